Context: an optimization exercise on an open-source flow, tuned for small area. The choices shown serve that exercise and are no tape-out recipe. At most, simulation tests tie the RTL to the original design; equivalence was not proved. Runs are listed by start time; runs that overlapped did not see each other's results, and the first one shown may already differ from the original design. Some runs may be left out. An edit can pass the tests and still lose a function that they never use. The RTL of runs 2 and 3 was laid out without a check of its function.

==> design.v <==
`timescale 1ns/1ps
module playfield_rotator #(
  parameter int ITER = 12,
  parameter int CW   = 11
) (
  input  logic                 clk,
  input  logic                 reset,
  input  logic [9:0]           angle,
  input  logic                 update,
  input  logic [7:0]           scale,
  output logic                 busy,
  output logic                 coef_done,
  input  logic                 pix_valid,
  input  logic signed [CW-1:0] pix_x,
  input  logic signed [CW-1:0] pix_y,
  output logic                 out_valid,
  output logic signed [CW-1:0] rx,
  output logic signed [CW-1:0] ry
);
  localparam int CNTW = 4;
  localparam int PW   = CW + 16;
  localparam int SW   = CW + 17;
  typedef enum logic [1:0] {IDLE, RUN, COMMIT} state_t;
  state_t             state;
  logic [CNTW-1:0]    iter_cnt;
  logic [1:0]         quad;
  logic signed [17:0] cx, cy;
  logic signed [15:0] cz;
  logic signed [15:0] cos_c, sin_c;
  function automatic logic signed [15:0] atan_lut(input logic [CNTW-1:0] i);
    case (i)
      4'd0:    atan_lut = 16'sd8192;
      4'd1:    atan_lut = 16'sd4836;
      4'd2:    atan_lut = 16'sd2555;
      4'd3:    atan_lut = 16'sd1297;
      4'd4:    atan_lut = 16'sd651;
      4'd5:    atan_lut = 16'sd326;
      4'd6:    atan_lut = 16'sd163;
      4'd7:    atan_lut = 16'sd81;
      4'd8:    atan_lut = 16'sd41;
      4'd9:    atan_lut = 16'sd20;
      4'd10:   atan_lut = 16'sd10;
      4'd11:   atan_lut = 16'sd5;
      4'd12:   atan_lut = 16'sd3;
      4'd13:   atan_lut = 16'sd1;
      default: atan_lut = 16'sd0;
    endcase
  endfunction
  logic signed [17:0] x_sh, y_sh;
  logic signed [15:0] at;
  logic               dir;
  logic signed [15:0] uc, us;
  always_comb begin
    x_sh = cx >>> iter_cnt;
    y_sh = cy >>> iter_cnt;
    at   = atan_lut(iter_cnt);
    dir  = ~cz[15];
  end
  always_comb begin
    uc = cx[15:0];
    us = cy[15:0];
    case (quad)
      2'd1:    begin uc = -cy[15:0]; us =  cx[15:0]; end
      2'd2:    begin uc = -cx[15:0]; us = -cy[15:0]; end
      2'd3:    begin uc =  cy[15:0]; us = -cx[15:0]; end
      default: ;
    endcase
  end
  logic [7:0]         scale_q;
  logic               commit_ph;
  logic signed [15:0] sc_c, sc_s;
  logic signed [22:0] prod_c, prod_s;
  assign prod_c = 23'(uc) * 23'($signed({1'b0, scale_q}));
  assign prod_s = 23'(us) * 23'($signed({1'b0, scale_q}));
  always_ff @(posedge clk) begin
    if (reset) begin
      state     <= IDLE;
      iter_cnt  <= '0;
      quad      <= '0;
      cx        <= '0;
      cy        <= '0;
      cz        <= '0;
      busy      <= 1'b0;
      coef_done <= 1'b0;
      cos_c     <= 16'sd16384;
      sin_c     <= 16'sd0;
      scale_q   <= 8'd128;
      commit_ph <= 1'b0;
      sc_c      <= '0;
      sc_s      <= '0;
    end else begin
      coef_done <= 1'b0;
      if (update) begin
        quad     <= angle[9:8];
        cz       <= {2'b00, angle[7:0], 6'b0};
        cx       <= 18'sd9949;
        cy       <= '0;
        iter_cnt <= '0;
        state    <= RUN;
        busy     <= 1'b1;
        scale_q   <= scale;
        commit_ph <= 1'b0;
      end else begin
        case (state)
          RUN: begin
            cx <= dir ? cx - y_sh : cx + y_sh;
            cy <= dir ? cy + x_sh : cy - x_sh;
            cz <= dir ? cz - at : cz + at;
            if (iter_cnt == CNTW'(ITER - 1)) state <= COMMIT;
            else iter_cnt <= iter_cnt + 1'b1;
          end
          COMMIT: begin
            if (!commit_ph) begin
              sc_c      <= 16'(prod_c >>> 7);
              sc_s      <= 16'(prod_s >>> 7);
              commit_ph <= 1'b1;
            end else begin
              cos_c     <= sc_c;
              sin_c     <= sc_s;
              coef_done <= 1'b1;
              busy      <= 1'b0;
              commit_ph <= 1'b0;
              state     <= IDLE;
            end
          end
          IDLE:    ;
          default: state <= IDLE;
        endcase
      end
    end
  end
  logic                 v1, v2;
  logic signed [CW-1:0] x1, y1;
  logic signed [PW-1:0] pxc, pys, pxs, pyc;
  logic signed [SW-1:0] sum_x, sum_y;
  function automatic logic signed [CW-1:0] sat(input logic signed [SW-1:0] v);
    if (v[SW-1:CW-1] == '0 || v[SW-1:CW-1] == '1) sat = v[CW-1:0];
    else if (v[SW-1]) sat = {1'b1, {(CW-1){1'b0}}};
    else sat = {1'b0, {(CW-1){1'b1}}};
  endfunction
  always_comb begin
    sum_x = SW'(pxc) - SW'(pys);
    sum_y = SW'(pxs) + SW'(pyc);
  end
  always_ff @(posedge clk) begin
    if (reset) begin
      v1        <= 1'b0;
      v2        <= 1'b0;
      out_valid <= 1'b0;
      x1        <= '0;
      y1        <= '0;
      pxc       <= '0;
      pys       <= '0;
      pxs       <= '0;
      pyc       <= '0;
      rx        <= '0;
      ry        <= '0;
    end else begin
      v1        <= pix_valid;
      v2        <= v1;
      out_valid <= v2;
      if (pix_valid) begin
        x1 <= pix_x;
        y1 <= pix_y;
      end
      if (v1) begin
        pxc <= PW'(x1) * PW'(cos_c);
        pys <= PW'(y1) * PW'(sin_c);
        pxs <= PW'(x1) * PW'(sin_c);
        pyc <= PW'(y1) * PW'(cos_c);
      end
      if (v2) begin
        rx <= sat(sum_x >>> 14);
        ry <= sat(sum_y >>> 14);
      end
    end
  end
endmodule
==> run.sh <==
#!/bin/bash
# synth_recipe.tcl (not shown) runs the flow's synth.tcl, then flattens the netlist and writes it again
# the make line also repeats each setting of config.mk as NAME=value (left out here)
make -C /OpenROAD-flow-scripts/flow DESIGN_CONFIG=/design/flow/config.mk WORK_HOME=/design/flow/orfs CLKGATE_MAP_FILE= SYNTH_SCRIPT=/design/flow/synth_recipe.tcl finish
==> config.mk <==
export PLATFORM = sky130hd
export DESIGN_NAME = playfield_rotator
export DESIGN_NICKNAME = playfield_rotator
export VERILOG_FILES = /design/flow/design.v
export SDC_FILE = /design/flow/constraint.sdc
export NUM_CORES = 4
export LEC_CHECK = 0
export CAP_MARGIN = 20
export CORE_MARGIN = 2
export CORE_UTILIZATION = 40
export SLEW_MARGIN = 20
==> constraint.sdc <==
create_clock -name core_clock -period 10.0 [get_ports {clk}]
set_input_delay 2.0000 -clock core_clock [delete_from_list [all_inputs] [get_ports {clk}]]
set_output_delay 2.0000 -clock core_clock [all_outputs]
set_load 0.01 [all_outputs]
==> Flow_metrics.wiki, run 1 <==
{| class="wikitable"
! Metric !! Value
|-
| Unrepaired setup endpoints after global routing || false
|-
| Critical-path maximum fanout || 12
|-
| Final cycle utilization of the critical path || 80.15%
|-
| Area fraction of the dominant cell type after synthesis || 32.12%
|-
| Cell area after synthesis || 52540 um^2
|-
| R2R depth || 25
|-
| Master of the slowest instance on the critical path || o41ai_1
|-
| Required time of the critical path || 10.55 ns
|-
| Signed area change from the synthesized netlist to the final layout || 7.518%
|-
| Number of gates on the worst path with buffers counted || 25
|-
| Arrival time worst endpoint || 8.56 ns
|-
| EDFF count, synth || 0
|-
| Hold Path Class || flop to flop
|-
| Via count of the routed design || 40410
|-
| Part of the Yosys area used for sequential elements || 11.58%
|-
| Number of post-CTS setup repair buffers || 0
|-
| Drt via density || 5.227
|-
| Maximum number of pins on one net before global-route repair || 64
|-
| First-pass GRT wire length || 224400 um
|-
| Worst clock skew || 0.03442 ns
|-
| Flop and latch count out of synthesis || 304
|-
| Resized Gates After CTS || 0
|-
| Row count || 132
|-
| Share of post-route cells with drive strength above 1 || 4.893%
|-
| Tightest slew margin relative to the limit || 29.36%
|-
| Kind of start point of the critical path || flop
|-
| Buffer levels on the longest clock path || 3
|-
| Post-detailed-route wirelength per cell || 17.85 um
|-
| Post-CTS Hold Fix Bufs || 0
|-
| Remaining DRCs || 0
|-
| Result of the run || complete, no violations
|-
| Final cell area excluding filler cells || 56490 um^2
|-
| First DRT Iteration DRCs || 2978
|-
| Fin crit period || 8.015 ns
|-
| Worst path max stage delay || 0.80 ns
|-
| Initial Util || 40.42%
|-
| Synth Instances || 6067
|-
| Antenna violations before repair || 4
|-
| Final slew viol count || 0
|-
| I/O pin count || 69
|-
| Hold Path Stages || 2
|-
| Number of violations of the max-capacitance limit || 0
|-
| Avg Inst Size Synth || 8.660 um^2
|-
| Clock sink total || 304
|-
| Number of buffers inserted during clock tree synthesis || 46
|-
| Kind of critical path || flop to flop
|-
| CTS tree || built
|-
| Core outline area || 130000 um^2
|-
| Cell type with the largest total area after synthesis || fa_1
|-
| Clock latency at the later pin of the worst-skew pair || 0.64 ns
|-
| Detail Route Antenna Nets || 0
|-
| Main synth FF type || dfxtp_1
|-
| Final-stage net count || 7266
|-
| X dimension of the die || 366.4 um
|-
| Clock transition time at the flip-flop clock pins of the worst setup and hold paths || 0.06 ns
|-
| Warning count from the yosys run || 1
|-
| Async set-reset flop share out of synthesis || 0%
|-
| Area taken by flip-flops and latches || 6100 um^2
|-
| Filler Cells Inserted || 12850
|-
| Final setup viols || 0
|-
| Floorplan die area || 134300 um^2
|-
| Cell with the most instances on the worst path || fa_1
|-
| H-tree depth || 2
|-
| Synth unique cells || 86
|-
| Gp weighted congestion || 0.8783
|-
| Height of the chip || 366.4 um
|-
| First-pass iteration count of the detailed router || 6
|-
| Vias in the first global route || 40780
|-
| Total Routing Usage GR || 20.78%
|-
| Detailed Route WL || 138000 um
|-
| Hpwl dp || 104700 um
|-
| Total overflow reported by the global router || 0
|-
| Worst-margin pin slew || 1.033 ns
|-
| Category of the worst setup path capture point || flop
|-
| Count of final hold-check violations || 0
|-
| CTS root buf || clkbuf_16
|-
| Area of combinational cells with multiple inputs || 41230 um^2
|-
| Top post-synthesis cells by area || fa_1, dfxtp_1, ha_1, inv_1, and2_1
|-
| Achievable Freq || 124.8 MHz
|-
| Summed negative setup slack over all endpoints || 0 ns
|-
| Area post-placement || 54870 um^2
|-
| CP Buf/Inv Count || 3
|-
| Number of port buffers || 68
|-
| Family with the most delay on the worst path || compound AO/OA/AOI/OAI gates
|}
-- layout make-up --
type,instances,share of cell area (%)
clock buffers,60,2.328
inverters,1065,7.077
well taps,1742,3.859
repair buffers,162,2.439
multi-input cells,4378,72.99
diodes,1,0.004430
clock inverters,19,0.5050
flip-flops and latches,304,10.80
-- tightest hold or removal path, cell delays in order, from the launching register on --
cell     delay, ns
dfxtp_1       0.30
nand2_1       0.05
a21oi_1       0.05
-- path summary, 6_finish.rpt --
kind | slack, ns | from | end
worst min register to register | 0.45 | sc_s[2]$_SDFFE_PP0P_ | sin_c[2]$_SDFFE_PP0P_
worst max register to register | 1.99 | cx[2]$_SDFFE_PP0P_ | sc_s[15]$_SDFFE_PP0P_
worst min-delay path | 0.45 | sc_s[2]$_SDFFE_PP0P_ | sin_c[2]$_SDFFE_PP0P_
worst max-delay path | 1.99 | cx[2]$_SDFFE_PP0P_ | sc_s[15]$_SDFFE_PP0P_
-- synthesized netlist by cell type (all sizes together) (11+ instances only) --
cell and count:
nor2 349, or3 23, mux4 44, o21a 40, a22o 17, dfxtp 304
a221o 20, nor2b 36, mux2 33, o41ai 11, a21oi 273, inv 1063
nor3 65, nor4 17, buf 40, mux2i 138, xor2 79, nand4 13
nand2b 71, and3 33, fa 843, o21bai 24, o31ai 18, a21o 62
nand2 710, a31oi 30, o21ai 106, nand3 49, clkbuf 280, a211oi 53
ha 422, nand3b 11, and2 469, xnor2 177, or2 11
-- per-stage QoR --
stage / utilization (%) / hold WS, ns / worst slack [ns] / cells
after detailed placement: 42.21 / 0.4424 / 1.859 / 7650
after global placement: 42.21 / 0.4399 / 2.061 / 7650
after CTS: 43.44 / 0.4482 / 1.794 / 7729
final: 43.46 / 0.4482 / 1.985 / 7731
after floorplan: - / 0.4250 / 3.167 / 6067
after global routing: 43.46 / 0.4644 / 1.419 / 7730
-- sequential cells by signal, summed over array words and instances (netlist names), 2 cells and up --
signal	cells
at	14
cos_c	16
cx	18
cy	18
cz	16
iter_cnt	4
pxc	27
pxs	27
pyc	27
pys	27
quad	2
rx	11
ry	11
sc_c	16
sc_s	16
scale_q	8
sin_c	16
state	2
x1	11
y1	11
-- per-layer routing --
metal | track usage (%) | part of all wire (%) | up-vias
met5 | 0 | 0 | -
met4 | 6.766 | 3.4 | 0
met3 | 1.961 | 4.9 | 180
met2 | 33.83 | 46 | 973
met1 | 29.05 | 45 | 20360
li1 | - | - | 18900
-- placed cells by master (no fill, tap or decap), types with 24 or more instances in the layout --
cell type	netlist	layout
nor2_1	349	348
mux2_2	33	33
clkbuf_16	0	47
xnor2_1	177	177
nand3_1	49	49
fa_1	843	843
a211oi_1	52	49
and2_1	469	469
nor3_1	65	64
o21ai_0	106	106
ha_1	422	422
mux2i_1	138	138
o21bai_1	24	24
clkdlybuf4s50_1	0	65
a31oi_1	30	30
nor2b_1	36	35
a21oi_1	273	273
dfxtp_1	304	295
o21a_1	40	40
nand2_1	709	709
inv_1	1061	1061
and3_1	33	33
nand2b_1	71	70
a21o_1	62	62
xor2_1	79	79
mux4_2	44	44
buf_4	2	93
-- cells by family after synthesis --
| group | share of synthesized area (%) |
|---|---|
| and+or+nand+nor | 17.31 |
| buffers and inverters | 10.00 |
| adders and majority gates | 42.17 |
| AOI/OAI and AO/OA | 9.445 |
| DFF | 11.58 |
| xor gates and xnor gates | 4.268 |
| muxes | 5.223 |
Power of run 1 is not shown: the default activity estimate is doubtful for this run.
## Run 2: large edit since run 1, in outline
design.v: 178 -> 1599 lines; modules unchanged: 0
  playfield_rotator: edited, 177 -> 1598 lines, shown in part
==> module playfield_rotator, changes in run 2, first 51 of 1728 lines <==
@@ -18,160 +18,1581 @@
 );
-  localparam int CNTW = 4;
-  localparam int PW   = CW + 16;
-  localparam int SW   = CW + 17;
-  typedef enum logic [1:0] {IDLE, RUN, COMMIT} state_t;
-  state_t             state;
-  logic [CNTW-1:0]    iter_cnt;
+  logic [3:0] t;
+  always_ff @(posedge clk) begin
+    if (reset)          t <= 4'd0;
+    else if (update)    t <= 4'd1;
+    else if (t != 4'd0) t <= t + 4'd1;
+  end
+  assign busy      = (t != 4'd0) && (t != 4'd15);
+  assign coef_done = (t == 4'd15);
+  wire t12    = (t == 4'd12);
+  wire t13    = (t == 4'd13);
+  wire commit = (t == 4'd14) && !update;
   logic [1:0]         quad;
-  logic signed [17:0] cx, cy;
-  logic signed [15:0] cz;
-  logic signed [15:0] cos_c, sin_c;
-  function automatic logic signed [15:0] atan_lut(input logic [CNTW-1:0] i);
+  logic [7:0]         sq;
+  logic signed [15:0] cx, cy;
+  logic signed [13:0] cz;
+  function automatic logic signed [13:0] atan_lut(input logic [3:0] i);
     case (i)
-      4'd0:    atan_lut = 16'sd8192;
-      4'd1:    atan_lut = 16'sd4836;
-      4'd2:    atan_lut = 16'sd2555;
-      4'd3:    atan_lut = 16'sd1297;
-      4'd4:    atan_lut = 16'sd651;
-      4'd5:    atan_lut = 16'sd326;
-      4'd6:    atan_lut = 16'sd163;
-      4'd7:    atan_lut = 16'sd81;
-      4'd8:    atan_lut = 16'sd41;
-      4'd9:    atan_lut = 16'sd20;
-      4'd10:   atan_lut = 16'sd10;
-      4'd11:   atan_lut = 16'sd5;
-      4'd12:   atan_lut = 16'sd3;
-      4'd13:   atan_lut = 16'sd1;
-      default: atan_lut = 16'sd0;
+      4'd1:    atan_lut = 14'sd4836;
+      4'd2:    atan_lut = 14'sd2555;
+      4'd3:    atan_lut = 14'sd1297;
+      4'd4:    atan_lut = 14'sd651;
+      4'd5:    atan_lut = 14'sd326;
+      4'd6:    atan_lut = 14'sd163;
+      4'd7:    atan_lut = 14'sd81;
==> run 2 against run 1 <==
  * Still clean
  * Area after synthesis is 44% lower
  * Utilization is 3.1 points higher
  * Hold slack worse by 0.13 ns
  * Critical path depth is 11 higher
  * Sequential share of layout area is 0.12 points higher
  * Routed wire length is 24% lower
  * Critical endpoint is now cy[15]$_SDFF_PP0_
  * Highest routed layer unchanged
==> Flow_metrics.wiki, run 2 <==
{| class="wikitable"
! Metric !! Value
|-
| Floorplan die area || 75600 um^2 (-44%)
|-
| Number of gates on the worst path with buffers counted || 36 (+44%)
|-
| Initial Util || 40.32% (-0.10 points)
|-
| Category of the worst setup path capture point || flop
|-
| Via count of the routed design || 26700 (-34%)
|-
| Final worst setup slack || 0.1482 ns (-1.837 ns)
|-
| Post-detailed-route wirelength per cell || 22.39 um (+25%)
|-
| Critical-path maximum fanout || 7 (-5)
|-
| First element of the critical path || t[1]$_SDFFE_PP0P_
|-
| Total overflow reported by the global router || 0 (unchanged)
|-
| I/O pin count || 69 (unchanged)
|-
| Total inserted antenna cells || 0 (-1)
|-
| Hold Path Stages || 0 (-2)
|-
| Start of the worst register-to-register path || t[1]$_SDFFE_PP0P_
|-
| Flop and latch count out of synthesis || 178 (-41%)
|-
| Total Routing Usage GR || 28.33% (+7.6 points)
|-
| Top post-synthesis cells by area || fa_1, dfxtp_1, nand2_1, o21ai_0, mux2i_1
|-
| Family with the most delay on the worst path || adder cells
|-
| Signed area change from the synthesized netlist to the final layout || 15.52%
|-
| Warning count from the yosys run || 1 (unchanged)
|-
| Most common cell after layout, fill and taps aside || nand2_1
|-
| Kind of start point of the critical path || flop
|-
| Height of the chip || 275.0 um (-25%)
|-
| Number of violations of the max-capacitance limit || 0 (unchanged)
|-
| Area fraction of the dominant cell type after synthesis || 28.29% (-3.8 points)
|-
| Antenna violations before repair || 0 (-4)
|-
| Number of flip-flops in the largest register || 17
|-
| Final slew viol count || 0 (unchanged)
|-
| Buffer levels on the longest clock path || 2 (-1)
|-
| Reg with most FFs || e
|-
| Cell type with the largest total area after synthesis || fa_1
|-
| Synth unique cells || 93 (+8.1%)
|-
| Result of the run || complete, no violations
|-
| Number of port buffers || 68 (unchanged)
|-
| Util after Layout || 46.58% (+3.1 points)
|-
| Share of post-route cells with drive strength above 1 || 14.56% (+9.7 points)
|-
| Worst-margin pin slew || 0.8547 ns (-0.1781 ns)
|-
| Arrival time worst endpoint || 10.24 ns (+1.68 ns)
|-
| Clock transition time at the flip-flop clock pins of the worst setup and hold paths || 0.08 ns (+0.02 ns)
|-
| EDFF count, synth || 10 (+10)
|-
| Hold slack || 0.3214 ns (-0.1268 ns)
|-
| Row count || 99 (-25%)
|-
| CP Buf/Inv Count || 5 (+2)
|-
| Hold Path Class || flop to flop
|-
| CTS tree || built
|-
| Async set-reset flop share out of synthesis || 0% (unchanged)
|-
| Worst clock skew || 0.02033 ns (-0.01408 ns)
|-
| X dimension of the die || 275.0 um (-25%)
|-
| Hpwl dp || 83000 um (-21%)
|-
| Worst flop-to-flop path endpoint || cy[15]$_SDFF_PP0_
|-
| First-pass GRT wire length || 163200 um (-27%)
|-
| Detailed Route WL || 105500 um (-24%)
|-
| Vias in the first global route || 26520 (-35%)
|-
| Achievable Freq || 101.5 MHz (-19%)
|-
| Final-stage net count || 4288 (-41%)
|-
| Required time of the critical path || 10.39 ns (-0.16 ns)
|-
| Clock sink total || 178 (-41%)
|-
| Final setup viols || 0 (unchanged)
|-
| Worst slack at placement || -0.4700 ns (-2.329 ns)
|-
| Summed negative setup slack over all endpoints || 0 ns (unchanged)
|-
| Maximum number of pins on one net before global-route repair || 79 (+23%)
|-
| Number of buffers inserted during clock tree synthesis || 17 (-63%)
|-
| Clock latency at the later pin of the worst-skew pair || 0.50 ns (-0.14 ns)
|-
| Worst reg2reg setup slack || 0.15 ns (-1.84 ns)
|-
| R2R depth || 36 (+44%)
|-
| Part of the Yosys area used for sequential elements || 12.48% (+0.89 points)
|-
| Count of final hold-check violations || 0 (unchanged)
|-
| Ranking of synthesized cells by instance count || nand2_1, fa_1, inv_1, o21ai_0, clkbuf_1
|-
| Tightest slew margin relative to the limit || 42.87% (+14 points)
|-
| Unrepaired setup endpoints after global routing || true
|-
| CTS root buf || clkbuf_16
|-
| Synth Instances || 3602 (-41%)
|-
| First DRT Iteration DRCs || 2862 (-3.9%)
|-
| Fin crit period || 9.852 ns (+1.837 ns)
|-
| Most frequent cell after synthesis || nand2_1
|-
| Worst path max stage delay || 0.50 ns (-0.30 ns)
|-
| Cell area after synthesis || 29370 um^2 (-44%)
|-
| Capturing instance or port of the critical path || cy[15]$_SDFF_PP0_
|-
| Cell with the most instances on the worst path || fa_2
|-
| Detail Route Antenna Nets || 0 (unchanged)
|-
| Gp weighted congestion || 0.9933 (+13%)
|-
| Drt via density || 5.668 (+8.4%)
|-
| First-pass iteration count of the detailed router || 7 (+1)
|-
| Commonest cells after routing, fill and taps aside || nand2_1, inv_1, fa_1
|-
| Master of the slowest instance on the critical path || fa_1
|-
| Final cycle utilization of the critical path || 98.52% (+18 points)
|-
| Kind of critical path || flop to flop
|-
| Main synth FF type || dfxtp_1
|-
| Avg Inst Size Synth || 8.153 um^2 (-5.9%)
|-
| Remaining DRCs || 0 (unchanged)
|-
| H-tree depth || 4 (+2)
|-
| Core outline area || 72830 um^2 (-44%)
|}
==> run 2: cell types whose count changed after synthesis, sizes merged, moves of 45 or more <==
cell,change
nand2,-213
inv,-669
a21o,-50
ha,-331
o21ai,+255
a22oi,+77
nor3,-45
dfxtp,-136
nor2,-235
and2,-348
fa,-428
a22o,+102
xnor2,-110
a21oi,-57
==> run 2: routing by layer <==
metal	wire, um	track usage [%]	up-vias
met5	0	0	-
met4	3520	9.118	0
met3	9198	4.600	210
met2	48360	45.19	1276
met1	44390	39.24	12960
li1	-	-	12250
==> run 2: per-stage QoR <==
step	std cells	area [um^2]
6_report	4710	33920
5_1_grt	4710	33920
4_1_cts	4708	33740
3_5_place_dp	4674	33010
3_3_place_gp	4674	33010
2_1_floorplan	3602	29630
==> run 2: worst min-delay path by stage <==
stage                         from       endpoint  slack, ns
global route        rx1[0]$_DFF_P_  rx[0]$_DFF_P_       0.33
detailed placement  rx1[0]$_DFF_P_  rx[0]$_DFF_P_       0.31
finish              rx1[0]$_DFF_P_  rx[0]$_DFF_P_       0.32
global placement    ry1[7]$_DFF_P_  ry[7]$_DFF_P_       0.31
CTS                 rx1[0]$_DFF_P_  rx[0]$_DFF_P_       0.32
floorplan           rx1[0]$_DFF_P_  rx[0]$_DFF_P_       0.31
==> run 2: timing repair <==
action | in CTS | in global routing
gates cloned | 0 | 2
pin swaps | 7 | 32
endpoints found under the setup margin | 24 | 24
setup buffers | 2 | 1
hold buffers | 0 | 0
resized for setup | 40 | 56
endpoints found under the hold margin | 0 | 0
==> run 2: cell families after synthesis <==
| family | count (synthesis) | share of synthesized area, % |
|---|---|---|
| AOI/OAI and AO/OA | 976 | 21.01 |
| xor gates and xnor gates | 102 | 3.068 |
| adders and majority gates | 514 | 32.45 |
| buffers and inverters | 718 | 9.395 |
| DFF | 178 | 12.48 |
| muxes | 193 | 7.145 |
| and+or+nand+nor | 921 | 14.46 |
==> run 2: layout make-up <==
class / instances / area, um^2
repair buffers: 436 / 3583
clock buffers: 19 / 442.9
inverters: 397 / 1493
multi-input cells: 2708 / 23350
well taps: 959 / 1200
flip-flops and latches: 178 / 3704
clock inverters: 13 / 146.4
fillers: 7272 / 38910
Power of run 2 is not shown: the default activity estimate is doubtful for this run.
==> run 3: too many edits to list; what changed since run 2 <==
design.v: 1599 -> 1710 lines; modules unchanged: 0
  playfield_rotator: edited, 1598 -> 1701 lines, shown in part
  rot_fa: new, 4 lines
  rot_ha: new, 4 lines
==> module playfield_rotator, changes in run 3, first 49 of 2461 lines <==
@@ -26,39 +26,530 @@
   assign coef_done = (t == 4'd15);
+  wire t11    = (t == 4'd11);
   wire t12    = (t == 4'd12);
   wire t13    = (t == 4'd13);
-  wire commit = (t == 4'd14) && !update;
+  wire t14    = (t == 4'd14);
+  wire commit = t14 && !update;
   logic [1:0]         quad;
   logic [7:0]         sq;
-  logic signed [15:0] cx, cy;
-  logic signed [13:0] cz;
-  function automatic logic signed [13:0] atan_lut(input logic [3:0] i);
+  logic               msg;        
+  logic signed [15:0] cx, cy;     
+  logic signed [13:0] cz;         
+  function automatic logic [13:0] atan_lut(input logic [3:0] i);
     case (i)
-      4'd1:    atan_lut = 14'sd4836;
-      4'd2:    atan_lut = 14'sd2555;
-      4'd3:    atan_lut = 14'sd1297;
-      4'd4:    atan_lut = 14'sd651;
-      4'd5:    atan_lut = 14'sd326;
-      4'd6:    atan_lut = 14'sd163;
-      4'd7:    atan_lut = 14'sd81;
-      4'd8:    atan_lut = 14'sd41;
-      4'd9:    atan_lut = 14'sd20;
-      4'd10:   atan_lut = 14'sd10;
-      4'd11:   atan_lut = 14'sd5;
-      default: atan_lut = 14'sd0;
+      4'd1:    atan_lut = 14'd4836;
+      4'd2:    atan_lut = 14'd2555;
+      4'd3:    atan_lut = 14'd1297;
+      4'd4:    atan_lut = 14'd651;
+      4'd5:    atan_lut = 14'd326;
+      4'd6:    atan_lut = 14'd163;
+      4'd7:    atan_lut = 14'd81;
+      4'd8:    atan_lut = 14'd41;
+      4'd9:    atan_lut = 14'd20;
+      4'd10:   atan_lut = 14'd10;
+      4'd11:   atan_lut = 14'd5;
+      default: atan_lut = 14'd0;
     endcase
   endfunction
-  wire [3:0]          sh   = (t[3] & t[2]) ? 4'd0 : t;
-  wire                gate = t12 | t13;
-  wire signed [15:0]  xsh  = cx >>> sh;
-  wire signed [15:0]  ysh  = cy >>> sh;
-  wire signed [15:0]  xs   = xsh & {16{~gate}};
==> module rot_fa as of run 3 <==
module rot_fa (input logic a, b, c, output logic s, co);
  assign s  = a ^ b ^ c;
  assign co = (a & b) | (a & c) | (b & c);
endmodule
==> module rot_ha as of run 3 <==
module rot_ha (input logic a, b, output logic s, co);
  assign s  = a ^ b;
  assign co = a & b;
endmodule
--- a/config.mk
+++ b/config.mk
@@ -7,2 +7,3 @@
 export LEC_CHECK = 0
+export ABC_AREA = 1
 export CAP_MARGIN = 20
@@ -11 +12,3 @@
 export SLEW_MARGIN = 20
+export SYNTH_HIERARCHICAL = 1
+export SYNTH_MINIMUM_KEEP_SIZE = 0
==> run 3 against run 2 <==
  * Still clean on timing, DRC and antenna
  * Synthesized cell count fell by 20%
  * Via count fell by 13%
  * Routed wire length fell by 12%
  * Cell count fell by 21%
  * Critical path depth fell by 5
  * Die area fell by 14%
  * First-iteration DRC count rose by 12%
  * Setup slack improved by 0.18 ns
  * Fmax rose by 1.9%
  * Utilization fell by 2.4 points
  * Sequential share of layout area rose by 3.8 points
  * Sequential cell count rose by 21
==> Flow_metrics.wiki, run 3 <==
{| class="wikitable"
! Metric !! Value
|-
| Area fraction of the dominant cell type after synthesis || 38.69% (+10 points)
|-
| Gp weighted congestion || 0.9819 (-1.1%)
|-
| Worst slack at placement || -0.2163 ns (+0.2537 ns)
|-
| Worst reg2reg setup slack || 0.33 ns (+0.18 ns)
|-
| Final slew viol count || 0 (unchanged)
|-
| Commonest cells after routing, fill and taps aside || nand2_1, fa_1, o221ai_1
|-
| Result of the run || complete, no violations
|-
| Clock latency at the later pin of the worst-skew pair || 0.50 ns (about the same)
|-
| Share of post-route cells with drive strength above 1 || 7.663% (-6.9 points)
|-
| Main synth FF type || dfxtp_1
|-
| Cell area after synthesis || 25200 um^2 (-14%)
|-
| Ranking of synthesized cells by instance count || nand2_1, fa_1, o221ai_1, nor2_1, inv_1
|-
| Master of the slowest instance on the critical path || fa_1
|-
| First-pass iteration count of the detailed router || 15 (+8)
|-
| Remaining DRCs || 0 (unchanged)
|-
| Maximum number of pins on one net before global-route repair || 77 (-2.5%)
|-
| Worst flop-to-flop path endpoint || cy[15]$_SDFF_PP0_
|-
| Avg Inst Size Synth || 8.738 um^2 (+7.2%)
|-
| Start of the worst register-to-register path || msg$_DFF_P_
|-
| Synth Instances || 2884 (-20%)
|-
| Row count || 92 (-7.1%)
|-
| Tightest slew margin relative to the limit || 21.90% (-21 points)
|-
| Hold Path Class || flop to flop
|-
| Fin crit period || 9.673 ns (-0.1791 ns)
|-
| Critical-path maximum fanout || 8 (+1)
|-
| Number of port buffers || 68 (unchanged)
|-
| Vias in the first global route || 23620 (-11%)
|-
| Clock sink total || 199 (+12%)
|-
| Detail Route Antenna Nets || 0 (unchanged)
|-
| Kind of critical path || flop to flop
|-
| Cell type with the largest total area after synthesis || fa_1
|-
| Number of violations of the max-capacitance limit || 0 (unchanged)
|-
| Drt via density || 6.258 (+10%)
|-
| Required time of the critical path || 10.37 ns (-0.02 ns)
|-
| Total Routing Usage GR || 29.13% (+0.79 points)
|-
| Count of final hold-check violations || 0 (unchanged)
|-
| Worst path max stage delay || 0.56 ns (+0.06 ns)
|-
| Height of the chip || 255 um (-7.3%)
|-
| H-tree depth || 4 (unchanged)
|-
| Final cycle utilization of the critical path || 96.73% (-1.8 points)
|-
| Most common cell after layout, fill and taps aside || nand2_1
|-
| Core outline area || 62740 um^2 (-14%)
|-
| Cell with the most instances on the worst path || fa_2
|-
| Via count of the routed design || 23270 (-13%)
|-
| Post-detailed-route wirelength per cell || 24.84 um (+11%)
|-
| CTS root buf || clkbuf_16
|-
| Final-stage net count || 3436 (-20%)
|-
| Post-CTS Hold Fix Bufs || 0 (unchanged)
|-
| Largest regs || px_q (21), py_q (21), e (17)
|-
| Hold-critical path endpoint || out_valid$_DFF_P_
|-
| Unrepaired setup endpoints after global routing || false
|-
| Final cell area excluding filler cells || 27720 um^2 (-18%)
|-
| Async set-reset flop share out of synthesis || 0% (unchanged)
|-
| Buffer levels on the longest clock path || 2 (unchanged)
|-
| Arrival time worst endpoint || 10.04 ns (-0.20 ns)
|-
| Kind of start point of the critical path || flop
|-
| Worst clock skew || 0.02023 ns (-0.00009910 ns)
|-
| CP Buf/Inv Count || 1 (-4)
|-
| First-pass GRT wire length || 143100 um (-12%)
|-
| Worst-margin pin slew || 1.167 ns (+0.3125 ns)
|-
| EDFF count, synth || 10 (unchanged)
|-
| Achievable Freq || 103.4 MHz (+1.9%)
|-
| Detailed Route WL || 92350 um (-12%)
|-
| Hold Path Stages || 2 (+2)
|-
| Total overflow reported by the global router || 0 (unchanged)
|-
| Number of buffers inserted during clock tree synthesis || 17 (unchanged)
|-
| Clock transition time at the flip-flop clock pins of the worst setup and hold paths || 0.09 ns (about the same)
|-
| Flop and latch count out of synthesis || 199 (+12%)
|-
| Part of the Yosys area used for sequential elements || 16.21% (+3.7 points)
|-
| Most frequent cell after synthesis || nand2_1
|-
| Floorplan die area || 65030 um^2 (-14%)
|-
| Antenna violations before repair || 3 (+3)
|-
| Start point of the worst hold path || v2$_DFF_P_
|-
| Top post-synthesis cells by area || fa_1, dfxtp_1, o221ai_1, nand2_1, nand3_1
|-
| Initial Util || 40.17% (-0.15 points)
|-
| R2R depth || 31 (-14%)
|-
| Filler Cells Inserted || 6170 (-15%)
|-
| I/O pin count || 69 (unchanged)
|-
| Signed area change from the synthesized netlist to the final layout || 9.980%
|-
| Category of the worst setup path capture point || flop
|-
| Family with the most delay on the worst path || adder cells
|-
| Summed negative setup slack over all endpoints || 0 ns (unchanged)
|-
| Final Non-Filler Cells || 3718 (-21%)
|-
| First DRT Iteration DRCs || 3218 (+12%)
|-
| Final setup viols || 0 (unchanged)
|-
| X dimension of the die || 255 um (-7.3%)
|-
| CTS tree || built
|-
| Hpwl dp || 68960 um (-17%)
|-
| Warning count from the yosys run || 7 (+6)
|-
| Area post-placement || 27060 um^2 (-18%)
|-
| Placed Cells || 3685 (-21%)
|-
| Final worst setup slack || 0.3273 ns (+0.1791 ns)
|-
| Synth unique cells || 37 (-60%)
|}
-- run 3: metal layers --
metal / track usage [%] / vias to the layer above / part of all wire [%] / wire [um]
met5: 0 / - / 0.014 / 13
met4: 13.62 / 2 / 5.0 / 4633
met3: 7.597 / 358 / 12 / 10700
met2: 45.33 / 1774 / 45 / 41560
met1: 37.98 / 11430 / 38 / 35440
li1: - / 9705 / - / -
-- run 3: logic make-up (layout without fill, tap and decap cells) --
family | Yosys count | after routing | share of synthesized area [%]
simple gates | 979 | 979 | 15.69
mux | 5 | 5 | 0.1986
compound gates | 643 | 643 | 17.88
xor+xnor | 47 | 47 | 1.633
fa+ha+maj | 534 | 534 | 41.02
flops | 199 | 199 | 16.21
buf+inv | 477 | 464 | 7.373
other cells | 0 | 1 | 0
-- run 3: stage by stage --
step | util [%] | hold WS [ns]
finish | 44.18 | 0.4139
CTS | 44.14 | 0.4173
detailed placement | 43.14 | 0.4011
global route | 44.17 | 0.4298
global placement | 43.14 | 0.3965
floorplan | - | 0.3883
-- run 3: worst max-delay path by stage --
stage | startpoint | to | slack, ns | depth (start not counted)
2_1_floorplan | msg$_DFF_P_ | cx[15]$_SDFF_PP0_ | 0.02 | 32
3_3_place_gp | msg$_DFF_P_ | cy[15]$_SDFF_PP0_ | -0.21 | 31
3_5_place_dp | msg$_DFF_P_ | cy[15]$_SDFF_PP0_ | -0.22 | 31
4_1_cts | msg$_DFF_P_ | cy[15]$_SDFF_PP0_ | 0.04 | 31
5_1_grt | x1[1]$_DFF_P_ | px_q[5]$_DFF_P_ | 0.01 | 23
6_report | msg$_DFF_P_ | cy[15]$_SDFF_PP0_ | 0.33 | 31
-- run 3: cell type report --
type,count,area [um^2],area share [%]
clock buffers,17,425.4,1.535
multi-input cells,2208,19370,69.89
clock inverters,15,182.7,0.6591
well taps,846,1059,3.819
flip-flops and latches,199,4085,14.74
repair buffers,211,1762,6.356
inverters,221,829.5,2.993
diodes,1,2.502,0.009029
-- run 3: worst min-delay path: cells and delay by family, from the launching register on --
kind / cells / cell delay (ns)
buffers and inverters: 1 / 0.04
DFF: 1 / 0.31
and+or+nand+nor: 1 / 0.03
-- run 3: modules after synthesis (local to each module, per instance) --
module	flops+latches	area, um^2
rot_fa	0	20.02
playfield_rotator	199	15000
rot_ha	0	12.51
-- run 3: timing repair --
item | CTS | global route
setup buffers | 0 | 0
endpoints found under the setup margin | 3 | 3
endpoints found under the hold margin | 0 | 0
pin swaps | 0 | 1
gates resized for setup | 7 | 7
Power of run 3 is not shown: the default activity estimate is doubtful for this run.
## Run 4: large edit since run 3, in outline
design.v: 1710 -> 1723 lines; modules unchanged: 2
  playfield_rotator: edited, 1701 -> 1714 lines, shown in part
==> module playfield_rotator as of run 4, first 54 of 1714 lines <==
module playfield_rotator #(
  parameter int ITER = 12,
  parameter int CW   = 11
) (
  input  logic                 clk,
  input  logic                 reset,
  input  logic [9:0]           angle,
  input  logic                 update,
  input  logic [7:0]           scale,
  output logic                 busy,
  output logic                 coef_done,
  input  logic                 pix_valid,
  input  logic signed [CW-1:0] pix_x,
  input  logic signed [CW-1:0] pix_y,
  output logic                 out_valid,
  output logic signed [CW-1:0] rx,
  output logic signed [CW-1:0] ry
);
  logic [3:0] t;
  always_ff @(posedge clk) begin
    if (reset)          t <= 4'd0;
    else if (update)    t <= 4'd1;
    else if (t != 4'd0) t <= t + 4'd1;
  end
  assign busy      = (t != 4'd0) && (t != 4'd15);
  assign coef_done = (t == 4'd15);
  wire t11    = (t == 4'd11);
  wire t12    = (t == 4'd12);
  wire t13    = (t == 4'd13);
  wire t14    = (t == 4'd14);
  wire commit = t14 && !update;
  logic [1:0]         quad;
  logic [7:0]         sq;
  logic               msg;        
  logic signed [15:0] cx, cy;     
  logic signed [13:0] cz;         
  function automatic logic [13:0] atan_lut(input logic [3:0] i);
    case (i)
      4'd1:    atan_lut = 14'd4836;
      4'd2:    atan_lut = 14'd2555;
      4'd3:    atan_lut = 14'd1297;
      4'd4:    atan_lut = 14'd651;
      4'd5:    atan_lut = 14'd326;
      4'd6:    atan_lut = 14'd163;
      4'd7:    atan_lut = 14'd81;
      4'd8:    atan_lut = 14'd41;
      4'd9:    atan_lut = 14'd20;
      4'd10:   atan_lut = 14'd10;
      4'd11:   atan_lut = 14'd5;
      default: atan_lut = 14'd0;
    endcase
  endfunction
  wire               dir = t13 | (~cz[13] & ~t14);
  wire [3:0]         sh  = (t[3] & t[2]) ? 4'd0 : t;
==> run 4 against run 3 <==
  * Still clean on timing, DRC and antenna
  * Hold slack worse by 0.0018 ns
  * Non-clock buffer count shrank 64
  * Utilization fell by 0.16 points
  * Clock skew up 0.027 ns
  * Die area is 2.5% lower
  * Cell count is 5.4% lower
  * Synthesized cell count fell by 3.6%
  * Critical path type unchanged
  * Largest cell class unchanged
  * Highest routed layer unchanged
==> Flow_metrics.wiki, run 4 <==
{| class="wikitable"
! Metric !! Value
|-
| Result of the run || complete, no violations
|-
| Worst reg2reg setup slack || 0.85 ns (+0.52 ns)
|-
| Commonest cells after routing, fill and taps aside || fa_1, a21oi_1, nand2_1
|-
| Final cycle utilization of the critical path || 91.55% (-5.2 points)
|-
| Critical-path maximum fanout || 30 (+22)
|-
| Worst-margin pin slew || 1.066 ns (-0.1015 ns)
|-
| CTS tree || built
|-
| Hpwl dp || 68380 um (-0.84%)
|-
| Clock sink total || 203 (+2.0%)
|-
| Final setup viols || 0 (unchanged)
|-
| Buffer levels on the longest clock path || 3 (+1)
|-
| Number of port buffers || 68 (unchanged)
|-
| Synth unique cells || 41 (+11%)
|-
| Master of the slowest instance on the critical path || dfxtp_1
|-
| Worst flop-to-flop path endpoint || e[16]$_SDFFE_PP0P_
|-
| Start point of the worst hold path || v2$_DFF_P_
|-
| Filler Cells Inserted || 5997 (-2.8%)
|-
| First DRT Iteration DRCs || 3585 (+11%)
|-
| Final slew viol count || 0 (unchanged)
|-
| Gp weighted congestion || 0.9895 (+0.77%)
|-
| Area fraction of the dominant cell type after synthesis || 39.11% (+0.42 points)
|-
| I/O pin count || 69 (unchanged)
|-
| Flop and latch count out of synthesis || 203 (+2.0%)
|-
| Area taken by flip-flops and latches || 4164 um^2 (+1.9%)
|-
| Antenna violations before repair || 2 (-1)
|-
| Count of final hold-check violations || 0 (unchanged)
|-
| Synth Instances || 2781 (-3.6%)
|-
| Signed area change from the synthesized netlist to the final layout || 8.540%
|-
| Met3 WL post-DR || 10420 um (-2.7%)
|-
| Remaining DRCs || 0 (unchanged)
|-
| Most common cell after layout, fill and taps aside || fa_1
|-
| Total overflow reported by the global router || 0 (unchanged)
|-
| Met2 wire length || 41020 um (-1.3%)
|-
| Unrepaired setup endpoints after global routing || false
|-
| X dimension of the die || 251.8 um (-1.2%)
|-
| Resized Gates After CTS || 0 (-7)
|-
| Required time of the critical path || 10.43 ns (+0.06 ns)
|-
| Highest signal layer in the routed design || met5
|-
| Ranking of synthesized cells by instance count || fa_1, a21oi_1, nand2_1, o22ai_1, dfxtp_1
|-
| First-pass iteration count of the detailed router || 10 (-5)
|-
| Most frequent cell after synthesis || fa_1
|-
| Top post-synthesis cells by area || fa_1, dfxtp_1, o22ai_1, a21oi_1, nand2_1
|-
| Floorplan die area || 63420 um^2 (-2.5%)
|-
| Cell type with the largest total area after synthesis || fa_1
|-
| Part of the Yosys area used for sequential elements || 16.95% (+0.74 points)
|-
| Clock latency at the later pin of the worst-skew pair || 0.58 ns (+0.08 ns)
|-
| Number of buffers inserted during clock tree synthesis || 25 (+8)
|-
| Async set-reset flop share out of synthesis || 0% (unchanged)
|-
| H-tree depth || 1 (-3)
|-
| First element of the critical path || t[2]$_SDFFE_PP0P_
|-
| Hold Path Class || flop to flop
|-
| EDFF count, synth || 10 (unchanged)
|-
| Avg Inst Size Synth || 8.835 um^2 (+1.1%)
|-
| Detail Route Antenna Nets || 0 (unchanged)
|-
| Hold-critical path endpoint || out_valid$_DFF_P_
|-
| Arrival time worst endpoint || 9.58 ns (-0.46 ns)
|-
| First-pass GRT wire length || 142700 um (-0.27%)
|-
| Core outline area || 60580 um^2 (-3.4%)
|-
| Vias in the first global route || 23320 (-1.3%)
|-
| Post-detailed-route wirelength per cell || 26.34 um (+6.0%)
|-
| Row count || 90 (-2.2%)
|-
| Height of the chip || 251.8 um (-1.2%)
|-
| Number of post-CTS setup repair buffers || 0 (unchanged)
|-
| CP Buf/Inv Count || 1 (unchanged)
|-
| Cell with the most instances on the worst path || fa_1
|-
| Total Routing Usage GR || 29.33% (+0.21 points)
|-
| Cell area after synthesis || 24570 um^2 (-2.5%)
|-
| Summed negative setup slack over all endpoints || 0 ns (unchanged)
|-
| Wl on met1 || 35410 um (about the same)
|-
| Number of violations of the max-capacitance limit || 0 (unchanged)
|-
| Category of the worst setup path capture point || flop
|-
| Initial Util || 40.56% (+0.39 points)
|-
| Drt via density || 6.456 (+3.2%)
|-
| Final-stage net count || 3297 (-4.0%)
|-
| Hold Path Stages || 2 (unchanged)
|-
| Area of combinational cells with multiple inputs || 18610 um^2 (-3.9%)
|-
| CTS root buf || clkbuf_16
|-
| Clock transition time at the flip-flop clock pins of the worst setup and hold paths || 0.06 ns (-0.03 ns)
|-
| Kind of start point of the critical path || flop
|-
| R2R depth || 30 (-3.2%)
|-
| Worst path max stage delay || 0.57 ns (about the same)
|-
| Fin crit period || 9.155 ns (-0.5178 ns)
|-
| Kind of critical path || flop to flop
|-
| Detailed Route WL || 92680 um (+0.36%)
|-
| Start of the worst register-to-register path || t[2]$_SDFFE_PP0P_
|-
| Maximum number of pins on one net before global-route repair || 58 (-25%)
|-
| Largest regs || px_q (23), py_q (23), e (17)
|-
| Post-CTS Hold Fix Bufs || 0 (unchanged)
|-
| Achievable Freq || 109.2 MHz (+5.7%)
|-
| Share of post-route cells with drive strength above 1 || 5.665% (-2.0 points)
|-
| Warning count from the yosys run || 7 (unchanged)
|-
| Worst clock skew || 0.04773 ns (+0.02750 ns)
|-
| Family with the most delay on the worst path || adder cells
|-
| Via count of the routed design || 22720 (-2.4%)
|-
| Tightest slew margin relative to the limit || 28.87% (+7.0 points)
|-
| Main synth FF type || dfxtp_1
|}
## run 4: cell types whose count changed after synthesis, sizes merged, moves of 24 or more
cell    delta
clkbuf    -44
o21ai     +26
nand3     -42
a21oi    +189
o22ai    +241
o221ai   -228
nand2    -239
nor2      -31
buf       +24
## run 4: layout make-up
class / count / area share, %
antenna: 1 / 0.009383
sequential: 203 / 15.61
timing repair buffer: 147 / 4.776
multi-input combinational: 2122 / 69.78
clock buffer: 33 / 2.646
clock inverter: 11 / 0.3847
tap: 782 / 3.669
inverter: 220 / 3.125
## run 4: modules after synthesis (local to each module, per instance)
module / flops+latches / cell area (um^2)
playfield_rotator: 203 / 14720
rot_ha: 0 / 12.51
rot_fa: 0 / 20.02
## run 4: worst max path at each step
stage	endpoint	cells past startpoint	slack, ns
2_1_floorplan	e[16]$_SDFFE_PP0P_	32	1.52
3_3_place_gp	e[16]$_SDFFE_PP0P_	30	1.03
3_5_place_dp	e[16]$_SDFFE_PP0P_	30	0.96
4_1_cts	e[16]$_SDFFE_PP0P_	30	0.88
5_1_grt	e[16]$_SDFFE_PP0P_	30	0.36
6_report	e[16]$_SDFFE_PP0P_	30	0.85
## run 4: per-stage QoR
step                std cells  util [%]  hold WS [ns]  instance area, um^2  worst slack [ns]
detailed placement       3474     42.68        0.4023                25860            0.9554
global placement         3474     42.68        0.3958                25860             1.033
finish                   3519     44.02        0.4121                26670            0.8450
floorplan                2781         -        0.3883                24570             1.524
CTS                      3518     44.01        0.4121                26670            0.8843
global route             3518     44.01        0.4321                26670            0.3620
## run 4: kinds of logic (layout without fill, tap and decap cells)
group / after synthesis / count (layout) / share of synthesized area [%]
AO/OA/AOI/OAI: 866 / 866 / 20.67
AND/OR/NAND/NOR: 677 / 677 / 11.56
adder cells (fa/ha/maj): 534 / 534 / 41.86
buffers and inverters: 456 / 411 / 7.359
flip-flops: 203 / 203 / 16.95
XOR/XNOR: 45 / 45 / 1.604
other: 0 / 1 / 0
## run 4: routing by layer
layer  vias to the layer above  global-route usage, %
met3                       428                  7.077
met4                         2                  13.96
met5                         -                      0
li1                       9366                      -
met2                      1719                  45.62
met1                     11200                  38.59
## run 4: worst reg2reg max path, delay by kind of cell (launching register included)
family                   cells  cell delay [ns]
AO/OA/AOI/OAI                2             0.37
AND/OR/NAND/NOR             10             1.56
XOR/XNOR                     1             0.16
flip-flops                   1             0.57
adder cells (fa/ha/maj)     16             6.27
buffers and inverters        1             0.05
Power of run 4 is not shown: the default activity estimate is doubtful for this run.
==> inputs of run 5 (changes only) <==
--- a/config.mk
+++ b/config.mk
@@ -8,6 +8,7 @@
 export ABC_AREA = 1
-export CAP_MARGIN = 20
+export CAP_MARGIN = 10
 export CORE_MARGIN = 2
 export CORE_UTILIZATION = 40
-export SLEW_MARGIN = 20
+export CTS_BUF_LIST = sky130_fd_sc_hd__clkbuf_4 sky130_fd_sc_hd__clkbuf_8
+export SLEW_MARGIN = 10
 export SYNTH_HIERARCHICAL = 1
==> run 5 against run 4 <==
  * Still clean on timing, DRC and antenna
  * Non-clock buffer count unchanged
  * Cell count up 0.82%
  * Critical path depth unchanged
  * Setup slack better by 0.039 ns
  * Global-route usage up 0.17 points
==> Flow_metrics.wiki, run 5 <==
{| class="wikitable"
! Metric !! Value
|-
| Result of the run || complete, no violations
|-
| Largest regs || px_q (23), py_q (23), e (17)
|-
| Hold-critical path endpoint || out_valid$_DFF_P_
|-
| Worst reg2reg setup slack || 0.88 ns (+0.04 ns)
|-
| Fin crit period || 9.116 ns (-0.03859 ns)
|-
| Commonest cells after routing, fill and taps aside || fa_1, a21oi_1, nand2_1
|-
| First-pass GRT wire length || 143000 um (+0.16%)
|-
| Final worst setup slack || 0.8836 ns (+0.03860 ns)
|-
| Final cycle utilization of the critical path || 91.16% (-0.39 points)
|-
| Post-detailed-route wirelength per cell || 26.22 um (-0.44%)
|-
| Cell with the most instances on the worst path || fa_1
|-
| Hold Path Stages || 2 (unchanged)
|-
| Start of the worst register-to-register path || t[2]$_SDFFE_PP0P_
|-
| Height of the chip || 251.8 um (unchanged)
|-
| Ranking of synthesized cells by instance count || fa_1, a21oi_1, nand2_1, o22ai_1, dfxtp_1
|-
| First DRT Iteration DRCs || 3497 (-2.5%)
|-
| Warning count from the yosys run || 7 (unchanged)
|-
| Gp weighted congestion || 0.9895 (unchanged)
|-
| Kind of critical path || flop to flop
|-
| Most common cell after layout, fill and taps aside || fa_1
|-
| Async set-reset flop share out of synthesis || 0% (unchanged)
|-
| Total overflow reported by the global router || 0 (unchanged)
|-
| Number of violations of the max-capacitance limit || 0 (unchanged)
|-
| Tightest slew margin relative to the limit || 28.76% (-0.11 points)
|-
| Avg Inst Size Synth || 8.835 um^2 (unchanged)
|-
| Arrival time worst endpoint || 9.59 ns (about the same)
|-
| Worst-margin pin slew || 1.067 ns (+0.001694 ns)
|-
| Count of final hold-check violations || 0 (unchanged)
|-
| Antenna violations before repair || 2 (unchanged)
|-
| Worst flop-to-flop path endpoint || e[16]$_SDFFE_PP0P_
|-
| Start point of the worst hold path || v2$_DFF_P_
|-
| Summed negative setup slack over all endpoints || 0 ns (unchanged)
|-
| Post-CTS Hold Fix Bufs || 0 (unchanged)
|-
| Total Routing Usage GR || 29.51% (+0.17 points)
|-
| Number of port buffers || 68 (unchanged)
|-
| H-tree depth || 2 (+1)
|-
| Cell area after synthesis || 24570 um^2 (unchanged)
|-
| Maximum number of pins on one net before global-route repair || 58 (unchanged)
|-
| Area fraction of the dominant cell type after synthesis || 39.11% (unchanged)
|-
| Resized Gates After CTS || 0 (unchanged)
|-
| Top post-synthesis cells by area || fa_1, dfxtp_1, o22ai_1, a21oi_1, nand2_1
|-
| Worst path max stage delay || 0.58 ns (about the same)
|-
| Hold Path Class || flop to flop
|-
| Master of the slowest instance on the critical path || dfxtp_1
|-
| Detail Route Antenna Nets || 0 (unchanged)
|-
| R2R depth || 30 (unchanged)
|-
| Main synth FF type || dfxtp_1
|-
| Worst slack at placement || 0.9554 ns (unchanged)
|-
| Buffer levels on the longest clock path || 3 (unchanged)
|-
| Hpwl dp || 68380 um (unchanged)
|-
| Floorplan die area || 63420 um^2 (unchanged)
|-
| First-pass iteration count of the detailed router || 7 (-3)
|-
| Required time of the critical path || 10.48 ns (+0.05 ns)
|-
| Critical-path maximum fanout || 30 (unchanged)
|-
| Clock transition time at the flip-flop clock pins of the worst setup and hold paths || 0.06 ns (about the same)
|-
| Synth Instances || 2781 (unchanged)
|-
| Clock sink total || 203 (unchanged)
|-
| Flop and latch count out of synthesis || 203 (unchanged)
|-
| Unrepaired setup endpoints after global routing || false
|-
| Kind of start point of the critical path || flop
|-
| Final-stage net count || 3312 (+0.45%)
|-
| Cell type with the largest total area after synthesis || fa_1
|-
| Signed area change from the synthesized netlist to the final layout || 9.019%
|-
| Worst clock skew || 0.04068 ns (-0.007045 ns)
|-
| Category of the worst setup path capture point || flop
|-
| Number of post-CTS setup repair buffers || 0 (unchanged)
|-
| Number of buffers inserted during clock tree synthesis || 40 (+60%)
|-
| Area post-placement || 25860 um^2 (unchanged)
|-
| Synth unique cells || 41 (unchanged)
|-
| EDFF count, synth || 10 (unchanged)
|-
| Detailed Route WL || 93030 um (+0.38%)
|-
| Vias in the first global route || 23390 (+0.30%)
|-
| Final setup viols || 0 (unchanged)
|-
| Drt via density || 6.394 (-0.97%)
|-
| Achievable Freq || 109.7 MHz (+0.42%)
|-
| Via count of the routed design || 22690 (-0.15%)
|-
| CTS root buf || clkbuf_8
|-
| Row count || 90 (unchanged)
|-
| Core outline area || 60580 um^2 (unchanged)
|-
| Most frequent cell after synthesis || fa_1
|-
| Final cell area excluding filler cells || 26790 um^2 (+0.44%)
|-
| Initial Util || 40.56% (unchanged)
|-
| X dimension of the die || 251.8 um (unchanged)
|-
| I/O pin count || 69 (unchanged)
|-
| Final slew viol count || 0 (unchanged)
|-
| Clock latency at the later pin of the worst-skew pair || 0.62 ns (+0.04 ns)
|-
| Share of post-route cells with drive strength above 1 || 6.763% (+1.1 points)
|-
| Remaining DRCs || 0 (unchanged)
|-
| Part of the Yosys area used for sequential elements || 16.95% (unchanged)
|-
| CTS tree || built
|}
run 5: cell types whose count changed in the layout (fill, tap and decap cells not counted), sizes merged:
cell and delta:
clkinv +3, clkinvlp +6, clkbuf +19, inv -3, bufinv +4
run 5: routing by layer:
| layer | vias up | routed length [um] | track usage [%] |
|---|---|---|---|
| li1 | 9396 | - | - |
| met1 | 11130 | 35570 | 38.54 |
| met2 | 1723 | 41180 | 45.66 |
| met3 | 432 | 10600 | 7.603 |
| met4 | 2 | 5673 | 14.47 |
| met5 | - | 13 | 0 |
run 5: cell type report:
cell class | count | area, um^2
Fill cell | 6007 | 33800
Multi-Input combinational cell | 2122 | 18610
Sequential cell | 203 | 4164
Timing Repair Buffer | 147 | 1274
Tap cell | 782 | 978.4
Inverter | 220 | 833.3
Clock buffer | 52 | 678.2
Clock inverter | 21 | 247.7
Antenna cell | 1 | 2.502
run 5: cell families after synthesis:
logic type | count (synthesis) | share of synthesized area [%]
AO/OA/AOI/OAI | 866 | 20.67
AND/OR/NAND/NOR | 677 | 11.56
adder cells (fa/ha/maj) | 534 | 41.86
buffers and inverters | 456 | 7.359
flip-flops | 203 | 16.95
XOR/XNOR | 45 | 1.604
run 5: worst max-delay path: cells and delay by family (launching register included):
| family | cells | cell delay [ns] |
|---|---|---|
| adder cells (fa/ha/maj) | 16 | 6.27 |
| AND/OR/NAND/NOR | 10 | 1.54 |
| AO/OA/AOI/OAI | 2 | 0.36 |
| XOR/XNOR | 1 | 0.16 |
| buffers and inverters | 1 | 0.05 |
| flip-flops | 1 | 0.58 |
run 5: through the flow:
| stage | cells | hold slack (ns) | util [%] |
|---|---|---|---|
| floorplan | 2781 | 0.3883 | - |
| global placement | 3474 | 0.3958 | 42.68 |
| detailed placement | 3474 | 0.4023 | 42.68 |
| CTS | 3547 | 0.4124 | 44.21 |
| global route | 3548 | 0.4323 | 44.21 |
| finish | 3548 | 0.4082 | 44.21 |
run 5: modules after synthesis (local to each module, per instance):
module | area (um^2) | cells inside | flops+latches
rot_fa | 20.02 | 1 | 0
playfield_rotator | 14720 | 2282 | 203
rot_ha | 12.51 | 1 | 0
run 5: worst max-delay path by stage:
stage | startpoint | to | slack (ns) | cells after the start
after CTS | t[2]$_SDFFE_PP0P_ | e[16]$_SDFFE_PP0P_ | 0.92 | 30
final | t[2]$_SDFFE_PP0P_ | e[16]$_SDFFE_PP0P_ | 0.88 | 30
after global placement | t[2]$_SDFFE_PP0P_ | e[16]$_SDFFE_PP0P_ | 1.03 | 30
after floorplan | t[0]$_SDFFE_PP0P_ | e[16]$_SDFFE_PP0P_ | 1.52 | 32
after global routing | t[2]$_SDFFE_PP0P_ | e[16]$_SDFFE_PP0P_ | 0.40 | 30
after detailed placement | t[2]$_SDFFE_PP0P_ | e[16]$_SDFFE_PP0P_ | 0.96 | 30
Power of run 5 is not shown: the default activity estimate is doubtful for this run.
==> inputs of run 6 (changes only) <==
==> flow/run.sh (new file) <==
#!/bin/bash
# The standard layout (standard.sh), with two changes:
#  - the port buffers are the smallest buffer cell (buf_1);
#  - clock tree synthesis clusters up to 30 sinks per leaf buffer and inserts no
#    dummy loads.
# standard.sh's full output goes to standard.log; ORFS keeps each step's log
# under orfs/logs.
set -e
export BUFFER_PORTS_ARGS="-buffer_cell sky130_fd_sc_hd__buf_1"
export CTS_ARGS="-sink_clustering_enable -repair_clock_nets -sink_clustering_size 30 -sink_clustering_max_diameter 100 -dont_use_dummy_load"
bash standard.sh > standard.log 2>&1
==> standard.sh (new file) <==
#!/bin/bash
# synth_recipe.tcl (not shown) runs the flow's synth.tcl, then flattens the netlist and writes it again
# the make line also repeats each setting of config.mk as NAME=value (left out here)
make -C /OpenROAD-flow-scripts/flow DESIGN_CONFIG=/design/flow/config.mk WORK_HOME=/design/flow/orfs CLKGATE_MAP_FILE= SYNTH_SCRIPT=/design/flow/synth_recipe.tcl "${@:-finish}"
--- a/config.mk
+++ b/config.mk
@@ -8,7 +8,6 @@
 export ABC_AREA = 1
-export CAP_MARGIN = 10
+export CAP_MARGIN = 20
 export CORE_MARGIN = 2
 export CORE_UTILIZATION = 40
-export CTS_BUF_LIST = sky130_fd_sc_hd__clkbuf_4 sky130_fd_sc_hd__clkbuf_8
-export SLEW_MARGIN = 10
+export SLEW_MARGIN = 20
 export SYNTH_HIERARCHICAL = 1
removed: run.sh
==> run 6 against run 5 <==
  * Synthesized cell count is the same
  * Fmax grew 1.8%
  * Sequential share of layout area grew 0.59 points
  * Highest routed layer unchanged
  * Clock skew grew 0.0078 ns
  * Critical endpoint unchanged
  * Sequential cell count is the same
  * Routed wire length shrank 1.6%
  * Design area shrank 3.6%
==> Flow_metrics.wiki, run 6 <==
{| class="wikitable"
! Metric !! Value
|-
| Clock latency at the later pin of the worst-skew pair || 0.53 ns (-0.09 ns)
|-
| Maximum number of pins on one net before global-route repair || 58 (unchanged)
|-
| CP Buf/Inv Count || 1 (unchanged)
|-
| Required time of the critical path || 10.39 ns (-0.09 ns)
|-
| Achievable Freq || 111.7 MHz (+1.8%)
|-
| Flop and latch count out of synthesis || 203 (unchanged)
|-
| Worst path max stage delay || 0.57 ns (about the same)
|-
| Master of the slowest instance on the critical path || dfxtp_1
|-
| Core outline area || 60580 um^2 (unchanged)
|-
| Antenna violations before repair || 1 (-1)
|-
| Most frequent cell after synthesis || fa_1
|-
| First element of the critical path || t[2]$_SDFFE_PP0P_
|-
| R2R depth || 30 (unchanged)
|-
| Largest regs || px_q (23), py_q (23), e (17)
|-
| H-tree depth || 1 (-1)
|-
| First DRT Iteration DRCs || 3372 (-3.6%)
|-
| Total Routing Usage GR || 28.85% (-0.66 points)
|-
| I/O pin count || 69 (unchanged)
|-
| Family with the most delay on the worst path || adder cells
|-
| Buffer levels on the longest clock path || 3 (unchanged)
|-
| Tightest slew margin relative to the limit || 37.27% (+8.5 points)
|-
| Area fraction of the dominant cell type after synthesis || 39.11% (unchanged)
|-
| Number of port buffers || 68 (unchanged)
|-
| Gp weighted congestion || 1.011 (+2.2%)
|-
| Hold slack || 0.4082 ns (-0.00002700 ns)
|-
| Hpwl dp || 68090 um (-0.41%)
|-
| Part of the Yosys area used for sequential elements || 16.95% (unchanged)
|-
| Number of gates on the worst path with buffers counted || 30 (unchanged)
|-
| Number of violations of the max-capacitance limit || 0 (unchanged)
|-
| Detailed Route WL || 91520 um (-1.6%)
|-
| Fin crit period || 8.956 ns (-0.1607 ns)
|-
| Kind of start point of the critical path || flop
|-
| Drt via density || 6.467 (+1.2%)
|-
| Commonest cells after routing, fill and taps aside || fa_1, a21oi_1, nand2_1
|-
| Unrepaired setup endpoints after global routing || false
|-
| EDFF count, synth || 10 (unchanged)
|-
| Final Non-Filler Cells || 3487 (-1.7%)
|-
| Final worst setup slack || 1.044 ns (+0.1607 ns)
|-
| X dimension of the die || 251.8 um (unchanged)
|-
| Share of post-route cells with drive strength above 1 || 4.732% (-2.0 points)
|-
| CTS root buf || clkbuf_16
|-
| Final slew viol count || 0 (unchanged)
|-
| Vias in the first global route || 23000 (-1.6%)
|-
| Kind of critical path || flop to flop
|-
| Synth unique cells || 41 (unchanged)
|-
| CTS tree || built
|-
| Number of buffers inserted during clock tree synthesis || 15 (-63%)
|-
| Via count of the routed design || 22550 (-0.59%)
|-
| Clock sink total || 203 (unchanged)
|-
| Resized Gates After CTS || 0 (unchanged)
|-
| Top post-synthesis cells by area || fa_1, dfxtp_1, o22ai_1, a21oi_1, nand2_1
|-
| Category of the worst setup path capture point || flop
|-
| Start of the worst register-to-register path || t[2]$_SDFFE_PP0P_
|-
| Hold Path Class || flop to flop
|-
| Worst slack at placement || 1.109 ns (+0.1534 ns)
|-
| Height of the chip || 251.8 um (unchanged)
|-
| Row count || 90 (unchanged)
|-
| Final cycle utilization of the critical path || 89.56% (-1.6 points)
|-
| Ranking of synthesized cells by instance count || fa_1, a21oi_1, nand2_1, o22ai_1, dfxtp_1
|-
| Clock transition time at the flip-flop clock pins of the worst setup and hold paths || 0.09 ns (+0.03 ns)
|-
| Initial Util || 40.56% (unchanged)
|-
| Placed Cells || 3471 (-0.086%)
|-
| Detail Route Antenna Nets || 0 (unchanged)
|-
| Main synth FF type || dfxtp_1
|-
| Summed negative setup slack over all endpoints || 0 ns (unchanged)
|-
| Critical-path maximum fanout || 30 (unchanged)
|-
| Worst reg2reg setup slack || 1.04 ns (+0.16 ns)
|-
| Worst flop-to-flop path endpoint || e[16]$_SDFFE_PP0P_
|-
| First-pass GRT wire length || 140500 um (-1.7%)
|-
| Total inserted antenna cells || 0 (-1)
|-
| Final-stage net count || 3285 (-0.82%)
|-
| Post-detailed-route wirelength per cell || 26.25 um (about the same)
|-
| First-pass iteration count of the detailed router || 7 (unchanged)
|-
| Synth Instances || 2781 (unchanged)
|-
| Warning count from the yosys run || 7 (unchanged)
|-
| Cell area after synthesis || 24570 um^2 (unchanged)
|-
| Capturing instance or port of the critical path || e[16]$_SDFFE_PP0P_
|-
| Final setup viols || 0 (unchanged)
|-
| Cell type with the largest total area after synthesis || fa_1
|-
| Total overflow reported by the global router || 0 (unchanged)
|-
| Number of post-CTS setup repair buffers || 0 (unchanged)
|-
| Async set-reset flop share out of synthesis || 0% (unchanged)
|-
| Remaining DRCs || 0 (unchanged)
|-
| Floorplan die area || 63420 um^2 (unchanged)
|-
| Avg Inst Size Synth || 8.835 um^2 (unchanged)
|-
| Count of final hold-check violations || 0 (unchanged)
|-
| Cell with the most instances on the worst path || fa_1
|-
| Arrival time worst endpoint || 9.35 ns (-0.24 ns)
|-
| Signed area change from the synthesized netlist to the final layout || 5.062%
|-
| Most common cell after layout, fill and taps aside || fa_1
|-
| Result of the run || complete, no violations
|-
| Post-CTS Hold Fix Bufs || 0 (unchanged)
|-
| Worst clock skew || 0.04852 ns (+0.007832 ns)
|-
| Worst-margin pin slew || 0.9400 ns (-0.1275 ns)
|}
run 6: cell counts after synthesis:
Identical to the previous run, type by type.
run 6: modules after synthesis, one instance, submodules excluded:
module	cells inside	flip-flops and latches	copies in the design
playfield_rotator	2282	203	1
rot_fa	1	0	480
rot_ha	1	0	19
run 6: area by class of cell:
class	count	area, um^2
sequential	203	4164
clock buffer	15	375.4
fill	5978	34770
timing repair buffer	145	854.6
tap	782	978.4
multi-input combinational	2122	18610
inverter	220	833.3
run 6: how the worst min path moves through the flow:
stage | end | cells after the start | from | slack [ns]
final | out_valid$_DFF_P_ | 2 | v2$_DFF_P_ | 0.41
after global routing | v2$_DFF_P_ | 2 | v1$_DFF_P_ | 0.43
after CTS | out_valid$_DFF_P_ | 2 | v2$_DFF_P_ | 0.41
after detailed placement | out_valid$_DFF_P_ | 2 | v2$_DFF_P_ | 0.40
after global placement | v2$_DFF_P_ | 2 | v1$_DFF_P_ | 0.40
after floorplan | out_valid$_DFF_P_ | 2 | v2$_DFF_P_ | 0.39
run 6: metal layers:
layer  vias to the layer above  GRT usage (%)  part of all wire (%)
met4                         2          14.35                   6.5
met5                         -              0                 0.014
li1                       9317              -                     -
met1                     11160          38.30                    39
met3                       430          6.685                    11
met2                      1648          44.38                    44
run 6: per-stage QoR:
step	cell area (um^2)	util, %
floorplan	24570	-
global placement	25410	41.94
detailed placement	25410	41.94
CTS	25790	42.56
global route	25810	42.61
finish	25810	42.61
run 6: cell families (layout without fill, tap and decap cells):
family | count (synthesis) | after routing | synth area share [%]
compound gates | 866 | 866 | 20.67
simple gates | 677 | 677 | 11.56
fa+ha+maj | 534 | 534 | 41.86
buf+inv | 456 | 380 | 7.359
flops | 203 | 203 | 16.95
xor+xnor | 45 | 45 | 1.604
run 6: worst min-delay path, delay by kind of cell, from the launching register on:
family        cells  cell delay [ns]
flops             1             0.30
buf+inv           1             0.04
simple gates      1             0.03
Power of run 6 is not shown: the default activity estimate is doubtful for this run.
==> inputs of run 7 (changes only) <==
--- a/design.v
+++ b/design.v
@@ -27,2 +27,3 @@
   assign coef_done = (t == 4'd15);
+  wire t10    = (t == 4'd10);
   wire t11    = (t == 4'd11);
@@ -31,2 +32,3 @@
   wire t14    = (t == 4'd14);
+  wire mwin   = t10 | t11 | t12 | t13;    
   wire commit = t14 && !update;
@@ -36,16 +38,14 @@
   logic signed [15:0] cx, cy;     
-  logic signed [13:0] cz;         
-  function automatic logic [13:0] atan_lut(input logic [3:0] i);
-    case (i)
-      4'd1:    atan_lut = 14'd4836;
-      4'd2:    atan_lut = 14'd2555;
-      4'd3:    atan_lut = 14'd1297;
-      4'd4:    atan_lut = 14'd651;
-      4'd5:    atan_lut = 14'd326;
-      4'd6:    atan_lut = 14'd163;
-      4'd7:    atan_lut = 14'd81;
-      4'd8:    atan_lut = 14'd41;
-      4'd9:    atan_lut = 14'd20;
-      4'd10:   atan_lut = 14'd10;
-      4'd11:   atan_lut = 14'd5;
+  logic signed [15:0] cz;         
+  function automatic logic [13:0] atan_lut(input logic [3:0] t_);
+    case (t_)
+      4'd1:    atan_lut = 14'd1297;
+      4'd2:    atan_lut = 14'd651;
+      4'd3:    atan_lut = 14'd326;
+      4'd4:    atan_lut = 14'd163;
+      4'd5:    atan_lut = 14'd81;
+      4'd6:    atan_lut = 14'd41;
+      4'd7:    atan_lut = 14'd20;
+      4'd8:    atan_lut = 14'd10;
+      4'd9:    atan_lut = 14'd5;
       default: atan_lut = 14'd0;
@@ -53,8 +53,38 @@
   endfunction
-  wire               dir = t13 | (~cz[13] & ~t14);
-  wire [3:0]         sh  = (t[3] & t[2]) ? 4'd0 : t;
+  wire               d1 = angle[7];
+  wire               d2 = d1 ? (angle[7:0] >= 8'd204) : (angle[7:0] >= 8'd53);
+  logic [15:0]       x3, y3;
+  logic [13:0]       k3;      
+  always_comb begin
+    case ({d1, d2})
+      2'b11:   begin x3 = 16'd1245;  y3 = 16'd16166; k3 = -14'sd15583; end
+      2'b10:   begin x3 = 16'd8705;  y3 = 16'd13680; k3 = -14'sd10473; end
+      2'b01:   begin x3 = 16'd13680; y3 = 16'd8705;  k3 = -14'sd5911;  end
+      default: begin x3 = 16'd16166; y3 = 16'd1245;  k3 = -14'sd801;   end
+    endcase
+  end
+  wire [7:0]         zl_hi;    
+  wire zl_0, zl_1;
+  rot_ha u_zl_0 (.a(angle[0]), .b(k3[6]), .s(zl_0), .co(zl_1));
+  wire zl_2, zl_3;
+  rot_fa u_zl_2 (.a(angle[1]), .b(k3[7]), .c(zl_1), .s(zl_2), .co(zl_3));
+  wire zl_4, zl_5;
+  rot_fa u_zl_4 (.a(angle[2]), .b(k3[8]), .c(zl_3), .s(zl_4), .co(zl_5));
+  wire zl_6, zl_7;
+  rot_fa u_zl_6 (.a(angle[3]), .b(k3[9]), .c(zl_5), .s(zl_6), .co(zl_7));
+  wire zl_8, zl_9;
+  rot_fa u_zl_8 (.a(angle[4]), .b(k3[10]), .c(zl_7), .s(zl_8), .co(zl_9));
+  wire zl_10, zl_11;
+  rot_fa u_zl_10 (.a(angle[5]), .b(k3[11]), .c(zl_9), .s(zl_10), .co(zl_11));
+  wire zl_12, zl_13;
+  rot_fa u_zl_12 (.a(angle[6]), .b(k3[12]), .c(zl_11), .s(zl_12), .co(zl_13));
+  wire zl_14 = angle[7] ^ k3[13] ^ zl_13;
+  assign zl_hi = {zl_14, zl_12, zl_10, zl_8, zl_6, zl_4, zl_2, zl_0};
+  wire               dir = mwin | (~cz[13] & ~t14);
+  wire [3:0]         sh  = t + 4'd2;
   wire signed [15:0] xsh = cx >>> sh;
   wire signed [15:0] ysh = cy >>> sh;
-  wire [15:0]        xs  = xsh & {16{~t13}};
-  wire [16:0]        xop = {17{dir}} ^ {ysh[15], ysh};    
+  wire [15:0]        xs  = xsh & {16{~mwin}};
+  wire [15:0]        ys  = ysh & {16{~mwin}};
+  wire [16:0]        xop = {17{dir}} ^ {ys[15], ys};      
   wire [15:0]        yop = {16{~dir}} ^ xs;               
@@ -159,395 +189,272 @@
   assign zsum = {za_26, za_24, za_22, za_20, za_18, za_16, za_14, za_12, za_10, za_8, za_6, za_4, za_2, za_0};
-  wire [15:0]        mv = cx ^ {16{msg}};
-  wire [22:0]        mprod;
-  wire mt_0 = sq[0] & mv[0];
-  wire mt_1 = sq[0] & mv[1];
-  wire mt_2 = sq[0] & mv[2];
-  wire mt_3 = sq[0] & mv[3];
-  wire mt_4 = sq[0] & mv[4];
-  wire mt_5 = sq[0] & mv[5];
-  wire mt_6 = sq[0] & mv[6];
-  wire mt_7 = sq[0] & mv[7];
-  wire mt_8 = sq[0] & mv[8];
-  wire mt_9 = sq[0] & mv[9];
-  wire mt_10 = sq[0] & mv[10];
-  wire mt_11 = sq[0] & mv[11];
-  wire mt_12 = sq[0] & mv[12];
-  wire mt_13 = sq[0] & mv[13];
-  wire mt_14 = ~(sq[0] & mv[14]);
-  wire mt_15 = sq[1] & mv[0];
-  wire mt_16 = sq[1] & mv[1];
-  wire mt_17 = sq[1] & mv[2];
-  wire mt_18 = sq[1] & mv[3];
-  wire mt_19 = sq[1] & mv[4];
-  wire mt_20 = sq[1] & mv[5];
-  wire mt_21 = sq[1] & mv[6];
-  wire mt_22 = sq[1] & mv[7];
-  wire mt_23 = sq[1] & mv[8];
-  wire mt_24 = sq[1] & mv[9];
-  wire mt_25 = sq[1] & mv[10];
-  wire mt_26 = sq[1] & mv[11];
-  wire mt_27 = sq[1] & mv[12];
-  wire mt_28 = sq[1] & mv[13];
-  wire mt_29 = ~(sq[1] & mv[14]);
-  wire mt_30 = sq[2] & mv[0];
-  wire mt_31 = sq[2] & mv[1];
-  wire mt_32 = sq[2] & mv[2];
-  wire mt_33 = sq[2] & mv[3];
-  wire mt_34 = sq[2] & mv[4];
-  wire mt_35 = sq[2] & mv[5];
-  wire mt_36 = sq[2] & mv[6];
-  wire mt_37 = sq[2] & mv[7];
-  wire mt_38 = sq[2] & mv[8];
-  wire mt_39 = sq[2] & mv[9];
-  wire mt_40 = sq[2] & mv[10];
-  wire mt_41 = sq[2] & mv[11];
-  wire mt_42 = sq[2] & mv[12];
-  wire mt_43 = sq[2] & mv[13];
-  wire mt_44 = ~(sq[2] & mv[14]);
-  wire mt_45 = sq[3] & mv[0];
-  wire mt_46 = sq[3] & mv[1];
-  wire mt_47 = sq[3] & mv[2];
-  wire mt_48 = sq[3] & mv[3];
-  wire mt_49 = sq[3] & mv[4];
-  wire mt_50 = sq[3] & mv[5];
-  wire mt_51 = sq[3] & mv[6];
-  wire mt_52 = sq[3] & mv[7];
-  wire mt_53 = sq[3] & mv[8];
-  wire mt_54 = sq[3] & mv[9];
-  wire mt_55 = sq[3] & mv[10];
-  wire mt_56 = sq[3] & mv[11];
-  wire mt_57 = sq[3] & mv[12];
-  wire mt_58 = sq[3] & mv[13];
-  wire mt_59 = ~(sq[3] & mv[14]);
-  wire mt_60 = sq[4] & mv[0];
-  wire mt_61 = sq[4] & mv[1];
-  wire mt_62 = sq[4] & mv[2];
-  wire mt_63 = sq[4] & mv[3];
-  wire mt_64 = sq[4] & mv[4];
-  wire mt_65 = sq[4] & mv[5];
-  wire mt_66 = sq[4] & mv[6];
-  wire mt_67 = sq[4] & mv[7];
-  wire mt_68 = sq[4] & mv[8];
-  wire mt_69 = sq[4] & mv[9];
-  wire mt_70 = sq[4] & mv[10];
-  wire mt_71 = sq[4] & mv[11];
-  wire mt_72 = sq[4] & mv[12];
-  wire mt_73 = sq[4] & mv[13];
-  wire mt_74 = ~(sq[4] & mv[14]);
-  wire mt_75 = sq[5] & mv[0];
-  wire mt_76 = sq[5] & mv[1];
-  wire mt_77 = sq[5] & mv[2];
-  wire mt_78 = sq[5] & mv[3];
-  wire mt_79 = sq[5] & mv[4];
-  wire mt_80 = sq[5] & mv[5];
-  wire mt_81 = sq[5] & mv[6];
-  wire mt_82 = sq[5] & mv[7];
-  wire mt_83 = sq[5] & mv[8];
-  wire mt_84 = sq[5] & mv[9];
-  wire mt_85 = sq[5] & mv[10];
-  wire mt_86 = sq[5] & mv[11];
-  wire mt_87 = sq[5] & mv[12];
-  wire mt_88 = sq[5] & mv[13];
-  wire mt_89 = ~(sq[5] & mv[14]);
-  wire mt_90 = sq[6] & mv[0];
-  wire mt_91 = sq[6] & mv[1];
-  wire mt_92 = sq[6] & mv[2];
-  wire mt_93 = sq[6] & mv[3];
-  wire mt_94 = sq[6] & mv[4];
-  wire mt_95 = sq[6] & mv[5];
-  wire mt_96 = sq[6] & mv[6];
-  wire mt_97 = sq[6] & mv[7];
-  wire mt_98 = sq[6] & mv[8];
-  wire mt_99 = sq[6] & mv[9];
-  wire mt_100 = sq[6] & mv[10];
-  wire mt_101 = sq[6] & mv[11];
-  wire mt_102 = sq[6] & mv[12];
-  wire mt_103 = sq[6] & mv[13];
-  wire mt_104 = ~(sq[6] & mv[14]);
-  wire mt_105 = sq[7] & mv[0];
-  wire mt_106 = sq[7] & mv[1];
-  wire mt_107 = sq[7] & mv[2];
-  wire mt_108 = sq[7] & mv[3];
-  wire mt_109 = sq[7] & mv[4];
-  wire mt_110 = sq[7] & mv[5];
-  wire mt_111 = sq[7] & mv[6];
-  wire mt_112 = sq[7] & mv[7];
-  wire mt_113 = sq[7] & mv[8];
-  wire mt_114 = sq[7] & mv[9];
-  wire mt_115 = sq[7] & mv[10];
-  wire mt_116 = sq[7] & mv[11];
-  wire mt_117 = sq[7] & mv[12];
-  wire mt_118 = sq[7] & mv[13];
-  wire mt_119 = ~(sq[7] & mv[14]);
-  wire mt_120 = msg & sq[0];
-  wire mt_121 = msg & sq[1];
-  wire mt_122 = msg & sq[2];
-  wire mt_123 = msg & sq[3];
-  wire mt_124 = msg & sq[4];
-  wire mt_125 = msg & sq[5];
-  wire mt_126 = msg & sq[6];
-  wire mt_127 = msg & sq[7];
-  wire mt_128, mt_129;
-  rot_ha u_mt_128 (.a(mt_5), .b(mt_19), .s(mt_128), .co(mt_129));
+  wire [14:0]        mv   = cx[14:0] ^ {15{msg}};
+  wire [3:0]         md   = t[0] ? sq[7:4] : sq[3:0];
+  wire [15:0]        macc = cz & {16{t[0]}};
+  wire [19:0]        msum;
+  wire mt_0 = md[0] & mv[0];
+  wire mt_1 = md[0] & mv[1];
+  wire mt_2 = md[0] & mv[2];
+  wire mt_3 = md[0] & mv[3];
+  wire mt_4 = md[0] & mv[4];
+  wire mt_5 = md[0] & mv[5];
+  wire mt_6 = md[0] & mv[6];
+  wire mt_7 = md[0] & mv[7];
+  wire mt_8 = md[0] & mv[8];
+  wire mt_9 = md[0] & mv[9];
+  wire mt_10 = md[0] & mv[10];
+  wire mt_11 = md[0] & mv[11];
+  wire mt_12 = md[0] & mv[12];
+  wire mt_13 = md[0] & mv[13];
+  wire mt_14 = ~(md[0] & mv[14]);
+  wire mt_15 = msg & md[0];
+  wire mt_16 = md[1] & mv[0];
+  wire mt_17 = md[1] & mv[1];
+  wire mt_18 = md[1] & mv[2];
+  wire mt_19 = md[1] & mv[3];
+  wire mt_20 = md[1] & mv[4];
+  wire mt_21 = md[1] & mv[5];
+  wire mt_22 = md[1] & mv[6];
+  wire mt_23 = md[1] & mv[7];
+  wire mt_24 = md[1] & mv[8];
+  wire mt_25 = md[1] & mv[9];
+  wire mt_26 = md[1] & mv[10];
+  wire mt_27 = md[1] & mv[11];
+  wire mt_28 = md[1] & mv[12];
+  wire mt_29 = md[1] & mv[13];
+  wire mt_30 = ~(md[1] & mv[14]);
+  wire mt_31 = msg & md[1];
+  wire mt_32 = md[2] & mv[0];
+  wire mt_33 = md[2] & mv[1];
+  wire mt_34 = md[2] & mv[2];
+  wire mt_35 = md[2] & mv[3];
+  wire mt_36 = md[2] & mv[4];
+  wire mt_37 = md[2] & mv[5];
+  wire mt_38 = md[2] & mv[6];
+  wire mt_39 = md[2] & mv[7];
+  wire mt_40 = md[2] & mv[8];
+  wire mt_41 = md[2] & mv[9];
+  wire mt_42 = md[2] & mv[10];
+  wire mt_43 = md[2] & mv[11];
+  wire mt_44 = md[2] & mv[12];
+  wire mt_45 = md[2] & mv[13];
+  wire mt_46 = ~(md[2] & mv[14]);
+  wire mt_47 = msg & md[2];
+  wire mt_48 = md[3] & mv[0];
+  wire mt_49 = md[3] & mv[1];
+  wire mt_50 = md[3] & mv[2];
+  wire mt_51 = md[3] & mv[3];
+  wire mt_52 = md[3] & mv[4];
+  wire mt_53 = md[3] & mv[5];
+  wire mt_54 = md[3] & mv[6];
+  wire mt_55 = md[3] & mv[7];
+  wire mt_56 = md[3] & mv[8];
+  wire mt_57 = md[3] & mv[9];
+  wire mt_58 = md[3] & mv[10];
+  wire mt_59 = md[3] & mv[11];
+  wire mt_60 = md[3] & mv[12];
+  wire mt_61 = md[3] & mv[13];
+  wire mt_62 = ~(md[3] & mv[14]);
+  wire mt_63 = msg & md[3];
+  wire mt_64 = macc[0];
+  wire mt_65 = macc[1];
+  wire mt_66 = macc[2];
+  wire mt_67 = macc[3];
+  wire mt_68 = macc[4];
+  wire mt_69 = macc[5];
+  wire mt_70 = macc[6];
+  wire mt_71 = macc[7];
+  wire mt_72 = macc[8];
+  wire mt_73 = macc[9];
+  wire mt_74 = macc[10];
+  wire mt_75 = macc[11];
+  wire mt_76 = macc[12];
+  wire mt_77 = macc[13];
+  wire mt_78 = macc[14];
+  wire mt_79 = ~macc[15];
+  wire mt_80, mt_81;
+  rot_ha u_mt_80 (.a(mt_2), .b(mt_17), .s(mt_80), .co(mt_81));
+  wire mt_82, mt_83;
+  rot_fa u_mt_82 (.a(mt_3), .b(mt_18), .c(mt_33), .s(mt_82), .co(mt_83));
+  wire mt_84, mt_85;
+  rot_ha u_mt_84 (.a(mt_48), .b(mt_63), .s(mt_84), .co(mt_85));
+  wire mt_86, mt_87;
+  rot_fa u_mt_86 (.a(mt_4), .b(mt_19), .c(mt_34), .s(mt_86), .co(mt_87));
+  wire mt_88, mt_89;
+  rot_ha u_mt_88 (.a(mt_49), .b(mt_68), .s(mt_88), .co(mt_89));
+  wire mt_90, mt_91;
+  rot_fa u_mt_90 (.a(mt_5), .b(mt_20), .c(mt_35), .s(mt_90), .co(mt_91));
+  wire mt_92, mt_93;
+  rot_ha u_mt_92 (.a(mt_50), .b(mt_69), .s(mt_92), .co(mt_93));
+  wire mt_94, mt_95;
+  rot_fa u_mt_94 (.a(mt_6), .b(mt_21), .c(mt_36), .s(mt_94), .co(mt_95));
+  wire mt_96, mt_97;
+  rot_ha u_mt_96 (.a(mt_51), .b(mt_70), .s(mt_96), .co(mt_97));
+  wire mt_98, mt_99;
+  rot_fa u_mt_98 (.a(mt_7), .b(mt_22), .c(mt_37), .s(mt_98), .co(mt_99));
+  wire mt_100, mt_101;
+  rot_ha u_mt_100 (.a(mt_52), .b(mt_71), .s(mt_100), .co(mt_101));
+  wire mt_102, mt_103;
+  rot_fa u_mt_102 (.a(mt_8), .b(mt_23), .c(mt_38), .s(mt_102), .co(mt_103));
+  wire mt_104, mt_105;
+  rot_ha u_mt_104 (.a(mt_53), .b(mt_72), .s(mt_104), .co(mt_105));
+  wire mt_106, mt_107;
+  rot_fa u_mt_106 (.a(mt_9), .b(mt_24), .c(mt_39), .s(mt_106), .co(mt_107));
+  wire mt_108, mt_109;
+  rot_ha u_mt_108 (.a(mt_54), .b(mt_73), .s(mt_108), .co(mt_109));
+  wire mt_110, mt_111;
+  rot_fa u_mt_110 (.a(mt_10), .b(mt_25), .c(mt_40), .s(mt_110), .co(mt_111));
+  wire mt_112, mt_113;
+  rot_ha u_mt_112 (.a(mt_55), .b(mt_74), .s(mt_112), .co(mt_113));
+  wire mt_114, mt_115;
+  rot_fa u_mt_114 (.a(mt_11), .b(mt_26), .c(mt_41), .s(mt_114), .co(mt_115));
+  wire mt_116, mt_117;
+  rot_ha u_mt_116 (.a(mt_56), .b(mt_75), .s(mt_116), .co(mt_117));
+  wire mt_118, mt_119;
+  rot_fa u_mt_118 (.a(mt_12), .b(mt_27), .c(mt_42), .s(mt_118), .co(mt_119));
+  wire mt_120, mt_121;
+  rot_ha u_mt_120 (.a(mt_57), .b(mt_76), .s(mt_120), .co(mt_121));
+  wire mt_122, mt_123;
+  rot_fa u_mt_122 (.a(mt_13), .b(mt_28), .c(mt_43), .s(mt_122), .co(mt_123));
+  wire mt_124, mt_125;
+  rot_ha u_mt_124 (.a(mt_58), .b(mt_77), .s(mt_124), .co(mt_125));
+  wire mt_126, mt_127;
+  rot_fa u_mt_126 (.a(mt_14), .b(mt_29), .c(mt_44), .s(mt_126), .co(mt_127));
+  wire mt_128 = ~(mt_59 ^ mt_78);
+  wire mt_129 = mt_59 | mt_78;
   wire mt_130, mt_131;
-  rot_fa u_mt_130 (.a(mt_6), .b(mt_20), .c(mt_34), .s(mt_130), .co(mt_131));
-  wire mt_132, mt_133;
-  rot_ha u_mt_132 (.a(mt_48), .b(mt_62), .s(mt_132), .co(mt_133));
-  wire mt_134, mt_135;
-  rot_fa u_mt_134 (.a(mt_7), .b(mt_21), .c(mt_35), .s(mt_134), .co(mt_135));
-  wire mt_136, mt_137;
-  rot_fa u_mt_136 (.a(mt_49), .b(mt_63), .c(mt_77), .s(mt_136), .co(mt_137));
-  wire mt_138, mt_139;
-  rot_ha u_mt_138 (.a(mt_91), .b(mt_105), .s(mt_138), .co(mt_139));
-  wire mt_140, mt_141;
-  rot_fa u_mt_140 (.a(mt_8), .b(mt_22), .c(mt_36), .s(mt_140), .co(mt_141));
-  wire mt_142, mt_143;
-  rot_fa u_mt_142 (.a(mt_50), .b(mt_64), .c(mt_78), .s(mt_142), .co(mt_143));
-  wire mt_144, mt_145;
-  rot_ha u_mt_144 (.a(mt_92), .b(mt_106), .s(mt_144), .co(mt_145));
-  wire mt_146, mt_147;
-  rot_fa u_mt_146 (.a(mt_9), .b(mt_23), .c(mt_37), .s(mt_146), .co(mt_147));
-  wire mt_148, mt_149;
-  rot_fa u_mt_148 (.a(mt_51), .b(mt_65), .c(mt_79), .s(mt_148), .co(mt_149));
-  wire mt_150, mt_151;
-  rot_ha u_mt_150 (.a(mt_93), .b(mt_107), .s(mt_150), .co(mt_151));
-  wire mt_152, mt_153;
-  rot_fa u_mt_152 (.a(mt_10), .b(mt_24), .c(mt_38), .s(mt_152), .co(mt_153));
-  wire mt_154, mt_155;
-  rot_fa u_mt_154 (.a(mt_52), .b(mt_66), .c(mt_80), .s(mt_154), .co(mt_155));
-  wire mt_156, mt_157;
-  rot_ha u_mt_156 (.a(mt_94), .b(mt_108), .s(mt_156), .co(mt_157));
-  wire mt_158, mt_159;
-  rot_fa u_mt_158 (.a(mt_11), .b(mt_25), .c(mt_39), .s(mt_158), .co(mt_159));
-  wire mt_160, mt_161;
-  rot_fa u_mt_160 (.a(mt_53), .b(mt_67), .c(mt_81), .s(mt_160), .co(mt_161));
-  wire mt_162, mt_163;
-  rot_ha u_mt_162 (.a(mt_95), .b(mt_109), .s(mt_162), .co(mt_163));
-  wire mt_164, mt_165;
-  rot_fa u_mt_164 (.a(mt_12), .b(mt_26), .c(mt_40), .s(mt_164), .co(mt_165));
-  wire mt_166, mt_167;
-  rot_fa u_mt_166 (.a(mt_54), .b(mt_68), .c(mt_82), .s(mt_166), .co(mt_167));
-  wire mt_168, mt_169;
-  rot_ha u_mt_168 (.a(mt_96), .b(mt_110), .s(mt_168), .co(mt_169));
-  wire mt_170, mt_171;
-  rot_fa u_mt_170 (.a(mt_13), .b(mt_27), .c(mt_41), .s(mt_170), .co(mt_171));
-  wire mt_172, mt_173;
-  rot_fa u_mt_172 (.a(mt_55), .b(mt_69), .c(mt_83), .s(mt_172), .co(mt_173));
-  wire mt_174, mt_175;
-  rot_ha u_mt_174 (.a(mt_97), .b(mt_111), .s(mt_174), .co(mt_175));
-  wire mt_176, mt_177;
-  rot_fa u_mt_176 (.a(mt_14), .b(mt_28), .c(mt_42), .s(mt_176), .co(mt_177));
-  wire mt_178, mt_179;
-  rot_fa u_mt_178 (.a(mt_56), .b(mt_70), .c(mt_84), .s(mt_178), .co(mt_179));
-  wire mt_180 = ~(mt_98 ^ mt_112);
-  wire mt_181 = mt_98 | mt_112;
-  wire mt_182, mt_183;
-  rot_fa u_mt_182 (.a(mt_29), .b(mt_43), .c(mt_57), .s(mt_182), .co(mt_183));
-  wire mt_184, mt_185;
-  rot_fa u_mt_184 (.a(mt_71), .b(mt_85), .c(mt_99), .s(mt_184), .co(mt_185));
-  wire mt_186, mt_187;
-  rot_fa u_mt_186 (.a(mt_44), .b(mt_58), .c(mt_72), .s(mt_186), .co(mt_187));
-  wire mt_188, mt_189;
-  rot_ha u_mt_188 (.a(mt_3), .b(mt_17), .s(mt_188), .co(mt_189));
-  wire mt_190, mt_191;
-  rot_fa u_mt_190 (.a(mt_4), .b(mt_18), .c(mt_32), .s(mt_190), .co(mt_191));
-  wire mt_192, mt_193;
-  rot_ha u_mt_192 (.a(mt_46), .b(mt_60), .s(mt_192), .co(mt_193));
-  wire mt_194, mt_195;
-  rot_fa u_mt_194 (.a(mt_128), .b(mt_33), .c(mt_47), .s(mt_194), .co(mt_195));
-  wire mt_196, mt_197;
-  rot_fa u_mt_196 (.a(mt_61), .b(mt_75), .c(mt_125), .s(mt_196), .co(mt_197));
-  wire mt_198, mt_199;
-  rot_fa u_mt_198 (.a(mt_129), .b(mt_130), .c(mt_132), .s(mt_198), .co(mt_199));
-  wire mt_200, mt_201;
-  rot_fa u_mt_200 (.a(mt_76), .b(mt_90), .c(mt_126), .s(mt_200), .co(mt_201));
-  wire mt_202, mt_203;
-  rot_fa u_mt_202 (.a(mt_131), .b(mt_133), .c(mt_134), .s(mt_202), .co(mt_203));
-  wire mt_204, mt_205;
-  rot_fa u_mt_204 (.a(mt_136), .b(mt_138), .c(mt_127), .s(mt_204), .co(mt_205));
-  wire mt_206, mt_207;
-  rot_fa u_mt_206 (.a(mt_135), .b(mt_137), .c(mt_139), .s(mt_206), .co(mt_207));
-  wire mt_208, mt_209;
-  rot_fa u_mt_208 (.a(mt_140), .b(mt_142), .c(mt_144), .s(mt_208), .co(mt_209));
-  wire mt_210, mt_211;
-  rot_fa u_mt_210 (.a(mt_141), .b(mt_143), .c(mt_145), .s(mt_210), .co(mt_211));
-  wire mt_212, mt_213;
-  rot_fa u_mt_212 (.a(mt_146), .b(mt_148), .c(mt_150), .s(mt_212), .co(mt_213));
-  wire mt_214, mt_215;
-  rot_fa u_mt_214 (.a(mt_147), .b(mt_149), .c(mt_151), .s(mt_214), .co(mt_215));
-  wire mt_216, mt_217;
-  rot_fa u_mt_216 (.a(mt_152), .b(mt_154), .c(mt_156), .s(mt_216), .co(mt_217));
-  wire mt_218, mt_219;
-  rot_fa u_mt_218 (.a(mt_153), .b(mt_155), .c(mt_157), .s(mt_218), .co(mt_219));
-  wire mt_220, mt_221;
-  rot_fa u_mt_220 (.a(mt_158), .b(mt_160), .c(mt_162), .s(mt_220), .co(mt_221));
-  wire mt_222, mt_223;
-  rot_fa u_mt_222 (.a(mt_159), .b(mt_161), .c(mt_163), .s(mt_222), .co(mt_223));
-  wire mt_224, mt_225;
-  rot_fa u_mt_224 (.a(mt_164), .b(mt_166), .c(mt_168), .s(mt_224), .co(mt_225));
-  wire mt_226, mt_227;
-  rot_fa u_mt_226 (.a(mt_165), .b(mt_167), .c(mt_169), .s(mt_226), .co(mt_227));
-  wire mt_228, mt_229;
-  rot_fa u_mt_228 (.a(mt_170), .b(mt_172), .c(mt_174), .s(mt_228), .co(mt_229));
-  wire mt_230, mt_231;
-  rot_fa u_mt_230 (.a(mt_171), .b(mt_173), .c(mt_175), .s(mt_230), .co(mt_231));
-  wire mt_232, mt_233;
-  rot_fa u_mt_232 (.a(mt_176), .b(mt_178), .c(mt_180), .s(mt_232), .co(mt_233));
-  wire mt_234, mt_235;
-  rot_fa u_mt_234 (.a(mt_177), .b(mt_179), .c(mt_181), .s(mt_234), .co(mt_235));
-  wire mt_236, mt_237;
-  rot_fa u_mt_236 (.a(mt_182), .b(mt_184), .c(mt_113), .s(mt_236), .co(mt_237));
-  wire mt_238, mt_239;
-  rot_fa u_mt_238 (.a(mt_183), .b(mt_185), .c(mt_186), .s(mt_238), .co(mt_239));
-  wire mt_240, mt_241;
-  rot_fa u_mt_240 (.a(mt_86), .b(mt_100), .c(mt_114), .s(mt_240), .co(mt_241));
-  wire mt_242, mt_243;
-  rot_fa u_mt_242 (.a(mt_187), .b(mt_59), .c(mt_73), .s(mt_242), .co(mt_243));
-  wire mt_244, mt_245;
-  rot_fa u_mt_244 (.a(mt_87), .b(mt_101), .c(mt_115), .s(mt_244), .co(mt_245));
-  wire mt_246, mt_247;
-  rot_fa u_mt_246 (.a(mt_74), .b(mt_88), .c(mt_102), .s(mt_246), .co(mt_247));
-  wire mt_248, mt_249;
-  rot_ha u_mt_248 (.a(mt_2), .b(mt_16), .s(mt_248), .co(mt_249));
-  wire mt_250, mt_251;
-  rot_fa u_mt_250 (.a(mt_188), .b(mt_31), .c(mt_45), .s(mt_250), .co(mt_251));
-  wire mt_252, mt_253;
-  rot_fa u_mt_252 (.a(mt_189), .b(mt_190), .c(mt_192), .s(mt_252), .co(mt_253));
-  wire mt_254, mt_255;
-  rot_fa u_mt_254 (.a(mt_191), .b(mt_193), .c(mt_194), .s(mt_254), .co(mt_255));
-  wire mt_256, mt_257;
-  rot_fa u_mt_256 (.a(mt_195), .b(mt_197), .c(mt_198), .s(mt_256), .co(mt_257));
-  wire mt_258, mt_259;
-  rot_fa u_mt_258 (.a(mt_199), .b(mt_201), .c(mt_202), .s(mt_258), .co(mt_259));
-  wire mt_260, mt_261;
-  rot_fa u_mt_260 (.a(mt_203), .b(mt_205), .c(mt_206), .s(mt_260), .co(mt_261));
-  wire mt_262, mt_263;
-  rot_fa u_mt_262 (.a(mt_207), .b(mt_209), .c(mt_210), .s(mt_262), .co(mt_263));
-  wire mt_264, mt_265;
-  rot_fa u_mt_264 (.a(mt_211), .b(mt_213), .c(mt_214), .s(mt_264), .co(mt_265));
-  wire mt_266, mt_267;
-  rot_fa u_mt_266 (.a(mt_215), .b(mt_217), .c(mt_218), .s(mt_266), .co(mt_267));
-  wire mt_268, mt_269;
-  rot_fa u_mt_268 (.a(mt_219), .b(mt_221), .c(mt_222), .s(mt_268), .co(mt_269));
-  wire mt_270, mt_271;
-  rot_fa u_mt_270 (.a(mt_223), .b(mt_225), .c(mt_226), .s(mt_270), .co(mt_271));
-  wire mt_272, mt_273;
-  rot_fa u_mt_272 (.a(mt_227), .b(mt_229), .c(mt_230), .s(mt_272), .co(mt_273));
-  wire mt_274, mt_275;
-  rot_fa u_mt_274 (.a(mt_231), .b(mt_233), .c(mt_234), .s(mt_274), .co(mt_275));
-  wire mt_276, mt_277;
-  rot_fa u_mt_276 (.a(mt_235), .b(mt_237), .c(mt_238), .s(mt_276), .co(mt_277));
-  wire mt_278, mt_279;
-  rot_fa u_mt_278 (.a(mt_239), .b(mt_241), .c(mt_242), .s(mt_278), .co(mt_279));
-  wire mt_280, mt_281;
-  rot_fa u_mt_280 (.a(mt_243), .b(mt_245), .c(mt_246), .s(mt_280), .co(mt_281));
-  wire mt_282, mt_283;
-  rot_fa u_mt_282 (.a(mt_247), .b(mt_89), .c(mt_103), .s(mt_282), .co(mt_283));
-  wire mt_284, mt_285;
-  rot_ha u_mt_284 (.a(mt_1), .b(mt_15), .s(mt_284), .co(mt_285));
-  wire mt_286, mt_287;
-  rot_fa u_mt_286 (.a(mt_248), .b(mt_30), .c(mt_122), .s(mt_286), .co(mt_287));
-  wire mt_288, mt_289;
-  rot_fa u_mt_288 (.a(mt_249), .b(mt_250), .c(mt_123), .s(mt_288), .co(mt_289));
-  wire mt_290, mt_291;
-  rot_fa u_mt_290 (.a(mt_251), .b(mt_252), .c(mt_124), .s(mt_290), .co(mt_291));
-  wire mt_292, mt_293;
-  rot_fa u_mt_292 (.a(mt_253), .b(mt_254), .c(mt_196), .s(mt_292), .co(mt_293));
-  wire mt_294, mt_295;
-  rot_fa u_mt_294 (.a(mt_255), .b(mt_256), .c(mt_200), .s(mt_294), .co(mt_295));
-  wire mt_296, mt_297;
-  rot_fa u_mt_296 (.a(mt_257), .b(mt_258), .c(mt_204), .s(mt_296), .co(mt_297));
-  wire mt_298, mt_299;
-  rot_fa u_mt_298 (.a(mt_259), .b(mt_260), .c(mt_208), .s(mt_298), .co(mt_299));
-  wire mt_300, mt_301;
-  rot_fa u_mt_300 (.a(mt_261), .b(mt_262), .c(mt_212), .s(mt_300), .co(mt_301));
-  wire mt_302, mt_303;
-  rot_fa u_mt_302 (.a(mt_263), .b(mt_264), .c(mt_216), .s(mt_302), .co(mt_303));
-  wire mt_304, mt_305;
-  rot_fa u_mt_304 (.a(mt_265), .b(mt_266), .c(mt_220), .s(mt_304), .co(mt_305));
-  wire mt_306, mt_307;
-  rot_fa u_mt_306 (.a(mt_267), .b(mt_268), .c(mt_224), .s(mt_306), .co(mt_307));
-  wire mt_308, mt_309;
-  rot_fa u_mt_308 (.a(mt_269), .b(mt_270), .c(mt_228), .s(mt_308), .co(mt_309));
-  wire mt_310, mt_311;
-  rot_fa u_mt_310 (.a(mt_271), .b(mt_272), .c(mt_232), .s(mt_310), .co(mt_311));
-  wire mt_312, mt_313;
-  rot_fa u_mt_312 (.a(mt_273), .b(mt_274), .c(mt_236), .s(mt_312), .co(mt_313));
-  wire mt_314, mt_315;
-  rot_fa u_mt_314 (.a(mt_275), .b(mt_276), .c(mt_240), .s(mt_314), .co(mt_315));
-  wire mt_316, mt_317;
-  rot_fa u_mt_316 (.a(mt_277), .b(mt_278), .c(mt_244), .s(mt_316), .co(mt_317));
-  wire mt_318, mt_319;
-  rot_fa u_mt_318 (.a(mt_279), .b(mt_280), .c(mt_116), .s(mt_318), .co(mt_319));
-  wire mt_320, mt_321;
-  rot_fa u_mt_320 (.a(mt_281), .b(mt_282), .c(mt_117), .s(mt_320), .co(mt_321));
-  wire mt_322, mt_323;
-  rot_fa u_mt_322 (.a(mt_283), .b(mt_104), .c(mt_118), .s(mt_322), .co(mt_323));
-  wire mt_324, mt_325;
-  rot_ha u_mt_324 (.a(mt_0), .b(mt_120), .s(mt_324), .co(mt_325));
-  wire mt_326, mt_327;
-  rot_fa u_mt_326 (.a(mt_284), .b(mt_121), .c(mt_325), .s(mt_326), .co(mt_327));
-  wire mt_328, mt_329;
-  rot_fa u_mt_328 (.a(mt_285), .b(mt_286), .c(mt_327), .s(mt_328), .co(mt_329));
-  wire mt_330, mt_331;
-  rot_fa u_mt_330 (.a(mt_287), .b(mt_288), .c(mt_329), .s(mt_330), .co(mt_331));
-  wire mt_332, mt_333;
-  rot_fa u_mt_332 (.a(mt_289), .b(mt_290), .c(mt_331), .s(mt_332), .co(mt_333));
-  wire mt_334, mt_335;
-  rot_fa u_mt_334 (.a(mt_291), .b(mt_292), .c(mt_333), .s(mt_334), .co(mt_335));
-  wire mt_336, mt_337;
-  rot_fa u_mt_336 (.a(mt_293), .b(mt_294), .c(mt_335), .s(mt_336), .co(mt_337));
-  wire mt_338, mt_339;
-  rot_fa u_mt_338 (.a(mt_295), .b(mt_296), .c(mt_337), .s(mt_338), .co(mt_339));
-  wire mt_340, mt_341;
-  rot_fa u_mt_340 (.a(mt_297), .b(mt_298), .c(mt_339), .s(mt_340), .co(mt_341));
-  wire mt_342, mt_343;
-  rot_fa u_mt_342 (.a(mt_299), .b(mt_300), .c(mt_341), .s(mt_342), .co(mt_343));
-  wire mt_344, mt_345;
-  rot_fa u_mt_344 (.a(mt_301), .b(mt_302), .c(mt_343), .s(mt_344), .co(mt_345));
-  wire mt_346, mt_347;
-  rot_fa u_mt_346 (.a(mt_303), .b(mt_304), .c(mt_345), .s(mt_346), .co(mt_347));
-  wire mt_348, mt_349;
-  rot_fa u_mt_348 (.a(mt_305), .b(mt_306), .c(mt_347), .s(mt_348), .co(mt_349));
-  wire mt_350, mt_351;
-  rot_ha u_mt_350 (.a(mt_307), .b(mt_308), .s(mt_350), .co(mt_351));
-  wire mt_352, mt_353;
-  rot_fa u_mt_352 (.a(mt_309), .b(mt_310), .c(mt_351), .s(mt_352), .co(mt_353));
-  wire mt_354, mt_355;
-  rot_fa u_mt_354 (.a(mt_311), .b(mt_312), .c(mt_353), .s(mt_354), .co(mt_355));
-  wire mt_356, mt_357;
-  rot_fa u_mt_356 (.a(mt_313), .b(mt_314), .c(mt_355), .s(mt_356), .co(mt_357));
-  wire mt_358, mt_359;
-  rot_fa u_mt_358 (.a(mt_315), .b(mt_316), .c(mt_357), .s(mt_358), .co(mt_359));
-  wire mt_360, mt_361;
-  rot_fa u_mt_360 (.a(mt_317), .b(mt_318), .c(mt_359), .s(mt_360), .co(mt_361));
-  wire mt_362, mt_363;
-  rot_fa u_mt_362 (.a(mt_319), .b(mt_320), .c(mt_361), .s(mt_362), .co(mt_363));
-  wire mt_364, mt_365;
-  rot_fa u_mt_364 (.a(mt_321), .b(mt_322), .c(mt_363), .s(mt_364), .co(mt_365));
-  wire mt_366, mt_367;
-  rot_fa u_mt_366 (.a(mt_323), .b(mt_119), .c(mt_365), .s(mt_366), .co(mt_367));
-  wire mt_368 = ~mt_367;
-  wire mt_369 = mt_350 ^ mt_349;
-  wire mt_370 = mt_350 & mt_349;
-  wire mt_371 = mt_352 ^ mt_370;
-  wire mt_372 = mt_352 & mt_370;
-  wire mt_373 = mt_354 ^ mt_372;
-  wire mt_374 = mt_354 & mt_372;
-  wire mt_375 = mt_356 ^ mt_374;
-  wire mt_376 = mt_356 & mt_374;
-  wire mt_377 = mt_358 ^ mt_376;
-  wire mt_378 = mt_358 & mt_376;
-  wire mt_379 = mt_360 ^ mt_378;
-  wire mt_380 = mt_360 & mt_378;
-  wire mt_381 = mt_362 ^ mt_380;
-  wire mt_382 = mt_362 & mt_380;
-  wire mt_383 = mt_364 ^ mt_382;
-  wire mt_384 = mt_364 & mt_382;
-  wire mt_385 = mt_366 ^ mt_384;
-  wire mt_386 = mt_366 & mt_384;
-  wire mt_387 = mt_368 ^ mt_386;
-  assign mprod = {mt_387, mt_385, mt_383, mt_381, mt_379, mt_377, mt_375, mt_373, mt_371, mt_369, mt_348, mt_346, mt_344, mt_342, mt_340, mt_338, mt_336, mt_334, mt_332, mt_330, mt_328, mt_326, mt_324};
+  rot_fa u_mt_130 (.a(mt_30), .b(mt_45), .c(mt_60), .s(mt_130), .co(mt_131));
+  wire mt_132 = ~mt_79;
+  wire mt_133, mt_134;
+  rot_ha u_mt_133 (.a(mt_46), .b(mt_61), .s(mt_133), .co(mt_134));
+  wire mt_135, mt_136;
+  rot_ha u_mt_135 (.a(mt_1), .b(mt_16), .s(mt_135), .co(mt_136));
+  wire mt_137, mt_138;
+  rot_fa u_mt_137 (.a(mt_80), .b(mt_32), .c(mt_47), .s(mt_137), .co(mt_138));
+  wire mt_139, mt_140;
+  rot_fa u_mt_139 (.a(mt_81), .b(mt_82), .c(mt_84), .s(mt_139), .co(mt_140));
+  wire mt_141, mt_142;
+  rot_fa u_mt_141 (.a(mt_83), .b(mt_85), .c(mt_86), .s(mt_141), .co(mt_142));
+  wire mt_143, mt_144;
+  rot_fa u_mt_143 (.a(mt_87), .b(mt_89), .c(mt_90), .s(mt_143), .co(mt_144));
+  wire mt_145, mt_146;
+  rot_fa u_mt_145 (.a(mt_91), .b(mt_93), .c(mt_94), .s(mt_145), .co(mt_146));
+  wire mt_147, mt_148;
+  rot_fa u_mt_147 (.a(mt_95), .b(mt_97), .c(mt_98), .s(mt_147), .co(mt_148));
+  wire mt_149, mt_150;
+  rot_fa u_mt_149 (.a(mt_99), .b(mt_101), .c(mt_102), .s(mt_149), .co(mt_150));
+  wire mt_151, mt_152;
+  rot_fa u_mt_151 (.a(mt_103), .b(mt_105), .c(mt_106), .s(mt_151), .co(mt_152));
+  wire mt_153, mt_154;
+  rot_fa u_mt_153 (.a(mt_107), .b(mt_109), .c(mt_110), .s(mt_153), .co(mt_154));
+  wire mt_155, mt_156;
+  rot_fa u_mt_155 (.a(mt_111), .b(mt_113), .c(mt_114), .s(mt_155), .co(mt_156));
+  wire mt_157, mt_158;
+  rot_fa u_mt_157 (.a(mt_115), .b(mt_117), .c(mt_118), .s(mt_157), .co(mt_158));
+  wire mt_159, mt_160;
+  rot_fa u_mt_159 (.a(mt_119), .b(mt_121), .c(mt_122), .s(mt_159), .co(mt_160));
+  wire mt_161, mt_162;
+  rot_fa u_mt_161 (.a(mt_123), .b(mt_125), .c(mt_126), .s(mt_161), .co(mt_162));
+  wire mt_163, mt_164;
+  rot_fa u_mt_163 (.a(mt_127), .b(mt_129), .c(mt_130), .s(mt_163), .co(mt_164));
+  wire mt_165, mt_166;
+  rot_fa u_mt_165 (.a(mt_131), .b(mt_79), .c(mt_133), .s(mt_165), .co(mt_166));
+  wire mt_167, mt_168;
+  rot_ha u_mt_167 (.a(mt_134), .b(mt_62), .s(mt_167), .co(mt_168));
+  wire mt_169, mt_170;
+  rot_ha u_mt_169 (.a(mt_0), .b(mt_15), .s(mt_169), .co(mt_170));
+  wire mt_171, mt_172;
+  rot_fa u_mt_171 (.a(mt_135), .b(mt_31), .c(mt_65), .s(mt_171), .co(mt_172));
+  wire mt_173, mt_174;
+  rot_fa u_mt_173 (.a(mt_136), .b(mt_137), .c(mt_66), .s(mt_173), .co(mt_174));
+  wire mt_175, mt_176;
+  rot_fa u_mt_175 (.a(mt_138), .b(mt_139), .c(mt_67), .s(mt_175), .co(mt_176));
+  wire mt_177, mt_178;
+  rot_fa u_mt_177 (.a(mt_140), .b(mt_141), .c(mt_88), .s(mt_177), .co(mt_178));
+  wire mt_179, mt_180;
+  rot_fa u_mt_179 (.a(mt_142), .b(mt_143), .c(mt_92), .s(mt_179), .co(mt_180));
+  wire mt_181, mt_182;
+  rot_fa u_mt_181 (.a(mt_144), .b(mt_145), .c(mt_96), .s(mt_181), .co(mt_182));
+  wire mt_183, mt_184;
+  rot_fa u_mt_183 (.a(mt_146), .b(mt_147), .c(mt_100), .s(mt_183), .co(mt_184));
+  wire mt_185, mt_186;
+  rot_fa u_mt_185 (.a(mt_148), .b(mt_149), .c(mt_104), .s(mt_185), .co(mt_186));
+  wire mt_187, mt_188;
+  rot_fa u_mt_187 (.a(mt_150), .b(mt_151), .c(mt_108), .s(mt_187), .co(mt_188));
+  wire mt_189, mt_190;
+  rot_fa u_mt_189 (.a(mt_152), .b(mt_153), .c(mt_112), .s(mt_189), .co(mt_190));
+  wire mt_191, mt_192;
+  rot_fa u_mt_191 (.a(mt_154), .b(mt_155), .c(mt_116), .s(mt_191), .co(mt_192));
+  wire mt_193, mt_194;
+  rot_fa u_mt_193 (.a(mt_156), .b(mt_157), .c(mt_120), .s(mt_193), .co(mt_194));
+  wire mt_195, mt_196;
+  rot_fa u_mt_195 (.a(mt_158), .b(mt_159), .c(mt_124), .s(mt_195), .co(mt_196));
+  wire mt_197, mt_198;
+  rot_fa u_mt_197 (.a(mt_160), .b(mt_161), .c(mt_128), .s(mt_197), .co(mt_198));
+  wire mt_199, mt_200;
+  rot_fa u_mt_199 (.a(mt_162), .b(mt_163), .c(mt_132), .s(mt_199), .co(mt_200));
+  wire mt_201 = ~(mt_164 ^ mt_165);
+  wire mt_202 = mt_164 | mt_165;
+  wire mt_203 = ~(mt_166 ^ mt_167);
+  wire mt_204 = mt_166 | mt_167;
+  wire mt_205, mt_206;
+  rot_ha u_mt_205 (.a(mt_169), .b(mt_64), .s(mt_205), .co(mt_206));
+  wire mt_207, mt_208;
+  rot_fa u_mt_207 (.a(mt_170), .b(mt_171), .c(mt_206), .s(mt_207), .co(mt_208));
+  wire mt_209, mt_210;
+  rot_fa u_mt_209 (.a(mt_172), .b(mt_173), .c(mt_208), .s(mt_209), .co(mt_210));
+  wire mt_211, mt_212;
+  rot_fa u_mt_211 (.a(mt_174), .b(mt_175), .c(mt_210), .s(mt_211), .co(mt_212));
+  wire mt_213, mt_214;
+  rot_fa u_mt_213 (.a(mt_176), .b(mt_177), .c(mt_212), .s(mt_213), .co(mt_214));
+  wire mt_215, mt_216;
+  rot_fa u_mt_215 (.a(mt_178), .b(mt_179), .c(mt_214), .s(mt_215), .co(mt_216));
+  wire mt_217, mt_218;
+  rot_fa u_mt_217 (.a(mt_180), .b(mt_181), .c(mt_216), .s(mt_217), .co(mt_218));
+  wire mt_219, mt_220;
+  rot_fa u_mt_219 (.a(mt_182), .b(mt_183), .c(mt_218), .s(mt_219), .co(mt_220));
+  wire mt_221, mt_222;
+  rot_fa u_mt_221 (.a(mt_184), .b(mt_185), .c(mt_220), .s(mt_221), .co(mt_222));
+  wire mt_223, mt_224;
+  rot_fa u_mt_223 (.a(mt_186), .b(mt_187), .c(mt_222), .s(mt_223), .co(mt_224));
+  wire mt_225, mt_226;
+  rot_ha u_mt_225 (.a(mt_188), .b(mt_189), .s(mt_225), .co(mt_226));
+  wire mt_227, mt_228;
+  rot_fa u_mt_227 (.a(mt_190), .b(mt_191), .c(mt_226), .s(mt_227), .co(mt_228));
+  wire mt_229, mt_230;
+  rot_fa u_mt_229 (.a(mt_192), .b(mt_193), .c(mt_228), .s(mt_229), .co(mt_230));
+  wire mt_231, mt_232;
+  rot_fa u_mt_231 (.a(mt_194), .b(mt_195), .c(mt_230), .s(mt_231), .co(mt_232));
+  wire mt_233, mt_234;
+  rot_fa u_mt_233 (.a(mt_196), .b(mt_197), .c(mt_232), .s(mt_233), .co(mt_234));
+  wire mt_235, mt_236;
+  rot_fa u_mt_235 (.a(mt_198), .b(mt_199), .c(mt_234), .s(mt_235), .co(mt_236));
+  wire mt_237, mt_238;
+  rot_fa u_mt_237 (.a(mt_200), .b(mt_201), .c(mt_236), .s(mt_237), .co(mt_238));
+  wire mt_239, mt_240;
+  rot_fa u_mt_239 (.a(mt_202), .b(mt_203), .c(mt_238), .s(mt_239), .co(mt_240));
+  wire mt_241, mt_242;
+  rot_fa u_mt_241 (.a(mt_204), .b(mt_168), .c(mt_240), .s(mt_241), .co(mt_242));
+  wire mt_243 = ~mt_242;
+  wire mt_244 = mt_225 ^ mt_224;
+  wire mt_245 = mt_225 & mt_224;
+  wire mt_246 = mt_227 ^ mt_245;
+  wire mt_247 = mt_227 & mt_245;
+  wire mt_248 = mt_229 ^ mt_247;
+  wire mt_249 = mt_229 & mt_247;
+  wire mt_250 = mt_231 ^ mt_249;
+  wire mt_251 = mt_231 & mt_249;
+  wire mt_252 = mt_233 ^ mt_251;
+  wire mt_253 = mt_233 & mt_251;
+  wire mt_254 = mt_235 ^ mt_253;
+  wire mt_255 = mt_235 & mt_253;
+  wire mt_256 = mt_237 ^ mt_255;
+  wire mt_257 = mt_237 & mt_255;
+  wire mt_258 = mt_239 ^ mt_257;
+  wire mt_259 = mt_239 & mt_257;
+  wire mt_260 = mt_241 ^ mt_259;
+  wire mt_261 = mt_241 & mt_259;
+  wire mt_262 = mt_243 ^ mt_261;
+  assign msum = {mt_262, mt_260, mt_258, mt_256, mt_254, mt_252, mt_250, mt_248, mt_246, mt_244, mt_223, mt_221, mt_219, mt_217, mt_215, mt_213, mt_211, mt_209, mt_207, mt_205};
   always_ff @(posedge clk) begin
-    msg <= t11 ? quad[1] : (quad[0] ^ quad[1]);
+    msg <= (t == 4'd9 || t10) ? quad[1] : (quad[0] ^ quad[1]);
     if (update) begin
@@ -555,9 +462,9 @@
       sq   <= scale;
-      cx   <= 16'sd9949;
-      cy   <= 16'sd9949;
-      cz   <= {~angle[7], angle[6:0], 6'b0};
+      cx   <= x3;
+      cy   <= y3;
+      cz   <= {2'b00, zl_hi, k3[5:0]};
     end else begin
-      cx   <= (t12 | (t13 & quad[0])) ? cy : (t13 ? mprod[22:7] : xsum[15:0]);
-      cy   <= (t12 | (t13 & quad[0])) ? mprod[22:7] : ysum;
-      cz   <= zsum;
+      cx   <= (t11 | (t13 & quad[0])) ? cy : (t13 ? msum[18:3] : xsum[15:0]);
+      cy   <= (t11 | (t13 & quad[0])) ? msum[18:3] : ysum;
+      cz   <= (t10 | t12) ? msum[19:4] : {2'b00, zsum};
     end
==> run.sh (new file) <==
#!/bin/bash
# synth_recipe.tcl (not shown) runs the flow's synth.tcl, then flattens the netlist and writes it again
# the make line also repeats each setting of config.mk as NAME=value (left out here)
make -C /OpenROAD-flow-scripts/flow DESIGN_CONFIG=/design/flow/config.mk WORK_HOME=/design/flow/orfs CLKGATE_MAP_FILE= SYNTH_SCRIPT=/design/flow/synth_recipe.tcl finish
removed: flow/run.sh
removed: standard.sh
==> run 7 against run 6 <==
  * Still clean on timing, DRC and antenna
  * Count of clock-buffer cells in the layout up 16
  * Setup slack worse by 0.32 ns
  * Clock skew down 0.020 ns
  * Non-clock buffer count up 20
  * Fmax down 3.4%
  * Global-route usage up 0.87 points
  * Die area down 1.8%
  * First-iteration DRC count down 4.4%
  * Area after synthesis down 1.8%
  * Via count up 0.82%
  * Cell count up 2.2%
  * Synthesized cell count up 1.2%
  * Largest cell class unchanged
==> Flow_metrics.wiki, run 7 <==
{| class="wikitable"
! Metric !! Value
|-
| Arrival time worst endpoint || 9.73 ns (+0.38 ns)
|-
| Largest regs || px_q (23), py_q (23), e (17)
|-
| Ranking of synthesized cells by instance count || fa_1, nand2_1, a21oi_1, o22ai_1, dfxtp_1
|-
| CTS root buf || clkbuf_16
|-
| I/O pin count || 69 (unchanged)
|-
| Placed Cells || 3521 (+1.4%)
|-
| Part of the Yosys area used for sequential elements || 17.43% (+0.48 points)
|-
| Cell type with the largest total area after synthesis || fa_1
|-
| Area fraction of the dominant cell type after synthesis || 36.68% (-2.4 points)
|-
| Final Non-Filler Cells || 3565 (+2.2%)
|-
| Summed negative setup slack over all endpoints || 0 ns (unchanged)
|-
| X dimension of the die || 249.6 um (-0.90%)
|-
| Commonest cells after routing, fill and taps aside || fa_1, nand2_1, a21oi_1
|-
| Post-CTS Hold Fix Bufs || 0 (unchanged)
|-
| Vias in the first global route || 23190 (+0.83%)
|-
| Capturing instance or port of the critical path || e[16]$_SDFFE_PP0P_
|-
| Filler Cells Inserted || 5887 (-1.5%)
|-
| First-pass iteration count of the detailed router || 10 (+3)
|-
| Antenna violations before repair || 2 (+1)
|-
| Flop and latch count out of synthesis || 205 (+0.99%)
|-
| Avg Inst Size Synth || 8.576 um^2 (-2.9%)
|-
| Total Routing Usage GR || 29.72% (+0.87 points)
|-
| Post-detailed-route wirelength per cell || 26.08 um (-0.63%)
|-
| Count of final hold-check violations || 0 (unchanged)
|-
| Share of post-route cells with drive strength above 1 || 6.683% (+2.0 points)
|-
| Kind of start point of the critical path || flop
|-
| Clock transition time at the flip-flop clock pins of the worst setup and hold paths || 0.06 ns (-0.03 ns)
|-
| Worst clock skew || 0.02838 ns (-0.02014 ns)
|-
| Result of the run || complete, no violations
|-
| Fin crit period || 9.275 ns (+0.3192 ns)
|-
| Signed area change from the synthesized netlist to the final layout || 9.715%
|-
| Final cell area excluding filler cells || 26470 um^2 (+2.5%)
|-
| First DRT Iteration DRCs || 3224 (-4.4%)
|-
| Detailed Route WL || 92980 um (+1.6%)
|-
| Final-stage net count || 3312 (+0.82%)
|-
| Buffer levels on the longest clock path || 3 (unchanged)
|-
| Clock sink total || 205 (+0.99%)
|-
| Area post-placement || 25560 um^2 (+0.59%)
|-
| Number of buffers inserted during clock tree synthesis || 25 (+10)
|-
| Hold Path Class || flop to flop
|-
| Final setup viols || 0 (unchanged)
|-
| Category of the worst setup path capture point || flop
|-
| Final slew viol count || 0 (unchanged)
|-
| H-tree depth || 1 (unchanged)
|-
| Number of violations of the max-capacitance limit || 0 (unchanged)
|-
| Worst-margin pin slew || 1.026 ns (+0.08626 ns)
|-
| Main synth FF type || dfxtp_1
|-
| First-pass GRT wire length || 142800 um (+1.6%)
|-
| Row count || 90 (unchanged)
|-
| EDFF count, synth || 10 (unchanged)
|-
| Maximum number of pins on one net before global-route repair || 66 (+14%)
|-
| Gp weighted congestion || 1.035 (+2.4%)
|-
| Hold Path Stages || 2 (unchanged)
|-
| Unrepaired setup endpoints after global routing || false
|-
| Most common cell after layout, fill and taps aside || fa_1
|-
| Resized Gates After CTS || 0 (unchanged)
|-
| Warning count from the yosys run || 7 (unchanged)
|-
| Critical-path maximum fanout || 19 (-37%)
|-
| Master of the slowest instance on the critical path || fa_1
|-
| Async set-reset flop share out of synthesis || 0% (unchanged)
|-
| Number of port buffers || 68 (unchanged)
|-
| CTS tree || built
|-
| Worst flop-to-flop path endpoint || e[16]$_SDFFE_PP0P_
|-
| Kind of critical path || flop to flop
|-
| Required time of the critical path || 10.46 ns (+0.07 ns)
|-
| Clock latency at the later pin of the worst-skew pair || 0.56 ns (+0.03 ns)
|-
| Remaining DRCs || 0 (unchanged)
|-
| Tightest slew margin relative to the limit || 31.16% (-6.1 points)
|-
| Synth unique cells || 41 (unchanged)
|-
| Number of post-CTS setup repair buffers || 0 (unchanged)
|-
| Most frequent cell after synthesis || fa_1
|-
| Detail Route Antenna Nets || 0 (unchanged)
|-
| Via count of the routed design || 22740 (+0.82%)
|-
| Start of the worst register-to-register path || t[1]$_SDFFE_PP0P_
|-
| Initial Util || 40.19% (-0.36 points)
|-
| First element of the critical path || t[1]$_SDFFE_PP0P_
|-
| Worst path max stage delay || 0.58 ns (about the same)
|-
| Height of the chip || 249.6 um (-0.90%)
|-
| Floorplan die area || 62290 um^2 (-1.8%)
|-
| Final cycle utilization of the critical path || 92.75% (+3.2 points)
|-
| Core outline area || 60020 um^2 (-0.93%)
|-
| Total inserted antenna cells || 0 (unchanged)
|-
| Top post-synthesis cells by area || fa_1, dfxtp_1, a21oi_1, o22ai_1, nand2_1
|-
| Hpwl dp || 70300 um (+3.2%)
|-
| Achievable Freq || 107.8 MHz (-3.4%)
|-
| Cell area after synthesis || 24120 um^2 (-1.8%)
|-
| Total overflow reported by the global router || 0 (unchanged)
|-
| Drt via density || 6.378 (-1.4%)
|-
| R2R depth || 29 (-3.3%)
|-
| Util after Layout || 44.10% (+1.5 points)
|-
| Synth Instances || 2813 (+1.2%)
|-
| Cell with the most instances on the worst path || fa_1
|-
| Worst reg2reg setup slack || 0.73 ns (-0.32 ns)
|}
==> run 7: cell types whose count changed in the layout (fill, tap and decap cells not counted), sizes merged, moves of 7 or more <==
cell	delta
a21oi	+21
buf	-47
clkbuf	+15
clkdlybuf4s50	+68
fa	-38
nand2	+73
nand3	-29
nand4	-7
nor2	-52
o21ai	+47
or2	+11
xor2	-10
==> run 7: how the worst min path moves through the flow <==
stage / startpoint / end / slack, ns
2_1_floorplan: v2$_DFF_P_ / out_valid$_DFF_P_ / 0.39
3_3_place_gp: v1$_DFF_P_ / v2$_DFF_P_ / 0.40
3_5_place_dp: v2$_DFF_P_ / out_valid$_DFF_P_ / 0.40
4_1_cts: v1$_DFF_P_ / v2$_DFF_P_ / 0.41
5_1_grt: v1$_DFF_P_ / v2$_DFF_P_ / 0.42
6_report: v1$_DFF_P_ / v2$_DFF_P_ / 0.40
==> run 7: layout make-up <==
type	instances	area, um^2	share of cell area [%]
multi-input cells	2148	18140	68.53
well taps	782	978.4	3.697
clock inverters	13	186.4	0.7044
clock buffers	31	719.4	2.718
flip-flops and latches	205	4205	15.89
inverters	221	829.5	3.134
repair buffers	165	1409	5.323
==> run 7: per-layer routing <==
layer / up-vias / track usage [%] / share of wire (%)
met5: - / 0 / 0.023
met4: 4 / 12.38 / 5.3
met3: 384 / 8.229 / 12
met2: 1683 / 45.26 / 43
met1: 11170 / 39.88 / 39
li1: 9500 / - / -
==> run 7: cells by family (layout without fill, tap and decap cells) <==
group | count (synthesis) | count (layout) | share of synthesized area, %
XOR/XNOR | 37 | 37 | 1.421
AND/OR/NAND/NOR | 671 | 671 | 11.41
multiplexers | 1 | 1 | 0.04150
flip-flops | 205 | 205 | 17.43
adder cells (fa/ha/maj) | 502 | 502 | 39.79
buffers and inverters | 460 | 430 | 7.422
AO/OA/AOI/OAI | 937 | 937 | 22.49
==> run 7: critical path: cells and delay by family, from the launching register on <==
| family | cells | cell delay [ns] |
|---|---|---|
| xor gates and xnor gates | 1 | 0.18 |
| buffers and inverters | 5 | 0.74 |
| adders and majority gates | 17 | 6.95 |
| and+or+nand+nor | 6 | 0.89 |
| DFF | 1 | 0.42 |
==> run 7: metrics by stage <==
| step | hold slack (ns) | setup WS [ns] |
|---|---|---|
| after global placement | 0.3959 | 0.8773 |
| after floorplan | 0.3883 | 1.474 |
| final | 0.4028 | 0.7251 |
| after CTS | 0.4082 | 0.7883 |
| after detailed placement | 0.3995 | 0.7868 |
| after global routing | 0.4230 | 0.3500 |
==> run 7: per-module statistics from Yosys, one instance, submodules excluded <==
| module | cells inside | times used | flip-flops and latches |
|---|---|---|---|
| rot_fa | 1 | 442 | 0 |
| rot_ha | 1 | 23 | 0 |
| playfield_rotator | 2348 | 1 | 205 |
Power of run 7 is not shown: the default activity estimate is doubtful for this run.
==> inputs of run 8 (changes only) <==
==> design.v: back to that of run 4 <==
==> flow/run.sh (new file) <==
#!/bin/bash
# The standard layout (standard.sh), with these changes:
#  - the port buffers are the smallest buffer cell (buf_1);
#  - clock tree synthesis clusters up to 30 sinks per leaf buffer and inserts no
#    dummy loads.
# standard.sh's full output goes to standard.log; ORFS keeps each step's log
# under orfs/logs.
set -e
export BUFFER_PORTS_ARGS="-buffer_cell sky130_fd_sc_hd__buf_1"
export REMOVE_ABC_BUFFERS=1
export CTS_ARGS="-sink_clustering_enable -repair_clock_nets -sink_clustering_size 30 -sink_clustering_max_diameter 100 -dont_use_dummy_load"
bash standard.sh > standard.log 2>&1
==> standard.sh (new file) <==
#!/bin/bash
# synth_recipe.tcl (not shown) runs the flow's synth.tcl, then flattens the netlist and writes it again
# the make line also repeats each setting of config.mk as NAME=value (left out here)
make -C /OpenROAD-flow-scripts/flow DESIGN_CONFIG=/design/flow/config.mk WORK_HOME=/design/flow/orfs CLKGATE_MAP_FILE= SYNTH_SCRIPT=/design/flow/synth_recipe.tcl "${@:-finish}"
--- a/config.mk
+++ b/config.mk
@@ -11,2 +11,3 @@
 export CORE_UTILIZATION = 40
+export GPL_TIMING_DRIVEN = 0
 export SLEW_MARGIN = 20
removed: run.sh
==> run 8 against run 7 <==
  * Cell count fell by 4.0%
  * Synthesized cell count fell by 1.1%
  * Die area rose by 1.8%
  * Global-route usage fell by 2.5 points
  * Sequential share of layout area rose by 0.45 points
  * Hold slack improved by 0.011 ns
  * Register-to-register slack got worse by 0.43 ns
  * First-iteration DRC count rose by 2.0%
  * Still clean
==> Flow_metrics.wiki, run 8 <==
{| class="wikitable"
! Metric !! Value
|-
| Post-CTS Hold Fix Bufs || 0 (unchanged)
|-
| Capturing instance or port of the critical path || e[15]$_SDFFE_PP0P_
|-
| Floorplan die area || 63420 um^2 (+1.8%)
|-
| Critical-path maximum fanout || 41 (+22)
|-
| Start point of the worst hold path || v1$_DFF_P_
|-
| Number of violations of the max-capacitance limit || 0 (unchanged)
|-
| Post-detailed-route wirelength per cell || 25.15 um (-3.6%)
|-
| Kind of start point of the critical path || flop
|-
| CTS root buf || clkbuf_16
|-
| Final worst setup slack || 0.2952 ns (-0.4299 ns)
|-
| Achievable Freq || 103.0 MHz (-4.4%)
|-
| Start of the worst register-to-register path || t[2]$_SDFFE_PP0P_
|-
| Detail Route Antenna Nets || 0 (unchanged)
|-
| Commonest cells after routing, fill and taps aside || fa_1, a21oi_1, nand2_1
|-
| Top post-synthesis cells by area || fa_1, dfxtp_1, o22ai_1, a21oi_1, nand2_1
|-
| Clock sink total || 203 (-0.98%)
|-
| Drt via density || 6.502 (+1.9%)
|-
| Worst-margin pin slew || 1.199 ns (+0.1730 ns)
|-
| Buffer levels on the longest clock path || 3 (unchanged)
|-
| Remaining DRCs || 0 (unchanged)
|-
| Worst reg2reg setup slack || 0.30 ns (-0.43 ns)
|-
| Clock latency at the later pin of the worst-skew pair || 0.52 ns (-0.04 ns)
|-
| Final Non-Filler Cells || 3421 (-4.0%)
|-
| Total overflow reported by the global router || 0 (unchanged)
|-
| Largest regs || px_q (23), py_q (23), e (17)
|-
| Most frequent cell after synthesis || fa_1
|-
| Worst flop-to-flop path endpoint || e[15]$_SDFFE_PP0P_
|-
| Final setup viols || 0 (unchanged)
|-
| Antenna violations before repair || 1 (-1)
|-
| Cell area after synthesis || 24570 um^2 (+1.9%)
|-
| First-pass iteration count of the detailed router || 10 (unchanged)
|-
| Kind of critical path || flop to flop
|-
| I/O pin count || 69 (unchanged)
|-
| Flop and latch count out of synthesis || 203 (-0.98%)
|-
| Worst clock skew || 0.04711 ns (+0.01873 ns)
|-
| Warning count from the yosys run || 7 (unchanged)
|-
| H-tree depth || 1 (unchanged)
|-
| Total inserted antenna cells || 0 (unchanged)
|-
| Share of post-route cells with drive strength above 1 || 3.372% (-3.3 points)
|-
| Synth Instances || 2781 (-1.1%)
|-
| Gp weighted congestion || 0.9660 (-6.7%)
|-
| Clock transition time at the flip-flop clock pins of the worst setup and hold paths || 0.12 ns (+0.06 ns)
|-
| Arrival time worst endpoint || 10.06 ns (+0.33 ns)
|-
| First element of the critical path || t[2]$_SDFFE_PP0P_
|-
| Final-stage net count || 3219 (-2.8%)
|-
| Ranking of synthesized cells by instance count || fa_1, a21oi_1, nand2_1, o22ai_1, dfxtp_1
|-
| First DRT Iteration DRCs || 3288 (+2.0%)
|-
| Part of the Yosys area used for sequential elements || 16.95% (-0.48 points)
|-
| Hold Path Class || flop to flop
|-
| Unrepaired setup endpoints after global routing || false
|-
| Height of the chip || 251.8 um (+0.91%)
|-
| Detailed Route WL || 86040 um (-7.5%)
|-
| EDFF count, synth || 10 (unchanged)
|-
| Vias in the first global route || 22890 (-1.3%)
|-
| Filler Cells Inserted || 6011 (+2.1%)
|-
| Final slew viol count || 0 (unchanged)
|-
| Synth unique cells || 41 (unchanged)
|-
| Main synth FF type || dfxtp_1
|-
| Hold slack || 0.4142 ns (+0.01143 ns)
|-
| Area fraction of the dominant cell type after synthesis || 39.11% (+2.4 points)
|-
| Number of buffers inserted during clock tree synthesis || 13 (-48%)
|-
| Most common cell after layout, fill and taps aside || fa_1
|-
| Placed Cells || 3407 (-3.2%)
|-
| Number of port buffers || 68 (unchanged)
|-
| R2R depth || 27 (-6.9%)
|-
| Async set-reset flop share out of synthesis || 0% (unchanged)
|-
| Worst slack at placement || 0.04492 ns (-0.7419 ns)
|-
| Total Routing Usage GR || 27.20% (-2.5 points)
|-
| Tightest slew margin relative to the limit || 19.75% (-11 points)
|-
| Core outline area || 60580 um^2 (+0.94%)
|-
| Final cycle utilization of the critical path || 97.05% (+4.3 points)
|-
| Avg Inst Size Synth || 8.835 um^2 (+3.0%)
|-
| Fin crit period || 9.705 ns (+0.4299 ns)
|-
| Category of the worst setup path capture point || flop
|-
| Required time of the critical path || 10.35 ns (-0.11 ns)
|-
| Number of post-CTS setup repair buffers || 0 (unchanged)
|-
| Signed area change from the synthesized netlist to the final layout || 3.779%
|-
| Initial Util || 40.56% (+0.36 points)
|-
| First-pass GRT wire length || 134600 um (-5.7%)
|-
| CTS tree || built
|-
| Maximum number of pins on one net before global-route repair || 47 (-29%)
|-
| Row count || 90 (unchanged)
|-
| Count of final hold-check violations || 0 (unchanged)
|-
| X dimension of the die || 251.8 um (+0.91%)
|-
| Cell type with the largest total area after synthesis || fa_1
|-
| Util after Layout || 42.09% (-2.0 points)
|-
| Via count of the routed design || 22240 (-2.2%)
|-
| Hpwl dp || 61590 um (-12%)
|-
| Result of the run || complete, no violations
|}
[run 8: changes by cell type after synthesis, moves of 12 or more]
cell / before / now
nand2_1: 404 / 322
nor2_1: 131 / 186
fa_1: 442 / 480
nand3_1: 105 / 135
o21ai_0: 145 / 115
a21oi_1: 366 / 345
o21ai_1: 22 / 5
buf_1: 27 / 39
[run 8: Yosys stat by module, one instance, submodules excluded]
module	cell area [um^2]	copies in the design
playfield_rotator	14720	1
rot_fa	20.02	480
rot_ha	12.51	19
[run 8: cell type report]
| class | instances | area [um^2] | area share (%) |
|---|---|---|---|
| inverter | 220 | 833.3 | 3.268 |
| tap | 782 | 978.4 | 3.837 |
| clock buffer | 13 | 325.3 | 1.276 |
| multi-input combinational | 2122 | 18700 | 73.34 |
| sequential | 203 | 4167 | 16.34 |
| timing repair buffer | 81 | 495.5 | 1.943 |
[run 8: per-stage QoR]
stage | setup TNS [ns] | area, um^2
after floorplan | 0 | 23600
after global placement | -0.1540 | 24830
after detailed placement | 0 | 25150
after CTS | 0 | 25480
after global routing | 0 | 25500
final | 0 | 25500
[run 8: worst min-delay path by stage]
stage                     slack (ns)                end  cells after the start
after CTS                       0.42         v2$_DFF_P_                      2
after floorplan                 0.39  out_valid$_DFF_P_                      2
after global routing            0.44         v2$_DFF_P_                      2
after global placement          0.40         v2$_DFF_P_                      2
final                           0.41         v2$_DFF_P_                      2
after detailed placement        0.41         v2$_DFF_P_                      2
[run 8: cells by family after synthesis]
| kind of cell | share of synthesized area (%) |
|---|---|
| DFF | 16.95 |
| AOI/OAI and AO/OA | 20.67 |
| and+or+nand+nor | 11.56 |
| adders and majority gates | 41.86 |
| xor gates and xnor gates | 1.604 |
| buffers and inverters | 7.359 |
[run 8: timing repair]
| item | in CTS | in global routing |
|---|---|---|
| endpoints found under the hold margin | 0 | 0 |
| endpoints found under the setup margin | 1 | 0 |
| gates resized for setup | 1 | 0 |
[run 8: critical path, stage by stage, from the launching register on]
cell     delay (ns)
dfxtp_1        0.62
nand2_4        0.39
nand2_2        0.70
inv_1          0.32
nand2_1        0.15
nand3_1        0.08
nand3_1        0.13
nand3_1        0.10
nand2_1        0.06
nand2_1        0.11
fa_1           0.43
fa_1           0.41
fa_1           0.39
fa_1           0.39
fa_1           0.40
fa_1           0.39
fa_1           0.39
fa_1           0.41
fa_1           0.40
fa_1           0.39
fa_1           0.38
fa_1           0.39
fa_1           0.39
fa_1           0.40
fa_1           0.39
fa_1           0.46
o21ai_0        0.35
a21oi_1        0.08
[run 8: metal layers]
metal / vias to the layer above / track usage, % / wire [um]
li1: 9181 / - / -
met1: 10980 / 37.94 / 34620
met2: 1698 / 40.29 / 37100
met3: 382 / 6.592 / 9912
met4: 0 / 11.80 / 4415
met5: - / 0 / 0
Power of run 8 is not shown: the default activity estimate is doubtful for this run.
==> inputs of run 9 (changes only) <==
==> design.v: back to that of run 7 <==
--- a/flow/run.sh
+++ b/flow/run.sh
@@ -1,3 +1,3 @@
 #!/bin/bash
-# The standard layout (standard.sh), with these changes:
+# The standard layout (standard.sh), with two changes:
 #  - the port buffers are the smallest buffer cell (buf_1);
@@ -9,3 +9,2 @@
 export BUFFER_PORTS_ARGS="-buffer_cell sky130_fd_sc_hd__buf_1"
-export REMOVE_ABC_BUFFERS=1
 export CTS_ARGS="-sink_clustering_enable -repair_clock_nets -sink_clustering_size 30 -sink_clustering_max_diameter 100 -dont_use_dummy_load"
--- a/config.mk
+++ b/config.mk
@@ -11,3 +11,2 @@
 export CORE_UTILIZATION = 40
-export GPL_TIMING_DRIVEN = 0
 export SLEW_MARGIN = 20
==> run 9 against run 8 <==
  * Die area shrank 1.8%
  * Fmax rose by 5.2%
  * Sequential share of layout area is 0.18 points higher
  * Sequential cell count rose by 2
  * Critical path depth is 2 higher
  * Global-route usage increased by 1.8 points
  * Via count rose by 2.3%
  * Cell count grew 3.2%
  * Area after synthesis decreased by 1.8%
  * Utilization increased by 0.33 points
  * Design area shrank 0.15%
  * Critical path type unchanged
  * Critical endpoint is now cy[15]$_SDFF_PP0_
==> Flow_metrics.wiki, run 9 <==
{| class="wikitable"
! Metric !! Value
|-
| Start of the worst register-to-register path || t[0]$_SDFFE_PP0P_
|-
| Flop and latch count out of synthesis || 205 (+0.99%)
|-
| Number of post-CTS setup repair buffers || 0 (unchanged)
|-
| Worst-margin pin slew || 1.093 ns (-0.1063 ns)
|-
| Via count of the routed design || 22760 (+2.3%)
|-
| Required time of the critical path || 10.42 ns (+0.07 ns)
|-
| Family with the most delay on the worst path || adder cells
|-
| Filler Cells Inserted || 5982 (-0.48%)
|-
| Final setup viols || 0 (unchanged)
|-
| Fin crit period || 9.227 ns (-0.4780 ns)
|-
| Most common cell after layout, fill and taps aside || fa_1
|-
| Part of the Yosys area used for sequential elements || 17.43% (+0.48 points)
|-
| Detail Route Antenna Nets || 0 (unchanged)
|-
| Cell area after synthesis || 24120 um^2 (-1.8%)
|-
| Top post-synthesis cells by area || fa_1, dfxtp_1, a21oi_1, o22ai_1, nand2_1
|-
| Warning count from the yosys run || 7 (unchanged)
|-
| Final-stage net count || 3297 (+2.4%)
|-
| Final cycle utilization of the critical path || 92.27% (-4.8 points)
|-
| H-tree depth || 1 (unchanged)
|-
| Tightest slew margin relative to the limit || 26.65% (+6.9 points)
|-
| Unrepaired setup endpoints after global routing || false
|-
| Total Routing Usage GR || 29.05% (+1.8 points)
|-
| Hold Path Class || flop to flop
|-
| Achievable Freq || 108.4 MHz (+5.2%)
|-
| Final slew viol count || 0 (unchanged)
|-
| Area fraction of the dominant cell type after synthesis || 36.68% (-2.4 points)
|-
| Kind of critical path || flop to flop
|-
| Async set-reset flop share out of synthesis || 0% (unchanged)
|-
| Count of final hold-check violations || 0 (unchanged)
|-
| Signed area change from the synthesized netlist to the final layout || 5.545%
|-
| Most frequent cell after synthesis || fa_1
|-
| Maximum number of pins on one net before global-route repair || 54 (+15%)
|-
| Clock sink total || 205 (+0.99%)
|-
| Detailed Route WL || 90540 um (+5.2%)
|-
| Core outline area || 60020 um^2 (-0.93%)
|-
| Share of post-route cells with drive strength above 1 || 5.602% (+2.2 points)
|-
| Synth unique cells || 41 (unchanged)
|-
| Number of buffers inserted during clock tree synthesis || 14 (+1)
|-
| CTS tree || built
|-
| Kind of start point of the critical path || flop
|-
| R2R depth || 29 (+7.4%)
|-
| Cell with the most instances on the worst path || fa_1
|-
| First element of the critical path || t[0]$_SDFFE_PP0P_
|-
| Worst path max stage delay || 0.66 ns (-0.04 ns)
|-
| Commonest cells after routing, fill and taps aside || fa_1, nand2_1, a21oi_1
|-
| First-pass iteration count of the detailed router || 9 (-1)
|-
| Buffer levels on the longest clock path || 3 (unchanged)
|-
| Row count || 90 (unchanged)
|-
| Number of violations of the max-capacitance limit || 0 (unchanged)
|-
| Result of the run || complete, no violations
|-
| Drt via density || 6.446 (-0.86%)
|-
| Main synth FF type || dfxtp_1
|-
| Vias in the first global route || 23090 (+0.86%)
|-
| Worst reg2reg setup slack || 0.77 ns (+0.48 ns)
|-
| Total overflow reported by the global router || 0 (unchanged)
|-
| Area taken by flip-flops and latches || 4205 um^2 (+0.93%)
|-
| EDFF count, synth || 10 (unchanged)
|-
| Number of gates on the worst path with buffers counted || 29 (+7.4%)
|-
| Ranking of synthesized cells by instance count || fa_1, nand2_1, a21oi_1, o22ai_1, dfxtp_1
|-
| Largest regs || px_q (23), py_q (23), e (17)
|-
| Avg Inst Size Synth || 8.576 um^2 (-2.9%)
|-
| Remaining DRCs || 0 (unchanged)
|-
| Initial Util || 40.19% (-0.36 points)
|-
| Number of port buffers || 68 (unchanged)
|-
| Worst clock skew || 0.08500 ns (+0.03788 ns)
|-
| Final worst setup slack || 0.7732 ns (+0.4780 ns)
|-
| Cell type with the largest total area after synthesis || fa_1
|-
| Post-detailed-route wirelength per cell || 25.64 um (+1.9%)
|-
| I/O pin count || 69 (unchanged)
|-
| Capturing instance or port of the critical path || cy[15]$_SDFF_PP0_
|-
| Hold slack || 0.4107 ns (-0.003479 ns)
|-
| Synth Instances || 2813 (+1.2%)
|-
| First-pass GRT wire length || 140800 um (+4.6%)
|-
| First DRT Iteration DRCs || 3658 (+11%)
|-
| Gp weighted congestion || 1.002 (+3.7%)
|-
| Antenna violations before repair || 0 (-1)
|-
| Resized Gates After CTS || 0 (-1)
|-
| Critical-path maximum fanout || 30 (-27%)
|-
| Worst flop-to-flop path endpoint || cy[15]$_SDFF_PP0_
|-
| Master of the slowest instance on the critical path || dfxtp_2
|-
| Summed negative setup slack over all endpoints || 0 ns (unchanged)
|-
| Clock latency at the later pin of the worst-skew pair || 0.55 ns (+0.03 ns)
|-
| CTS root buf || clkbuf_16
|-
| CP Buf/Inv Count || 4 (+3)
|-
| Total inserted antenna cells || 0 (unchanged)
|-
| Floorplan die area || 62290 um^2 (-1.8%)
|-
| Arrival time worst endpoint || 9.64 ns (-0.42 ns)
|-
| Post-CTS Hold Fix Bufs || 0 (unchanged)
|-
| X dimension of the die || 249.6 um (-0.90%)
|-
| Worst slack at placement || 0.8498 ns (+0.8049 ns)
|-
| Category of the worst setup path capture point || flop
|-
| Area of combinational cells with multiple inputs || 18140 um^2 (-3.0%)
|-
| Clock transition time at the flip-flop clock pins of the worst setup and hold paths || 0.11 ns (about the same)
|-
| Height of the chip || 249.6 um (-0.90%)
|-
| Hpwl dp || 68100 um (+11%)
|}
-- run 9: cell types whose count changed after synthesis, moves of 10 or more --
cell,delta
a21oi_1,+21
or2_2,+11
buf_1,-12
nand3_1,-30
o21ai_0,+30
nor2_1,-55
fa_1,-38
nand2_1,+82
clkbuf_1,+11
o21ai_1,+17
xor2_1,-11
buf_2,+10
-- run 9: cells by family (layout without fill, tap and decap cells) --
logic type               Yosys count  in the layout  synth area share, %
flip-flops                       205            205                17.43
XOR/XNOR                          37             37                1.421
adder cells (fa/ha/maj)          502            502                39.79
AND/OR/NAND/NOR                  671            671                11.41
multiplexers                       1              1              0.04150
AO/OA/AOI/OAI                    937            937                22.49
buffers and inverters            460            396                7.422
-- run 9: how the worst min path moves through the flow --
stage,start,endpoint,slack (ns),cells after the start
after CTS,v2$_DFF_P_,out_valid$_DFF_P_,0.42,2
after global routing,v2$_DFF_P_,out_valid$_DFF_P_,0.43,2
after global placement,v1$_DFF_P_,v2$_DFF_P_,0.40,2
after floorplan,v2$_DFF_P_,out_valid$_DFF_P_,0.39,2
final,v1$_DFF_P_,v2$_DFF_P_,0.41,2
after detailed placement,v2$_DFF_P_,out_valid$_DFF_P_,0.40,2
-- run 9: metrics by stage --
step | cells | area (um^2) | utilization [%]
2_1_floorplan | 2813 | 24120 | -
3_3_place_gp | 3517 | 25110 | 41.83
3_5_place_dp | 3517 | 25110 | 41.83
4_1_cts | 3531 | 25460 | 42.41
5_1_grt | 3531 | 25460 | 42.42
6_report | 3531 | 25460 | 42.42
-- run 9: per-layer routing --
| metal | routed length, um | vias up | track usage (%) |
|---|---|---|---|
| met5 | 0 | - | 0 |
| met4 | 4899 | 0 | 12.99 |
| met1 | 35710 | 11160 | 39.23 |
| met2 | 39580 | 1737 | 44.37 |
| met3 | 10350 | 406 | 6.967 |
| li1 | - | 9461 | - |
-- run 9: per-module statistics from Yosys, one instance, submodules excluded --
module,copies in the design,flip-flops and latches
playfield_rotator,1,205
rot_fa,442,0
rot_ha,23,0
-- run 9: worst min-delay path, stage by stage, from the launching register on --
cell and delay, ns:
dfxtp_1 0.30, inv_1 0.04, nor2_1 0.03
-- run 9: layout make-up --
cell class	instances	area share, %
multi-input cells	2148	71.26
flip-flops and latches	205	16.52
well taps	782	3.843
repair buffers	161	3.750
inverters	221	3.258
clock buffers	14	1.376
Power of run 9 is not shown: the default activity estimate is doubtful for this run.
==> inputs of run 10 (changes only) <==
==> flow/run.sh (replaced) <==
#!/bin/bash
# The standard layout (standard.sh), with these changes:
#  - the port buffers are the smallest buffer cell (buf_1);
#  - clock tree synthesis clusters up to 25 sinks per leaf buffer and inserts no
#    dummy loads.
# standard.sh's full output goes to standard.log; ORFS keeps each step's log
# under orfs/logs.
set -e
export BUFFER_PORTS_ARGS="-buffer_cell sky130_fd_sc_hd__buf_1"
export REMOVE_ABC_BUFFERS=1
export CTS_ARGS="-sink_clustering_enable -repair_clock_nets -sink_clustering_size 25 -sink_clustering_max_diameter 100 -dont_use_dummy_load"
bash standard.sh > standard.log 2>&1
--- a/config.mk
+++ b/config.mk
@@ -11,2 +11,3 @@
 export CORE_UTILIZATION = 40
+export GPL_TIMING_DRIVEN = 0
 export SLEW_MARGIN = 20
==> run 10 against run 9 <==
  * Sequential share of layout area rose by 0.23 points
  * Critical path depth rose by 2
  * Utilization fell by 0.52 points
  * First-iteration DRC count fell by 6.5%
  * Count of clock-buffer cells in the layout did not move
  * Sequential cell count did not move
  * Via count fell by 2.4%
  * Global-route usage fell by 1.8 points
  * Hold slack got worse by 0.0036 ns
  * Synthesized cell count did not move
  * Design area fell by 1.2%
  * Setup slack got worse by 0.34 ns
==> Flow_metrics.wiki, run 10 <==
{| class="wikitable"
! Metric !! Value
|-
| Gp weighted congestion || 0.9283 (-7.4%)
|-
| Synthesized-area fraction occupied by ao, oa, aoi and oai cells || 22.49% (unchanged)
|-
| Final-stage net count || 3220 (-2.3%)
|-
| CTS tree || built
|-
| Post-CTS Hold Fix Bufs || 0 (unchanged)
|-
| Remaining DRCs || 0 (unchanged)
|-
| Worst path max stage delay || 0.58 ns (-0.08 ns)
|-
| Hpwl dp || 62000 um (-9.0%)
|-
| Floorplan die area || 62290 um^2 (unchanged)
|-
| Cell area after synthesis || 24120 um^2 (unchanged)
|-
| Number of violations of the max-capacitance limit || 0 (unchanged)
|-
| First element of the critical path || t[0]$_SDFFE_PP0P_
|-
| Largest regs || px_q (23), py_q (23), e (17)
|-
| Detail Route Antenna Nets || 0 (unchanged)
|-
| Category of the worst setup path capture point || flop
|-
| Synth unique cells || 41 (unchanged)
|-
| Area fraction of the dominant cell type after synthesis || 36.68% (unchanged)
|-
| Worst clock skew || 0.05375 ns (-0.03124 ns)
|-
| Hold Path Stages || 2 (unchanged)
|-
| Total inserted antenna cells || 0 (unchanged)
|-
| Dominant combinational cell family by area after synthesis || adder cells
|-
| Number of port buffers || 68 (unchanged)
|-
| Cell type with the largest total area after synthesis || fa_1
|-
| Signed area change from the synthesized netlist to the final layout || 4.243%
|-
| Detailed Route WL || 85700 um (-5.3%)
|-
| R2R depth || 31 (+6.9%)
|-
| Ranking of synthesized cells by instance count || fa_1, nand2_1, a21oi_1, o22ai_1, dfxtp_1
|-
| Number of buffers inserted during clock tree synthesis || 14 (unchanged)
|-
| Avg Inst Size Synth || 8.576 um^2 (unchanged)
|-
| Flop and latch count out of synthesis || 205 (unchanged)
|-
| First DRT Iteration DRCs || 3422 (-6.5%)
|-
| Result of the run || complete, no violations
|-
| Part of the Yosys area used for sequential elements || 17.43% (unchanged)
|-
| First-pass iteration count of the detailed router || 8 (-1)
|-
| Worst flop-to-flop path endpoint || e[16]$_SDFFE_PP0P_
|-
| Start of the worst register-to-register path || t[0]$_SDFFE_PP0P_
|-
| Critical-path maximum fanout || 27 (-10%)
|-
| Final cycle utilization of the critical path || 95.65% (+3.4 points)
|-
| Tightest slew margin relative to the limit || 20.02% (-6.6 points)
|-
| Cell with the most instances on the worst path || fa_1
|-
| Most common cell after layout, fill and taps aside || fa_1
|-
| Main synth FF type || dfxtp_1
|-
| Synth Instances || 2813 (unchanged)
|-
| Total overflow reported by the global router || 0 (unchanged)
|-
| Required time of the critical path || 10.39 ns (-0.03 ns)
|-
| Achievable Freq || 104.6 MHz (-3.5%)
|-
| Hold Path Class || flop to flop
|-
| Share of post-route cells with drive strength above 1 || 3.855% (-1.7 points)
|-
| Buffer levels on the longest clock path || 3 (unchanged)
|-
| Mux share of post-synthesis cell area || 0.04149% (unchanged)
|-
| Arrival time worst endpoint || 9.96 ns (+0.32 ns)
|-
| Summed negative setup slack over all endpoints || 0 ns (unchanged)
|-
| Most frequent cell after synthesis || fa_1
|-
| Adder-cell share of the synthesized area || 39.79% (unchanged)
|-
| EDFF count, synth || 10 (unchanged)
|-
| Antenna violations before repair || 0 (unchanged)
|-
| Unrepaired setup endpoints after global routing || false
|-
| Master of the slowest instance on the critical path || dfxtp_4
|-
| Vias in the first global route || 22120 (-4.2%)
|-
| First-pass GRT wire length || 132800 um (-5.7%)
|-
| Drt via density || 6.433 (-0.20%)
|-
| Kind of start point of the critical path || flop
|-
| Clock transition time at the flip-flop clock pins of the worst setup and hold paths || 0.07 ns (-0.04 ns)
|-
| Core outline area || 60020 um^2 (unchanged)
|-
| Clock sink total || 205 (unchanged)
|-
| Row count || 90 (unchanged)
|-
| Via count of the routed design || 22220 (-2.4%)
|-
| Count of final hold-check violations || 0 (unchanged)
|-
| H-tree depth || 1 (unchanged)
|-
| Total Routing Usage GR || 27.21% (-1.8 points)
|-
| Worst-margin pin slew || 1.195 ns (+0.1024 ns)
|-
| Filler Cells Inserted || 5924 (-0.97%)
|-
| Commonest cells after routing, fill and taps aside || fa_1, nand2_1, a21oi_1
|-
| I/O pin count || 69 (unchanged)
|-
| Height of the chip || 249.6 um (unchanged)
|-
| Post-synthesis simple-gate area fraction || 11.41% (unchanged)
|-
| X dimension of the die || 249.6 um (unchanged)
|-
| Maximum number of pins on one net before global-route repair || 66 (+22%)
|-
| Util after Layout || 41.90% (-0.52 points)
|-
| Top post-synthesis cells by area || fa_1, dfxtp_1, a21oi_1, o22ai_1, nand2_1
|-
| Async set-reset flop share out of synthesis || 0% (unchanged)
|-
| Warning count from the yosys run || 7 (unchanged)
|-
| Clock latency at the later pin of the worst-skew pair || 0.54 ns (about the same)
|-
| Capturing instance or port of the critical path || e[16]$_SDFFE_PP0P_
|-
| Final slew viol count || 0 (unchanged)
|-
| Initial Util || 40.19% (unchanged)
|-
| Fin crit period || 9.565 ns (+0.3380 ns)
|-
| Kind of critical path || flop to flop
|-
| Fraction of synthesized cell area in xor and xnor cells || 1.421% (unchanged)
|-
| CTS root buf || clkbuf_16
|-
| Final setup viols || 0 (unchanged)
|-
| Post-detailed-route wirelength per cell || 24.81 um (-3.2%)
|-
| Worst reg2reg setup slack || 0.44 ns (-0.34 ns)
|}
[run 10: repair_timing]
item	in CTS	in global routing
gates cloned	3	1
pin swaps	1	1
setup buffers	2	0
setup endpoints to repair	5	4
gates resized for setup	3	3
[run 10: per-module statistics from Yosys (local to each module, per instance)]
module	copies in the design	cells inside	flops+latches	area (um^2)
playfield_rotator	1	2348	205	14990
rot_fa	442	1	0	20.02
rot_ha	23	1	0	12.51
[run 10: worst max-delay path: cells and delay by family, from the launching register on]
| family | cells | cell delay, ns |
|---|---|---|
| DFF | 1 | 0.58 |
| adders and majority gates | 16 | 6.23 |
| buffers and inverters | 4 | 0.56 |
| xor gates and xnor gates | 1 | 0.18 |
| and+or+nand+nor | 10 | 1.89 |
[run 10: stage by stage]
step	instances	cell area (um^2)	setup slack [ns]	hold WS, ns
5_1_grt	3454	25150	0.02645	0.4227
3_5_place_dp	3433	24700	-0.5270	0.3997
6_report	3454	25150	0.4352	0.4071
4_1_cts	3452	25100	0.06519	0.4126
2_1_floorplan	2574	23160	-0.1844	0.3883
3_3_place_gp	3424	24400	-2.577	0.3997
[run 10: area by class of cell]
type / count / area (um^2) / share of cell area, %
multi-input combinational: 2150 / 18270 / 72.66
sequential: 205 / 4212 / 16.75
tap: 782 / 978.4 / 3.891
inverter: 221 / 837.1 / 3.329
timing repair buffer: 80 / 486.7 / 1.936
clock buffer: 14 / 350.3 / 1.393
timing repair inverter: 2 / 10.01 / 0.03980
[run 10: kinds of logic (layout without fill, tap and decap cells)]
family	Yosys count	in the layout
AOI/OAI and AO/OA	937	937
DFF	205	205
buffers and inverters	460	317
and+or+nand+nor	671	673
muxes	1	1
xor gates and xnor gates	37	37
adders and majority gates	502	502
[run 10: how the worst min path moves through the flow]
stage,startpoint,end,slack [ns]
CTS,v1$_DFF_P_,v2$_DFF_P_,0.41
finish,v1$_DFF_P_,v2$_DFF_P_,0.41
global route,v1$_DFF_P_,v2$_DFF_P_,0.42
detailed placement,v1$_DFF_P_,v2$_DFF_P_,0.40
global placement,v1$_DFF_P_,v2$_DFF_P_,0.40
floorplan,v2$_DFF_P_,out_valid$_DFF_P_,0.39
[run 10: layer usage]
metal	global-route usage, %	vias up	wire, um
li1	-	9320	-
met1	37.29	10860	34040
met2	41.76	1700	37510
met3	6.101	339	9710
met4	11.07	0	4444
met5	0	-	0
Power of run 10 is not shown: the default activity estimate is doubtful for this run.
==> inputs of run 11 (changes only) <==
==> flow/run.sh (replaced) <==
#!/bin/bash
# The standard layout (standard.sh), with these changes:
#  - the port buffers are the smallest buffer cell (buf_1);
#  - clock tree synthesis clusters up to 20 sinks per clkbuf_8 leaf buffer and inserts no
#    dummy loads.
# standard.sh's full output goes to standard.log; ORFS keeps each step's log
# under orfs/logs.
set -e
export BUFFER_PORTS_ARGS="-buffer_cell sky130_fd_sc_hd__buf_1"
export REMOVE_ABC_BUFFERS=1
export CTS_ARGS="-sink_clustering_enable -repair_clock_nets -sink_clustering_size 20 -sink_clustering_max_diameter 80 -buf_list sky130_fd_sc_hd__clkbuf_8 -root_buf sky130_fd_sc_hd__clkbuf_16 -dont_use_dummy_load"
bash standard.sh > standard.log 2>&1
==> run 11 against run 10 <==
  * Still clean on timing, DRC and antenna
  * Count of clock-buffer cells in the layout grew 4
  * Setup slack lost 0.046 ns
  * Utilization shrank 0.11 points
  * Cell count grew 0.12%
  * Via count shrank 0.86%
  * Area after synthesis is the same
  * Register-to-register slack lost 0.05 ns
  * Sequential cell count is the same
  * Sequential share of layout area is essentially flat
  * Design area shrank 0.27%
  * First-iteration DRC count shrank 4.9%
  * Routed wire length grew 0.16%
  * Highest routed layer unchanged
==> Flow_metrics.wiki, run 11 <==
{| class="wikitable"
! Metric !! Value
|-
| Number of buffers inserted during clock tree synthesis || 18 (+4)
|-
| Fin crit period || 9.611 ns (+0.04574 ns)
|-
| Synth Instances || 2813 (unchanged)
|-
| Gp weighted congestion || 0.9283 (unchanged)
|-
| H-tree depth || 1 (unchanged)
|-
| Achievable Freq || 104.1 MHz (-0.48%)
|-
| Kind of start point of the critical path || flop
|-
| Remaining DRCs || 0 (unchanged)
|-
| Post-detailed-route wirelength per cell || 24.82 um (about the same)
|-
| Total inserted antenna cells || 0 (unchanged)
|-
| Top post-synthesis cells by area || fa_1, dfxtp_1, a21oi_1, o22ai_1, nand2_1
|-
| Hold slack || 0.4117 ns (+0.004644 ns)
|-
| Count of final hold-check violations || 0 (unchanged)
|-
| Core outline area || 60020 um^2 (unchanged)
|-
| Area taken by flip-flops and latches || 4212 um^2 (unchanged)
|-
| Total overflow reported by the global router || 0 (unchanged)
|-
| Share of post-route cells with drive strength above 1 || 3.999% (+0.14 points)
|-
| Area of combinational cells with multiple inputs || 18270 um^2 (unchanged)
|-
| Worst reg2reg setup slack || 0.39 ns (-0.05 ns)
|-
| Maximum number of pins on one net before global-route repair || 66 (unchanged)
|-
| Summed negative setup slack over all endpoints || 0 ns (unchanged)
|-
| Signed area change from the synthesized netlist to the final layout || 3.957%
|-
| Filler Cells Inserted || 5935 (+0.19%)
|-
| EDFF count, synth || 10 (unchanged)
|-
| Start of the worst register-to-register path || t[0]$_SDFFE_PP0P_
|-
| Cell with the most instances on the worst path || fa_1
|-
| Async set-reset flop share out of synthesis || 0% (unchanged)
|-
| Flop and latch count out of synthesis || 205 (unchanged)
|-
| Ranking of synthesized cells by instance count || fa_1, nand2_1, a21oi_1, o22ai_1, dfxtp_1
|-
| First-pass GRT wire length || 132800 um (about the same)
|-
| Main synth FF type || dfxtp_1
|-
| Kind of critical path || flop to flop
|-
| Clock sink total || 205 (unchanged)
|-
| Largest regs || px_q (23), py_q (23), e (17)
|-
| Cell type with the largest total area after synthesis || fa_1
|-
| First DRT Iteration DRCs || 3253 (-4.9%)
|-
| CTS root buf || clkbuf_16
|-
| First-pass iteration count of the detailed router || 11 (+3)
|-
| Start point of the worst hold path || v1$_DFF_P_
|-
| CTS tree || built
|-
| Detailed Route WL || 85840 um (+0.16%)
|-
| Hpwl dp || 62000 um (unchanged)
|-
| Drt via density || 6.370 (-0.98%)
|-
| Result of the run || complete, no violations
|-
| Final-stage net count || 3224 (+0.12%)
|-
| Final slew viol count || 0 (unchanged)
|-
| Number of violations of the max-capacitance limit || 0 (unchanged)
|-
| Clock latency at the later pin of the worst-skew pair || 0.53 ns (about the same)
|-
| Height of the chip || 249.6 um (unchanged)
|-
| Final setup viols || 0 (unchanged)
|-
| Most frequent cell after synthesis || fa_1
|-
| Number of port buffers || 68 (unchanged)
|-
| Final cycle utilization of the critical path || 96.11% (+0.46 points)
|-
| Worst clock skew || 0.06583 ns (+0.01208 ns)
|-
| Most common cell after layout, fill and taps aside || fa_1
|-
| Tightest slew margin relative to the limit || 20.42% (+0.40 points)
|-
| Worst path max stage delay || 0.60 ns (+0.02 ns)
|-
| Arrival time worst endpoint || 10.03 ns (+0.07 ns)
|-
| Floorplan die area || 62290 um^2 (unchanged)
|-
| Hold Path Class || flop to flop
|-
| I/O pin count || 69 (unchanged)
|-
| Commonest cells after routing, fill and taps aside || fa_1, nand2_1, a21oi_1
|-
| Antenna violations before repair || 0 (unchanged)
|-
| Area post-placement || 24700 um^2 (unchanged)
|-
| Clock transition time at the flip-flop clock pins of the worst setup and hold paths || 0.10 ns (+0.03 ns)
|-
| Total Routing Usage GR || 27.18% (-0.032 points)
|-
| Required time of the critical path || 10.42 ns (+0.03 ns)
|-
| Buffer levels on the longest clock path || 3 (unchanged)
|-
| Warning count from the yosys run || 7 (unchanged)
|-
| Critical-path maximum fanout || 27 (unchanged)
|-
| Part of the Yosys area used for sequential elements || 17.43% (unchanged)
|-
| First element of the critical path || t[0]$_SDFFE_PP0P_
|-
| Worst-margin pin slew || 1.189 ns (-0.006004 ns)
|-
| Avg Inst Size Synth || 8.576 um^2 (unchanged)
|-
| Via count of the routed design || 22030 (-0.86%)
|-
| Cell area after synthesis || 24120 um^2 (unchanged)
|-
| Area fraction of the dominant cell type after synthesis || 36.68% (unchanged)
|-
| Final cell area excluding filler cells || 25080 um^2 (-0.27%)
|-
| Unrepaired setup endpoints after global routing || false
|-
| Initial Util || 40.19% (unchanged)
|-
| X dimension of the die || 249.6 um (unchanged)
|-
| Category of the worst setup path capture point || flop
|-
| Master of the slowest instance on the critical path || dfxtp_4
|-
| Vias in the first global route || 22190 (+0.33%)
|-
| Detail Route Antenna Nets || 0 (unchanged)
|-
| Synth unique cells || 41 (unchanged)
|-
| Row count || 90 (unchanged)
|}
==> run 11: cell counts after synthesis <==
Identical to the previous run, type by type.
==> run 11: worst max-delay path, delay by kind of cell, from the launching register on <==
family        cells  cell delay, ns
fa+ha+maj        16            6.22
simple gates     10            1.92
flops             1            0.60
buf+inv           4            0.56
xor+xnor          1            0.18
==> run 11: Yosys stat by module, one instance, submodules excluded <==
module | times used | cells inside
rot_fa | 442 | 1
playfield_rotator | 1 | 2348
rot_ha | 23 | 1
==> run 11: kinds of logic (layout without fill, tap and decap cells) <==
| family | count (synthesis) | in the layout | share of synthesized area (%) |
|---|---|---|---|
| AO/OA/AOI/OAI | 937 | 937 | 22.49 |
| XOR/XNOR | 37 | 37 | 1.421 |
| adder cells (fa/ha/maj) | 502 | 502 | 39.79 |
| buffers and inverters | 460 | 321 | 7.422 |
| flip-flops | 205 | 205 | 17.43 |
| multiplexers | 1 | 1 | 0.04150 |
| AND/OR/NAND/NOR | 671 | 673 | 11.41 |
==> run 11: cell type report <==
type,count,share of cell area [%]
multi-input combinational,2150,72.86
sequential,205,16.79
tap,782,3.902
inverter,221,3.338
timing repair buffer,80,1.941
clock buffer,18,1.123
timing repair inverter,2,0.03991
==> run 11: layer usage <==
metal	up-vias	share of wire [%]	routed length [um]	GRT usage [%]
li1	9313	-	-	-
met1	10800	40	34110	37.00
met2	1629	44	37780	41.94
met3	281	12	10020	6.508
met4	0	4.6	3929	10.45
met5	-	0	0	0.2317
==> run 11: what timing repair did <==
item	4_1_cts	5_1_grt
gates resized for setup	3	3
endpoints found under the setup margin	5	4
cloned	3	1
setup buffers	2	0
pin swaps	1	1
hold buffers	0	0
==> run 11: final timing paths <==
path	cells after the start	to
worst max register to register	31	e[16]$_SDFFE_PP0P_
worst min-delay path	2	v2$_DFF_P_
worst min register to register	2	v2$_DFF_P_
worst max-delay path	31	e[16]$_SDFFE_PP0P_
==> run 11: stage by stage <==
step	worst slack [ns]	utilization, %	cells
3_5_place_dp	-0.5270	41.15	3433
4_1_cts	0.09929	41.70	3456
5_1_grt	0.02557	41.78	3458
3_3_place_gp	-2.577	40.65	3424
6_report	0.3894	41.78	3458
2_1_floorplan	-0.1844	-	2574
Power of run 11 is not shown: the default activity estimate is doubtful for this run.
==> inputs of run 12 (changes only) <==
==> flow/run.sh (replaced) <==
#!/bin/bash
# The standard layout (standard.sh), with these changes:
#  - the port buffers are the smallest buffer cell (buf_1);
#  - clock tree synthesis clusters up to 25 sinks per leaf buffer and inserts no
#    dummy loads.
# standard.sh's full output goes to standard.log; ORFS keeps each step's log
# under orfs/logs.
set -e
export BUFFER_PORTS_ARGS="-buffer_cell sky130_fd_sc_hd__buf_1"
export REMOVE_ABC_BUFFERS=1
export CTS_ARGS="-sink_clustering_enable -repair_clock_nets -sink_clustering_size 25 -sink_clustering_max_diameter 100 -dont_use_dummy_load"
bash standard.sh > standard.log 2>&1
--- a/config.mk
+++ b/config.mk
@@ -10,3 +10,3 @@
 export CORE_MARGIN = 2
-export CORE_UTILIZATION = 40
+export CORE_UTILIZATION = 55
 export GPL_TIMING_DRIVEN = 0
==> run 12 against run 11 <==
  * Cell count decreased by 5.6%
  * Area after synthesis unchanged
  * Routed wire length increased by 4.2%
  * Fmax decreased by 0.54%
  * Design area decreased by 0.35%
  * Synthesized cell count unchanged
  * Utilization increased by 16 points
  * Register-to-register slack got worse by 0.05 ns
  * Setup slack got worse by 0.052 ns
  * Via count increased by 2.5%
  * First-iteration DRC count increased by 7.2%
  * Still clean on timing, DRC and antenna
==> Flow_metrics.wiki, run 12 <==
{| class="wikitable"
! Metric !! Value
|-
| Result of the run || complete, no violations
|-
| First-pass iteration count of the detailed router || 6 (-5)
|-
| X dimension of the die || 213.4 um (-14%)
|-
| Largest regs || px_q (23), py_q (23), e (17)
|-
| Arrival time worst endpoint || 10.11 ns (+0.08 ns)
|-
| Gp weighted congestion || 1.036 (+12%)
|-
| Hold slack || 0.4123 ns (+0.0005670 ns)
|-
| Antenna violations before repair || 3 (+3)
|-
| Number of buffers inserted during clock tree synthesis || 16 (-2)
|-
| Total overflow reported by the global router || 0 (unchanged)
|-
| EDFF count, synth || 10 (unchanged)
|-
| Final setup viols || 0 (unchanged)
|-
| Family with the most delay on the worst path || adder cells
|-
| Drt via density || 6.918 (+8.6%)
|-
| I/O pin count || 69 (unchanged)
|-
| Number of port buffers || 68 (unchanged)
|-
| Top post-synthesis cells by area || fa_1, dfxtp_1, a21oi_1, o22ai_1, nand2_1
|-
| Worst flop-to-flop path endpoint || e[16]$_SDFFE_PP0P_
|-
| Async set-reset flop share out of synthesis || 0% (unchanged)
|-
| Share of post-route cells with drive strength above 1 || 4.070% (+0.072 points)
|-
| Ranking of synthesized cells by instance count || fa_1, nand2_1, a21oi_1, o22ai_1, dfxtp_1
|-
| Row count || 76 (-16%)
|-
| Signed area change from the synthesized netlist to the final layout || 3.594%
|-
| H-tree depth || 1 (unchanged)
|-
| Tightest slew margin relative to the limit || 28.12% (+7.7 points)
|-
| Cell with the most instances on the worst path || fa_1
|-
| Master of the slowest instance on the critical path || dfxtp_4
|-
| Final-stage net count || 3226 (+0.062%)
|-
| Critical-path maximum fanout || 38 (+41%)
|-
| Floorplan die area || 45550 um^2 (-27%)
|-
| Total Routing Usage GR || 39.87% (+13 points)
|-
| Summed negative setup slack over all endpoints || 0 ns (unchanged)
|-
| Number of violations of the max-capacitance limit || 0 (unchanged)
|-
| Achievable Freq || 103.5 MHz (-0.54%)
|-
| Hold Path Class || flop to flop
|-
| Most frequent cell after synthesis || fa_1
|-
| Main synth FF type || dfxtp_1
|-
| Kind of critical path || flop to flop
|-
| Most common cell after layout, fill and taps aside || fa_1
|-
| CTS tree || built
|-
| Category of the worst setup path capture point || flop
|-
| Detailed Route WL || 89480 um (+4.2%)
|-
| Area fraction of the dominant cell type after synthesis || 36.68% (unchanged)
|-
| CP Buf/Inv Count || 5 (+1)
|-
| Post-CTS Hold Fix Bufs || 0 (unchanged)
|-
| Count of final hold-check violations || 0 (unchanged)
|-
| Hold-critical path endpoint || v2$_DFF_P_
|-
| Kind of start point of the critical path || flop
|-
| Fin crit period || 9.663 ns (+0.05248 ns)
|-
| Synth unique cells || 41 (unchanged)
|-
| Cell type with the largest total area after synthesis || fa_1
|-
| Clock transition time at the flip-flop clock pins of the worst setup and hold paths || 0.11 ns (about the same)
|-
| First-pass GRT wire length || 136000 um (+2.4%)
|-
| Start of the worst register-to-register path || t[0]$_SDFFE_PP0P_
|-
| CTS root buf || clkbuf_16
|-
| Avg Inst Size Synth || 8.576 um^2 (unchanged)
|-
| Hpwl dp || 63680 um (+2.7%)
|-
| Part of the Yosys area used for sequential elements || 17.43% (unchanged)
|-
| Height of the chip || 213.4 um (-14%)
|-
| First DRT Iteration DRCs || 3486 (+7.2%)
|-
| Final cycle utilization of the critical path || 96.63% (+0.52 points)
|-
| Initial Util || 55.88% (+16 points)
|-
| Worst path max stage delay || 0.68 ns (+0.08 ns)
|-
| Worst clock skew || 0.06276 ns (-0.003069 ns)
|-
| Worst-margin pin slew || 1.076 ns (-0.1137 ns)
|-
| Post-detailed-route wirelength per cell || 27.40 um (+10%)
|-
| Remaining DRCs || 0 (unchanged)
|-
| Required time of the critical path || 10.44 ns (+0.02 ns)
|-
| Worst reg2reg setup slack || 0.34 ns (-0.05 ns)
|-
| Hold Path Stages || 2 (unchanged)
|-
| Start point of the worst hold path || v1$_DFF_P_
|-
| Clock latency at the later pin of the worst-skew pair || 0.55 ns (+0.02 ns)
|-
| Detail Route Antenna Nets || 0 (unchanged)
|-
| Buffer levels on the longest clock path || 3 (unchanged)
|-
| R2R depth || 30 (-3.2%)
|-
| Via count of the routed design || 22590 (+2.5%)
|-
| Core outline area || 43170 um^2 (-28%)
|-
| Commonest cells after routing, fill and taps aside || fa_1, nand2_1, a21oi_1
|-
| Synth Instances || 2813 (unchanged)
|-
| Clock sink total || 205 (unchanged)
|-
| Final slew viol count || 0 (unchanged)
|-
| Warning count from the yosys run || 7 (unchanged)
|-
| Unrepaired setup endpoints after global routing || false
|-
| Cell area after synthesis || 24120 um^2 (unchanged)
|-
| Vias in the first global route || 22480 (+1.3%)
|-
| Flop and latch count out of synthesis || 205 (unchanged)
|-
| Maximum number of pins on one net before global-route repair || 66 (unchanged)
|}
[run 12: cell types whose count changed in the layout (fill, tap and decap cells not counted), sizes merged]
| cell | delta |
|---|---|
| buf | +4 |
| clkbuf | -2 |
| diode | +2 |
[run 12: worst max-delay path by stage]
stage | from | endpoint | slack [ns] | cells past startpoint
2_1_floorplan | t[0]$_SDFFE_PP0P_ | e[16]$_SDFFE_PP0P_ | -0.18 | 28
3_5_place_dp | t[1]$_SDFFE_PP0P_ | e[16]$_SDFFE_PP0P_ | -0.59 | 28
5_1_grt | t[0]$_SDFFE_PP0P_ | e[16]$_SDFFE_PP0P_ | 0.02 | 30
3_3_place_gp | t[0]$_SDFFE_PP0P_ | e[16]$_SDFFE_PP0P_ | -2.49 | 28
6_report | t[0]$_SDFFE_PP0P_ | e[16]$_SDFFE_PP0P_ | 0.34 | 30
4_1_cts | t[1]$_SDFFE_PP0P_ | e[16]$_SDFFE_PP0P_ | 0.03 | 29
[run 12: layout make-up]
class                           instances  area [um^2]
Timing Repair inverter                  2        10.01
Clock buffer                           16        400.4
Multi-Input combinational cell       2150        18280
Fill cell                            4007        18180
Timing Repair Buffer                   84        516.7
Antenna cell                            2        5.005
Tap cell                              585        732.0
Sequential cell                       205         4212
Inverter                              221        837.1
[run 12: cells by family (layout without fill, tap and decap cells)]
kind of cell               Yosys count  count (layout)  synth area share, %
AOI/OAI and AO/OA                  937             937                22.49
xor gates and xnor gates            37              37                1.421
adders and majority gates          502             502                39.79
buffers and inverters              460             323                7.422
DFF                                205             205                17.43
muxes                                1               1              0.04150
other                                0               2                    0
and+or+nand+nor                    671             673                11.41
[run 12: repair_timing]
item,in CTS,in global routing
setup buffers,4,0
pin swaps,1,1
gates cloned,2,2
setup endpoints to repair,7,5
resized for setup,2,5
[run 12: Yosys stat by module, one instance, submodules excluded]
module	flops+latches	area (um^2)
rot_fa	0	20.02
playfield_rotator	205	14990
rot_ha	0	12.51
[run 12: stage by stage]
stage | utilization, % | area (um^2) | setup slack, ns | cells
2_1_floorplan | - | 23160 | -0.1844 | 2574
3_3_place_gp | 55.94 | 24150 | -2.489 | 3227
3_5_place_dp | 56.63 | 24450 | -0.5937 | 3237
4_1_cts | 57.71 | 24910 | 0.03432 | 3259
5_1_grt | 57.87 | 24990 | 0.02008 | 3263
6_report | 57.89 | 24990 | 0.3369 | 3265
[run 12: metal layers]
layer	global-route usage, %	wire [um]	vias up
li1	-	-	9340
met1	48.85	31090	10970
met2	63.10	40750	1861
met3	10.74	10820	417
met4	24.45	6824	0
met5	0	0	-
[run 12: worst reg2reg max path, delay by kind of cell, from the launching register on]
kind | cells | cell delay [ns]
buffers and inverters | 5 | 0.74
and+or+nand+nor | 7 | 1.21
xor gates and xnor gates | 1 | 0.19
adders and majority gates | 17 | 6.72
DFF | 1 | 0.68
Power of run 12 is not shown: the default activity estimate is doubtful for this run.
==> inputs of run 13 (changes only) <==
--- a/design.v
+++ b/design.v
@@ -191,3 +191,3 @@
   wire [3:0]         md   = t[0] ? sq[7:4] : sq[3:0];
-  wire [15:0]        macc = cz & {16{t[0]}};
+  wire [15:0]        macc = cz;    
   wire [19:0]        msum;
@@ -468,3 +468,3 @@
       cy   <= (t11 | (t13 & quad[0])) ? msum[18:3] : ysum;
-      cz   <= (t10 | t12) ? msum[19:4] : {2'b00, zsum};
+      cz   <= (t10 | t12) ? msum[19:4] : ((t == 4'd9 || t11) ? 16'd0 : {2'b00, zsum});
     end
@@ -486,4 +486,4 @@
   logic signed [10:0] x1, y1;
-  logic [23-1:0]  px_q, py_q;
-  wire  [23-1:0]  px_mid, py_mid;
+  logic [22-1:0]  px_q, py_q;
+  wire  [22-1:0]  px_mid, py_mid;
   wire  [12:0]        px_hi, py_hi;    
@@ -1056,3 +1056,5 @@
   rot_fa u_px_559 (.a(px_506), .b(px_507), .c(px_558), .s(px_559), .co(px_560));
-  assign px_mid = {px_560, px_186, px_524, px_523, px_522, px_521, px_520, px_519, px_518, px_517, px_516, px_515, px_514, px_513, px_512, px_511, px_510, px_509, px_508, px_559, px_557, px_555, px_553};
+  wire px_561, px_562;
+  rot_fa u_px_561 (.a(px_508), .b(px_509), .c(px_560), .s(px_561), .co(px_562));
+  assign px_mid = {px_562, px_186, px_524, px_523, px_522, px_521, px_520, px_519, px_518, px_517, px_516, px_515, px_514, px_513, px_512, px_511, px_510, px_561, px_559, px_557, px_555, px_553};
   wire py_0 = ~(((py_sc[0] & c[0]) | (py_ss[0] & s[0]) | (py_se[0] & e[0])));
@@ -1568,39 +1570,37 @@
   rot_fa u_py_509 (.a(py_458), .b(py_459), .c(py_508), .s(py_509), .co(py_510));
-  assign py_mid = {py_510, py_186, py_476, py_475, py_474, py_473, py_472, py_471, py_470, py_469, py_468, py_467, py_466, py_465, py_464, py_463, py_462, py_461, py_460, py_509, py_507, py_505, py_503};
+  wire py_511, py_512;
+  rot_fa u_py_511 (.a(py_460), .b(py_461), .c(py_510), .s(py_511), .co(py_512));
+  assign py_mid = {py_512, py_186, py_476, py_475, py_474, py_473, py_472, py_471, py_470, py_469, py_468, py_467, py_466, py_465, py_464, py_463, py_462, py_511, py_509, py_507, py_505, py_503};
   wire pxh_0, pxh_1;
-  rot_fa u_pxh_0 (.a(px_q[4]), .b(px_q[5]), .c(px_q[22]), .s(pxh_0), .co(pxh_1));
+  rot_fa u_pxh_0 (.a(px_q[5]), .b(px_q[6]), .c(px_q[21]), .s(pxh_0), .co(pxh_1));
   wire pxh_2, pxh_3;
-  rot_fa u_pxh_2 (.a(px_q[6]), .b(px_q[7]), .c(pxh_1), .s(pxh_2), .co(pxh_3));
+  rot_fa u_pxh_2 (.a(px_q[7]), .b(px_q[8]), .c(pxh_1), .s(pxh_2), .co(pxh_3));
   wire pxh_4, pxh_5;
-  rot_fa u_pxh_4 (.a(px_q[8]), .b(px_q[9]), .c(pxh_3), .s(pxh_4), .co(pxh_5));
+  rot_fa u_pxh_4 (.a(px_q[9]), .b(px_q[10]), .c(pxh_3), .s(pxh_4), .co(pxh_5));
   wire pxh_6, pxh_7;
-  rot_fa u_pxh_6 (.a(px_q[10]), .b(px_q[11]), .c(pxh_5), .s(pxh_6), .co(pxh_7));
+  rot_fa u_pxh_6 (.a(px_q[11]), .b(px_q[12]), .c(pxh_5), .s(pxh_6), .co(pxh_7));
   wire pxh_8, pxh_9;
-  rot_fa u_pxh_8 (.a(px_q[12]), .b(px_q[13]), .c(pxh_7), .s(pxh_8), .co(pxh_9));
+  rot_fa u_pxh_8 (.a(px_q[13]), .b(px_q[14]), .c(pxh_7), .s(pxh_8), .co(pxh_9));
   wire pxh_10, pxh_11;
-  rot_fa u_pxh_10 (.a(px_q[14]), .b(px_q[15]), .c(pxh_9), .s(pxh_10), .co(pxh_11));
+  rot_fa u_pxh_10 (.a(px_q[15]), .b(px_q[16]), .c(pxh_9), .s(pxh_10), .co(pxh_11));
   wire pxh_12, pxh_13;
-  rot_fa u_pxh_12 (.a(px_q[16]), .b(px_q[17]), .c(pxh_11), .s(pxh_12), .co(pxh_13));
-  wire pxh_14, pxh_15;
-  rot_fa u_pxh_14 (.a(px_q[18]), .b(px_q[19]), .c(pxh_13), .s(pxh_14), .co(pxh_15));
-  wire pxh_16 = px_q[20] ^ px_q[21] ^ pxh_15;
-  assign px_hi = {pxh_16, pxh_14, pxh_12, pxh_10, pxh_8, pxh_6, pxh_4, pxh_2, pxh_0, px_q[3], px_q[2], px_q[1], px_q[0]};
+  rot_fa u_pxh_12 (.a(px_q[17]), .b(px_q[18]), .c(pxh_11), .s(pxh_12), .co(pxh_13));
+  wire pxh_14 = px_q[19] ^ px_q[20] ^ pxh_13;
+  assign px_hi = {pxh_14, pxh_12, pxh_10, pxh_8, pxh_6, pxh_4, pxh_2, pxh_0, px_q[4], px_q[3], px_q[2], px_q[1], px_q[0]};
   wire pyh_0, pyh_1;
-  rot_fa u_pyh_0 (.a(py_q[4]), .b(py_q[5]), .c(py_q[22]), .s(pyh_0), .co(pyh_1));
+  rot_fa u_pyh_0 (.a(py_q[5]), .b(py_q[6]), .c(py_q[21]), .s(pyh_0), .co(pyh_1));
   wire pyh_2, pyh_3;
-  rot_fa u_pyh_2 (.a(py_q[6]), .b(py_q[7]), .c(pyh_1), .s(pyh_2), .co(pyh_3));
+  rot_fa u_pyh_2 (.a(py_q[7]), .b(py_q[8]), .c(pyh_1), .s(pyh_2), .co(pyh_3));
   wire pyh_4, pyh_5;
-  rot_fa u_pyh_4 (.a(py_q[8]), .b(py_q[9]), .c(pyh_3), .s(pyh_4), .co(pyh_5));
+  rot_fa u_pyh_4 (.a(py_q[9]), .b(py_q[10]), .c(pyh_3), .s(pyh_4), .co(pyh_5));
   wire pyh_6, pyh_7;
-  rot_fa u_pyh_6 (.a(py_q[10]), .b(py_q[11]), .c(pyh_5), .s(pyh_6), .co(pyh_7));
+  rot_fa u_pyh_6 (.a(py_q[11]), .b(py_q[12]), .c(pyh_5), .s(pyh_6), .co(pyh_7));
   wire pyh_8, pyh_9;
-  rot_fa u_pyh_8 (.a(py_q[12]), .b(py_q[13]), .c(pyh_7), .s(pyh_8), .co(pyh_9));
+  rot_fa u_pyh_8 (.a(py_q[13]), .b(py_q[14]), .c(pyh_7), .s(pyh_8), .co(pyh_9));
   wire pyh_10, pyh_11;
-  rot_fa u_pyh_10 (.a(py_q[14]), .b(py_q[15]), .c(pyh_9), .s(pyh_10), .co(pyh_11));
+  rot_fa u_pyh_10 (.a(py_q[15]), .b(py_q[16]), .c(pyh_9), .s(pyh_10), .co(pyh_11));
   wire pyh_12, pyh_13;
-  rot_fa u_pyh_12 (.a(py_q[16]), .b(py_q[17]), .c(pyh_11), .s(pyh_12), .co(pyh_13));
-  wire pyh_14, pyh_15;
-  rot_fa u_pyh_14 (.a(py_q[18]), .b(py_q[19]), .c(pyh_13), .s(pyh_14), .co(pyh_15));
-  wire pyh_16 = py_q[20] ^ py_q[21] ^ pyh_15;
-  assign py_hi = {pyh_16, pyh_14, pyh_12, pyh_10, pyh_8, pyh_6, pyh_4, pyh_2, pyh_0, py_q[3], py_q[2], py_q[1], py_q[0]};
+  rot_fa u_pyh_12 (.a(py_q[17]), .b(py_q[18]), .c(pyh_11), .s(pyh_12), .co(pyh_13));
+  wire pyh_14 = py_q[19] ^ py_q[20] ^ pyh_13;
+  assign py_hi = {pyh_14, pyh_12, pyh_10, pyh_8, pyh_6, pyh_4, pyh_2, pyh_0, py_q[4], py_q[3], py_q[2], py_q[1], py_q[0]};
   function automatic logic signed [10:0] sat(input logic [12:0] v);
==> flow/run.sh (replaced) <==
#!/bin/bash
# The standard layout (standard.sh), with these changes:
#  - the port buffers are the smallest buffer cell (buf_1);
#  - clock tree synthesis clusters up to 16 sinks per clkbuf_8 leaf buffer and inserts no
#    dummy loads.
# standard.sh's full output goes to standard.log; ORFS keeps each step's log
# under orfs/logs.
set -e
export BUFFER_PORTS_ARGS="-buffer_cell sky130_fd_sc_hd__buf_1"
export REMOVE_ABC_BUFFERS=1
export CTS_ARGS="-sink_clustering_enable -repair_clock_nets -sink_clustering_size 16 -sink_clustering_max_diameter 70 -buf_list sky130_fd_sc_hd__clkbuf_8 -root_buf sky130_fd_sc_hd__clkbuf_16 -dont_use_dummy_load"
bash standard.sh > standard.log 2>&1
--- a/config.mk
+++ b/config.mk
@@ -10,3 +10,3 @@
 export CORE_MARGIN = 2
-export CORE_UTILIZATION = 55
+export CORE_UTILIZATION = 40
 export GPL_TIMING_DRIVEN = 0
==> run 13 against run 12 <==
  * Sequential cell count shrank 2
  * Routed wire length shrank 4.4%
  * Design area grew 0.82%
  * Hold slack gained 0.0017 ns
  * Non-clock buffer count grew 9
  * Utilization shrank 15 points
==> Flow_metrics.wiki, run 13 <==
{| class="wikitable"
! Metric !! Value
|-
| Result of the run || complete, no violations
|-
| Kind of critical path || flop to flop
|-
| Critical path, cell by cell || clkinv_1 -> o221ai_1 -> ha_1 -> inv_1 -> fa_1 -> fa_1 -> fa_1 -> fa_1 -> fa_1 -> fa_1 -> fa_1 -> fa_1 -> fa_1 -> fa_1 -> fa_1 -> fa_1 -> fa_1 -> fa_1 -> fa_1 -> fa_1 -> fa_1 -> fa_1
|-
| Area fraction of the dominant cell type after synthesis || 36.84% (+0.15 points)
|-
| Detailed Route WL || 85580 um (-4.4%)
|-
| Placed Cells || 3401 (+5.1%)
|-
| Hpwl dp || 62060 um (-2.5%)
|-
| Synth Instances || 2774 (-1.4%)
|-
| Worst-margin pin slew || 1.195 ns (+0.1192 ns)
|-
| Most frequent cell after synthesis || fa_1
|-
| Met2 wire length || 36820 um (-9.7%)
|-
| Avg Inst Size Synth || 8.660 um^2 (+0.98%)
|-
| Kind of start point of the critical path || flop
|-
| Final worst setup slack || 0.4016 ns (+0.06466 ns)
|-
| Final-stage net count || 3207 (-0.59%)
|-
| Initial Util || 40.55% (-15 points)
|-
| Main synth FF type || dfxtp_1
|-
| Maximum number of pins on one net before global-route repair || 64 (-3.0%)
|-
| Required time of the critical path || 10.37 ns (-0.07 ns)
|-
| Area post-placement || 24760 um^2 (+1.3%)
|-
| Core outline area || 59240 um^2 (+37%)
|-
| Unrepaired setup endpoints after global routing || false
|-
| Number of buffers inserted during clock tree synthesis || 20 (+4)
|-
| Flop and latch count out of synthesis || 203 (-0.98%)
|-
| I/O pin count || 69 (unchanged)
|-
| Final setup viols || 0 (unchanged)
|-
| Hold Path Class || flop to flop
|-
| Share of post-route cells with drive strength above 1 || 4.667% (+0.60 points)
|-
| Final Non-Filler Cells || 3431 (+5.1%)
|-
| Critical-path maximum fanout || 17 (-55%)
|-
| Part of the Yosys area used for sequential elements || 17.33% (-0.093 points)
|-
| Ranking of synthesized cells by instance count || fa_1, nand2_1, a21oi_1, o22ai_1, dfxtp_1
|-
| Filler Cells Inserted || 5913 (+48%)
|-
| Worst path max stage delay || 0.75 ns (+0.07 ns)
|-
| Achievable Freq || 104.2 MHz (+0.67%)
|-
| Master of the slowest instance on the critical path || clkinv_1
|-
| Count of final hold-check violations || 0 (unchanged)
|-
| Vias in the first global route || 21940 (-2.4%)
|-
| Fin crit period || 9.598 ns (-0.06466 ns)
|-
| Cell type with the largest total area after synthesis || fa_1
|-
| Cell area after synthesis || 24020 um^2 (-0.42%)
|-
| Post-detailed-route wirelength per cell || 24.94 um (-9.0%)
|-
| Detail Route Antenna Nets || 0 (unchanged)
|-
| Clock latency at the later pin of the worst-skew pair || 0.53 ns (-0.02 ns)
|-
| Wl on met1 || 34810 um (+12%)
|-
| H-tree depth || 1 (unchanged)
|-
| Tightest slew margin relative to the limit || 20.26% (-7.9 points)
|-
| Final slew viol count || 0 (unchanged)
|-
| Category of the worst setup path capture point || flop
|-
| Gp weighted congestion || 0.9511 (-8.2%)
|-
| Worst slack at placement || -0.9479 ns (-0.3541 ns)
|-
| Via count of the routed design || 22060 (-2.4%)
|-
| Height of the chip || 249.1 um (+17%)
|-
| Highest signal layer in the routed design || met4
|-
| Warning count from the yosys run || 7 (unchanged)
|-
| Row count || 89 (+17%)
|-
| Worst clock skew || 0.06360 ns (+0.0008378 ns)
|-
| CTS tree || built
|-
| Arrival time worst endpoint || 9.97 ns (-0.14 ns)
|-
| Final cycle utilization of the critical path || 95.98% (-0.65 points)
|-
| Number of violations of the max-capacitance limit || 0 (unchanged)
|-
| Top post-synthesis cells by area || fa_1, dfxtp_1, o22ai_1, a21oi_1, nand2_1
|-
| Final cell area excluding filler cells || 25200 um^2 (+0.82%)
|-
| Buffer levels on the longest clock path || 3 (unchanged)
|-
| Synth unique cells || 42 (+2.4%)
|-
| X dimension of the die || 249.1 um (+17%)
|-
| Signed area change from the synthesized netlist to the final layout || 4.886%
|-
| Total overflow reported by the global router || 0 (unchanged)
|-
| Met3 WL post-DR || 10110 um (-6.5%)
|-
| First DRT Iteration DRCs || 3317 (-4.8%)
|-
| First-pass iteration count of the detailed router || 9 (+3)
|-
| Most common cell after layout, fill and taps aside || fa_1
|-
| EDFF count, synth || 10 (unchanged)
|-
| Drt via density || 6.429 (-7.1%)
|-
| CTS root buf || clkbuf_16
|-
| Cell with the most instances on the worst path || fa_1
|-
| Clock transition time at the flip-flop clock pins of the worst setup and hold paths || 0.10 ns (about the same)
|-
| First-pass GRT wire length || 132400 um (-2.7%)
|-
| Commonest cells after routing, fill and taps aside || fa_1, nand2_1, a21oi_1
|-
| Clock sink total || 203 (-0.98%)
|-
| Antenna violations before repair || 0 (-3)
|-
| Remaining DRCs || 0 (unchanged)
|-
| Total Routing Usage GR || 27.13% (-13 points)
|-
| Largest regs || px_q (22), py_q (22), e (17)
|-
| Async set-reset flop share out of synthesis || 0% (unchanged)
|-
| Floorplan die area || 62030 um^2 (+36%)
|-
| Number of port buffers || 68 (unchanged)
|}
run 13: changes by cell type in the layout (fill, tap and decap cells not counted), sizes merged, moves of 4 or more:
cell	before	now
o211ai	11	26
clkbuf	16	20
buf	84	93
a21oi	368	340
a22oi	1	5
inv	200	191
nor2	137	122
or2	15	11
run 13: final cells by class:
cell class | instances | area (um^2) | share of cell area [%]
Timing Repair Buffer | 93 | 668.1 | 2.652
Timing Repair inverter | 2 | 10.01 | 0.03973
Antenna cell | 1 | 2.502 | 0.009932
Multi-Input combinational cell | 2123 | 18230 | 72.35
Clock buffer | 20 | 309.0 | 1.227
Inverter | 216 | 839.6 | 3.332
Sequential cell | 203 | 4169 | 16.55
Tap cell | 773 | 967.2 | 3.839
run 13: worst paths after layout:
| kind | start | to | slack, ns | cells past startpoint |
|---|---|---|---|---|
| max reg2reg | c[3]$_SDFFE_PP0P_ | px_q[4]$_DFF_P_ | 0.40 | 22 |
| min reg2reg | v1$_DFF_P_ | v2$_DFF_P_ | 0.41 | 2 |
| min | v1$_DFF_P_ | v2$_DFF_P_ | 0.41 | 2 |
| max | c[3]$_SDFFE_PP0P_ | px_q[4]$_DFF_P_ | 0.40 | 22 |
run 13: cells by family (layout without fill, tap and decap cells):
family          Yosys count  in the layout  synth area share [%]
compound gates          931            931                 22.70
simple gates            653            653                 11.25
fa+ha+maj               504            504                 40.06
buf+inv                 448            331                 7.297
flops                   203            203                 17.33
xor+xnor                 35             35                 1.354
other cells               0              1                     0
run 13: per-layer routing:
metal  vias to the layer above  track usage (%)
li1                       9259                -
met1                     10770            38.14
met2                      1689            40.14
met3                       343            6.729
met4                         0            10.71
met5                         -                0
run 13: repair_timing:
action,CTS,global route
gates cloned,2,0
endpoints found under the hold margin,0,0
setup buffers,1,6
setup endpoints to repair,9,7
resized for setup,6,6
hold buffers,0,0
run 13: per-module statistics from Yosys (local to each module, per instance):
| module | cells inside | times used | flip-flops and latches |
|---|---|---|---|
| rot_fa | 1 | 442 | 0 |
| rot_ha | 1 | 23 | 0 |
| playfield_rotator | 2309 | 1 | 203 |
run 13: through the flow:
stage / setup TNS [ns] / util, % / hold WS, ns
floorplan: -0.1144 / - / 0.3883
global placement: -21.33 / 41.03 / 0.4002
detailed placement: -4.125 / 41.80 / 0.4032
CTS: 0 / 42.39 / 0.4199
global route: 0 / 42.53 / 0.4435
finish: 0 / 42.53 / 0.4140
run 13: worst max-delay path, delay by kind of cell (launching register included):
kind | cells | cell delay (ns)
buffers and inverters | 2 | 0.83
AO/OA/AOI/OAI | 1 | 0.46
adder cells (fa/ha/maj) | 19 | 7.56
flip-flops | 1 | 0.60
Power of run 13 is not shown: the default activity estimate is doubtful for this run.
==> inputs of run 14 (changes only) <==
--- a/design.v
+++ b/design.v
@@ -20,6 +20,8 @@
   logic [3:0] t;
+  logic [3:0] sh_r;    
   always_ff @(posedge clk) begin
-    if (reset)          t <= 4'd0;
-    else if (update)    t <= 4'd1;
-    else if (t != 4'd0) t <= t + 4'd1;
+    if (reset)          begin t <= 4'd0;        sh_r <= 4'd2;        end
+    else if (update)    begin t <= 4'd1;        sh_r <= 4'd3;        end
+    else if (t != 4'd0) begin t <= t + 4'd1;    sh_r <= t + 4'd3;    end
+    else                begin                   sh_r <= 4'd2;        end
   end
@@ -83,3 +85,3 @@
   wire               dir = mwin | (~cz[13] & ~t14);
-  wire [3:0]         sh  = t + 4'd2;
+  wire [3:0]         sh  = sh_r;      
   wire signed [15:0] xsh = cx >>> sh;
@@ -486,4 +488,4 @@
   logic signed [10:0] x1, y1;
-  logic [22-1:0]  px_q, py_q;
-  wire  [22-1:0]  px_mid, py_mid;
+  logic [23-1:0]  px_q, py_q;
+  wire  [23-1:0]  px_mid, py_mid;
   wire  [12:0]        px_hi, py_hi;    
@@ -1056,5 +1058,3 @@
   rot_fa u_px_559 (.a(px_506), .b(px_507), .c(px_558), .s(px_559), .co(px_560));
-  wire px_561, px_562;
-  rot_fa u_px_561 (.a(px_508), .b(px_509), .c(px_560), .s(px_561), .co(px_562));
-  assign px_mid = {px_562, px_186, px_524, px_523, px_522, px_521, px_520, px_519, px_518, px_517, px_516, px_515, px_514, px_513, px_512, px_511, px_510, px_561, px_559, px_557, px_555, px_553};
+  assign px_mid = {px_560, px_186, px_524, px_523, px_522, px_521, px_520, px_519, px_518, px_517, px_516, px_515, px_514, px_513, px_512, px_511, px_510, px_509, px_508, px_559, px_557, px_555, px_553};
   wire py_0 = ~(((py_sc[0] & c[0]) | (py_ss[0] & s[0]) | (py_se[0] & e[0])));
@@ -1570,37 +1570,39 @@
   rot_fa u_py_509 (.a(py_458), .b(py_459), .c(py_508), .s(py_509), .co(py_510));
-  wire py_511, py_512;
-  rot_fa u_py_511 (.a(py_460), .b(py_461), .c(py_510), .s(py_511), .co(py_512));
-  assign py_mid = {py_512, py_186, py_476, py_475, py_474, py_473, py_472, py_471, py_470, py_469, py_468, py_467, py_466, py_465, py_464, py_463, py_462, py_511, py_509, py_507, py_505, py_503};
+  assign py_mid = {py_510, py_186, py_476, py_475, py_474, py_473, py_472, py_471, py_470, py_469, py_468, py_467, py_466, py_465, py_464, py_463, py_462, py_461, py_460, py_509, py_507, py_505, py_503};
   wire pxh_0, pxh_1;
-  rot_fa u_pxh_0 (.a(px_q[5]), .b(px_q[6]), .c(px_q[21]), .s(pxh_0), .co(pxh_1));
+  rot_fa u_pxh_0 (.a(px_q[4]), .b(px_q[5]), .c(px_q[22]), .s(pxh_0), .co(pxh_1));
   wire pxh_2, pxh_3;
-  rot_fa u_pxh_2 (.a(px_q[7]), .b(px_q[8]), .c(pxh_1), .s(pxh_2), .co(pxh_3));
+  rot_fa u_pxh_2 (.a(px_q[6]), .b(px_q[7]), .c(pxh_1), .s(pxh_2), .co(pxh_3));
   wire pxh_4, pxh_5;
-  rot_fa u_pxh_4 (.a(px_q[9]), .b(px_q[10]), .c(pxh_3), .s(pxh_4), .co(pxh_5));
+  rot_fa u_pxh_4 (.a(px_q[8]), .b(px_q[9]), .c(pxh_3), .s(pxh_4), .co(pxh_5));
   wire pxh_6, pxh_7;
-  rot_fa u_pxh_6 (.a(px_q[11]), .b(px_q[12]), .c(pxh_5), .s(pxh_6), .co(pxh_7));
+  rot_fa u_pxh_6 (.a(px_q[10]), .b(px_q[11]), .c(pxh_5), .s(pxh_6), .co(pxh_7));
   wire pxh_8, pxh_9;
-  rot_fa u_pxh_8 (.a(px_q[13]), .b(px_q[14]), .c(pxh_7), .s(pxh_8), .co(pxh_9));
+  rot_fa u_pxh_8 (.a(px_q[12]), .b(px_q[13]), .c(pxh_7), .s(pxh_8), .co(pxh_9));
   wire pxh_10, pxh_11;
-  rot_fa u_pxh_10 (.a(px_q[15]), .b(px_q[16]), .c(pxh_9), .s(pxh_10), .co(pxh_11));
+  rot_fa u_pxh_10 (.a(px_q[14]), .b(px_q[15]), .c(pxh_9), .s(pxh_10), .co(pxh_11));
   wire pxh_12, pxh_13;
-  rot_fa u_pxh_12 (.a(px_q[17]), .b(px_q[18]), .c(pxh_11), .s(pxh_12), .co(pxh_13));
-  wire pxh_14 = px_q[19] ^ px_q[20] ^ pxh_13;
-  assign px_hi = {pxh_14, pxh_12, pxh_10, pxh_8, pxh_6, pxh_4, pxh_2, pxh_0, px_q[4], px_q[3], px_q[2], px_q[1], px_q[0]};
+  rot_fa u_pxh_12 (.a(px_q[16]), .b(px_q[17]), .c(pxh_11), .s(pxh_12), .co(pxh_13));
+  wire pxh_14, pxh_15;
+  rot_fa u_pxh_14 (.a(px_q[18]), .b(px_q[19]), .c(pxh_13), .s(pxh_14), .co(pxh_15));
+  wire pxh_16 = px_q[20] ^ px_q[21] ^ pxh_15;
+  assign px_hi = {pxh_16, pxh_14, pxh_12, pxh_10, pxh_8, pxh_6, pxh_4, pxh_2, pxh_0, px_q[3], px_q[2], px_q[1], px_q[0]};
   wire pyh_0, pyh_1;
-  rot_fa u_pyh_0 (.a(py_q[5]), .b(py_q[6]), .c(py_q[21]), .s(pyh_0), .co(pyh_1));
+  rot_fa u_pyh_0 (.a(py_q[4]), .b(py_q[5]), .c(py_q[22]), .s(pyh_0), .co(pyh_1));
   wire pyh_2, pyh_3;
-  rot_fa u_pyh_2 (.a(py_q[7]), .b(py_q[8]), .c(pyh_1), .s(pyh_2), .co(pyh_3));
+  rot_fa u_pyh_2 (.a(py_q[6]), .b(py_q[7]), .c(pyh_1), .s(pyh_2), .co(pyh_3));
   wire pyh_4, pyh_5;
-  rot_fa u_pyh_4 (.a(py_q[9]), .b(py_q[10]), .c(pyh_3), .s(pyh_4), .co(pyh_5));
+  rot_fa u_pyh_4 (.a(py_q[8]), .b(py_q[9]), .c(pyh_3), .s(pyh_4), .co(pyh_5));
   wire pyh_6, pyh_7;
-  rot_fa u_pyh_6 (.a(py_q[11]), .b(py_q[12]), .c(pyh_5), .s(pyh_6), .co(pyh_7));
+  rot_fa u_pyh_6 (.a(py_q[10]), .b(py_q[11]), .c(pyh_5), .s(pyh_6), .co(pyh_7));
   wire pyh_8, pyh_9;
-  rot_fa u_pyh_8 (.a(py_q[13]), .b(py_q[14]), .c(pyh_7), .s(pyh_8), .co(pyh_9));
+  rot_fa u_pyh_8 (.a(py_q[12]), .b(py_q[13]), .c(pyh_7), .s(pyh_8), .co(pyh_9));
   wire pyh_10, pyh_11;
-  rot_fa u_pyh_10 (.a(py_q[15]), .b(py_q[16]), .c(pyh_9), .s(pyh_10), .co(pyh_11));
+  rot_fa u_pyh_10 (.a(py_q[14]), .b(py_q[15]), .c(pyh_9), .s(pyh_10), .co(pyh_11));
   wire pyh_12, pyh_13;
-  rot_fa u_pyh_12 (.a(py_q[17]), .b(py_q[18]), .c(pyh_11), .s(pyh_12), .co(pyh_13));
-  wire pyh_14 = py_q[19] ^ py_q[20] ^ pyh_13;
-  assign py_hi = {pyh_14, pyh_12, pyh_10, pyh_8, pyh_6, pyh_4, pyh_2, pyh_0, py_q[4], py_q[3], py_q[2], py_q[1], py_q[0]};
+  rot_fa u_pyh_12 (.a(py_q[16]), .b(py_q[17]), .c(pyh_11), .s(pyh_12), .co(pyh_13));
+  wire pyh_14, pyh_15;
+  rot_fa u_pyh_14 (.a(py_q[18]), .b(py_q[19]), .c(pyh_13), .s(pyh_14), .co(pyh_15));
+  wire pyh_16 = py_q[20] ^ py_q[21] ^ pyh_15;
+  assign py_hi = {pyh_16, pyh_14, pyh_12, pyh_10, pyh_8, pyh_6, pyh_4, pyh_2, pyh_0, py_q[3], py_q[2], py_q[1], py_q[0]};
   function automatic logic signed [10:0] sat(input logic [12:0] v);
==> flow/run.sh (replaced) <==
#!/bin/bash
# The standard layout (standard.sh), with these changes:
#  - the port buffers are the smallest buffer cell (buf_1);
#  - clock tree synthesis clusters up to 25 sinks per leaf buffer and inserts no
#    dummy loads.
# standard.sh's full output goes to standard.log; ORFS keeps each step's log
# under orfs/logs.
set -e
export BUFFER_PORTS_ARGS="-buffer_cell sky130_fd_sc_hd__buf_1"
export REMOVE_ABC_BUFFERS=1
export CTS_ARGS="-sink_clustering_enable -repair_clock_nets -sink_clustering_size 25 -sink_clustering_max_diameter 100 -dont_use_dummy_load"
bash standard.sh > standard.log 2>&1
==> run 14 against run 13 <==
  * Setup slack improved by 0.070 ns
  * Cell count grew 0.85%
  * Routed wire length increased by 5.4%
  * Design area increased by 0.41%
  * Global-route usage grew 1.3 points
  * Sequential share of layout area is 0.40 points higher
  * Critical path depth rose by 10
  * Register-to-register slack better by 0.07 ns
  * Fmax up 0.73%
  * Area after synthesis increased by 1.6%
  * Synthesized cell count rose by 1.8%
  * Critical path type unchanged
==> Flow_metrics.wiki, run 14 <==
{| class="wikitable"
! Metric !! Value
|-
| Share of post-route cells with drive strength above 1 || 3.996% (-0.67 points)
|-
| Cell with the most instances on the worst path || fa_1
|-
| Final cycle utilization of the critical path || 95.28% (-0.70 points)
|-
| Post-detailed-route wirelength per cell || 26.07 um (+4.5%)
|-
| Ranking of synthesized cells by instance count || fa_1, nand2_1, a21oi_1, o22ai_1, inv_1
|-
| Most common cell after layout, fill and taps aside || fa_1
|-
| Core outline area || 60360 um^2 (+1.9%)
|-
| Via count of the routed design || 22200 (+0.66%)
|-
| Remaining DRCs || 0 (unchanged)
|-
| Category of the worst setup path capture point || flop
|-
| Master of the slowest instance on the critical path || dfxtp_1
|-
| Number of violations of the max-capacitance limit || 0 (unchanged)
|-
| First-pass iteration count of the detailed router || 7 (-2)
|-
| Top post-synthesis cells by area || fa_1, dfxtp_1, o22ai_1, a21oi_1, nand2_1
|-
| CTS root buf || clkbuf_16
|-
| Result of the run || complete, no violations
|-
| Cell type with the largest total area after synthesis || fa_1
|-
| Filler Cells Inserted || 6024 (+1.9%)
|-
| Final setup viols || 0 (unchanged)
|-
| Warning count from the yosys run || 7 (unchanged)
|-
| First DRT Iteration DRCs || 2940 (-11%)
|-
| Hold Path Class || flop to flop
|-
| Commonest cells after routing, fill and taps aside || fa_1, nand2_1, a21oi_1
|-
| Arrival time worst endpoint || 9.95 ns (-0.02 ns)
|-
| Area fraction of the dominant cell type after synthesis || 36.26% (-0.58 points)
|-
| Kind of critical path || flop to flop
|-
| I/O pin count || 69 (unchanged)
|-
| Maximum number of pins on one net before global-route repair || 56 (-13%)
|-
| Vias in the first global route || 22290 (+1.6%)
|-
| Critical-path maximum fanout || 14 (-3)
|-
| Buffer levels on the longest clock path || 3 (unchanged)
|-
| Summed negative setup slack over all endpoints || 0 ns (unchanged)
|-
| Async set-reset flop share out of synthesis || 0% (unchanged)
|-
| Kind of start point of the critical path || flop
|-
| EDFF count, synth || 10 (unchanged)
|-
| Final slew viol count || 0 (unchanged)
|-
| Worst path max stage delay || 0.65 ns (-0.10 ns)
|-
| Clock transition time at the flip-flop clock pins of the worst setup and hold paths || 0.10 ns (about the same)
|-
| H-tree depth || 1 (unchanged)
|-
| Flop and latch count out of synthesis || 209 (+3.0%)
|-
| Gp weighted congestion || 1.015 (+6.7%)
|-
| Hold slack || 0.4014 ns (-0.01261 ns)
|-
| Clock latency at the later pin of the worst-skew pair || 0.52 ns (about the same)
|-
| Drt via density || 6.417 (-0.19%)
|-
| Most frequent cell after synthesis || fa_1
|-
| Number of buffers inserted during clock tree synthesis || 14 (-30%)
|-
| Fin crit period || 9.528 ns (-0.06993 ns)
|-
| Cell area after synthesis || 24400 um^2 (+1.6%)
|-
| Detail Route Antenna Nets || 0 (unchanged)
|-
| First-pass GRT wire length || 137700 um (+4.1%)
|-
| Detailed Route WL || 90200 um (+5.4%)
|-
| Total Routing Usage GR || 28.47% (+1.3 points)
|-
| Total inserted antenna cells || 0 (-1)
|-
| X dimension of the die || 251.0 um (+0.78%)
|-
| Height of the chip || 251.0 um (+0.78%)
|-
| Part of the Yosys area used for sequential elements || 17.55% (+0.22 points)
|-
| Row count || 90 (+1.1%)
|-
| Largest regs || px_q (23), py_q (23), e (17)
|-
| Avg Inst Size Synth || 8.639 um^2 (-0.24%)
|-
| CTS tree || built
|-
| Total overflow reported by the global router || 0 (unchanged)
|-
| Synth Instances || 2825 (+1.8%)
|-
| Count of final hold-check violations || 0 (unchanged)
|-
| Antenna violations before repair || 0 (unchanged)
|-
| Floorplan die area || 63000 um^2 (+1.6%)
|-
| Hpwl dp || 66480 um (+7.1%)
|-
| Unrepaired setup endpoints after global routing || false
|-
| Clock sink total || 209 (+3.0%)
|-
| Final-stage net count || 3226 (+0.59%)
|-
| Tightest slew margin relative to the limit || 21.20% (+0.94 points)
|-
| Required time of the critical path || 10.43 ns (+0.06 ns)
|-
| Main synth FF type || dfxtp_1
|-
| Signed area change from the synthesized netlist to the final layout || 3.661%
|-
| Initial Util || 40.43% (-0.12 points)
|-
| Worst clock skew || 0.04503 ns (-0.01857 ns)
|-
| Synth unique cells || 40 (-4.8%)
|-
| Worst-margin pin slew || 1.181 ns (-0.01405 ns)
|-
| Number of port buffers || 68 (unchanged)
|-
| Achievable Freq || 104.9 MHz (+0.73%)
|}
==> run 14: logic make-up (layout without fill, tap and decap cells) <==
logic type | after synthesis | count (layout) | synth area share, %
compound gates | 924 | 924 | 22.14
xor+xnor | 35 | 35 | 1.256
fa+ha+maj | 502 | 502 | 39.33
buf+inv | 482 | 333 | 7.993
flops | 209 | 209 | 17.55
simple gates | 673 | 675 | 11.73
==> run 14: per-layer routing <==
| metal | wire length, um | track usage [%] |
|---|---|---|
| met1 | 35340 | 37.55 |
| met3 | 10700 | 9.018 |
| met4 | 4734 | 11.73 |
| met2 | 39420 | 43.32 |
| met5 | 0 | 0 |
==> run 14: critical path: cells and delay by family (launching register included) <==
kind / cells / cell delay, ns
adder cells (fa/ha/maj): 17 / 6.58
AND/OR/NAND/NOR: 10 / 1.53
flip-flops: 1 / 0.65
XOR/XNOR: 1 / 0.19
buffers and inverters: 4 / 0.51
==> run 14: Yosys stat by module (local to each module, per instance) <==
module	flip-flops and latches	copies in the design	cell area, um^2
playfield_rotator	209	1	15270
rot_ha	0	23	12.51
rot_fa	0	442	20.02
==> run 14: layout make-up <==
class                      instances  area, um^2  area share [%]
inverter                         238       893.4           3.531
tap                              782       978.4           3.868
sequential                       209        4287           16.94
clock buffer                      14       350.3           1.385
timing repair buffer              81       491.7           1.944
multi-input combinational       2136       18300           72.33
==> run 14: worst paths after layout <==
| path | startpoint | to | slack [ns] | cells past startpoint |
|---|---|---|---|---|
| max | t[0]$_SDFFE_PP0P_ | e[16]$_SDFFE_PP0P_ | 0.47 | 32 |
| min | v1$_DFF_P_ | v2$_DFF_P_ | 0.40 | 2 |
| max reg2reg | t[0]$_SDFFE_PP0P_ | e[16]$_SDFFE_PP0P_ | 0.47 | 32 |
| min reg2reg | v1$_DFF_P_ | v2$_DFF_P_ | 0.40 | 2 |
==> run 14: per-stage QoR <==
stage	setup WS (ns)	cell area (um^2)	utilization (%)	instances
finish	0.4715	25300	41.91	3460
floorplan	1.207	23350	-	2581
detailed placement	0.1503	24890	41.24	3442
global route	0.02578	25300	41.91	3460
CTS	0.1593	25240	41.82	3456
global placement	0.003366	24580	40.73	3431
==> run 14: repair_timing <==
action | 4_1_cts | 5_1_grt
hold buffers | 0 | 0
setup buffers | 0 | 0
endpoints found under the setup margin | 0 | 3
resized for setup | 0 | 1
Power of run 14 is not shown: the default activity estimate is doubtful for this run.

-- separate check: timing with driven ports --
How much do the figures lean on ideal ports? The routed layouts below were timed once more, with nothing changed but the port constraints. Step 1: set_driving_cell puts a clkbuf_16 on clk and a buf_2 on each other input, an assumption about the parent block. Step 2 times the ports against the registers' clock, not the clock port: input delays grow and output delays shrink by t, the midpoint of the rising clock arrivals with the driver on. a / b / c = no drivers / after step 1 / after step 2; a / b = the first two.
run	shift t [ns]	slack for setup (ns)	hold WS [ns]	worst register clock-pin slew, ns
run 1	0.705	1.985 / 1.985 / 1.985	0.448 / 0.448 / 0.448	0.07 / 0.07
run 2	0.550	0.148 / 0.148 / 0.148	0.321 / 0.321 / 0.321	0.09 / 0.09
run 3	0.553	0.327 / 0.327 / 0.327	0.414 / 0.414 / 0.414	0.09 / 0.09
run 4	0.614	0.845 / 0.845 / 0.845	0.412 / 0.412 / 0.412	0.07 / 0.07
run 5	0.657	0.884 / 0.884 / 0.884	0.408 / 0.408 / 0.408	0.07 / 0.07
run 6	0.561	1.044 / 1.044 / 1.044	0.408 / 0.408 / 0.408	0.10 / 0.10
run 7	0.604	0.725 / 0.725 / 0.725	0.403 / 0.403 / 0.403	0.07 / 0.07
run 8	0.558	0.295 / 0.295 / 0.295	0.414 / 0.414 / 0.414	0.12 / 0.12
run 9	0.560	0.773 / 0.773 / 0.773	0.411 / 0.411 / 0.411	0.12 / 0.12
run 10	0.566	0.435 / 0.435 / 0.435	0.407 / 0.407 / 0.407	0.12 / 0.12
run 11	0.556	0.389 / 0.389 / 0.389	0.412 / 0.412 / 0.412	0.13 / 0.13
run 12	0.580	0.337 / 0.337 / 0.337	0.412 / 0.412 / 0.412	0.11 / 0.11
run 13	0.554	0.402 / 0.402 / 0.402	0.414 / 0.414 / 0.414	0.11 / 0.11
run 14	0.556	0.472 / 0.472 / 0.472	0.401 / 0.401 / 0.401	0.10 / 0.10
After both steps every run listed still meets setup and hold.
